What follows belongs to an exercise in optimizing a design on an open flow for small area and a short achievable clock period; a production flow would make more cautious choices. In this exercise RTL edits were held to simulation tests only and were not proved equivalent to the original. Order is by start time. A run may have started before the one above it ended, and the first run may already hold edits. The series may have gaps, and a smaller design here may also do less where the tests do not look. Power figures rest on the tool's default switching activity, not on a simulated workload.

File: flow/config.mk
export PLATFORM = sky130hd
export DESIGN_NAME = adc_capture_top
export DESIGN_NICKNAME = adc_capture_top
export VERILOG_FILES = /design/flow/design.v
export SDC_FILE = /design/flow/constraint.sdc
export NUM_CORES = 4
export LEC_CHECK = 0
export CAP_MARGIN = 20
export CORE_MARGIN = 2
export CORE_UTILIZATION = 40
export SLEW_MARGIN = 20
File: flow/constraint.sdc
create_clock -name core_clock -period 6.6 [get_ports {main_clk}]
set_input_delay 1.3200 -clock core_clock [delete_from_list [all_inputs] [get_ports {main_clk}]]
set_output_delay 1.3200 -clock core_clock [all_outputs]
set_load 0.01 [all_outputs]
File: flow/design.v
`timescale 1ns/1ps
module lane_reorder
(
	input  logic                                             main_clk,
	input  logic                                             arst_n_i,
	input  logic [4*4*8-1:0] raw_i,
	output logic [4*4*8-1:0] ordered_o
);
	localparam int SW = 8;
	localparam int CW = 4 * 8;   
	localparam int LW = 2 * 8;   
	logic [4*CW-1:0] ordered_d;   
	always_comb
	begin
		for (int c = 0; c < 4; c++)
			for (int m = 0; m < 2; m++)
			begin
				ordered_d[c*CW + (2*m)*SW   +: SW] = raw_i[c*CW +      m*SW +: SW];
				ordered_d[c*CW + (2*m+1)*SW +: SW] = raw_i[c*CW + LW + m*SW +: SW];
			end
	end
	always_ff @(posedge main_clk or negedge arst_n_i)
	begin
		if (!arst_n_i)
			ordered_o <= '0;
		else
			ordered_o <= ordered_d;   
	end
endmodule
`timescale 1ns/1ps
module sample_convert
(
	input  logic                                             main_clk,
	input  logic                                             arst_n_i,
	input  logic [4*4*8-1:0] ordered_i,
	output logic [4*4*8-1:0] signed_o
);
	localparam int SW = 8;
	logic [4*4*SW-1:0] signed_d;
	always_comb
	begin
		for (int i = 0; i < 4*4; i++)
			signed_d[i*SW +: SW] = ordered_i[i*SW +: SW] ^ {1'b1, {(SW-1){1'b0}}};
	end
	always_ff @(posedge main_clk or negedge arst_n_i)
	begin
		if (!arst_n_i)
			signed_o <= '0;
		else
			signed_o <= signed_d;
	end
endmodule
`timescale 1ns/1ps
module peak_detect
(
	input  logic                                             main_clk,
	input  logic                                             arst_n_i,
	input  logic [4*4*8-1:0] ordered_i,
	input  logic                                             restart_i,   
	output logic [4*2*8-1:0]         peak_o       
);
	localparam int SW = 8;
	localparam int CW = 4 * 8;
	logic [SW-1:0] word_max [4];   
	logic [SW-1:0] word_min [4];
	logic [SW-1:0] s;
	always_comb
	begin
		for (int c = 0; c < 4; c++)
		begin
			word_max[c] = ordered_i[c*CW +: SW];
			word_min[c] = ordered_i[c*CW +: SW];
			for (int k = 1; k < 4; k++)
			begin
				s = ordered_i[c*CW + k*SW +: SW];
				if (s > word_max[c])
					word_max[c] = s;
				if (s < word_min[c])
					word_min[c] = s;
			end
		end
	end
	always_ff @(posedge main_clk or negedge arst_n_i)
	begin
		if (!arst_n_i)
		begin
			for (int c = 0; c < 4; c++)
			begin
				peak_o[c*2*SW + SW +: SW] <= '0;
				peak_o[c*2*SW      +: SW] <= '1;   
			end
		end
		else if (restart_i)
		begin
			for (int c = 0; c < 4; c++)
			begin
				peak_o[c*2*SW + SW +: SW] <= word_max[c];
				peak_o[c*2*SW      +: SW] <= word_min[c];
			end
		end
		else
		begin
			for (int c = 0; c < 4; c++)
			begin
				if (word_max[c] > peak_o[c*2*SW + SW +: SW])
					peak_o[c*2*SW + SW +: SW] <= word_max[c];
				if (word_min[c] < peak_o[c*2*SW +: SW])
					peak_o[c*2*SW +: SW] <= word_min[c];
			end
		end
	end
endmodule
`timescale 1ns/1ps
module snap_buffer
(
	input  logic                                             main_clk,
	input  logic                                             arst_n_i,
	input  logic [4*4*8-1:0] word_i,    
	input  logic                                             start_i,   
	input  logic                                             clear_i,   
	input  logic [8-1:0]                          addr_i,
	output logic                                             ready_o,
	output logic [8-1:0]                         data_o
);
	localparam int SW         = 8;
	localparam int CW         = 4 * 8;
	localparam int WW         = 4 * CW;
	localparam int WR_CNT_W   = $clog2(16);
	localparam int CORE_SEL_W = $clog2(4);
	localparam int SMP_SEL_W  = $clog2(4);
	localparam logic [1:0] SNAP_IDLE    = 2'd0;
	localparam logic [1:0] SNAP_CAPTURE = 2'd1;   
	localparam logic [1:0] SNAP_DONE    = 2'd2;   
	logic [1:0]                 state;
	logic [WR_CNT_W-1:0]        wr_cnt;
	logic                       wr_en;
	logic                       last_wr;
	logic [WW-1:0]              mem [16];
	logic [WR_CNT_W-1:0]        rd_word;
	logic [CORE_SEL_W-1:0]      rd_core;
	logic [SMP_SEL_W-1:0]       rd_smp;
	logic [WW-1:0]              rd_line;
	assign wr_en   = (state == SNAP_CAPTURE) && !clear_i;
	assign last_wr = (wr_cnt == WR_CNT_W'(16-1));
	always_ff @(posedge main_clk or negedge arst_n_i)
	begin
		if (!arst_n_i)
		begin
			state   <= SNAP_IDLE;
			wr_cnt  <= '0;
			ready_o <= 1'b0;
		end
		else if (clear_i)
		begin
			state   <= SNAP_IDLE;
			wr_cnt  <= '0;
			ready_o <= 1'b0;
		end
		else
		begin
			case (state)
				SNAP_IDLE,
				SNAP_DONE:
				begin
					if (start_i)
					begin
						state   <= SNAP_CAPTURE;
						wr_cnt  <= '0;
						ready_o <= 1'b0;
					end
				end
				SNAP_CAPTURE:
				begin
					wr_cnt <= wr_cnt + 1'b1;
					if (last_wr)
					begin
						state   <= SNAP_DONE;
						ready_o <= 1'b1;   
					end
				end
				default:
					state <= SNAP_IDLE;
			endcase
		end
	end
	always_ff @(posedge main_clk)
	begin
		if (wr_en)
			mem[wr_cnt] <= word_i;
	end
	assign rd_smp  = addr_i[SMP_SEL_W-1:0];
	assign rd_core = addr_i[SMP_SEL_W +: CORE_SEL_W];
	assign rd_word = addr_i[SMP_SEL_W+CORE_SEL_W +: WR_CNT_W];
	assign rd_line = mem[rd_word];
	always_ff @(posedge main_clk or negedge arst_n_i)
	begin
		if (!arst_n_i)
			data_o <= '0;
		else
			data_o <= rd_line[rd_core*CW + rd_smp*SW +: SW];   
	end
endmodule
`timescale 1ns/1ps
module adc_capture_top
(
	input  logic                      main_clk,
	input  logic                      arst_n_i,
	input  logic [127:0]              adc_raw_i,
	input  logic                      peak_rst_i,     
	input  logic                      snap_start_i,
	input  logic                      snap_rst_i,
	input  logic [7:0]                snap_addr_i,
	output logic [127:0]              adc_data_o,     
	output logic [63:0]               adc_peak_o,     
	output logic                      snap_ready_o,
	output logic [7:0]                snap_data_o
);
	logic [127:0] ordered_word;
	lane_reorder u_lane_reorder
	(
		.main_clk  (main_clk),
		.arst_n_i  (arst_n_i),
		.raw_i     (adc_raw_i),
		.ordered_o (ordered_word)
	);
	sample_convert u_sample_convert
	(
		.main_clk  (main_clk),
		.arst_n_i  (arst_n_i),
		.ordered_i (ordered_word),
		.signed_o  (adc_data_o)
	);
	peak_detect u_peak_detect
	(
		.main_clk  (main_clk),
		.arst_n_i  (arst_n_i),
		.ordered_i (ordered_word),
		.restart_i (peak_rst_i),
		.peak_o    (adc_peak_o)
	);
	snap_buffer u_snap_buffer
	(
		.main_clk (main_clk),
		.arst_n_i (arst_n_i),
		.word_i   (adc_data_o),
		.start_i  (snap_start_i),
		.clear_i  (snap_rst_i),
		.addr_i   (snap_addr_i),
		.ready_o  (snap_ready_o),
		.data_o   (snap_data_o)
	);
endmodule
File: flow/run.sh
#!/bin/bash
# synth_recipe.tcl (not shown) runs the flow's synth.tcl, then flattens the netlist and writes it again
# the make line also repeats each setting of config.mk as NAME=value (left out here)
make -C /OpenROAD-flow-scripts/flow DESIGN_CONFIG=/design/flow/config.mk WORK_HOME=/design/flow/orfs CLKGATE_MAP_FILE= SYNTH_SCRIPT=/design/flow/synth_recipe.tcl finish
==> metrics.yaml, run 1 <==
run_status:
  outcome: "timing/DRC/antenna clean"
grt:
  grtUsageMet1_pct: 27.3
  grt_pass1_wl_um: 344000
  antenna_found_initial: 8
  grt_usage_pct: 19.5
  grt_pass1_vias: 49000
  grtUsageMet3_pct: 3.28
  grt_max_degree: 134
  grt_overflow: 0
  grtUsageMet2_pct: 31.9
  busiest_layer: "met2"
timing:
  max_slew_margin_pct: 25.8
  min_period_over_period_pct: 96.7
  fmax_mhz: 157
  hold_viol_final: 0
  rsz0062_at_grt: "yes"
  worstMarginPinSlew_ns: 1.11
  period_minus_slack_ns: 6.38
  setup_viol: 0
  maxSlewViolCount: 0
  finClkSkew_ns: 0.0947
  hold_ws_ns: 0.421
layout:
  post-route-cell-area_sq_um: 113000
  fin_nets: 5412
  most-common-layout-cells: "edfxtp_1, mux4_2, clkdlybuf4s50_1"
  area_growth_pct: 18.8
  drive_above_1_share_pct: 29.8
  n_fill_cell: 19200
  final_common_cell: "edfxtp_1"
cts:
  cts_hold_buf: 0
  clock-sinks: 2383
  numCtsBuffers: 236
  clock-root-buffer: "clkbuf_16"
  cts-htree-levels: 4
  clock_latency_ns: 0.89
  clkSlewWorstSetupHoldPaths_ns: 0.07
  cts.path.max_buffers: 3
  cts_tree: "built"
min_path:
  worstHoldPathType: "reg -> reg"
synth:
  syn_nets: 4764
  syn-instance-count: 4415
  ys.flop_type: "edfxtp_1"
  yosysWarnings: 6
  synth_cell_types: 66
  syn_area_sq_um: 94700
  synth.top_cell.area_share_pct: 64.9
  avgSynthCellArea_sq_um: 21.5
  synth-edff-count: 2048
  synth_top_area_cell: "edfxtp_1"
  synth_seq_area_share_pct: 73.8
  synth-seq-cells: 2383
  ys_top_cells_by_area: "edfxtp_1, mux4_2, dfrtp_1, ha_1, mux2_2"
  async_flop_share_pct: 14.1
setup_path:
  path_max_fanout: 7
  arrival_ns: 7.16
  end_kind: "register"
  critPathKind: "reg -> reg"
  start_kind: "register"
  cp.required_ns: 7.38
floorplanning:
  initial_core_util_pct: 40.2
  core_area_sq_um: 235000
  io_pins: 342
  die_y_um: 491
  row_count: 178
  dieWidth_um: 491
  fp.dieArea_sq_um: 241000
route:
  drtIter0Drc: 4519
  avgViaCountPerCell: 5.55
  final_antenna_net_count: 0
  wirelength_um: 237000
  firstDrtPassIters: 7
  wl_per_cell_um: 28.1
  route.detailed.drc: 0
  vias: 46800
power_and_ir_drop:
  p_leak_nw: 38.2
  power_density_nw_per_um2: 314
  ir_drop_mv: 0.239
placed_design:
  place_hpwl_um: 142000
  portBuffers: 341
  postPlaceCellArea_sq_um: 104000
  gp_congestion: 0.872
job:
  max-cap-violations: 0
## cell families (layout without fill, tap and decap cells)
| kind of cell | Yosys count | in the layout | synth area share [%] |
|---|---|---|---|
| xor+xnor | 6 | 6 | 0.0555 |
| mux | 862 | 862 | 18.2 |
| simple gates | 282 | 282 | 1.49 |
| compound gates | 312 | 314 | 2.16 |
| flops | 2383 | 2383 | 73.8 |
| other cells | 0 | 3 | 0 |
| buf+inv | 359 | 1215 | 1.50 |
| fa+ha+maj | 211 | 211 | 2.78 |
## synthesized netlist by cell type, types with 3 or more instances
library cell and instances:
edfxtp_1 2048, mux4_2 680, dfrtp_1 303, ha_1 208
inv_1 189, clkbuf_1 93, mux2i_1 91, mux2_2 90
a21oi_1 85, nor2_1 75, o21ai_0 68, nand2_1 60
buf_2 50, a21o_1 35, dfstp_2 32, buf_1 26
nand3_1 24, nor2b_1 23, and2_1 20, nand4_1 20
nand2b_1 15, a22oi_1 14, o21a_1 14, a31o_2 13
and3_1 10, nor3_1 10, a21boi_0 9, o21bai_1 8
o22ai_1 8, o211ai_1 7, a211o_1 6, a211oi_1 6
o21ai_1 6, xnor2_1 6, a221oi_1 5, nor4_1 5
and4_1 4, o41ai_1 4, or2_2 4, nor3b_1 3
o31a_1 3, or3_1 3
## cell type report
class | instances | area [sq um] | share of cell area (%)
flip-flops and latches | 2383 | 69900 | 62.1
multi-input cells | 1675 | 24100 | 21.4
clock buffers | 298 | 6300 | 5.60
repair buffers | 578 | 5870 | 5.21
well taps | 3150 | 3940 | 3.50
clock inverters | 150 | 1730 | 1.53
inverters | 189 | 717 | 0.637
diodes | 3 | 7.51 | 0.00667
## critical path: stages (launching register included)
cell,delay [ns]
dfrtp_1,0.41
ha_4,0.28
nand4_1,0.18
o31a_1,0.35
nor2_4,0.26
buf_4,0.18
nand2_1,0.05
o21ai_1,0.14
ha_1,0.29
or2_2,0.30
maj3_1,0.40
o22ai_4,0.21
buf_4,0.16
mux2_2,0.36
ha_1,0.18
a21o_1,0.17
a21oi_1,0.14
o21ai_1,0.09
o21ai_2,0.12
buf_6,0.18
mux2i_1,0.37
ha_1,0.33
a21o_1,0.18
a21oi_1,0.13
o21ai_1,0.10
a21oi_2,0.20
buf_6,0.16
mux2_2,0.32
## routing by layer
layer / up-vias / routed length [um]
li1: 19600 / -
met1: 25400 / 101000
met2: 1463 / 117000
met3: 295 / 14000
met4: 4 / 4930
met5: - / 27
## repair_timing
action / in CTS / in global routing
setup endpoints to repair: 24 / 64
gates resized for setup: 10 / 151
pin swaps: 0 / 48
setup buffers: 0 / 23
cloned: 0 / 2
hold endpoints to repair: 0 / 0
## per-stage QoR
step	total power [mW]	std cells	worst slack, ns	setup TNS [ns]	utilization (%)
2_1_floorplan	19.9	4415	0.0733	0	-
3_3_place_gp	21.6	7951	-0.0885	-0.823	44.1
3_5_place_dp	21.7	7951	-0.251	-3.18	44.1
4_1_cts	35.4	8399	0.000560	0	47.5
5_1_grt	36.7	8425	-0.0967	-1.73	47.8
6_report	35.3	8426	0.221	0	47.8
## sequential cells by signal, summed over array words and instances, names as in the netlist
signal,flops
u_snap_buffer.data_o,8
u_lane_reorder.ordered_o,128
u_sample_convert.signed_o,128
u_snap_buffer.ready_o,1
u_peak_detect.peak_o,64
u_snap_buffer.wr_cnt,4
u_snap_buffer.mem,2048
u_snap_buffer.state,2
## worst paths after layout
kind | startpoint | to | slack [ns] | cells after the start
worst min-delay path | u_lane_reorder.ordered_o[34] | u_sample_convert.signed_o[34] | 0.42 | 0
min in group asynchronous | arst_n_i | u_sample_convert.signed_o[46] | 0.48 | 1
worst min register to register | u_lane_reorder.ordered_o[34] | u_sample_convert.signed_o[34] | 0.42 | 0
worst max register to register | u_lane_reorder.ordered_o[46] | u_peak_detect.peak_o[27] | 0.22 | 27
worst max-delay path | u_lane_reorder.ordered_o[46] | u_peak_detect.peak_o[27] | 0.22 | 27
max in group asynchronous | arst_n_i | u_peak_detect.peak_o[10] | 4.76 | 2
## power breakdown
part           internal (mW)  switching, mW
Clock                   7.83           5.85
Sequential              16.8          0.491
Combinational           2.28           2.11
Total                   26.9           8.45
==> run 2, diff against run 1 <==
--- a/flow/design.v
+++ b/flow/design.v
@@ -126,71 +126,63 @@
 	localparam int CW         = 4 * 8;
 	localparam int WW         = 4 * CW;
+	localparam int DEPTH      = 16;
 	localparam int WR_CNT_W   = $clog2(16);
-	localparam int CORE_SEL_W = $clog2(4);
-	localparam int SMP_SEL_W  = $clog2(4);
-	localparam logic [1:0] SNAP_IDLE    = 2'd0;
-	localparam logic [1:0] SNAP_CAPTURE = 2'd1;   
-	localparam logic [1:0] SNAP_DONE    = 2'd2;   
-	logic [1:0]                 state;
-	logic [WR_CNT_W-1:0]        wr_cnt;
-	logic                       wr_en;
-	logic                       last_wr;
-	logic [WW-1:0]              mem [16];
+	localparam int LINE_SEL_W = $clog2(4 * 4);
+	logic                       capturing;
+	logic [WR_CNT_W-1:0]        cnt;       
+	logic [DEPTH*WW-1:0]        ring;      
+	always_ff @(posedge main_clk or negedge arst_n_i)
+	begin
+		if (!arst_n_i)
+		begin
+			capturing <= 1'b0;
+			cnt       <= '0;
+			ready_o   <= 1'b0;
+		end
+		else
+		begin
+			if (!capturing && start_i)
+				cnt <= '0;
+			else
+				cnt <= cnt + 1'b1;
+			if (clear_i)
+			begin
+				capturing <= 1'b0;
+				ready_o   <= 1'b0;
+			end
+			else if (!capturing)
+			begin
+				if (start_i)
+				begin
+					capturing <= 1'b1;
+					ready_o   <= 1'b0;
+				end
+			end
+			else if (cnt == WR_CNT_W'(DEPTH-1))
+			begin
+				capturing <= 1'b0;
+				ready_o   <= 1'b1;   
+			end
+		end
+	end
+	always_ff @(posedge main_clk)
+	begin
+		ring <= {ring[(DEPTH-1)*WW-1:0], ready_o ? ring[(DEPTH-1)*WW +: WW] : word_i};
+	end
 	logic [WR_CNT_W-1:0]        rd_word;
-	logic [CORE_SEL_W-1:0]      rd_core;
-	logic [SMP_SEL_W-1:0]       rd_smp;
+	logic [LINE_SEL_W-1:0]      rd_byte;
+	logic [DEPTH-1:0]           stage_sel;
 	logic [WW-1:0]              rd_line;
-	assign wr_en   = (state == SNAP_CAPTURE) && !clear_i;
-	assign last_wr = (wr_cnt == WR_CNT_W'(16-1));
-	always_ff @(posedge main_clk or negedge arst_n_i)
-	begin
-		if (!arst_n_i)
-		begin
-			state   <= SNAP_IDLE;
-			wr_cnt  <= '0;
-			ready_o <= 1'b0;
-		end
-		else if (clear_i)
-		begin
-			state   <= SNAP_IDLE;
-			wr_cnt  <= '0;
-			ready_o <= 1'b0;
-		end
-		else
-		begin
-			case (state)
-				SNAP_IDLE,
-				SNAP_DONE:
-				begin
-					if (start_i)
-					begin
-						state   <= SNAP_CAPTURE;
-						wr_cnt  <= '0;
-						ready_o <= 1'b0;
-					end
-				end
-				SNAP_CAPTURE:
-				begin
-					wr_cnt <= wr_cnt + 1'b1;
-					if (last_wr)
-					begin
-						state   <= SNAP_DONE;
-						ready_o <= 1'b1;   
-					end
-				end
-				default:
-					state <= SNAP_IDLE;
-			endcase
-		end
-	end
-	always_ff @(posedge main_clk)
-	begin
-		if (wr_en)
-			mem[wr_cnt] <= word_i;
-	end
-	assign rd_smp  = addr_i[SMP_SEL_W-1:0];
-	assign rd_core = addr_i[SMP_SEL_W +: CORE_SEL_W];
-	assign rd_word = addr_i[SMP_SEL_W+CORE_SEL_W +: WR_CNT_W];
-	assign rd_line = mem[rd_word];
+	assign rd_byte = addr_i[LINE_SEL_W-1:0];
+	assign rd_word = addr_i[LINE_SEL_W +: WR_CNT_W];
+	always_comb
+	begin
+		rd_line = '0;
+		for (int s = 0; s < DEPTH; s++)
+		begin
+			stage_sel[s] = (rd_word == WR_CNT_W'(cnt + WR_CNT_W'(DEPTH-1-s)));
+			rd_line = rd_line | (ring[s*WW +: WW] & {WW{stage_sel[s]}});
+		end
+	end
 	always_ff @(posedge main_clk or negedge arst_n_i)
 	begin
@@ -198,5 +190,5 @@
 			data_o <= '0;
 		else
-			data_o <= rd_line[rd_core*CW + rd_smp*SW +: SW];   
+			data_o <= rd_line[rd_byte*SW +: SW];   
 	end
 endmodule
==> run 2 against run 1 <==
Effect of this change:
- now fails the layout checks on negative setup slack
- register-to-register slack lost 0.59 ns
- synthesized cell count increased by 40%
- count of clock-buffer cells in the layout increased by 28
- routed wire length rose by 9.1%
- setup slack lost 0.59 ns
- synthesized area is 21% lower
- combinational power grew to 2.6 times the previous value
- first-iteration DRC count increased by 26%
- non-clock buffer count increased by 319
- clock power about the same
- total power is 18% higher
==> metrics.yaml, run 2 <==
run_status:
  outcome: "complete, but fails checks"  # was timing/DRC/antenna clean
  check.faults: "negative setup slack"
power_and_ir_drop:
  ir_drop_mv: 0.300  # was 0.239 mV
  comb_power_share_pct: 28.0  # was 12.4%
  power_mw: 41.6  # was 35.3 mW
  switching_power_mw: 13.4  # was 8.45 mW
  pwr-share-seq_pct: 39.1  # was 48.9%
  internal_power_mw: 28.1  # was 26.9 mW
  swShare_pct: 32.3  # was 23.9%
  p_leak_nw: 39.8  # was 38.2 nW
  power_density_nw_per_um2: 439  # was 314 nW/um^2
  clockPowerShare_pct: 33.0  # was 38.7%
layout:
  fin_nets: 7349  # was 5,412
  fin_util_pct: 50.5  # was 47.8%
  drive_above_1_share_pct: 20.3  # was 29.8%
  largest_register_ffs: 2048  # unchanged
  post-route-cell-area_sq_um: 94600  # was 113,000 sq um
  final_common_cell: "dfxtp_1"  # was edfxtp_1
  final_cells: 9689  # was 8,426
  area_growth_pct: 26.0  # was 18.8%
  most-common-layout-cells: "dfxtp_1, nand2_1, buf_4"  # was edfxtp_1, mux4_2, clkdlybuf4s50_1
  largest_registers: "u_snap_buffer.ring (2048), u_lane_reorder.ordered_o (128), u_sample_convert.signed_o (128)"  # was u_snap_buffer.mem (2048), u_lane_reorder.ordered_o (128), u_sample_convert.signed_o (128)
  top_register: "u_snap_buffer.ring"  # was u_snap_buffer.mem
placed_design:
  place_inst: 9192  # was 7,951
  gp_congestion: 0.923  # was 0.872
  portBuffers: 341  # unchanged
  place_hpwl_um: 171000  # was 142,000 um
  postPlaceCellArea_sq_um: 84900  # was 104,000 sq um
synth:
  synth_top_cells_by_count: "dfxtp_1, nand2_1, a21oi_1"  # was edfxtp_1, mux4_2, dfrtp_1
  syn-instance-count: 6172  # was 4,415
  ys_top_cells_by_area: "dfxtp_1, dfrtp_1, ha_1, mux2i_1, nand2_1"  # was edfxtp_1, mux4_2, dfrtp_1, ha_1, mux2_2
  synth_cell_types: 102  # was 66
  yosysWarnings: 6  # unchanged
  synth_top_area_cell: "dfxtp_1"  # was edfxtp_1
  syn_area_sq_um: 75100  # was 94,700 sq um
  synth-edff-count: 0  # was 2,048
  avgSynthCellArea_sq_um: 12.2  # was 21.5 sq um
  async_flop_share_pct: 14.0  # was 14.1%
  ys.flop_type: "dfxtp_1"  # was edfxtp_1
  synth_seq_area_share_pct: 65.8  # was 73.8%
  synth-seq-cells: 2382  # was 2,383
  yosysMostFrequentCell: "dfxtp_1"  # was edfxtp_1
  synth.top_cell.area_share_pct: 54.6  # was 64.9%
  syn_nets: 6525  # was 4,764
floorplanning:
  dieWidth_um: 437  # was 491 um
  core_area_sq_um: 187000  # was 235,000 sq um
  fp.dieArea_sq_um: 191000  # was 241,000 sq um
  io_pins: 342  # unchanged
  row_count: 159  # was 178
  die_y_um: 437  # was 491 um
  initial_core_util_pct: 40.1  # was 40.2%
timing:
  layout_setup_ws_ns: -0.371  # was 0.221 ns
  finClkSkew_ns: 0.0330  # was 0.0947 ns
  fmax_mhz: 143  # was 157 MHz
  max_slew_margin_pct: 21.2  # was 25.8%
  period_minus_slack_ns: 6.97  # was 6.38 ns
  rsz0062_at_grt: "yes"  # unchanged
  min_period_over_period_pct: 106  # was 96.7%
  hold_ws_ns: 0.330  # was 0.421 ns
  worstMarginPinSlew_ns: 1.17  # was 1.11 ns
  hold_viol_final: 0  # unchanged
  maxSlewViolCount: 0  # unchanged
  setup_viol: 31  # was 0
grt:
  grt_pass1_wl_um: 372000  # was 344,000 um
  antenna_found_initial: 9  # was 8
  grt_overflow: 0  # unchanged
  grt_max_degree: 113  # was 134
  grt_usage_pct: 26.2  # was 19.5%
  grt_pass1_vias: 54500  # was 49,000
setup_path:
  crit_slowest_cell: "dfrtp_1"  # unchanged
  max_stage_delay_ns: 0.42  # was 0.41 ns
  start_kind: "register"  # unchanged
  path_max_fanout: 8  # was 7
  arrival_ns: 7.71  # was 7.16 ns
  critPathKind: "reg -> reg"  # unchanged
  cp_common_cell: "ha_4"
  end_kind: "register"  # unchanged
  cp.required_ns: 7.34  # was 7.38 ns
route:
  final_antenna_net_count: 0  # unchanged
  firstDrtPassIters: 9  # was 7
  wl_per_cell_um: 26.7  # was 28.1 um
  drtIter0Drc: 5691  # was 4,519
  avgViaCountPerCell: 5.56  # was 5.55
  vias: 53800  # was 46,800
  route.detailed.drc: 0  # unchanged
  wirelength_um: 258000  # was 237,000 um
cts:
  clock_latency_ns: 0.87  # was 0.89 ns
  cts_hold_buf: 0  # unchanged
  clkSlewWorstSetupHoldPaths_ns: 0.07  # about the same
  clock-sinks: 2382  # was 2,383
  cts.path.max_buffers: 3  # unchanged
  cts-htree-levels: 4  # unchanged
  clock-root-buffer: "clkbuf_16"  # unchanged
  cts_tree: "built"  # unchanged
  numCtsBuffers: 228  # was 236
job:
  max-cap-violations: 0  # unchanged
min_path:
  worstHoldPathType: "reg -> reg"  # unchanged
-- run 2: logic make-up (layout without fill, tap and decap cells) --
family | Yosys count | in the layout | share of synthesized area, %
mux | 470 | 470 | 6.67
compound gates | 1474 | 1474 | 13.8
simple gates | 1116 | 1116 | 6.74
fa+ha+maj | 212 | 212 | 3.53
other cells | 0 | 3 | 0
xor+xnor | 32 | 32 | 0.627
flops | 2382 | 2382 | 65.8
buf+inv | 486 | 1505 | 2.80
-- run 2: metrics by stage --
stage	setup TNS (ns)	setup WS (ns)
floorplan	-3.30	-0.246
global placement	-6.19	-0.385
detailed placement	-12.97	-0.533
CTS	-5.54	-0.229
global route	-20.43	-0.604
finish	-6.00	-0.371
-- run 2: final cells by class --
cell class / count / area (sq um)
Tap cell: 2495 / 3120
Clock buffer: 326 / 6770
Sequential cell: 2382 / 49400
Multi-Input combinational cell: 3304 / 25200
Antenna cell: 3 / 7.51
Inverter: 183 / 688
Fill cell: 16200 / 92600
Timing Repair Buffer: 897 / 8210
Clock inverter: 99 / 1230
-- run 2: power groups by stage --
stage	logic [mW]	registers, mW	clock network, mW
after floorplan	5.70	16.3	0
after global placement	10.7	16.5	0
after detailed placement	10.8	16.5	0
after CTS	11.1	16.2	13.8
after global routing	12.2	16.3	14.4
final	11.6	16.2	13.7
-- run 2: worst paths after layout --
check                                         startpoint                            to  slack, ns  depth (start not counted)
min in group asynchronous                       arst_n_i  u_lane_reorder.ordered_o[91]       0.42                          1
hold / removal                   u_snap_buffer.ring[171]       u_snap_buffer.ring[299]       0.33                          0
setup reg to reg           u_lane_reorder.ordered_o[111]      u_peak_detect.peak_o[60]      -0.37                         35
max in group asynchronous                       arst_n_i      u_peak_detect.peak_o[57]       4.94                          2
setup / recovery           u_lane_reorder.ordered_o[111]      u_peak_detect.peak_o[60]      -0.37                         35
hold reg to reg                  u_snap_buffer.ring[171]       u_snap_buffer.ring[299]       0.33                          0
-- run 2: per-layer routing --
| layer | vias up | wire [um] | GRT usage [%] |
|---|---|---|---|
| li1 | 23900 | - | - |
| met1 | 27000 | 113000 | 36.2 |
| met2 | 2437 | 118000 | 41.5 |
| met3 | 445 | 19500 | 4.32 |
| met4 | 2 | 8360 | 9.10 |
| met5 | - | 7 | 0 |
-- run 2: repair_timing --
| item | in CTS | in global routing |
|---|---|---|
| resized for setup | 70 | 179 |
| endpoints found under the setup margin | 63 | 64 |
| gates cloned | 0 | 1 |
| setup buffers | 31 | 37 |
| pin swaps | 57 | 76 |
-- run 2: worst max-delay path: cells and delay by family (launching register included) --
family | cells | cell delay (ns)
AND/OR/NAND/NOR | 14 | 2.43
AO/OA/AOI/OAI | 9 | 1.54
adder cells (fa/ha/maj) | 4 | 0.92
multiplexers | 3 | 0.91
buffers and inverters | 5 | 0.62
flip-flops | 1 | 0.42
==> run 3, diff against run 2 <==
--- a/flow/design.v
+++ b/flow/design.v
@@ -61,21 +61,42 @@
 );
 	localparam int SW = 8;
-	localparam int CW = 4 * 8;
+	localparam int NS = 4;
+	localparam int CW = NS * SW;
 	logic [SW-1:0] word_max [4];   
 	logic [SW-1:0] word_min [4];
-	logic [SW-1:0] s;
 	always_comb
 	begin
 		for (int c = 0; c < 4; c++)
 		begin
-			word_max[c] = ordered_i[c*CW +: SW];
-			word_min[c] = ordered_i[c*CW +: SW];
-			for (int k = 1; k < 4; k++)
-			begin
-				s = ordered_i[c*CW + k*SW +: SW];
-				if (s > word_max[c])
-					word_max[c] = s;
-				if (s < word_min[c])
-					word_min[c] = s;
+			logic [NS-1:0] lt [NS];
+			logic [NS-1:0] max_sel;
+			logic [NS-1:0] min_sel;
+			for (int i = 0; i < NS; i++)
+				for (int j = 0; j < NS; j++)
+					lt[i][j] = (i < j) && (ordered_i[c*CW + i*SW +: SW] < ordered_i[c*CW + j*SW +: SW]);
+			for (int i = 0; i < NS; i++)
+			begin
+				max_sel[i] = 1'b1;
+				min_sel[i] = 1'b1;
+				for (int j = 0; j < NS; j++)
+				begin
+					if (j > i)
+					begin
+						max_sel[i] = max_sel[i] & !lt[i][j];
+						min_sel[i] = min_sel[i] &  lt[i][j];
+					end
+					else if (j < i)
+					begin
+						max_sel[i] = max_sel[i] &  lt[j][i];
+						min_sel[i] = min_sel[i] & !lt[j][i];
+					end
+				end
+			end
+			word_max[c] = '0;
+			word_min[c] = '0;
+			for (int i = 0; i < NS; i++)
+			begin
+				word_max[c] = word_max[c] | (ordered_i[c*CW + i*SW +: SW] & {SW{max_sel[i]}});
+				word_min[c] = word_min[c] | (ordered_i[c*CW + i*SW +: SW] & {SW{min_sel[i]}});
 			end
 		end
@@ -91,19 +112,11 @@
 			end
 		end
-		else if (restart_i)
+		else
 		begin
 			for (int c = 0; c < 4; c++)
 			begin
-				peak_o[c*2*SW + SW +: SW] <= word_max[c];
-				peak_o[c*2*SW      +: SW] <= word_min[c];
-			end
-		end
-		else
-		begin
-			for (int c = 0; c < 4; c++)
-			begin
-				if (word_max[c] > peak_o[c*2*SW + SW +: SW])
+				if (restart_i || (word_max[c] > peak_o[c*2*SW + SW +: SW]))
 					peak_o[c*2*SW + SW +: SW] <= word_max[c];
-				if (word_min[c] < peak_o[c*2*SW +: SW])
+				if (restart_i || (word_min[c] < peak_o[c*2*SW +: SW]))
 					peak_o[c*2*SW +: SW] <= word_min[c];
 			end
==> run 3 against run 2 <==
Effect of this change:
- now clean on timing, DRC and antenna
- highest routed layer unchanged
- hold slack got worse by 0.018 ns
- largest power group unchanged
- via count fell by 5.9%
- register-to-register slack better by 1.7 ns
- synthesized area fell by 2.0%
- count of clock-buffer cells in the layout decreased by 21
- clock power fell by 4%
- synthesized cell count down 4.6%
- non-clock buffer count shrank 397
- setup slack better by 1.7 ns
- routed wire length fell by 2.1%
==> metrics.yaml, run 3 <==
timing:
  rsz0062_at_grt: "no"  # was yes
  finClkSkew_ns: 0.0594  # was 0.0330 ns
  worstMarginPinSlew_ns: 1.18  # was 1.17 ns
  min_period_over_period_pct: 79.4  # was 106%
  setup_viol: 0  # was 31
  fmax_mhz: 191  # was 143 MHz
  period_minus_slack_ns: 5.24  # was 6.97 ns
  hold_ws_ns: 0.312  # was 0.330 ns
  fin_tns_setup_ns: 0  # was -6.00 ns
  maxSlewViolCount: 0  # unchanged
  hold_viol_final: 0  # unchanged
  max_slew_margin_pct: 21.3  # was 21.2%
min_path:
  worstHoldPathType: "reg -> reg"  # unchanged
  whs_path_depth: 0  # unchanged
  holdPathEnd: "u_snap_buffer.ring[1994]"  # was u_snap_buffer.ring[299]
  hp-start: "u_snap_buffer.ring[1866]"  # was u_snap_buffer.ring[171]
grt:
  grt_overflow: 0  # unchanged
  grt_pass1_vias: 51000  # was 54,500
  antenna_found_initial: 27  # was 9
  grt_max_degree: 145  # was 113
  grt_usage_pct: 26.5  # was 26.2%
  grt_pass1_wl_um: 362000  # was 372,000 um
cts:
  clkSlewWorstSetupHoldPaths_ns: 0.06  # was 0.07 ns
  clock_latency_ns: 0.88  # was 0.87 ns
  clock-root-buffer: "clkbuf_16"  # unchanged
  cts-htree-levels: 4  # unchanged
  cts.path.max_buffers: 3  # unchanged
  cts_tree: "built"  # unchanged
  post_cts_buffers: 0  # was 31
  numCtsBuffers: 217  # was 228
  clock-sinks: 2382  # unchanged
  cts_hold_buf: 0  # unchanged
  cts_resized: 0  # was 70
synth:
  synth-seq-cells: 2382  # unchanged
  yosysMostFrequentCell: "dfxtp_1"  # unchanged
  ys.flop_type: "dfxtp_1"  # unchanged
  async_flop_share_pct: 14.0  # unchanged
  avgSynthCellArea_sq_um: 12.5  # was 12.2 sq um
  synth_top_area_cell: "dfxtp_1"  # unchanged
  synth.top_cell.area_share_pct: 55.7  # was 54.6%
  syn_area_sq_um: 73600  # was 75,100 sq um
  synth_seq_area_share_pct: 67.1  # was 65.8%
  yosysWarnings: 10  # was 6
  syn_nets: 6264  # was 6,525
  ys_top_cells_by_area: "dfxtp_1, dfrtp_1, ha_1, mux2i_1, nand2_1"  # unchanged
  syn-instance-count: 5887  # was 6,172
  synth_cell_types: 78  # was 102
  synth_top_cells_by_count: "dfxtp_1, nand2_1, a21oi_1"  # unchanged
  synth-edff-count: 0  # unchanged
power_and_ir_drop:
  comb_power_share_pct: 22.7  # was 28.0%
  swShare_pct: 31.4  # was 32.3%
  power_density_nw_per_um2: 432  # was 439 nW/um^2
  internal_power_mw: 26.2  # was 28.1 mW
  switching_power_mw: 12.0  # was 13.4 mW
  pwr-share-seq_pct: 42.8  # was 39.1%
  power_mw: 38.2  # was 41.6 mW
  ir_drop_mv: 0.263  # was 0.300 mV
  p_leak_nw: 36.7  # was 39.8 nW
  clockPowerShare_pct: 34.5  # was 33.0%
setup_path:
  crit_path_cell_trace: "inv_1 -> ha_1 -> a21oi_1 -> nor2b_1 -> a2111oi_0 -> o21ai_0 -> o21a_1 -> nor3_1 -> a222oi_1 -> nand2_1 -> ha_1 -> a21o_1 -> a21o_1 -> a21oi_1 -> a21oi_1 -> and3_1 -> nand2_1 -> nand2_1 -> a21oi_1 -> mux2_2"
  arrival_ns: 6.03  # was 7.71 ns
  start_kind: "register"  # unchanged
  rrSetupSlack_ns: 1.36  # was -0.37 ns
  cp_common_cell: "a21oi_1"  # was ha_4
  r2r-start: "u_lane_reorder.ordered_o[116]"  # was u_lane_reorder.ordered_o[111]
  path_max_fanout: 8  # unchanged
  max_stage_delay_ns: 0.78  # was 0.42 ns
  rr_worst_depth: 20  # was 35
  critPathKind: "reg -> reg"  # unchanged
  end_kind: "register"  # unchanged
  crit_slowest_cell: "nor3_1"  # was dfrtp_1
  cp.required_ns: 7.39  # was 7.34 ns
  r2r-end: "u_peak_detect.peak_o[53]"  # was u_peak_detect.peak_o[60]
route:
  final_antenna_net_count: 0  # unchanged
  wl_met2_um: 114000  # was 118,000 um
  firstDrtPassIters: 8  # was 9
  maxUsedRoutingLayer: "met5"  # unchanged
  met3_length_um: 20900  # was 19,500 um
  wl_per_cell_um: 28.2  # was 26.7 um
  route.detailed.drc: 0  # unchanged
  vias: 50600  # was 53,800
  drtIter0Drc: 5677  # was 5,691
  wirelength_um: 253000  # was 258,000 um
  met1Wirelength_um: 107000  # was 113,000 um
  avgViaCountPerCell: 5.64  # was 5.56
floorplanning:
  fp.dieArea_sq_um: 187000  # was 191,000 sq um
  row_count: 157  # was 159
  io_pins: 342  # unchanged
  die_y_um: 433  # was 437 um
  initial_core_util_pct: 40.2  # was 40.1%
  dieWidth_um: 433  # was 437 um
  core_area_sq_um: 183000  # was 187,000 sq um
layout:
  largest_register_ffs: 2048  # unchanged
  n_fill_cell: 16100  # was 16,200
  largest_registers: "u_snap_buffer.ring (2048), u_lane_reorder.ordered_o (128), u_sample_convert.signed_o (128)"  # unchanged
  top_register: "u_snap_buffer.ring"  # unchanged
  final_common_cell: "dfxtp_1"  # unchanged
  fin_nets: 6700  # was 7,349
  multi_input_area_sq_um: 22500  # was 25,200 sq um
  drive_above_1_share_pct: 12.2  # was 20.3%
  regArea_sq_um: 49400  # unchanged
  most-common-layout-cells: "dfxtp_1, nand2_1, a21oi_1"  # was dfxtp_1, nand2_1, buf_4
  area_growth_pct: 20.2  # was 26.0%
placed_design:
  gp_congestion: 0.905  # was 0.923
  place_hpwl_um: 170000  # was 171,000 um
  portBuffers: 341  # unchanged
job:
  max-cap-violations: 0  # unchanged
run_status:
  outcome: "timing/DRC/antenna clean"  # was complete, but fails checks
==> run 3: metal layers <==
| metal | global-route usage (%) | vias up |
|---|---|---|
| li1 | - | 22200 |
| met1 | 35.3 | 25400 |
| met2 | 41.7 | 2473 |
| met3 | 5.56 | 518 |
| met4 | 11.4 | 18 |
| met5 | 0 | - |
==> run 3: worst max-delay path: cells and delay by family, from the launching register on <==
kind	cells	cell delay, ns
compound gates	10	2.07
simple gates	6	1.41
fa+ha+maj	2	0.57
flops	1	0.56
mux	1	0.41
buf+inv	1	0.12
==> run 3: how the worst max path moves through the flow <==
stage / from / end / slack [ns] / depth (start not counted)
3_5_place_dp: snap_addr_i[7] / u_snap_buffer.data_o[4] / 0.61 / 11
5_1_grt: u_lane_reorder.ordered_o[116] / u_peak_detect.peak_o[52] / 0.89 / 20
4_1_cts: u_lane_reorder.ordered_o[57] / u_peak_detect.peak_o[31] / 1.41 / 16
6_report: u_lane_reorder.ordered_o[116] / u_peak_detect.peak_o[53] / 1.36 / 20
3_3_place_gp: snap_addr_i[7] / u_snap_buffer.data_o[4] / 0.61 / 11
2_1_floorplan: u_lane_reorder.ordered_o[57] / u_peak_detect.peak_o[25] / 2.39 / 16
==> run 3: power groups by stage <==
stage	Combinational (mW)	Sequential, mW	Clock (mW)
floorplan	4.71	16.3	0
global placement	8.52	16.6	0
detailed placement	8.56	16.6	0
CTS	8.61	16.3	13.3
global route	9.18	16.4	13.9
finish	8.70	16.4	13.2
==> run 3: final cells by class <==
cell class                      count  area share (%)
Sequential cell                  2382            55.9
Multi-Input combinational cell   3055            25.4
Clock buffer                      305            7.06
Timing Repair Buffer              500            5.85
Tap cell                         2464            3.49
Clock inverter                    104            1.59
Inverter                          167           0.709
Antenna cell                        8          0.0226
==> run 3: kinds of logic after synthesis <==
logic type                 share of synthesized area (%)
AOI/OAI and AO/OA                                   13.5
muxes                                               6.03
buffers and inverters                               2.64
DFF                                                 67.1
adders and majority gates                           4.01
and+or+nand+nor                                     6.12
xor gates and xnor gates                           0.604
==> run 3: per-stage QoR <==
stage,area [sq um],utilization [%],setup WS [ns],cells
global placement,80700,44.1,0.612,8567
floorplan,73600,-,2.39,5887
detailed placement,80700,44.2,0.611,8568
finish,88400,48.3,1.36,8985
CTS,88400,48.3,1.41,8977
global route,88400,48.3,0.892,8979
==> run 4, diff against run 3 <==
--- a/flow/design.v
+++ b/flow/design.v
@@ -5,4 +5,5 @@
 	input  logic                                             arst_n_i,
 	input  logic [4*4*8-1:0] raw_i,
+	output logic [4*4*8-1:0] ordered_d,   
 	output logic [4*4*8-1:0] ordered_o
 );
@@ -10,5 +11,4 @@
 	localparam int CW = 4 * 8;   
 	localparam int LW = 2 * 8;   
-	logic [4*CW-1:0] ordered_d;   
 	always_comb
 	begin
@@ -56,5 +56,6 @@
 	input  logic                                             main_clk,
 	input  logic                                             arst_n_i,
-	input  logic [4*4*8-1:0] ordered_i,
+	input  logic [4*4*8-1:0] ordered_d,   
+	input  logic [4*4*8-1:0] ordered_i,   
 	input  logic                                             restart_i,   
 	output logic [4*2*8-1:0]         peak_o       
@@ -63,16 +64,37 @@
 	localparam int NS = 4;
 	localparam int CW = NS * SW;
-	logic [SW-1:0] word_max [4];   
-	logic [SW-1:0] word_min [4];
-	always_comb
-	begin
-		for (int c = 0; c < 4; c++)
-		begin
-			logic [NS-1:0] lt [NS];
+	localparam int NC = 4;
+	logic [NS-1:0] lt_d [NC][NS];
+	logic [NS-1:0] lt_q [NC][NS];
+	always_comb
+	begin
+		for (int c = 0; c < NC; c++)
+			for (int i = 0; i < NS; i++)
+				for (int j = 0; j < NS; j++)
+					lt_d[c][i][j] = (i < j) && (ordered_d[c*CW + i*SW +: SW] < ordered_d[c*CW + j*SW +: SW]);
+	end
+	always_ff @(posedge main_clk or negedge arst_n_i)
+	begin
+		if (!arst_n_i)
+		begin
+			for (int c = 0; c < NC; c++)
+				for (int i = 0; i < NS; i++)
+					lt_q[c][i] <= '0;
+		end
+		else
+		begin
+			for (int c = 0; c < NC; c++)
+				for (int i = 0; i < NS; i++)
+					lt_q[c][i] <= lt_d[c][i];
+		end
+	end
+	logic [SW-1:0] word_max [NC];   
+	logic [SW-1:0] word_min [NC];
+	always_comb
+	begin
+		for (int c = 0; c < NC; c++)
+		begin
 			logic [NS-1:0] max_sel;
 			logic [NS-1:0] min_sel;
-			for (int i = 0; i < NS; i++)
-				for (int j = 0; j < NS; j++)
-					lt[i][j] = (i < j) && (ordered_i[c*CW + i*SW +: SW] < ordered_i[c*CW + j*SW +: SW]);
 			for (int i = 0; i < NS; i++)
 			begin
@@ -83,11 +105,11 @@
 					if (j > i)
 					begin
-						max_sel[i] = max_sel[i] & !lt[i][j];
-						min_sel[i] = min_sel[i] &  lt[i][j];
+						max_sel[i] = max_sel[i] & !lt_q[c][i][j];
+						min_sel[i] = min_sel[i] &  lt_q[c][i][j];
 					end
 					else if (j < i)
 					begin
-						max_sel[i] = max_sel[i] &  lt[j][i];
-						min_sel[i] = min_sel[i] & !lt[j][i];
+						max_sel[i] = max_sel[i] &  lt_q[c][j][i];
+						min_sel[i] = min_sel[i] & !lt_q[c][j][i];
 					end
 				end
@@ -106,5 +128,5 @@
 		if (!arst_n_i)
 		begin
-			for (int c = 0; c < 4; c++)
+			for (int c = 0; c < NC; c++)
 			begin
 				peak_o[c*2*SW + SW +: SW] <= '0;
@@ -114,5 +136,5 @@
 		else
 		begin
-			for (int c = 0; c < 4; c++)
+			for (int c = 0; c < NC; c++)
 			begin
 				if (restart_i || (word_max[c] > peak_o[c*2*SW + SW +: SW]))
@@ -222,4 +244,5 @@
 );
 	logic [127:0] ordered_word;
+	logic [127:0] ordered_next;   
 	lane_reorder u_lane_reorder
 	(
@@ -227,4 +250,5 @@
 		.arst_n_i  (arst_n_i),
 		.raw_i     (adc_raw_i),
+		.ordered_d (ordered_next),
 		.ordered_o (ordered_word)
 	);
@@ -240,4 +264,5 @@
 		.main_clk  (main_clk),
 		.arst_n_i  (arst_n_i),
+		.ordered_d (ordered_next),
 		.ordered_i (ordered_word),
 		.restart_i (peak_rst_i),
--- a/flow/config.mk
+++ b/flow/config.mk
@@ -6,6 +6,8 @@
 export NUM_CORES = 4
 export LEC_CHECK = 0
+export ABC_CLOCK_PERIOD_IN_PS = 3000
 export CAP_MARGIN = 20
 export CORE_MARGIN = 2
 export CORE_UTILIZATION = 40
+export SETUP_SLACK_MARGIN = 3.3
 export SLEW_MARGIN = 20
==> run 4 against run 3 <==
Effect of this change:
- synthesized cell count decreased by 0.32%
- clock power about the same
- critical endpoint is now u_snap_buffer.data_o[1]
- still clean
- sequential power about the same
- flip-flop and latch count increased by 24
- die area increased by 1.4%
- total power increased by 7.6%
- cell area increased by 5.5%
- sequential share of layout area decreased by 2.2 points
- global-route usage increased by 0.92 points
==> metrics.yaml, run 4 <==
setup_path:
  arrival_ns: 4.37  # was 6.03 ns
  start_kind: "input pin"  # was register
  path_max_fanout: 9  # was 8
  cp.required_ns: 7.33  # was 7.39 ns
  critPathKind: "in -> reg"  # was reg -> reg
  end_kind: "register"  # unchanged
route:
  route.detailed.drc: 0  # unchanged
  firstDrtPassIters: 7  # was 8
  wirelength_um: 270000  # was 253,000 um
  final_antenna_net_count: 0  # unchanged
  vias: 52800  # was 50,600
  wl_per_cell_um: 29.4  # was 28.2 um
  avgViaCountPerCell: 5.74  # was 5.64
  drtIter0Drc: 6327  # was 5,677
synth:
  synth_top_area_cell: "dfxtp_1"  # unchanged
  synth_top_cells_by_count: "dfxtp_1, nand2_1, dfrtp_1"  # was dfxtp_1, nand2_1, a21oi_1
  synth_seq_area_share_pct: 67.0  # was 67.1%
  syn-instance-count: 5868  # was 5,887
  synth.top_cell.area_share_pct: 55.0  # was 55.7%
  async_flop_share_pct: 14.9  # was 14.0%
  yosysWarnings: 8  # was 10
  syn_area_sq_um: 74600  # was 73,600 sq um
  avgSynthCellArea_sq_um: 12.7  # was 12.5 sq um
  ys.flop_type: "dfxtp_1"  # unchanged
  syn_nets: 6245  # was 6,264
  synth_cell_types: 85  # was 78
  synth-edff-count: 0  # unchanged
  yosysMostFrequentCell: "dfxtp_1"  # unchanged
  ys_top_cells_by_area: "dfxtp_1, dfrtp_1, ha_1, mux2_2, mux2i_1"  # was dfxtp_1, dfrtp_1, ha_1, mux2i_1, nand2_1
  synth-seq-cells: 2406  # was 2,382
timing:
  min_period_over_period_pct: 55.2  # was 79.4%
  period_minus_slack_ns: 3.65  # was 5.24 ns
  max_slew_margin_pct: 33.6  # was 21.3%
  setup_viol: 0  # unchanged
  hold_viol_final: 0  # unchanged
  layout_setup_ws_ns: 2.95  # was 1.36 ns
  fin_tns_setup_ns: 0  # unchanged
  maxSlewViolCount: 0  # unchanged
  fmax_mhz: 274  # was 191 MHz
  worstMarginPinSlew_ns: 0.990  # was 1.18 ns
  rsz0062_at_grt: "yes"  # was no
  finClkSkew_ns: 0.0359  # was 0.0594 ns
layout:
  regArea_sq_um: 50100  # was 49,400 sq um
  final_cells: 9210  # was 8,985
  largest_registers: "u_snap_buffer.ring (2048), u_lane_reorder.ordered_o (128), u_sample_convert.signed_o (128)"  # unchanged
  multi_input_area_sq_um: 23900  # was 22,500 sq um
  final_common_cell: "dfxtp_1"  # unchanged
  area_growth_pct: 25.0  # was 20.2%
  n_fill_cell: 15900  # was 16,100
  fin_nets: 6912  # was 6,700
  top_register: "u_snap_buffer.ring"  # unchanged
  drive_above_1_share_pct: 18.9  # was 12.2%
  largest_register_ffs: 2048  # unchanged
  most-common-layout-cells: "dfxtp_1, nand2_1, a21oi_1"  # unchanged
  post-route-cell-area_sq_um: 93300  # was 88,400 sq um
floorplanning:
  core_area_sq_um: 185000  # was 183,000 sq um
  io_pins: 342  # unchanged
  die_y_um: 436  # was 433 um
  fp.dieArea_sq_um: 190000  # was 187,000 sq um
  dieWidth_um: 436  # was 433 um
  row_count: 158  # was 157
  initial_core_util_pct: 40.2  # about the same
grt:
  grt_overflow: 0  # unchanged
  grt_pass1_vias: 52500  # was 51,000
  grt_pass1_wl_um: 381000  # was 362,000 um
  antenna_found_initial: 20  # was 27
  grt_max_degree: 125  # was 145
  grt_usage_pct: 27.5  # was 26.5%
power_and_ir_drop:
  p_leak_nw: 39.9  # was 36.7 nW
  ir_drop_mv: 0.257  # was 0.263 mV
  power_density_nw_per_um2: 441  # was 432 nW/um^2
placed_design:
  gp_congestion: 0.880  # was 0.905
  place_inst: 8570  # was 8,568
  postPlaceCellArea_sq_um: 82000  # was 80,700 sq um
  portBuffers: 341  # unchanged
  dp_worst_setup_slack_ns: 0.500  # was 0.611 ns
  place_hpwl_um: 165000  # was 170,000 um
run_status:
  outcome: "timing/DRC/antenna clean"  # unchanged
cts:
  clkSlewWorstSetupHoldPaths_ns: 0.06  # about the same
  numCtsBuffers: 216  # was 217
  cts_tree: "built"  # unchanged
  cts-htree-levels: 4  # unchanged
  clock-root-buffer: "clkbuf_16"  # unchanged
  clock_latency_ns: 0.86  # was 0.88 ns
  clock-sinks: 2406  # was 2,382
  cts.path.max_buffers: 3  # unchanged
min_path:
  worstHoldPathType: "reg -> reg"  # unchanged
job:
  max-cap-violations: 0  # unchanged
## run 4: worst paths after layout
kind / start / to / slack (ns) / cells after the start
min in group asynchronous: arst_n_i / u_peak_detect.lt_q[4][2] / 0.46 / 1
setup / recovery: snap_addr_i[7] / u_snap_buffer.data_o[1] / 2.95 / 12
setup reg to reg: u_snap_buffer.cnt[2] / u_snap_buffer.data_o[1] / 2.96 / 12
hold / removal: u_snap_buffer.ring[1178] / u_snap_buffer.ring[1306] / 0.33 / 0
max in group asynchronous: arst_n_i / u_sample_convert.signed_o[67] / 4.84 / 2
hold reg to reg: u_snap_buffer.ring[1178] / u_snap_buffer.ring[1306] / 0.33 / 0
## run 4: repair_timing
item / 4_1_cts / 5_1_grt
pin swaps: 84 / 56
setup buffers: 161 / 42
hold buffers: 0 / 0
cloned: 21 / 3
setup endpoints to repair: 148 / 41
hold endpoints to repair: 0 / 0
gates resized for setup: 335 / 123
## run 4: cell type report
| cell class | instances | share of cell area (%) |
|---|---|---|
| tap | 2480 | 3.33 |
| antenna | 8 | 0.0215 |
| timing repair buffer | 745 | 8.75 |
| clock inverter | 88 | 1.00 |
| multi-input combinational | 2989 | 25.6 |
| inverter | 177 | 0.720 |
| sequential | 2406 | 53.7 |
| clock buffer | 317 | 6.87 |
## run 4: critical path, stage by stage
cell and delay (ns):
buf_16 0.12, buf_8 0.12, xor3_4 0.51, buf_12 0.13
buf_16 0.14, mux2_2 0.35, a32o_1 0.22, a221oi_2 0.17
nand3_1 0.14, a41oi_2 0.34, nand4_1 0.45, o211a_1 0.32
## run 4: power by group
part / switching [mW] / internal, mW / leakage [nW]
Combinational: 7.09 / 4.83 / 14.9
Sequential: 0.743 / 15.6 / 21.4
Clock: 5.65 / 7.24 / 3.62
## run 4: cells by family (layout without fill, tap and decap cells)
kind of cell / Yosys count / in the layout / synth area share [%]
simple gates: 926 / 927 / 5.79
mux: 433 / 433 / 6.20
flops: 2406 / 2406 / 67.0
other cells: 0 / 8 / 0
buf+inv: 475 / 1327 / 2.74
compound gates: 1360 / 1360 / 13.6
fa+ha+maj: 236 / 236 / 3.96
xor+xnor: 32 / 33 / 0.661
## run 4: metrics by stage
| stage | total power, mW | hold slack (ns) | util (%) |
|---|---|---|---|
| CTS | 40.4 | 0.327 | 49.8 |
| floorplan | 21.3 | 0.323 | - |
| global route | 42.2 | 0.339 | 50.3 |
| finish | 41.1 | 0.326 | 50.3 |
| global placement | 25.9 | 0.325 | 44.2 |
| detailed placement | 25.9 | 0.328 | 44.2 |
## run 4: layer usage
layer	GRT usage (%)	routed length, um	up-vias
met2	41.7	118000	2901
met5	0	26	-
met1	37.9	114000	26700
li1	-	-	22700
met3	5.92	26600	544
met4	11.1	11600	4
==> run 5, diff against run 4 <==
--- a/flow/design.v
+++ b/flow/design.v
@@ -67,4 +67,27 @@
 	logic [NS-1:0] lt_d [NC][NS];
 	logic [NS-1:0] lt_q [NC][NS];
+	logic [NS-1:0] lt_pair [NC][NS];
+	for (genvar c = 0; c < NC; c++)
+	begin : g_core
+		for (genvar i = 0; i < NS; i++)
+		begin : g_i
+			for (genvar j = 0; j < NS; j++)
+			begin : g_j
+				if (i < j)
+				begin : g_cmp
+					peak_lt u_lt
+					(
+						.a_i  (ordered_d[c*CW + i*SW +: SW]),
+						.b_i  (ordered_d[c*CW + j*SW +: SW]),
+						.lt_o (lt_pair[c][i][j])
+					);
+				end
+				else
+				begin : g_none
+					assign lt_pair[c][i][j] = 1'b0;
+				end
+			end
+		end
+	end
 	always_comb
 	begin
@@ -72,5 +95,5 @@
 			for (int i = 0; i < NS; i++)
 				for (int j = 0; j < NS; j++)
-					lt_d[c][i][j] = (i < j) && (ordered_d[c*CW + i*SW +: SW] < ordered_d[c*CW + j*SW +: SW]);
+					lt_d[c][i][j] = (i < j) && lt_pair[c][i][j];
 	end
 	always_ff @(posedge main_clk or negedge arst_n_i)
@@ -124,4 +147,11 @@
 		end
 	end
+	logic [NC-1:0] max_up;   
+	logic [NC-1:0] min_dn;   
+	for (genvar c = 0; c < NC; c++)
+	begin : g_run
+		peak_lt u_max (.a_i(peak_o[c*2*SW + SW +: SW]), .b_i(word_max[c]), .lt_o(max_up[c]));
+		peak_lt u_min (.a_i(word_min[c]), .b_i(peak_o[c*2*SW +: SW]), .lt_o(min_dn[c]));
+	end
 	always_ff @(posedge main_clk or negedge arst_n_i)
 	begin
@@ -138,7 +168,7 @@
 			for (int c = 0; c < NC; c++)
 			begin
-				if (restart_i || (word_max[c] > peak_o[c*2*SW + SW +: SW]))
+				if (restart_i || max_up[c])
 					peak_o[c*2*SW + SW +: SW] <= word_max[c];
-				if (restart_i || (word_min[c] < peak_o[c*2*SW +: SW]))
+				if (restart_i || min_dn[c])
 					peak_o[c*2*SW +: SW] <= word_min[c];
 			end
@@ -146,4 +176,28 @@
 	end
 endmodule
+module peak_lt
+(
+	input  logic [8-1:0] a_i,
+	input  logic [8-1:0] b_i,
+	output logic                     lt_o
+);
+	logic [7:0] below;       
+	logic [7:0] not_above;   
+	logic [3:0] l1, k1;
+	logic [1:0] l2, k2;
+	assign below     = ~a_i & b_i;
+	assign not_above = ~(a_i & ~b_i);
+	for (genvar j = 0; j < 4; j++)
+	begin : g_l1
+		assign l1[j] = below[2*j+1] | (not_above[2*j+1] & below[2*j]);
+		assign k1[j] = not_above[2*j+1] & not_above[2*j];
+	end
+	for (genvar j = 0; j < 2; j++)
+	begin : g_l2
+		assign l2[j] = l1[2*j+1] | (k1[2*j+1] & l1[2*j]);
+		assign k2[j] = k1[2*j+1] & k1[2*j];
+	end
+	assign lt_o = l2[1] | (k2[1] & l2[0]);
+endmodule
 `timescale 1ns/1ps
 module snap_buffer
@@ -167,4 +221,6 @@
 	logic [WR_CNT_W-1:0]        cnt;       
 	logic [DEPTH*WW-1:0]        ring;      
+	logic [WR_CNT_W-1:0]        cnt_d;
+	assign cnt_d = (!capturing && start_i) ? '0 : WR_CNT_W'(cnt + 1'b1);
 	always_ff @(posedge main_clk or negedge arst_n_i)
 	begin
@@ -177,8 +233,5 @@
 		else
 		begin
-			if (!capturing && start_i)
-				cnt <= '0;
-			else
-				cnt <= cnt + 1'b1;
+			cnt <= cnt_d;
 			if (clear_i)
 			begin
@@ -205,18 +258,64 @@
 		ring <= {ring[(DEPTH-1)*WW-1:0], ready_o ? ring[(DEPTH-1)*WW +: WW] : word_i};
 	end
+	localparam int NBYTE = WW / SW;   
+	logic [DEPTH-1:0]           cnt_sum [WR_CNT_W];   
+	logic [WR_CNT_W-1:0]        stage_entry [DEPTH];
+	always_ff @(posedge main_clk or negedge arst_n_i)
+	begin
+		if (!arst_n_i)
+		begin
+			for (int i = 0; i < WR_CNT_W; i++)
+				cnt_sum[i] <= '0;
+		end
+		else
+		begin
+			for (int i = 0; i < WR_CNT_W; i++)
+				for (int c = 0; c < (1 << i); c++)
+				begin
+					logic [WR_CNT_W-1:0] sum;
+					sum = WR_CNT_W'(cnt_d + WR_CNT_W'(c));
+					cnt_sum[i][c] <= sum[i];
+				end
+		end
+	end
+	always_comb
+	begin
+		for (int s = 0; s < DEPTH; s++)
+			for (int i = 0; i < WR_CNT_W; i++)
+			begin
+				logic [WR_CNT_W-1:0] c;
+				c = WR_CNT_W'(DEPTH-1-s);
+				stage_entry[s][i] = cnt_sum[i][c % (1 << i)] ^ c[i];
+			end
+	end
 	logic [WR_CNT_W-1:0]        rd_word;
 	logic [LINE_SEL_W-1:0]      rd_byte;
 	logic [DEPTH-1:0]           stage_sel;
-	logic [WW-1:0]              rd_line;
+	logic [NBYTE-1:0]           byte_sel;
+	logic [SW-1:0]              rd_data;
 	assign rd_byte = addr_i[LINE_SEL_W-1:0];
 	assign rd_word = addr_i[LINE_SEL_W +: WR_CNT_W];
 	always_comb
 	begin
-		rd_line = '0;
-		for (int s = 0; s < DEPTH; s++)
-		begin
-			stage_sel[s] = (rd_word == WR_CNT_W'(cnt + WR_CNT_W'(DEPTH-1-s)));
-			rd_line = rd_line | (ring[s*WW +: WW] & {WW{stage_sel[s]}});
+		for (int b = 0; b < NBYTE; b++)
+			byte_sel[b] = (rd_byte == LINE_SEL_W'(b));
+	end
+	for (genvar s = 0; s < DEPTH; s++)
+	begin : g_stage
+		snap_nib_eq u_eq (.a_i(rd_word), .b_i(stage_entry[s]), .eq_o(stage_sel[s]));
+	end
+	for (genvar k = 0; k < SW; k++)
+	begin : g_bit
+		logic [2*NBYTE-1:0] part;   
+		for (genvar b = 0; b < NBYTE; b++)
+		begin : g_lane
+			logic [DEPTH-1:0] lane_bits;
+			for (genvar st = 0; st < DEPTH; st++)
+			begin : g_st
+				assign lane_bits[st] = ring[st*WW + b*SW + k];
+			end
+			snap_stage_or u_stage (.d_i(lane_bits), .sel_i(stage_sel), .part_o(part[2*b +: 2]));
 		end
+		snap_byte_or u_byte (.part_i(part), .sel_i(byte_sel), .y_o(rd_data[k]));
 	end
 	always_ff @(posedge main_clk or negedge arst_n_i)
@@ -225,6 +324,37 @@
 			data_o <= '0;
 		else
-			data_o <= rd_line[rd_byte*SW +: SW];   
+			data_o <= rd_data;   
+	end
+endmodule
+module snap_stage_or
+(
+	input  logic [15:0] d_i,
+	input  logic [15:0] sel_i,
+	output logic [1:0]  part_o
+);
+	assign part_o[0] = |(d_i[7:0]  & sel_i[7:0]);
+	assign part_o[1] = |(d_i[15:8] & sel_i[15:8]);
+endmodule
+module snap_byte_or
+(
+	input  logic [31:0] part_i,
+	input  logic [15:0] sel_i,
+	output logic        y_o
+);
+	logic [15:0] hit;
+	always_comb
+	begin
+		for (int b = 0; b < 16; b++)
+			hit[b] = sel_i[b] & (part_i[2*b] | part_i[2*b+1]);
 	end
+	assign y_o = |hit;
+endmodule
+module snap_nib_eq
+(
+	input  logic [3:0] a_i,
+	input  logic [3:0] b_i,
+	output logic       eq_o
+);
+	assign eq_o = (a_i == b_i);
 endmodule
 `timescale 1ns/1ps
--- a/flow/config.mk
+++ b/flow/config.mk
@@ -6,8 +6,10 @@
 export NUM_CORES = 4
 export LEC_CHECK = 0
-export ABC_CLOCK_PERIOD_IN_PS = 3000
 export CAP_MARGIN = 20
 export CORE_MARGIN = 2
 export CORE_UTILIZATION = 40
-export SETUP_SLACK_MARGIN = 3.3
+export CTS_CLUSTER_DIAMETER = 70
+export CTS_CLUSTER_SIZE = 24
+export SETUP_SLACK_MARGIN = 3.8
 export SLEW_MARGIN = 20
+export SYNTH_HIERARCHICAL = 1
==> run 5 against run 4 <==
Effect of this change:
- flip-flop and latch count is 11 higher
- clock power is 36% lower
- combinational power is about 40% lower
- critical endpoint is now u_snap_buffer.data_o[3]
- hold slack better by 0.0099 ns
- still clean
- die area is 4.5% lower
- sequential power hardly changed
- utilization is 1.4 points lower
- total power is 22% lower
- fmax is 14% higher
- first-iteration DRC count is 22% lower
- synthesized cell count is 8.3% lower
==> metrics.yaml, run 5 <==
run_status:
  outcome: "timing/DRC/antenna clean"  # unchanged
cts:
  cts_tree: "built"  # unchanged
  clock-root-buffer: "clkbuf_16"  # unchanged
  clock_latency_ns: 0.79  # was 0.86 ns
  clkSlewWorstSetupHoldPaths_ns: 0.09  # was 0.06 ns
  cts.path.max_buffers: 3  # unchanged
  cts_hold_buf: 0  # unchanged
  clock-sinks: 2417  # was 2,406
  cts-htree-levels: 3  # was 4
  numCtsBuffers: 120  # was 216
timing:
  setup_viol: 0  # unchanged
  min_period_over_period_pct: 48.4  # was 55.2%
  fmax_mhz: 313  # was 274 MHz
  hold_viol_final: 0  # unchanged
  fin_tns_setup_ns: 0  # unchanged
  hold_ws_ns: 0.336  # was 0.326 ns
  worstMarginPinSlew_ns: 1.10  # was 0.990 ns
  period_minus_slack_ns: 3.20  # was 3.65 ns
  maxSlewViolCount: 0  # unchanged
  finClkSkew_ns: 0.0428  # was 0.0359 ns
  rsz0062_at_grt: "yes"  # unchanged
  max_slew_margin_pct: 26.4  # was 33.6%
layout:
  post-route-cell-area_sq_um: 86300  # was 93,300 sq um
  drive_above_1_share_pct: 24.0  # was 18.9%
  final_common_cell: "dfxtp_1"  # unchanged
  largest_registers: "u_snap_buffer.ring (2048), u_lane_reorder.ordered_o (128), u_sample_convert.signed_o (128)"  # unchanged
  top_register: "u_snap_buffer.ring"  # unchanged
  n_fill_cell: 15400  # was 15,900
  fin_nets: 6228  # was 6,912
  most-common-layout-cells: "dfxtp_1, a22oi_1, nand4_1, buf_4, inv_1"  # was dfxtp_1, nand2_1, a21oi_1
  area_growth_pct: 21.2  # was 25.0%
  largest_register_ffs: 2048  # unchanged
  fin_util_pct: 48.9  # was 50.3%
route:
  final_antenna_net_count: 0  # unchanged
  avgViaCountPerCell: 5.71  # was 5.74
  wirelength_um: 241000  # was 270,000 um
  route.detailed.drc: 0  # unchanged
  firstDrtPassIters: 8  # was 7
  vias: 48500  # was 52,800
  wl_per_cell_um: 28.4  # was 29.4 um
  drtIter0Drc: 4964  # was 6,327
floorplanning:
  fp.dieArea_sq_um: 181000  # was 190,000 sq um
  core_area_sq_um: 176000  # was 185,000 sq um
  io_pins: 342  # unchanged
  row_count: 154  # was 158
  dieWidth_um: 426  # was 436 um
  die_y_um: 426  # was 436 um
  initial_core_util_pct: 40.3  # was 40.2%
grt:
  grt_max_degree: 133  # was 125
  grt_pass1_vias: 48300  # was 52,500
  grtUsageMet2_pct: 41.0  # was 41.7%
  grt_pass1_wl_um: 341000  # was 381,000 um
  grt_overflow: 0  # unchanged
  grtUsageMet1_pct: 34.6  # was 37.9%
  busiest_layer: "met2"  # unchanged
  antenna_found_initial: 17  # was 20
  grt_usage_pct: 25.7  # was 27.5%
  grtUsageMet3_pct: 4.50  # was 5.92%
setup_path:
  cp.required_ns: 7.27  # was 7.33 ns
  critPathKind: "in -> reg"  # unchanged
  worstSetupStartpoint: "snap_addr_i[5]"  # was snap_addr_i[7]
  start_kind: "input pin"  # unchanged
  crit_family: "simple AND/OR/NAND/NOR gates"  # was compound AO/OA/AOI/OAI gates
  path_max_fanout: 28  # was 9
  crit_slowest_cell: "or4_4"  # was xor3_4
  end_kind: "register"  # unchanged
  r2r-start: "u_snap_buffer.cnt[0]"  # was u_snap_buffer.cnt[2]
  crit_buf_inv: 3  # was 4
  max_stage_delay_ns: 0.55  # was 0.51 ns
  arrival_ns: 3.86  # was 4.37 ns
  crit_path_cell_trace: "buf_16 -> xor2_1 -> nor4_4 -> buf_12 -> buf_16 -> a22oi_1 -> nand4_1 -> o21ai_4 -> nand4_1 -> or4_4"  # was buf_16 -> buf_8 -> xor3_4 -> buf_12 -> buf_16 -> mux2_2 -> a32o_1 -> a221oi_2 -> nand3_1 -> a41oi_2 -> nand4_1 -> o211a_1
synth:
  synth-compound-area-share_pct: 15.8  # was 13.6%
  yosys.area_share.simple_pct: 6.04  # was 5.79%
  avgSynthCellArea_sq_um: 13.2  # was 12.7 sq um
  ys.flop_type: "dfxtp_1"  # unchanged
  yosysWarnings: 25  # was 8
  synth-adder-area-share_pct: 1.54  # was 3.96%
  synth-seq-cells: 2417  # was 2,406
  synth_seq_area_share_pct: 70.6  # was 67.0%
  muxShareOfSynthArea_pct: 2.06  # was 6.20%
  synth_comb_area_leader: "compound AO/OA/AOI/OAI gates"  # unchanged
  synth_xor_area_share_pct: 0.909  # was 0.661%
  ys_top_cells_by_area: "dfxtp_1, dfrtp_1, a22oi_1, nand4_1, mux2_2"  # was dfxtp_1, dfrtp_1, ha_1, mux2_2, mux2i_1
  synth_cell_types: 48  # was 85
  async_flop_share_pct: 15.3  # was 14.9%
  synth-edff-count: 0  # unchanged
  yosysMostFrequentCell: "dfxtp_1"  # unchanged
  syn_area_sq_um: 71200  # was 74,600 sq um
  synth_top_area_cell: "dfxtp_1"  # unchanged
  synth.top_cell.area_share_pct: 57.6  # was 55.0%
  syn-instance-count: 5381  # was 5,868
  syn_nets: 5523  # was 6,245
  synth_top_cells_by_count: "dfxtp_1, a22oi_1, dfrtp_1"  # was dfxtp_1, nand2_1, dfrtp_1
placed_design:
  place_hpwl_um: 149000  # was 165,000 um
  portBuffers: 341  # unchanged
  postPlaceCellArea_sq_um: 77700  # was 82,000 sq um
  gp_congestion: 0.851  # was 0.880
power_and_ir_drop:
  power_density_nw_per_um2: 371  # was 441 nW/um^2
  p_leak_nw: 33.9  # was 39.9 nW
  ir_drop_mv: 0.233  # was 0.257 mV
min_path:
  worstHoldPathType: "reg -> reg"  # unchanged
  hp-start: "u_snap_buffer.ring[440]"  # was u_snap_buffer.ring[1178]
job:
  max-cap-violations: 0  # unchanged
==> run 5: per-stage QoR <==
step           setup slack [ns]  power (mW)  instances
2_1_floorplan              1.20        19.8       5381
4_1_cts                    3.54        31.7       8437
3_5_place_dp               1.23        22.4       7986
3_3_place_gp               1.22        22.3       7986
5_1_grt                    3.38        33.1       8492
6_report                   3.40        32.0       8495
==> run 5: final timing paths <==
path	to	slack, ns	cells past startpoint
max	u_snap_buffer.data_o[3]	3.40	10
min	u_snap_buffer.ring[568]	0.34	0
max reg2reg	u_snap_buffer.data_o[3]	3.42	11
min reg2reg	u_snap_buffer.ring[568]	0.34	0
max in group asynchronous	u_sample_convert.signed_o[39]	4.70	2
min in group asynchronous	u_sample_convert.signed_o[12]	0.49	1
==> run 5: logic make-up (layout without fill, tap and decap cells) <==
family,after synthesis,in the layout
mux,130,130
buf+inv,431,1189
flops,2417,2417
xor+xnor,73,73
fa+ha+maj,97,97
other cells,0,8
simple gates,753,761
compound gates,1480,1480
==> run 5: area by class of cell <==
type | count | area [sq um] | share of cell area (%)
clock inverter | 30 | 390 | 0.452
inverter | 255 | 968 | 1.12
clock buffer | 153 | 3190 | 3.69
timing repair buffer | 751 | 8090 | 9.37
multi-input combinational | 2541 | 20300 | 23.5
antenna | 8 | 20.0 | 0.0232
tap | 2340 | 2930 | 3.39
sequential | 2417 | 50400 | 58.4
==> run 5: repair_timing <==
item                       in CTS  in global routing
pin swaps                     101                 91
setup endpoints to repair     326                108
hold endpoints to repair        0                  0
setup buffers                 227                 46
resized for setup            1305                115
gates cloned                   41                  3
==> run 5: metal layers <==
layer	routed length, um	vias up
li1	-	21300
met1	102000	24700
met2	112000	2086
met3	17400	374
met4	9750	8
met5	55	-
==> run 5: power by group <==
| part | leakage (nW) | total, mW | internal, mW | switching [mW] |
|---|---|---|---|---|
| registers | 21.5 | 16.5 | 15.7 | 0.809 |
| clock network | 1.74 | 8.32 | 3.54 | 4.78 |
| logic | 10.7 | 7.18 | 3.04 | 4.14 |
==> run 5: modules after synthesis (local to each module, per instance), excerpt <==
module          times used  cells  area, sq um
lane_reorder             1    256         4160
peak_detect              1    544         5290
peak_lt                 32     19          121
snap_buffer              1   2301        43600
snap_byte_or             8     21          116
snap_nib_eq             16      5         47.5
sample_convert           1    144         3260
snap_stage_or          128     10         72.6
==> run 6, diff against run 5 <==
--- a/flow/config.mk
+++ b/flow/config.mk
@@ -9,6 +9,4 @@
 export CORE_MARGIN = 2
 export CORE_UTILIZATION = 40
-export CTS_CLUSTER_DIAMETER = 70
-export CTS_CLUSTER_SIZE = 24
 export SETUP_SLACK_MARGIN = 3.8
 export SLEW_MARGIN = 20
==> run 6 against run 5 <==
Effect of this change:
- hold slack lost 0.012 ns
- cell area grew 3.9%
- synthesized area is the same
- utilization grew 1.9 points
- via count grew 1.1%
- synthesized cell count is the same
- still clean
- clock skew grew 0.0029 ns
- largest cell class unchanged
==> metrics.yaml, run 6 <==
layout:
  fin_nets: 6274  # was 6,228
  final_common_cell: "dfxtp_1"  # unchanged
  drive_above_1_share_pct: 25.6  # was 24.0%
  most-common-layout-cells: "dfxtp_1, a22oi_1, nand4_1"  # was dfxtp_1, a22oi_1, nand4_1, buf_4, inv_1
  largest_registers: "u_snap_buffer.ring (2048), u_lane_reorder.ordered_o (128), u_sample_convert.signed_o (128)"  # unchanged
  area_growth_pct: 25.9  # was 21.2%
  largest_register_ffs: 2048  # unchanged
  top_register: "u_snap_buffer.ring"  # unchanged
route:
  vias: 49000  # was 48,500
  avgViaCountPerCell: 5.65  # was 5.71
  final_antenna_net_count: 0  # unchanged
  drtIter0Drc: 5395  # was 4,964
  wirelength_um: 244000  # was 241,000 um
  route.detailed.drc: 0  # unchanged
  firstDrtPassIters: 6  # was 8
  wl_per_cell_um: 28.1  # was 28.4 um
floorplanning:
  fp.dieArea_sq_um: 181000  # unchanged
  row_count: 154  # unchanged
  die_y_um: 426  # unchanged
  initial_core_util_pct: 40.3  # unchanged
  dieWidth_um: 426  # unchanged
  core_area_sq_um: 176000  # unchanged
  io_pins: 342  # unchanged
grt:
  grt_usage_pct: 25.9  # was 25.7%
  grt_pass1_vias: 48800  # was 48,300
  grt_overflow: 0  # unchanged
  antenna_found_initial: 15  # was 17
  grt_pass1_wl_um: 343000  # was 341,000 um
  grt_max_degree: 133  # unchanged
synth:
  synth-edff-count: 0  # unchanged
  syn_nets: 5523  # unchanged
  yosysWarnings: 25  # unchanged
  synth_top_area_cell: "dfxtp_1"  # unchanged
  synth_seq_area_share_pct: 70.6  # unchanged
  synth-seq-cells: 2417  # unchanged
  yosysMostFrequentCell: "dfxtp_1"  # unchanged
  async_flop_share_pct: 15.3  # unchanged
  ys_top_cells_by_area: "dfxtp_1, dfrtp_1, a22oi_1, nand4_1, mux2_2"  # unchanged
  syn_area_sq_um: 71200  # unchanged
  synth.top_cell.area_share_pct: 57.6  # unchanged
  syn-instance-count: 5381  # unchanged
  avgSynthCellArea_sq_um: 13.2  # unchanged
  synth_cell_types: 48  # unchanged
  synth_top_cells_by_count: "dfxtp_1, a22oi_1, dfrtp_1"  # unchanged
  ys.flop_type: "dfxtp_1"  # unchanged
power_and_ir_drop:
  internal_power_mw: 26.1  # was 22.3 mW
  clockPowerShare_pct: 35.7  # was 26.0%
  switching_power_mw: 10.6  # was 9.73 mW
  p_leak_nw: 35.6  # was 33.9 nW
  pwr-share-seq_pct: 45.1  # was 51.6%
  power_density_nw_per_um2: 410  # was 371 nW/um^2
  swShare_pct: 28.9  # was 30.4%
  ir_drop_mv: 0.295  # was 0.233 mV
  comb_power_share_pct: 19.2  # was 22.4%
setup_path:
  rrSetupSlack_ns: 3.47  # was 3.42 ns
  arrival_ns: 3.94  # was 3.86 ns
  path_max_fanout: 7  # was 28
  start_kind: "input pin"  # unchanged
  max_stage_delay_ns: 0.87  # was 0.55 ns
  end_kind: "register"  # unchanged
  cp.required_ns: 7.39  # was 7.27 ns
  crit_family: "simple AND/OR/NAND/NOR gates"  # unchanged
  crit_path_cell_trace: "clkdlybuf4s50_1 -> nand2_1 -> nor2_1 -> buf_4 -> o21ai_1 -> nand4_1 -> or4_1"  # was buf_16 -> xor2_1 -> nor4_4 -> buf_12 -> buf_16 -> a22oi_1 -> nand4_1 -> o21ai_4 -> nand4_1 -> or4_4
  crit_slowest_cell: "nor2_1"  # was or4_4
  crit_buf_inv: 2  # was 3
  critPathKind: "in -> reg"  # unchanged
placed_design:
  gp_congestion: 0.851  # unchanged
  place_hpwl_um: 149000  # unchanged
  portBuffers: 341  # unchanged
  dp_worst_setup_slack_ns: 1.23  # unchanged
timing:
  maxSlewViolCount: 0  # unchanged
  fin_tns_setup_ns: 0  # unchanged
  fmax_mhz: 317  # was 313 MHz
  worstMarginPinSlew_ns: 1.08  # was 1.10 ns
  finClkSkew_ns: 0.0458  # was 0.0428 ns
  max_slew_margin_pct: 27.4  # was 26.4%
  hold_ws_ns: 0.324  # was 0.336 ns
  rsz0062_at_grt: "yes"  # unchanged
  setup_viol: 0  # unchanged
  layout_setup_ws_ns: 3.45  # was 3.40 ns
  period_minus_slack_ns: 3.15  # was 3.20 ns
  min_period_over_period_pct: 47.8  # was 48.4%
  hold_viol_final: 0  # unchanged
cts:
  cts-htree-levels: 4  # was 3
  cts.path.max_buffers: 3  # unchanged
  cts_tree: "built"  # unchanged
  clock_latency_ns: 0.86  # was 0.79 ns
  clock-sinks: 2417  # unchanged
  numCtsBuffers: 220  # was 120
  clock-root-buffer: "clkbuf_16"  # unchanged
  clkSlewWorstSetupHoldPaths_ns: 0.07  # was 0.09 ns
job:
  max-cap-violations: 0  # unchanged
run_status:
  outcome: "timing/DRC/antenna clean"  # unchanged
min_path:
  worstHoldPathType: "reg -> reg"  # unchanged
[run 6: modules after synthesis, one instance, submodules excluded, a selection]
module | copies in the design | flip-flops and latches | cells inside | area, sq um
peak_detect | 1 | 88 | 544 | 5290
peak_lt | 32 | 0 | 19 | 121
snap_buffer | 1 | 2073 | 2301 | 43600
snap_stage_or | 128 | 0 | 10 | 72.6
lane_reorder | 1 | 128 | 256 | 4160
snap_nib_eq | 16 | 0 | 5 | 47.5
sample_convert | 1 | 128 | 144 | 3260
snap_byte_or | 8 | 0 | 21 | 116
[run 6: worst paths after layout]
kind | startpoint | to | depth (start not counted)
setup / recovery | snap_addr_i[1] | u_snap_buffer.data_o[1] | 7
hold / removal | u_snap_buffer.ring[1092] | u_snap_buffer.ring[1220] | 0
setup reg to reg | u_snap_buffer.cnt[0] | u_snap_buffer.data_o[4] | 11
hold reg to reg | u_snap_buffer.ring[1092] | u_snap_buffer.ring[1220] | 0
max in group asynchronous | arst_n_i | u_sample_convert.signed_o[22] | 2
min in group asynchronous | arst_n_i | u_lane_reorder.ordered_o[8] | 1
[run 6: per-stage QoR]
stage / power [mW] / area (sq um) / std cells / util [%]
2_1_floorplan: 19.8 / 71300 / 5381 / -
3_3_place_gp: 22.3 / 77700 / 7986 / 44.0
3_5_place_dp: 22.4 / 77700 / 7986 / 44.0
4_1_cts: 36.4 / 88800 / 8629 / 50.3
5_1_grt: 37.9 / 89600 / 8667 / 50.8
6_report: 36.7 / 89600 / 8672 / 50.8
[run 6: kinds of logic (layout without fill, tap and decap cells)]
logic type | count (synthesis) | after routing | share of synthesized area, %
simple gates | 753 | 761 | 6.04
other cells | 0 | 10 | 0
flops | 2417 | 2417 | 70.6
buf+inv | 431 | 1364 | 3.05
mux | 130 | 130 | 2.06
xor+xnor | 73 | 73 | 0.909
fa+ha+maj | 97 | 97 | 1.54
compound gates | 1480 | 1480 | 15.8
[run 6: per-layer routing]
metal	vias to the layer above	track usage, %	wire (um)
met1	25000	34.7	103000
met4	8	10.3	9430
li1	21500	-	-
met5	-	0	52
met3	384	5.11	18800
met2	2198	41.0	113000
[run 6: power groups by stage]
stage / Sequential [mW] / Combinational [mW] / Clock, mW
3_3_place_gp: 16.9 / 5.46 / 0
4_1_cts: 16.5 / 6.65 / 13.2
2_1_floorplan: 16.6 / 3.24 / 0
6_report: 16.6 / 7.04 / 13.1
3_5_place_dp: 16.9 / 5.49 / 0
5_1_grt: 16.6 / 7.40 / 13.8
[run 6: cell type report]
class                   instances  area (sq um)
inverters                     255           963
well taps                    2340          2930
repair buffers                697          7610
clock buffers                 324          6480
fillers                     15100         86900
flip-flops and latches       2417         50400
clock inverters                88          1080
diodes                         10          25.0
multi-input cells            2541         20100
[run 6: timing repair]
action / CTS / global route
endpoints found under the hold margin: 0 / 0
resized for setup: 1374 / 128
cloned: 37 / 8
setup buffers: 194 / 25
hold buffers: 0 / 0
pin swaps: 73 / 69
endpoints found under the setup margin: 326 / 160
==> run 7, diff against run 6 <==
--- a/flow/design.v
+++ b/flow/design.v
@@ -222,5 +222,7 @@
 	logic [DEPTH*WW-1:0]        ring;      
 	logic [WR_CNT_W-1:0]        cnt_d;
+	logic                       wr_early;
 	assign cnt_d = (!capturing && start_i) ? '0 : WR_CNT_W'(cnt + 1'b1);
+	assign wr_early = capturing ? (cnt != WR_CNT_W'(DEPTH-1)) : (start_i || !ready_o);
 	always_ff @(posedge main_clk or negedge arst_n_i)
 	begin
@@ -256,5 +258,5 @@
 	always_ff @(posedge main_clk)
 	begin
-		ring <= {ring[(DEPTH-1)*WW-1:0], ready_o ? ring[(DEPTH-1)*WW +: WW] : word_i};
+		ring <= {ring[(DEPTH-1)*WW-1:0], wr_early ? word_i : ring[(DEPTH-1)*WW +: WW]};
 	end
 	localparam int NBYTE = WW / SW;   
@@ -285,5 +287,5 @@
 			begin
 				logic [WR_CNT_W-1:0] c;
-				c = WR_CNT_W'(DEPTH-1-s);
+				c = WR_CNT_W'(DEPTH-s);
 				stage_entry[s][i] = cnt_sum[i][c % (1 << i)] ^ c[i];
 			end
@@ -324,5 +326,5 @@
 			data_o <= '0;
 		else
-			data_o <= rd_data;   
+			data_o <= rd_data ^ {1'b1, {(SW-1){1'b0}}};   
 	end
 endmodule
@@ -403,5 +405,5 @@
 		.main_clk (main_clk),
 		.arst_n_i (arst_n_i),
-		.word_i   (adc_data_o),
+		.word_i   (ordered_word),
 		.start_i  (snap_start_i),
 		.clear_i  (snap_rst_i),
--- a/flow/config.mk
+++ b/flow/config.mk
@@ -9,4 +9,6 @@
 export CORE_MARGIN = 2
 export CORE_UTILIZATION = 40
+export CTS_CLUSTER_DIAMETER = 70
+export CTS_CLUSTER_SIZE = 24
 export SETUP_SLACK_MARGIN = 3.8
 export SLEW_MARGIN = 20
==> run 7 against run 6 <==
Effect of this change:
- still clean on timing, DRC and antenna
- setup slack lost 0.071 ns
- cell count shrank 2.9%
- clock skew shrank 0.015 ns
- first-iteration DRC count shrank 12%
- sequential share of layout area grew 2.2 points
- critical path depth grew 5
- combinational power shrank 1%
- synthesized cell count is essentially flat
- clock power shrank 31%
- sequential power is essentially flat
- critical path type unchanged
==> metrics.yaml, run 7 <==
run_status:
  outcome: "timing/DRC/antenna clean"  # unchanged
timing:
  worstMarginPinSlew_ns: 1.13  # was 1.08 ns
  maxSlewViolCount: 0  # unchanged
  min_period_over_period_pct: 48.9  # was 47.8%
  fmax_mhz: 310  # was 317 MHz
  period_minus_slack_ns: 3.23  # was 3.15 ns
  hold_ws_ns: 0.329  # was 0.324 ns
  setup_viol: 0  # unchanged
  fin_tns_setup_ns: 0  # unchanged
  max_slew_margin_pct: 24.7  # was 27.4%
  rsz0062_at_grt: "yes"  # unchanged
  hold_viol_final: 0  # unchanged
  finClkSkew_ns: 0.0312  # was 0.0458 ns
  layout_setup_ws_ns: 3.37  # was 3.45 ns
power_and_ir_drop:
  power_mw: 32.5  # was 36.7 mW
  p_leak_nw: 33.9  # was 35.6 nW
  ir_drop_mv: 0.230  # was 0.295 mV
  power_density_nw_per_um2: 378  # was 410 nW/um^2
setup_path:
  max_stage_delay_ns: 0.57  # was 0.87 ns
  cp.required_ns: 7.29  # was 7.39 ns
  start_kind: "input pin"  # unchanged
  crit_path_cell_trace: "buf_16 -> buf_4 -> xor2_4 -> nor4_4 -> buf_6 -> buf_4 -> buf_6 -> a22oi_1 -> nand4_1 -> o21ai_2 -> nand4_1 -> or4_1"  # was clkdlybuf4s50_1 -> nand2_1 -> nor2_1 -> buf_4 -> o21ai_1 -> nand4_1 -> or4_1
  end_kind: "register"  # unchanged
  crit_slowest_cell: "or4_1"  # was nor2_1
  arrival_ns: 3.92  # was 3.94 ns
  path_max_fanout: 15  # was 7
  critPathKind: "in -> reg"  # unchanged
grt:
  grt_pass1_wl_um: 323000  # was 343,000 um
  antenna_found_initial: 17  # was 15
  grt_pass1_vias: 47100  # was 48,800
  grt_usage_pct: 23.8  # was 25.9%
  grt_max_degree: 105  # was 133
  grt_overflow: 0  # unchanged
cts:
  clkSlewWorstSetupHoldPaths_ns: 0.09  # was 0.07 ns
  cts-htree-levels: 4  # unchanged
  numCtsBuffers: 133  # was 220
  cts.path.max_buffers: 3  # unchanged
  clock-root-buffer: "clkbuf_16"  # unchanged
  clock_latency_ns: 0.82  # was 0.86 ns
  clock-sinks: 2417  # unchanged
  cts_tree: "built"  # unchanged
synth:
  yosysMostFrequentCell: "dfxtp_1"  # unchanged
  syn_nets: 5525  # was 5,523
  async_flop_share_pct: 15.3  # unchanged
  syn-instance-count: 5383  # was 5,381
  synth_top_cells_by_count: "dfxtp_1, a22oi_1, dfrtp_1"  # unchanged
  ys.flop_type: "dfxtp_1"  # unchanged
  synth-edff-count: 0  # unchanged
  synth.top_cell.area_share_pct: 57.1  # was 57.6%
  synth_cell_types: 47  # was 48
  avgSynthCellArea_sq_um: 13.3  # was 13.2 sq um
  synth_top_area_cell: "dfxtp_1"  # unchanged
  synth-seq-cells: 2417  # unchanged
  synth_seq_area_share_pct: 70.0  # was 70.6%
  ys_top_cells_by_area: "dfxtp_1, dfrtp_1, a22oi_1, nand4_1, mux2_4"  # was dfxtp_1, dfrtp_1, a22oi_1, nand4_1, mux2_2
  syn_area_sq_um: 71800  # was 71,200 sq um
  yosysWarnings: 25  # unchanged
layout:
  most-common-layout-cells: "dfxtp_1, a22oi_1, dfrtp_1"  # was dfxtp_1, a22oi_1, nand4_1
  area_growth_pct: 19.9  # was 25.9%
  n_fill_cell: 15600  # was 15,100
  largest_register_ffs: 2048  # unchanged
  fin_util_pct: 48.3  # was 50.8%
  drive_above_1_share_pct: 21.3  # was 25.6%
  fin_nets: 6133  # was 6,274
  final_common_cell: "dfxtp_1"  # unchanged
  top_register: "u_snap_buffer.ring"  # unchanged
  largest_registers: "u_snap_buffer.ring (2048), u_lane_reorder.ordered_o (128), u_sample_convert.signed_o (128)"  # unchanged
route:
  route.detailed.drc: 0  # unchanged
  vias: 47600  # was 49,000
  avgViaCountPerCell: 5.65  # about the same
  drtIter0Drc: 4729  # was 5,395
  firstDrtPassIters: 8  # was 6
  wl_per_cell_um: 27.1  # was 28.1 um
  wirelength_um: 228000  # was 244,000 um
  final_antenna_net_count: 0  # unchanged
placed_design:
  portBuffers: 341  # unchanged
  dp_worst_setup_slack_ns: 1.24  # was 1.23 ns
  place_hpwl_um: 140000  # was 149,000 um
  gp_congestion: 0.841  # was 0.851
job:
  max-cap-violations: 0  # unchanged
floorplanning:
  dieWidth_um: 428  # was 426 um
  core_area_sq_um: 178000  # was 176,000 sq um
  io_pins: 342  # unchanged
  fp.dieArea_sq_um: 183000  # was 181,000 sq um
  row_count: 155  # was 154
  initial_core_util_pct: 40.3  # about the same
  die_y_um: 428  # was 426 um
min_path:
  worstHoldPathType: "reg -> reg"  # unchanged
run 7: final timing paths:
check,cells past startpoint,start,slack [ns],endpoint
min in group asynchronous,1,arst_n_i,0.56,u_lane_reorder.ordered_o[16]
min,0,u_snap_buffer.ring[1448],0.33,u_snap_buffer.ring[1576]
max,12,snap_addr_i[4],3.37,u_snap_buffer.data_o[2]
min reg2reg,0,u_snap_buffer.ring[1448],0.33,u_snap_buffer.ring[1576]
max in group asynchronous,2,arst_n_i,4.91,u_peak_detect.lt_q[6][3]
max reg2reg,13,u_snap_buffer.cnt[0],3.39,u_snap_buffer.data_o[4]
run 7: per-module statistics from Yosys, one instance, submodules excluded, excerpt:
module / flip-flops and latches / cell area (sq um) / cells / times used
lane_reorder: 128 / 4160 / 256 / 1
sample_convert: 128 / 3260 / 144 / 1
snap_buffer: 2073 / 44200 / 2303 / 1
snap_byte_or: 0 / 116 / 21 / 8
peak_lt: 0 / 121 / 19 / 32
snap_stage_or: 0 / 72.6 / 10 / 128
snap_nib_eq: 0 / 47.5 / 5 / 16
peak_detect: 88 / 5290 / 544 / 1
run 7: worst max-delay path: cells and delay by family:
kind                   cells  cell delay, ns
buffers and inverters      5            0.87
AO/OA/AOI/OAI              2            0.45
XOR/XNOR                   1            0.17
AND/OR/NAND/NOR            4            1.06
run 7: cell families after synthesis:
kind of cell	Yosys count	share of synthesized area, %
flip-flops	2417	70.0
adder cells (fa/ha/maj)	97	1.52
AND/OR/NAND/NOR	752	5.98
XOR/XNOR	73	0.890
AO/OA/AOI/OAI	1482	15.7
multiplexers	130	2.62
buffers and inverters	432	3.30
run 7: timing repair:
action / in CTS / in global routing
pin swaps: 73 / 119
gates resized for setup: 1011 / 210
setup buffers: 92 / 66
endpoints found under the setup margin: 273 / 132
hold buffers: 0 / 0
cloned: 26 / 11
run 7: layout make-up:
type                    count  area [sq um]  area share (%)
well taps                2355          2950            3.42
diodes                      6          15.0          0.0174
multi-input cells        2542         20800            24.1
clock inverters            43           558           0.648
repair buffers            641          6910            8.03
flip-flops and latches   2417         50300            58.5
clock buffers             160          3590            4.17
inverters                 256           965            1.12
run 7: power breakdown:
part           switching [mW]  internal, mW  leakage [nW]
logic                    4.04          2.92          10.4
registers               0.842          15.7          21.5
clock network            4.96          4.03          2.02
run 7: routing by layer:
metal	up-vias	GRT usage, %	part of all wire (%)
met4	6	8.29	3.7
met3	392	4.11	6.7
met1	24200	32.4	43
met5	-	0	0.017
met2	1900	38.3	46
li1	21100	-	-
run 7: stage by stage:
stage | cell area, sq um | cells
after detailed placement | 78300 | 8016
after global routing | 86100 | 8417
after global placement | 78300 | 8016
after CTS | 84700 | 8337
after floorplan | 72000 | 5383
final | 86100 | 8420
==> run 8, diff against run 7 <==
--- a/flow/design.v
+++ b/flow/design.v
@@ -295,5 +295,5 @@
 	logic [DEPTH-1:0]           stage_sel;
 	logic [NBYTE-1:0]           byte_sel;
-	logic [SW-1:0]              rd_data;
+	logic [SW-1:0]              rd_data_n;
 	assign rd_byte = addr_i[LINE_SEL_W-1:0];
 	assign rd_word = addr_i[LINE_SEL_W +: WR_CNT_W];
@@ -319,5 +319,5 @@
 			snap_stage_or u_stage (.d_i(lane_bits), .sel_i(stage_sel), .part_o(part[2*b +: 2]));
 		end
-		snap_byte_or u_byte (.part_i(part), .sel_i(byte_sel), .y_o(rd_data[k]));
+		snap_byte_or u_byte (.part_i(part), .sel_i(byte_sel), .y_n_o(rd_data_n[k]));
 	end
 	always_ff @(posedge main_clk or negedge arst_n_i)
@@ -326,5 +326,5 @@
 			data_o <= '0;
 		else
-			data_o <= rd_data ^ {1'b1, {(SW-1){1'b0}}};   
+			data_o <= ~rd_data_n ^ {1'b1, {(SW-1){1'b0}}};   
 	end
 endmodule
@@ -342,5 +342,5 @@
 	input  logic [31:0] part_i,
 	input  logic [15:0] sel_i,
-	output logic        y_o
+	output logic        y_n_o
 );
 	logic [15:0] hit;
@@ -350,5 +350,5 @@
 			hit[b] = sel_i[b] & (part_i[2*b] | part_i[2*b+1]);
 	end
-	assign y_o = |hit;
+	assign y_n_o = ~|hit;
 endmodule
 module snap_nib_eq
==> run 8 against run 7 <==
Effect of this change:
- still clean on timing, DRC and antenna
- combinational power rose by 4.7%
- die area barely moved
- total power rose by 1.8%
- clock power rose by 3.1%
- sequential share of layout area fell by 0.63 points
- largest cell class unchanged
- largest power group unchanged
==> metrics.yaml, run 8 <==
synth:
  synth_top_area_cell: "dfxtp_1"  # unchanged
  avgSynthCellArea_sq_um: 13.3  # about the same
  ys_top_cells_by_area: "dfxtp_1, dfrtp_1, a22oi_1, nand4_1, mux2_4"  # unchanged
  synth_cell_types: 47  # unchanged
  async_flop_share_pct: 15.3  # unchanged
  yosysWarnings: 25  # unchanged
  syn_area_sq_um: 71800  # about the same
  syn-instance-count: 5381  # was 5,383
  synth.top_cell.area_share_pct: 57.1  # about the same
  synth-edff-count: 0  # unchanged
  ys.flop_type: "dfxtp_1"  # unchanged
  synth_top_cells_by_count: "dfxtp_1, a22oi_1, dfrtp_1"  # unchanged
  yosysMostFrequentCell: "dfxtp_1"  # unchanged
  synth_seq_area_share_pct: 70.0  # about the same
  syn_nets: 5523  # was 5,525
  synth-seq-cells: 2417  # unchanged
placed_design:
  postPlaceCellArea_sq_um: 78200  # was 78,300 sq um
  dp_worst_setup_slack_ns: 1.53  # was 1.24 ns
  gp_congestion: 0.864  # was 0.841
  place_hpwl_um: 137000  # was 140,000 um
  portBuffers: 341  # unchanged
layout:
  most-common-layout-cells: "dfxtp_1, a22oi_1, dfrtp_1"  # unchanged
  post-route-cell-area_sq_um: 87000  # was 86,100 sq um
  fin_nets: 6148  # was 6,133
  n_fill_cell: 15500  # was 15,600
  drive_above_1_share_pct: 21.7  # was 21.3%
  largest_registers: "u_snap_buffer.ring (2048), u_lane_reorder.ordered_o (128), u_sample_convert.signed_o (128)"  # unchanged
  regArea_sq_um: 50300  # about the same
  final_common_cell: "dfxtp_1"  # unchanged
  largest_register_ffs: 2048  # unchanged
  area_growth_pct: 21.2  # was 19.9%
  multi_input_area_sq_um: 21100  # was 20,800 sq um
  top_register: "u_snap_buffer.ring"  # unchanged
cts:
  clock-root-buffer: "clkbuf_16"  # unchanged
  clock-sinks: 2417  # unchanged
  cts_tree: "built"  # unchanged
  cts.path.max_buffers: 3  # unchanged
  clkSlewWorstSetupHoldPaths_ns: 0.10  # was 0.09 ns
  cts-htree-levels: 4  # unchanged
  clock_latency_ns: 0.82  # about the same
  numCtsBuffers: 134  # was 133
route:
  wirelength_um: 232000  # was 228,000 um
  avgViaCountPerCell: 5.69  # was 5.65
  route.detailed.drc: 0  # unchanged
  drtIter0Drc: 5257  # was 4,729
  wl_per_cell_um: 27.5  # was 27.1 um
  firstDrtPassIters: 8  # unchanged
  final_antenna_net_count: 0  # unchanged
  vias: 48000  # was 47,600
power_and_ir_drop:
  clockPowerShare_pct: 28.0  # was 27.6%
  power_density_nw_per_um2: 380  # was 378 nW/um^2
  pwr-share-seq_pct: 50.0  # was 51.0%
  swShare_pct: 30.6  # was 30.3%
  switching_power_mw: 10.1  # was 9.84 mW
  internal_power_mw: 23.0  # was 22.7 mW
  ir_drop_mv: 0.240  # was 0.230 mV
  p_leak_nw: 34.2  # was 33.9 nW
  power_mw: 33.1  # was 32.5 mW
  comb_power_share_pct: 22.0  # was 21.4%
setup_path:
  cp.required_ns: 7.32  # was 7.29 ns
  max_stage_delay_ns: 0.32  # was 0.57 ns
  path_max_fanout: 20  # was 15
  crit_slowest_cell: "o21ai_4"  # was or4_1
  start_kind: "input pin"  # unchanged
  arrival_ns: 3.74  # was 3.92 ns
  crit_path_cell_trace: "buf_8 -> buf_12 -> xor2_4 -> nor4_4 -> buf_6 -> buf_4 -> buf_12 -> buf_12 -> a22oi_2 -> nand4_1 -> o21ai_4 -> nand4_1 -> nor4_2 -> inv_1"  # was buf_16 -> buf_4 -> xor2_4 -> nor4_4 -> buf_6 -> buf_4 -> buf_6 -> a22oi_1 -> nand4_1 -> o21ai_2 -> nand4_1 -> or4_1
  rrSetupSlack_ns: 3.60  # was 3.39 ns
  end_kind: "register"  # unchanged
  cp_common_cell: "buf_12"
  critPathKind: "in -> reg"  # unchanged
timing:
  min_period_over_period_pct: 45.7  # was 48.9%
  fmax_mhz: 331  # was 310 MHz
  maxSlewViolCount: 0  # unchanged
  max_slew_margin_pct: 30.7  # was 24.7%
  hold_viol_final: 0  # unchanged
  layout_setup_ws_ns: 3.58  # was 3.37 ns
  finClkSkew_ns: 0.0347  # was 0.0312 ns
  fin_tns_setup_ns: 0  # unchanged
  rsz0062_at_grt: "yes"  # unchanged
  period_minus_slack_ns: 3.02  # was 3.23 ns
  setup_viol: 0  # unchanged
  worstMarginPinSlew_ns: 1.04  # was 1.13 ns
job:
  max-cap-violations: 0  # unchanged
run_status:
  outcome: "timing/DRC/antenna clean"  # unchanged
grt:
  grt_pass1_vias: 47900  # was 47,100
  grt_max_degree: 137  # was 105
  grt_overflow: 0  # unchanged
  grt_pass1_wl_um: 331000  # was 323,000 um
  grt_usage_pct: 24.5  # was 23.8%
  antenna_found_initial: 11  # was 17
floorplanning:
  row_count: 155  # unchanged
  core_area_sq_um: 178000  # unchanged
  die_y_um: 428  # about the same
  initial_core_util_pct: 40.2  # was 40.3%
  fp.dieArea_sq_um: 183000  # about the same
  dieWidth_um: 428  # about the same
  io_pins: 342  # unchanged
min_path:
  worstHoldPathType: "reg -> reg"  # unchanged
run 8: changes by cell type after synthesis, sizes merged, moves of 2 or more:
cell / change
nand2: +3
inv: +6
nor4: +8
mux2: -2
mux2i: +2
buf: -2
nor3: -2
o21ai: -3
and2: -2
or4: -8
run 8: Yosys stat by module, one instance, submodules excluded, a selection:
| module | copies in the design | cell area (sq um) | flops+latches | cells inside |
|---|---|---|---|---|
| peak_lt | 32 | 121 | 0 | 19 |
| sample_convert | 1 | 3260 | 128 | 144 |
| snap_buffer | 1 | 44200 | 2073 | 2301 |
| peak_detect | 1 | 5290 | 88 | 544 |
| snap_stage_or | 128 | 72.6 | 0 | 10 |
| snap_nib_eq | 16 | 47.5 | 0 | 5 |
| snap_byte_or | 8 | 121 | 0 | 21 |
| lane_reorder | 1 | 4160 | 128 | 256 |
run 8: power groups by stage:
stage               registers (mW)  clock network [mW]  logic [mW]
global route                  16.6                9.96        7.68
finish                        16.5                9.27        7.29
CTS                           16.5                9.40        6.76
detailed placement            16.9                   0        5.53
floorplan                     16.6                   0        3.32
global placement              16.8                   0        5.47
run 8: path summary, 6_finish.rpt:
check                                       from                        endpoint  cells past startpoint
setup / recovery                  snap_addr_i[7]         u_snap_buffer.data_o[0]                     14
hold / removal             u_snap_buffer.ring[9]         u_snap_buffer.ring[137]                      0
setup reg to reg            u_snap_buffer.cnt[0]         u_snap_buffer.data_o[0]                     14
hold reg to reg            u_snap_buffer.ring[9]         u_snap_buffer.ring[137]                      0
min in group asynchronous               arst_n_i  u_sample_convert.signed_o[113]                      1
max in group asynchronous               arst_n_i        u_peak_detect.lt_q[4][3]                      2
run 8: final cells by class:
type,instances,share of cell area (%)
Inverter,262,1.15
Clock inverter,51,0.920
Antenna cell,5,0.0144
Multi-Input combinational cell,2537,24.2
Timing Repair Buffer,654,8.42
Tap cell,2355,3.39
Sequential cell,2417,57.8
Clock buffer,155,4.05
run 8: per-stage QoR:
| stage | hold WS, ns | utilization [%] | cells |
|---|---|---|---|
| floorplan | 0.332 | - | 5381 |
| global placement | 0.333 | 43.9 | 8011 |
| detailed placement | 0.335 | 43.9 | 8011 |
| CTS | 0.336 | 48.1 | 8375 |
| global route | 0.340 | 48.8 | 8432 |
| finish | 0.326 | 48.8 | 8436 |
run 8: timing repair:
| action | 4_1_cts | 5_1_grt |
|---|---|---|
| pin swaps | 129 | 88 |
| gates resized for setup | 1110 | 166 |
| hold buffers | 0 | 0 |
| cloned | 40 | 7 |
| setup buffers | 118 | 49 |
| endpoints found under the setup margin | 370 | 120 |
run 8: cell families (layout without fill, tap and decap cells):
logic type | Yosys count | after routing | share of synthesized area [%]
AO/OA/AOI/OAI | 1478 | 1479 | 15.7
XOR/XNOR | 75 | 75 | 0.915
adder cells (fa/ha/maj) | 97 | 97 | 1.52
buffers and inverters | 436 | 1122 | 3.31
flip-flops | 2417 | 2417 | 70.0
multiplexers | 130 | 130 | 2.56
other | 0 | 5 | 0
AND/OR/NAND/NOR | 748 | 756 | 6.00
run 8: worst max-delay path: cells and delay by family:
family | cells | cell delay, ns
AO/OA/AOI/OAI | 2 | 0.47
XOR/XNOR | 1 | 0.17
buffers and inverters | 7 | 1.01
AND/OR/NAND/NOR | 4 | 0.70
run 8: metal layers:
layer	global-route usage, %	vias to the layer above	share of wire, %
met1	33.3	24400	43
li1	-	21100	-
met5	0	-	0.016
met3	4.52	418	7.6
met4	8.95	6	4.2
met2	39.1	2056	46
==> run 9, diff against run 8 <==
--- a/flow/design.v
+++ b/flow/design.v
@@ -309,15 +309,15 @@
 	for (genvar k = 0; k < SW; k++)
 	begin : g_bit
-		logic [2*NBYTE-1:0] part;   
-		for (genvar b = 0; b < NBYTE; b++)
-		begin : g_lane
-			logic [DEPTH-1:0] lane_bits;
-			for (genvar st = 0; st < DEPTH; st++)
-			begin : g_st
-				assign lane_bits[st] = ring[st*WW + b*SW + k];
+		logic [2*DEPTH-1:0] part;   
+		for (genvar st = 0; st < DEPTH; st++)
+		begin : g_st
+			logic [NBYTE-1:0] stage_bits;
+			for (genvar b = 0; b < NBYTE; b++)
+			begin : g_lane
+				assign stage_bits[b] = ring[st*WW + b*SW + k];
 			end
-			snap_stage_or u_stage (.d_i(lane_bits), .sel_i(stage_sel), .part_o(part[2*b +: 2]));
+			snap_sel_or u_lanes (.d_i(stage_bits), .sel_i(byte_sel), .part_o(part[2*st +: 2]));
 		end
-		snap_byte_or u_byte (.part_i(part), .sel_i(byte_sel), .y_n_o(rd_data_n[k]));
+		snap_sel_nor u_stages (.part_i(part), .sel_i(stage_sel), .y_n_o(rd_data_n[k]));
 	end
 	always_ff @(posedge main_clk or negedge arst_n_i)
@@ -329,5 +329,5 @@
 	end
 endmodule
-module snap_stage_or
+module snap_sel_or
 (
 	input  logic [15:0] d_i,
@@ -338,5 +338,5 @@
 	assign part_o[1] = |(d_i[15:8] & sel_i[15:8]);
 endmodule
-module snap_byte_or
+module snap_sel_nor
 (
 	input  logic [31:0] part_i,
==> run 9 against run 8 <==
Effect of this change:
- clock skew rose by 0.0075 ns
- sequential share of layout area rose by 2.3 points
- sequential power barely moved
- non-clock buffer count fell by 100
- cell area fell by 3.8%
- global-route usage fell by 2.1 points
- count of clock-buffer cells in the layout fell by 2
- cell count fell by 1.2%
- routed wire length fell by 7.7%
- fmax rose by 1.7%
- clock power fell by 3.2%
- largest cell class unchanged
==> metrics.yaml, run 9 <==
placed_design:
  dp_worst_setup_slack_ns: 1.73  # was 1.53 ns
  portBuffers: 341  # unchanged
  place_hpwl_um: 137000  # about the same
  postPlaceCellArea_sq_um: 77800  # was 78,200 sq um
  place_inst: 7979  # was 8,011
  gp_congestion: 0.880  # was 0.864
layout:
  multi_input_area_sq_um: 20200  # was 21,100 sq um
  most-common-layout-cells: "dfxtp_1, a22oi_1, dfrtp_1"  # unchanged
  fin_util_pct: 46.9  # was 48.8%
  drive_above_1_share_pct: 19.1  # was 21.7%
  final_cells: 8331  # was 8,436
  largest_registers: "u_snap_buffer.ring (2048), u_lane_reorder.ordered_o (128), u_sample_convert.signed_o (128)"  # unchanged
  fin_nets: 6052  # was 6,148
  area_growth_pct: 16.6  # was 21.2%
  regArea_sq_um: 50300  # about the same
  largest_register_ffs: 2048  # unchanged
  top_register: "u_snap_buffer.ring"  # unchanged
  final_common_cell: "dfxtp_1"  # unchanged
  post-route-cell-area_sq_um: 83700  # was 87,000 sq um
  n_fill_cell: 15800  # was 15,500
cts:
  clkSlewWorstSetupHoldPaths_ns: 0.09  # was 0.10 ns
  cts-htree-levels: 4  # unchanged
  clock_latency_ns: 0.82  # about the same
  cts.path.max_buffers: 3  # unchanged
  numCtsBuffers: 132  # was 134
  clock-root-buffer: "clkbuf_16"  # unchanged
  clock-sinks: 2417  # unchanged
  cts_tree: "built"  # unchanged
route:
  route.detailed.drc: 0  # unchanged
  drtIter0Drc: 4226  # was 5,257
  wirelength_um: 214000  # was 232,000 um
  vias: 46100  # was 48,000
  final_antenna_net_count: 0  # unchanged
  wl_per_cell_um: 25.7  # was 27.5 um
  firstDrtPassIters: 6  # was 8
  avgViaCountPerCell: 5.53  # was 5.69
timing:
  worstMarginPinSlew_ns: 1.03  # was 1.04 ns
  rsz0062_at_grt: "yes"  # unchanged
  finClkSkew_ns: 0.0422  # was 0.0347 ns
  layout_setup_ws_ns: 3.63  # was 3.58 ns
  period_minus_slack_ns: 2.97  # was 3.02 ns
  min_period_over_period_pct: 45.0  # was 45.7%
  hold_viol_final: 0  # unchanged
  max_slew_margin_pct: 31.4  # was 30.7%
  fin_tns_setup_ns: 0  # unchanged
  setup_viol: 0  # unchanged
  maxSlewViolCount: 0  # unchanged
  hold_ws_ns: 0.328  # was 0.326 ns
  fmax_mhz: 337  # was 331 MHz
synth:
  syn_area_sq_um: 71800  # unchanged
  avgSynthCellArea_sq_um: 13.3  # unchanged
  syn_nets: 5523  # unchanged
  synth-edff-count: 0  # unchanged
  synth.top_cell.area_share_pct: 57.1  # unchanged
  ys_top_cells_by_area: "dfxtp_1, dfrtp_1, a22oi_1, nand4_1, mux2_4"  # unchanged
  yosysWarnings: 25  # unchanged
  yosysMostFrequentCell: "dfxtp_1"  # unchanged
  synth_top_cells_by_count: "dfxtp_1, a22oi_1, dfrtp_1"  # unchanged
  ys.flop_type: "dfxtp_1"  # unchanged
  async_flop_share_pct: 15.3  # unchanged
  synth_cell_types: 47  # unchanged
  synth-seq-cells: 2417  # unchanged
  synth_seq_area_share_pct: 70.0  # unchanged
  synth_top_area_cell: "dfxtp_1"  # unchanged
  syn-instance-count: 5381  # unchanged
setup_path:
  path_max_fanout: 128  # was 20
  critPathKind: "in -> reg"  # unchanged
  start_kind: "input pin"  # unchanged
  r2r-start: "u_peak_detect.lt_q[12][3]"  # was u_snap_buffer.cnt[0]
  end_kind: "register"  # unchanged
  cp.required_ns: 7.29  # was 7.32 ns
  worstSetupStartpoint: "snap_addr_i[2]"  # was snap_addr_i[7]
  arrival_ns: 3.65  # was 3.74 ns
min_path:
  hp-start: "u_snap_buffer.ring[1146]"  # was u_snap_buffer.ring[9]
  worstHoldPathType: "reg -> reg"  # unchanged
floorplanning:
  dieWidth_um: 428  # unchanged
  fp.dieArea_sq_um: 183000  # unchanged
  initial_core_util_pct: 40.2  # unchanged
  io_pins: 342  # unchanged
  row_count: 155  # unchanged
  die_y_um: 428  # unchanged
  core_area_sq_um: 178000  # unchanged
grt:
  grt_pass1_vias: 46600  # was 47,900
  grt_pass1_wl_um: 308000  # was 331,000 um
  grt_overflow: 0  # unchanged
  grt_max_degree: 163  # was 137
  antenna_found_initial: 12  # was 11
  grt_usage_pct: 22.4  # was 24.5%
power_and_ir_drop:
  p_leak_nw: 33.1  # was 34.2 nW
  power_density_nw_per_um2: 350  # was 380 nW/um^2
  ir_drop_mv: 0.198  # was 0.240 mV
  power_mw: 29.3  # was 33.1 mW
run_status:
  outcome: "timing/DRC/antenna clean"  # unchanged
job:
  max-cap-violations: 0  # unchanged
run 9: final timing paths:
| kind | cells after the start | slack [ns] | to |
|---|---|---|---|
| max | 9 | 3.63 | u_snap_buffer.data_o[1] |
| min | 0 | 0.33 | u_snap_buffer.ring[1274] |
| max reg2reg | 10 | 3.85 | u_peak_detect.peak_o[61] |
| min reg2reg | 0 | 0.33 | u_snap_buffer.ring[1274] |
| max in group asynchronous | 2 | 4.51 | u_peak_detect.lt_q[0][3] |
| min in group asynchronous | 1 | 0.53 | u_lane_reorder.ordered_o[80] |
run 9: cells by family after synthesis:
group	share of synthesized area, %
and+or+nand+nor	6.00
adders and majority gates	1.52
xor gates and xnor gates	0.915
AOI/OAI and AO/OA	15.7
buffers and inverters	3.31
muxes	2.56
DFF	70.0
run 9: area by class of cell:
| class | count | area share [%] |
|---|---|---|
| flip-flops and latches | 2417 | 60.1 |
| multi-input cells | 2543 | 24.1 |
| repair buffers | 554 | 6.19 |
| clock buffers | 153 | 4.15 |
| well taps | 2355 | 3.52 |
| inverters | 262 | 1.17 |
| clock inverters | 44 | 0.807 |
| diodes | 3 | 0.00896 |
run 9: per-module statistics from Yosys (local to each module, per instance), a selection:
module	cells inside	cell area, sq um	flip-flops and latches
peak_lt	19	121	0
snap_sel_nor	21	121	0
snap_nib_eq	5	47.5	0
lane_reorder	256	4160	128
snap_buffer	2301	44200	2073
peak_detect	544	5290	88
snap_sel_or	10	72.6	0
sample_convert	144	3260	128
run 9: timing repair:
action / CTS / global route
gates resized for setup: 855 / 191
setup buffers: 85 / 41
gates cloned: 16 / 10
setup endpoints to repair: 372 / 126
pin swaps: 32 / 90
hold buffers: 0 / 0
run 9: where the power goes:
group          total, mW  internal [mW]  switching, mW
Sequential          16.5           15.7          0.813
Clock               8.97           4.02           4.95
Combinational       3.79           1.66           2.14
Total               29.3           21.4           7.90
run 9: metal layers:
metal	wire length [um]	up-vias	part of all wire, %	track usage, %
met5	14	-	0.0065	0
met4	8830	2	4.1	8.84
met3	10600	358	5.0	3.40
met2	104000	1320	49	38.1
met1	90300	23500	42	28.7
li1	-	20900	-	-
run 9: critical path, stage by stage:
cell     delay (ns)
buf_4          0.20
nor4_4         0.08
buf_12         0.21
a22oi_2        0.37
nand4_1        0.38
o21ai_1        0.24
nand4_1        0.14
nor4_2         0.30
inv_1          0.07
==> run 10, diff against run 9 <==
--- a/flow/design.v
+++ b/flow/design.v
@@ -309,15 +309,15 @@
 	for (genvar k = 0; k < SW; k++)
 	begin : g_bit
-		logic [2*DEPTH-1:0] part;   
-		for (genvar st = 0; st < DEPTH; st++)
-		begin : g_st
-			logic [NBYTE-1:0] stage_bits;
-			for (genvar b = 0; b < NBYTE; b++)
-			begin : g_lane
-				assign stage_bits[b] = ring[st*WW + b*SW + k];
+		logic [2*NBYTE-1:0] part;   
+		for (genvar b = 0; b < NBYTE; b++)
+		begin : g_lane
+			logic [DEPTH-1:0] lane_bits;
+			for (genvar st = 0; st < DEPTH; st++)
+			begin : g_st
+				assign lane_bits[st] = ring[st*WW + b*SW + k];
 			end
-			snap_sel_or u_lanes (.d_i(stage_bits), .sel_i(byte_sel), .part_o(part[2*st +: 2]));
+			snap_stage_or u_stage (.d_i(lane_bits), .sel_i(stage_sel), .part_o(part[2*b +: 2]));
 		end
-		snap_sel_nor u_stages (.part_i(part), .sel_i(stage_sel), .y_n_o(rd_data_n[k]));
+		snap_byte_or u_byte (.part_i(part), .sel_i(byte_sel), .y_n_o(rd_data_n[k]));
 	end
 	always_ff @(posedge main_clk or negedge arst_n_i)
@@ -329,5 +329,5 @@
 	end
 endmodule
-module snap_sel_or
+module snap_stage_or
 (
 	input  logic [15:0] d_i,
@@ -338,5 +338,5 @@
 	assign part_o[1] = |(d_i[15:8] & sel_i[15:8]);
 endmodule
-module snap_sel_nor
+module snap_byte_or
 (
 	input  logic [31:0] part_i,
--- a/flow/config.mk
+++ b/flow/config.mk
@@ -8,5 +8,5 @@
 export CAP_MARGIN = 20
 export CORE_MARGIN = 2
-export CORE_UTILIZATION = 40
+export CORE_UTILIZATION = 52
 export CTS_CLUSTER_DIAMETER = 70
 export CTS_CLUSTER_SIZE = 24
==> run 10 against run 9 <==
Effect of this change:
- flip-flop and latch count stayed put
- sequential share of layout area is 0.83 points lower
- combinational power is 84% higher
- critical path type unchanged
==> metrics.yaml, run 10 <==
timing:
  min_period_over_period_pct: 47.8  # was 45.0%
  max_slew_margin_pct: 31.5  # was 31.4%
  worstMarginPinSlew_ns: 1.03  # about the same
  rsz0062_at_grt: "yes"  # unchanged
  maxSlewViolCount: 0  # unchanged
  fin_tns_setup_ns: 0  # unchanged
  fmax_mhz: 317  # was 337 MHz
  setup_viol: 0  # unchanged
  finClkSkew_ns: 0.0410  # was 0.0422 ns
  hold_viol_final: 0  # unchanged
  period_minus_slack_ns: 3.15  # was 2.97 ns
  hold_ws_ns: 0.330  # was 0.328 ns
  layout_setup_ws_ns: 3.45  # was 3.63 ns
layout:
  post-route-cell-area_sq_um: 84900  # was 83,700 sq um
  largest_register_ffs: 2048  # unchanged
  drive_above_1_share_pct: 19.1  # about the same
  fin_util_pct: 61.8  # was 46.9%
  n_fill_cell: 10600  # was 15,800
  final_common_cell: "dfxtp_1"  # unchanged
  area_growth_pct: 18.3  # was 16.6%
  fin_nets: 6102  # was 6,052
  top_register: "u_snap_buffer.ring"  # unchanged
  largest_registers: "u_snap_buffer.ring (2048), u_lane_reorder.ordered_o (128), u_sample_convert.signed_o (128)"  # unchanged
  most-common-layout-cells: "dfxtp_1, a22oi_1, dfrtp_1"  # unchanged
cts:
  cts_tree: "built"  # unchanged
  numCtsBuffers: 120  # was 132
  clock-root-buffer: "clkbuf_16"  # unchanged
  clock-sinks: 2417  # unchanged
  clkSlewWorstSetupHoldPaths_ns: 0.10  # was 0.09 ns
  cts-htree-levels: 3  # was 4
  cts.path.max_buffers: 3  # unchanged
  clock_latency_ns: 0.77  # was 0.82 ns
  cts_hold_buf: 0  # unchanged
min_path:
  worstHoldPathType: "reg -> reg"  # unchanged
synth:
  synth_xor_area_share_pct: 0.915  # unchanged
  syn_nets: 5523  # unchanged
  synth-adder-area-share_pct: 1.52  # unchanged
  yosysMostFrequentCell: "dfxtp_1"  # unchanged
  synth_cell_types: 47  # unchanged
  synth_top_area_cell: "dfxtp_1"  # unchanged
  synth-seq-cells: 2417  # unchanged
  synth-compound-area-share_pct: 15.7  # unchanged
  ys_top_cells_by_area: "dfxtp_1, dfrtp_1, a22oi_1, nand4_1, mux2_4"  # unchanged
  synth_seq_area_share_pct: 70.0  # unchanged
  avgSynthCellArea_sq_um: 13.3  # unchanged
  ys.flop_type: "dfxtp_1"  # unchanged
  synth_top_cells_by_count: "dfxtp_1, a22oi_1, dfrtp_1"  # unchanged
  synth.top_cell.area_share_pct: 57.1  # unchanged
  muxShareOfSynthArea_pct: 2.56  # unchanged
  synth_comb_area_leader: "compound AO/OA/AOI/OAI gates"  # unchanged
  yosysWarnings: 25  # unchanged
  syn-instance-count: 5381  # unchanged
  syn_area_sq_um: 71800  # unchanged
  yosys.area_share.simple_pct: 6.00  # unchanged
  async_flop_share_pct: 15.3  # unchanged
  synth-edff-count: 0  # unchanged
setup_path:
  critPathKind: "in -> reg"  # unchanged
  cp-endpoint: "u_snap_buffer.data_o[3]"  # was u_snap_buffer.data_o[1]
  r2r-end: "u_snap_buffer.data_o[2]"  # was u_peak_detect.peak_o[61]
  rrSetupSlack_ns: 3.51  # was 3.85 ns
  path_max_fanout: 37  # was 128
  end_kind: "register"  # unchanged
  rr_worst_depth: 12  # was 10
  r2r-start: "u_snap_buffer.cnt[0]"  # was u_peak_detect.lt_q[12][3]
  arrival_ns: 3.80  # was 3.65 ns
  cp.required_ns: 7.25  # was 7.29 ns
  start_kind: "input pin"  # unchanged
  worstSetupStartpoint: "snap_addr_i[4]"  # was snap_addr_i[2]
grt:
  grt_pass1_wl_um: 323000  # was 308,000 um
  grt_overflow: 0  # unchanged
  grt_max_degree: 138  # was 163
  grt_pass1_vias: 47100  # was 46,600
  antenna_found_initial: 9  # was 12
  grt_usage_pct: 30.9  # was 22.4%
power_and_ir_drop:
  power_density_nw_per_um2: 375  # was 350 nW/um^2
  ir_drop_mv: 0.264  # was 0.198 mV
  p_leak_nw: 33.6  # was 33.1 nW
route:
  firstDrtPassIters: 8  # was 6
  wl_per_cell_um: 28.5  # was 25.7 um
  drtIter0Drc: 5217  # was 4,226
  avgViaCountPerCell: 6.08  # was 5.53
  final_antenna_net_count: 0  # unchanged
  vias: 47500  # was 46,100
  route.detailed.drc: 0  # unchanged
  wirelength_um: 223000  # was 214,000 um
floorplanning:
  die_y_um: 376  # was 428 um
  initial_core_util_pct: 52.3  # was 40.2%
  io_pins: 342  # unchanged
  dieWidth_um: 376  # was 428 um
  core_area_sq_um: 137000  # was 178,000 sq um
  fp.dieArea_sq_um: 141000  # was 183,000 sq um
  row_count: 136  # was 155
placed_design:
  postPlaceCellArea_sq_um: 77600  # was 77,800 sq um
  portBuffers: 341  # unchanged
  place_hpwl_um: 139000  # was 137,000 um
  dp_worst_setup_slack_ns: 1.22  # was 1.73 ns
  gp_congestion: 0.866  # was 0.880
job:
  max-cap-violations: 0  # unchanged
run_status:
  outcome: "timing/DRC/antenna clean"  # unchanged
## run 10: how the worst min path moves through the flow
stage,start,endpoint,slack [ns],cells past startpoint
5_1_grt,u_snap_buffer.ring[569],u_snap_buffer.ring[697],0.32,0
2_1_floorplan,u_snap_buffer.ring[872],u_snap_buffer.ring[1000],0.33,0
6_report,u_snap_buffer.ring[1681],u_snap_buffer.ring[1809],0.33,0
4_1_cts,u_snap_buffer.ring[569],u_snap_buffer.ring[697],0.34,0
3_3_place_gp,u_snap_buffer.ring[239],u_snap_buffer.ring[367],0.33,0
3_5_place_dp,u_snap_buffer.ring[1773],u_snap_buffer.ring[1901],0.34,0
## run 10: stage by stage
| stage | power [mW] | cells |
|---|---|---|
| after global routing | 33.0 | 7820 |
| final | 31.8 | 7821 |
| after floorplan | 20.0 | 5381 |
| after global placement | 22.4 | 7466 |
| after detailed placement | 22.4 | 7467 |
| after CTS | 31.6 | 7790 |
## run 10: final cells by class
type / count / area (sq um) / share of cell area, %
sequential: 2417 / 50300 / 59.2
multi-input combinational: 2537 / 20900 / 24.6
timing repair buffer: 622 / 6890 / 8.11
clock buffer: 158 / 3230 / 3.80
tap: 1794 / 2240 / 2.64
inverter: 262 / 991 / 1.17
clock inverter: 30 / 395 / 0.466
antenna: 1 / 2.50 / 0.00295
## run 10: logic make-up (layout without fill, tap and decap cells)
family | count (synthesis) | in the layout
xor+xnor | 75 | 75
flops | 2417 | 2417
compound gates | 1478 | 1479
buf+inv | 436 | 1072
mux | 130 | 130
fa+ha+maj | 97 | 97
simple gates | 748 | 756
other cells | 0 | 1
## run 10: per-module statistics from Yosys, one instance, submodules excluded, excerpt
module,flip-flops and latches,copies in the design,cells
sample_convert,128,1,144
snap_byte_or,0,8,21
snap_nib_eq,0,16,5
snap_buffer,2073,1,2301
peak_lt,0,32,19
lane_reorder,128,1,256
snap_stage_or,0,128,10
peak_detect,88,1,544
## run 10: report_power, final
group          internal, mW  switching [mW]  total (mW)
Combinational          2.88            4.09        6.97
Clock                  3.59            4.73        8.32
Sequential             15.7           0.795        16.5
Total                  22.2            9.61        31.8
## run 10: routing by layer
layer  part of all wire [%]  track usage (%)  vias to the layer above
li1                       -                -                    21000
met1                     45             44.9                    24300
met2                     45             47.7                     1957
met3                    7.8             5.81                      294
met4                    2.3             7.77                        8
met5                  0.026                0                        -
## run 10: repair_timing
action | CTS | global route
gates cloned | 27 | 5
gates resized for setup | 834 | 113
pin swaps | 113 | 88
setup endpoints to repair | 368 | 82
setup buffers | 108 | 25
## run 10: worst max-delay path: stages
cell and delay [ns]:
buf_16 0.21, xor2_2 0.21, nor4_4 0.09, buf_12 0.19, buf_8 0.27, a22oi_1 0.20
nand4_1 0.16, o21ai_1 0.39, nand4_1 0.32, nor4_2 0.28, inv_1 0.07
==> run 11, diff against run 10 <==
--- a/flow/design.v
+++ b/flow/design.v
@@ -309,15 +309,15 @@
 	for (genvar k = 0; k < SW; k++)
 	begin : g_bit
-		logic [2*NBYTE-1:0] part;   
-		for (genvar b = 0; b < NBYTE; b++)
-		begin : g_lane
-			logic [DEPTH-1:0] lane_bits;
-			for (genvar st = 0; st < DEPTH; st++)
-			begin : g_st
-				assign lane_bits[st] = ring[st*WW + b*SW + k];
+		logic [2*DEPTH-1:0] part;   
+		for (genvar st = 0; st < DEPTH; st++)
+		begin : g_st
+			logic [NBYTE-1:0] stage_bits;
+			for (genvar b = 0; b < NBYTE; b++)
+			begin : g_lane
+				assign stage_bits[b] = ring[st*WW + b*SW + k];
 			end
-			snap_stage_or u_stage (.d_i(lane_bits), .sel_i(stage_sel), .part_o(part[2*b +: 2]));
+			snap_sel_or u_lanes (.d_i(stage_bits), .sel_i(byte_sel), .part_o(part[2*st +: 2]));
 		end
-		snap_byte_or u_byte (.part_i(part), .sel_i(byte_sel), .y_n_o(rd_data_n[k]));
+		snap_sel_nor u_stages (.part_i(part), .sel_i(stage_sel), .y_n_o(rd_data_n[k]));
 	end
 	always_ff @(posedge main_clk or negedge arst_n_i)
@@ -329,5 +329,5 @@
 	end
 endmodule
-module snap_stage_or
+module snap_sel_or
 (
 	input  logic [15:0] d_i,
@@ -338,5 +338,5 @@
 	assign part_o[1] = |(d_i[15:8] & sel_i[15:8]);
 endmodule
-module snap_byte_or
+module snap_sel_nor
 (
 	input  logic [31:0] part_i,
--- a/flow/config.mk
+++ b/flow/config.mk
@@ -8,8 +8,8 @@
 export CAP_MARGIN = 20
 export CORE_MARGIN = 2
-export CORE_UTILIZATION = 52
+export CORE_UTILIZATION = 40
 export CTS_CLUSTER_DIAMETER = 70
 export CTS_CLUSTER_SIZE = 24
-export SETUP_SLACK_MARGIN = 3.8
+export SETUP_SLACK_MARGIN = 3.6
 export SLEW_MARGIN = 20
 export SYNTH_HIERARCHICAL = 1
==> run 11 against run 10 <==
Effect of this change:
- routed wire length shrank 7.5%
- die area grew 30%
- critical path depth is the same
- hold slack lost 0.0021 ns
- cell area shrank 2.8%
- clock power grew about 10%
- first-iteration DRC count shrank 20%
- combinational power shrank 53%
- largest cell class unchanged
- largest power group unchanged
- highest routed layer unchanged
==> metrics.yaml, run 11 <==
run_status:
  outcome: "timing/DRC/antenna clean"  # unchanged
min_path:
  holdPathEnd: "u_snap_buffer.ring[564]"  # was u_snap_buffer.ring[1809]
  whs_path_depth: 0  # unchanged
  hp-start: "u_snap_buffer.ring[436]"  # was u_snap_buffer.ring[1681]
  worstHoldPathType: "reg -> reg"  # unchanged
synth:
  synth_top_cells_by_count: "dfxtp_1, a22oi_1, dfrtp_1"  # unchanged
  syn-instance-count: 5381  # unchanged
  async_flop_share_pct: 15.3  # unchanged
  synth_seq_area_share_pct: 70.0  # unchanged
  syn_area_sq_um: 71800  # unchanged
  ys.flop_type: "dfxtp_1"  # unchanged
  avgSynthCellArea_sq_um: 13.3  # unchanged
  synth-edff-count: 0  # unchanged
  synth-seq-cells: 2417  # unchanged
  syn_nets: 5523  # unchanged
  ys_top_cells_by_area: "dfxtp_1, dfrtp_1, a22oi_1, nand4_1, mux2_4"  # unchanged
  synth_top_area_cell: "dfxtp_1"  # unchanged
  yosysWarnings: 25  # unchanged
  synth_cell_types: 47  # unchanged
  yosysMostFrequentCell: "dfxtp_1"  # unchanged
  synth.top_cell.area_share_pct: 57.1  # unchanged
grt:
  antenna_found_initial: 21  # was 9
  grt_max_degree: 164  # was 138
  grt_overflow: 0  # unchanged
  grt_pass1_vias: 46300  # was 47,100
  grt_pass1_wl_um: 303000  # was 323,000 um
  grt_usage_pct: 22.1  # was 30.9%
timing:
  min_period_over_period_pct: 44.8  # was 47.8%
  rsz0062_at_grt: "yes"  # unchanged
  maxSlewViolCount: 0  # unchanged
  fin_tns_setup_ns: 0  # unchanged
  max_slew_margin_pct: 23.1  # was 31.5%
  setup_viol: 0  # unchanged
  period_minus_slack_ns: 2.95  # was 3.15 ns
  worstMarginPinSlew_ns: 1.15  # was 1.03 ns
  hold_viol_final: 0  # unchanged
  fmax_mhz: 339  # was 317 MHz
  finClkSkew_ns: 0.0361  # was 0.0410 ns
route:
  firstDrtPassIters: 6  # was 8
  wl_met2_um: 104000  # was 100,000 um
  met1Wirelength_um: 86200  # was 101,000 um
  vias: 45300  # was 47,500
  met3_length_um: 8910  # was 17,300 um
  wl_per_cell_um: 24.9  # was 28.5 um
  maxUsedRoutingLayer: "met5"  # unchanged
  final_antenna_net_count: 0  # unchanged
  wirelength_um: 206000  # was 223,000 um
  avgViaCountPerCell: 5.47  # was 6.08
  drtIter0Drc: 4190  # was 5,217
  route.detailed.drc: 0  # unchanged
setup_path:
  start_kind: "input pin"  # unchanged
  r2r-end: "u_peak_detect.peak_o[25]"  # was u_snap_buffer.data_o[2]
  cp.required_ns: 7.30  # was 7.25 ns
  end_kind: "register"  # unchanged
  crit_slowest_cell: "o21ai_0"  # was o21ai_1
  path_max_fanout: 67  # was 37
  crit_family: "simple AND/OR/NAND/NOR gates"  # unchanged
  crit_buf_inv: 4  # unchanged
  critPathKind: "in -> reg"  # unchanged
  crit_path_cell_trace: "clkbuf_4 -> nand2b_4 -> nor3_4 -> buf_12 -> buf_12 -> a22oi_1 -> nand4_1 -> o21ai_0 -> nand4_1 -> nor4_2 -> inv_1"  # was buf_16 -> xor2_2 -> nor4_4 -> buf_12 -> buf_8 -> a22oi_1 -> nand4_1 -> o21ai_1 -> nand4_1 -> nor4_2 -> inv_1
  r2r-start: "u_peak_detect.lt_q[4][1]"  # was u_snap_buffer.cnt[0]
  rrSetupSlack_ns: 3.65  # was 3.51 ns
  rr_worst_depth: 11  # was 12
  arrival_ns: 3.65  # was 3.80 ns
  max_stage_delay_ns: 0.34  # was 0.39 ns
power_and_ir_drop:
  ir_drop_mv: 0.222  # was 0.264 mV
  power_density_nw_per_um2: 352  # was 375 nW/um^2
  p_leak_nw: 32.8  # was 33.6 nW
cts:
  cts-htree-levels: 4  # was 3
  cts_hold_buf: 0  # unchanged
  clock-sinks: 2417  # unchanged
  cts_tree: "built"  # unchanged
  clock_latency_ns: 0.81  # was 0.77 ns
  clkSlewWorstSetupHoldPaths_ns: 0.09  # was 0.10 ns
  cts.path.max_buffers: 3  # unchanged
  numCtsBuffers: 135  # was 120
  clock-root-buffer: "clkbuf_16"  # unchanged
layout:
  area_growth_pct: 15.0  # was 18.3%
  fin_nets: 5984  # was 6,102
  n_fill_cell: 16000  # was 10,600
  most-common-layout-cells: "dfxtp_1, a22oi_1, dfrtp_1"  # unchanged
  post-route-cell-area_sq_um: 82500  # was 84,900 sq um
  final_common_cell: "dfxtp_1"  # unchanged
  regArea_sq_um: 50300  # about the same
  multi_input_area_sq_um: 19500  # was 20,900 sq um
  fin_util_pct: 46.3  # was 61.8%
  largest_registers: "u_snap_buffer.ring (2048), u_lane_reorder.ordered_o (128), u_sample_convert.signed_o (128)"  # unchanged
  top_register: "u_snap_buffer.ring"  # unchanged
  drive_above_1_share_pct: 13.9  # was 19.1%
  largest_register_ffs: 2048  # unchanged
floorplanning:
  core_area_sq_um: 178000  # was 137,000 sq um
  dieWidth_um: 428  # was 376 um
  fp.dieArea_sq_um: 183000  # was 141,000 sq um
  row_count: 155  # was 136
  die_y_um: 428  # was 376 um
  io_pins: 342  # unchanged
  initial_core_util_pct: 40.2  # was 52.3%
placed_design:
  postPlaceCellArea_sq_um: 77900  # was 77,600 sq um
  gp_congestion: 0.856  # was 0.866
  place_hpwl_um: 139000  # about the same
  portBuffers: 341  # unchanged
job:
  max-cap-violations: 0  # unchanged
==> run 11: worst register-to-register path: cells and delay by family, from the launching register on <==
family                   cells  cell delay [ns]
flip-flops                   1             0.45
adder cells (fa/ha/maj)      3             0.98
AO/OA/AOI/OAI                3             0.47
AND/OR/NAND/NOR              5             0.98
==> run 11: modules after synthesis, one instance, submodules excluded, excerpt <==
module          cell area (sq um)  flip-flops and latches  cells
peak_lt                       121                       0     19
sample_convert               3260                     128    144
peak_detect                  5290                      88    544
snap_sel_or                  72.6                       0     10
snap_nib_eq                  47.5                       0      5
snap_sel_nor                  121                       0     21
lane_reorder                 4160                     128    256
==> run 11: power by group <==
group	total (mW)	switching (mW)	internal, mW
Clock	9.17	5.02	4.15
Sequential	16.5	0.816	15.7
Combinational	3.31	1.94	1.37
==> run 11: layer usage <==
metal,GRT usage [%],vias to the layer above
met5,0,-
met4,7.96,8
met3,3.27,359
met2,38.1,1202
met1,28.0,22900
li1,-,20800
==> run 11: stage by stage <==
stage / setup slack [ns] / std cells / hold WS, ns / power (mW)
after floorplan: 1.42 / 5381 / 0.331 / 18.5
after global placement: 1.74 / 7989 / 0.333 / 20.2
after global routing: 3.49 / 8268 / 0.331 / 30.1
final: 3.65 / 8271 / 0.327 / 29.0
after detailed placement: 1.83 / 7990 / 0.335 / 20.2
after CTS: 3.56 / 8250 / 0.330 / 29.2
==> run 11: area by class of cell <==
| type | instances | share of cell area (%) |
|---|---|---|
| Tap cell | 2355 | 3.57 |
| Inverter | 262 | 1.19 |
| Antenna cell | 4 | 0.0121 |
| Timing Repair Buffer | 490 | 5.46 |
| Clock buffer | 160 | 4.38 |
| Multi-Input combinational cell | 2536 | 23.6 |
| Clock inverter | 47 | 0.856 |
| Sequential cell | 2417 | 60.9 |
==> run 11: timing repair <==
| item | in CTS | in global routing |
|---|---|---|
| setup buffers | 45 | 17 |
| pin swaps | 18 | 9 |
| gates cloned | 8 | 0 |
| setup endpoints to repair | 273 | 101 |
| resized for setup | 346 | 28 |
==> run 11: how the worst max path moves through the flow <==
| stage | from | to | cells after the start |
|---|---|---|---|
| detailed placement | snap_addr_i[0] | u_snap_buffer.data_o[0] | 10 |
| floorplan | snap_addr_i[2] | u_snap_buffer.data_o[7] | 6 |
| CTS | snap_addr_i[1] | u_snap_buffer.data_o[0] | 11 |
| global route | u_peak_detect.lt_q[9][3] | u_peak_detect.peak_o[41] | 11 |
| finish | snap_addr_i[2] | u_snap_buffer.data_o[0] | 11 |
| global placement | snap_addr_i[2] | u_snap_buffer.data_o[4] | 10 |
==> run 11: kinds of logic (layout without fill, tap and decap cells) <==
group | Yosys count | count (layout) | share of synthesized area (%)
flops | 2417 | 2417 | 70.0
compound gates | 1478 | 1478 | 15.7
simple gates | 748 | 756 | 6.00
buf+inv | 436 | 959 | 3.31
mux | 130 | 130 | 2.56
fa+ha+maj | 97 | 97 | 1.52
xor+xnor | 75 | 75 | 0.915
other cells | 0 | 4 | 0
==> run 12, diff against run 11 <==
--- a/flow/config.mk
+++ b/flow/config.mk
@@ -9,7 +9,7 @@
 export CORE_MARGIN = 2
 export CORE_UTILIZATION = 40
-export CTS_CLUSTER_DIAMETER = 70
-export CTS_CLUSTER_SIZE = 24
-export SETUP_SLACK_MARGIN = 3.6
+export CTS_CLUSTER_DIAMETER = 76
+export CTS_CLUSTER_SIZE = 28
+export SETUP_SLACK_MARGIN = 3.8
 export SLEW_MARGIN = 20
 export SYNTH_HIERARCHICAL = 1
==> run 12 against run 11 <==
Effect of this change:
- synthesized cell count is the same
- critical path depth shrank 2
- sequential share of layout area shrank 0.31 points
- critical path type unchanged
- clock power shrank 11%
- die area is the same
- combinational power grew 15%
- synthesized area is the same
- total power shrank 1.7%
- still clean
- count of clock-buffer cells in the layout shrank 29
==> metrics.yaml, run 12 <==
run_status:
  outcome: "timing/DRC/antenna clean"  # unchanged
layout:
  most-common-layout-cells: "dfxtp_1, a22oi_1, dfrtp_1"  # unchanged
  n_fill_cell: 15900  # was 16,000
  fin_nets: 6027  # was 5,984
  largest_registers: "u_snap_buffer.ring (2048), u_lane_reorder.ordered_o (128), u_sample_convert.signed_o (128)"  # unchanged
  final_common_cell: "dfxtp_1"  # unchanged
  drive_above_1_share_pct: 18.6  # was 13.9%
  final_cells: 8301  # was 8,271
  largest_register_ffs: 2048  # unchanged
  top_register: "u_snap_buffer.ring"  # unchanged
  area_growth_pct: 15.6  # was 15.0%
power_and_ir_drop:
  power_density_nw_per_um2: 343  # was 352 nW/um^2
  switching_power_mw: 7.78  # about the same
  power_mw: 28.5  # was 29.0 mW
  internal_power_mw: 20.7  # was 21.2 mW
  ir_drop_mv: 0.217  # was 0.222 mV
  pwr-share-seq_pct: 58.0  # was 57.0%
  comb_power_share_pct: 13.3  # was 11.4%
  swShare_pct: 27.3  # was 26.8%
  clockPowerShare_pct: 28.8  # was 31.6%
  p_leak_nw: 32.8  # about the same
setup_path:
  max_stage_delay_ns: 0.37  # was 0.34 ns
  cp.required_ns: 7.30  # about the same
  end_kind: "register"  # unchanged
  crit_slowest_cell: "nand4_1"  # was o21ai_0
  cp_num_cells: 9  # was 11
  arrival_ns: 3.67  # was 3.65 ns
  crit_buf_inv: 3  # was 4
  crit_family: "simple AND/OR/NAND/NOR gates"  # unchanged
  start_kind: "input pin"  # unchanged
  crit_path_cell_trace: "buf_4 -> nor4_4 -> buf_12 -> a22oi_1 -> nand4_1 -> o21ai_1 -> nand4_1 -> nor4_4 -> inv_1"  # was clkbuf_4 -> nand2b_4 -> nor3_4 -> buf_12 -> buf_12 -> a22oi_1 -> nand4_1 -> o21ai_0 -> nand4_1 -> nor4_2 -> inv_1
  path_max_fanout: 128  # was 67
  rr_worst_depth: 11  # unchanged
  critPathKind: "in -> reg"  # unchanged
floorplanning:
  initial_core_util_pct: 40.2  # unchanged
  fp.dieArea_sq_um: 183000  # unchanged
  dieWidth_um: 428  # unchanged
  die_y_um: 428  # unchanged
  row_count: 155  # unchanged
  io_pins: 342  # unchanged
  core_area_sq_um: 178000  # unchanged
grt:
  grt_pass1_vias: 46500  # was 46,300
  grt_usage_pct: 22.3  # was 22.1%
  grt_pass1_wl_um: 307000  # was 303,000 um
  antenna_found_initial: 13  # was 21
  grt_overflow: 0  # unchanged
  grt_max_degree: 163  # was 164
timing:
  fin_tns_setup_ns: 0  # unchanged
  finClkSkew_ns: 0.0530  # was 0.0361 ns
  fmax_mhz: 337  # was 339 MHz
  period_minus_slack_ns: 2.96  # was 2.95 ns
  setup_viol: 0  # unchanged
  maxSlewViolCount: 0  # unchanged
  min_period_over_period_pct: 44.9  # was 44.8%
  rsz0062_at_grt: "yes"  # unchanged
  max_slew_margin_pct: 36.5  # was 23.1%
  hold_viol_final: 0  # unchanged
  worstMarginPinSlew_ns: 0.953  # was 1.15 ns
placed_design:
  place_hpwl_um: 137000  # was 139,000 um
  place_inst: 7979  # was 7,990
  portBuffers: 341  # unchanged
  gp_congestion: 0.880  # was 0.856
route:
  drtIter0Drc: 4231  # was 4,190
  avgViaCountPerCell: 5.54  # was 5.47
  maxUsedRoutingLayer: "met5"  # unchanged
  wirelength_um: 214000  # was 206,000 um
  final_antenna_net_count: 0  # unchanged
  route.detailed.drc: 0  # unchanged
  wl_per_cell_um: 25.8  # was 24.9 um
  wl_met2_um: 104000  # about the same
  met3_length_um: 9950  # was 8910 um
  met1Wirelength_um: 90800  # was 86,200 um
  vias: 46000  # was 45,300
  firstDrtPassIters: 6  # unchanged
synth:
  synth_seq_area_share_pct: 70.0  # unchanged
  async_flop_share_pct: 15.3  # unchanged
  avgSynthCellArea_sq_um: 13.3  # unchanged
  syn_area_sq_um: 71800  # unchanged
  yosysMostFrequentCell: "dfxtp_1"  # unchanged
  syn_nets: 5523  # unchanged
  yosysWarnings: 25  # unchanged
  ys_top_cells_by_area: "dfxtp_1, dfrtp_1, a22oi_1, nand4_1, mux2_4"  # unchanged
  synth_top_area_cell: "dfxtp_1"  # unchanged
  synth.top_cell.area_share_pct: 57.1  # unchanged
  ys.flop_type: "dfxtp_1"  # unchanged
  synth-edff-count: 0  # unchanged
  syn-instance-count: 5381  # unchanged
  synth_cell_types: 47  # unchanged
  synth-seq-cells: 2417  # unchanged
  synth_top_cells_by_count: "dfxtp_1, a22oi_1, dfrtp_1"  # unchanged
cts:
  cts_hold_buf: 0  # unchanged
  cts-htree-levels: 3  # was 4
  numCtsBuffers: 111  # was 135
  clock-sinks: 2417  # unchanged
  clock_latency_ns: 0.81  # about the same
  cts_tree: "built"  # unchanged
  clock-root-buffer: "clkbuf_16"  # unchanged
  clkSlewWorstSetupHoldPaths_ns: 0.11  # was 0.09 ns
  cts.path.max_buffers: 3  # unchanged
min_path:
  worstHoldPathType: "reg -> reg"  # unchanged
  whs_path_depth: 0  # unchanged
job:
  max-cap-violations: 0  # unchanged
==> run 12: per-module statistics from Yosys (local to each module, per instance), a selection <==
module | cells | copies in the design | cell area, sq um | flip-flops and latches
snap_buffer | 2301 | 1 | 44200 | 2073
lane_reorder | 256 | 1 | 4160 | 128
snap_sel_nor | 21 | 8 | 121 | 0
peak_detect | 544 | 1 | 5290 | 88
snap_sel_or | 10 | 128 | 72.6 | 0
snap_nib_eq | 5 | 16 | 47.5 | 0
sample_convert | 144 | 1 | 3260 | 128
peak_lt | 19 | 32 | 121 | 0
==> run 12: repair_timing <==
item,in CTS,in global routing
resized for setup,870,170
endpoints found under the setup margin,372,122
cloned,16,10
pin swaps,36,93
setup buffers,84,38
==> run 12: cells by family after synthesis <==
group	count (synthesis)	synth area share, %
compound gates	1478	15.7
xor+xnor	75	0.915
fa+ha+maj	97	1.52
buf+inv	436	3.31
flops	2417	70.0
mux	130	2.56
simple gates	748	6.00
==> run 12: worst register-to-register path, stage by stage (launching register included) <==
cell and delay (ns):
dfrtp_2 0.46, nor3b_4 0.35, a22oi_2 0.14, nand3_1 0.13, inv_1 0.05, maj3_2 0.30
maj3_2 0.30, maj3_2 0.33, o21ai_2 0.15, or2_4 0.27, nor2_2 0.06, a41oi_2 0.15
==> run 12: layout make-up <==
type                    instances  area (sq um)  area share [%]
flip-flops and latches       2417         50300            60.6
clock buffers                 131          2910            3.51
diodes                          6          15.0          0.0181
well taps                    2355          2950            3.55
clock inverters                37           602           0.725
multi-input cells            2543         20100            24.2
inverters                     262           983            1.18
repair buffers                550          5160            6.22
==> run 12: path summary, 6_finish.rpt <==
check,start,slack (ns),to
setup reg to reg,u_peak_detect.lt_q[1][2],3.82,u_peak_detect.peak_o[12]
hold reg to reg,u_snap_buffer.ring[825],0.33,u_snap_buffer.ring[953]
hold / removal,u_snap_buffer.ring[825],0.33,u_snap_buffer.ring[953]
min in group asynchronous,arst_n_i,0.52,u_lane_reorder.ordered_o[80]
setup / recovery,snap_addr_i[2],3.64,u_snap_buffer.data_o[3]
max in group asynchronous,arst_n_i,4.57,u_snap_buffer.ready_o
==> run 12: through the flow <==
| step | utilization (%) | worst slack, ns | cell area (sq um) | hold slack (ns) |
|---|---|---|---|---|
| after floorplan | - | 1.42 | 71900 | 0.331 |
| after global placement | 43.6 | 1.76 | 77800 | 0.333 |
| after detailed placement | 43.6 | 1.73 | 77800 | 0.335 |
| after CTS | 46.0 | 3.71 | 82200 | 0.314 |
| after global routing | 46.5 | 3.71 | 83000 | 0.320 |
| final | 46.5 | 3.64 | 83000 | 0.327 |
==> run 12: power groups by stage <==
| stage | sequential, mW | combinational, mW | clock [mW] |
|---|---|---|---|
| 2_1_floorplan | 16.6 | 1.84 | 0 |
| 3_3_place_gp | 16.9 | 3.31 | 0 |
| 3_5_place_dp | 16.9 | 3.37 | 0 |
| 4_1_cts | 16.5 | 3.64 | 8.33 |
| 5_1_grt | 16.6 | 4.02 | 8.87 |
| 6_report | 16.5 | 3.79 | 8.20 |
==> run 12: per-layer routing <==
metal	vias to the layer above	global-route usage, %
met5	-	0
met4	2	9.01
met3	382	3.08
met2	1306	37.9
met1	23400	28.7
li1	20900	-
==> run 13, diff against run 12 <==
--- a/flow/config.mk
+++ b/flow/config.mk
@@ -11,5 +11,5 @@
 export CTS_CLUSTER_DIAMETER = 76
 export CTS_CLUSTER_SIZE = 28
-export SETUP_SLACK_MARGIN = 3.8
+export SETUP_SLACK_MARGIN = 3.5
 export SLEW_MARGIN = 20
 export SYNTH_HIERARCHICAL = 1
==> run 13 against run 12 <==
Effect of this change:
- flip-flop and latch count stayed put
- count of clock-buffer cells in the layout is the same
- hold slack lost 0.0019 ns
- critical path type unchanged
- sequential share of layout area is 0.65 points higher
- global-route usage fell by 0.39 points
- clock power rose by 2%
- register-to-register slack got worse by 0.17 ns
- critical path depth is 2 higher
- cell count shrank 0.84%
- synthesized area unchanged
- synthesized cell count is the same
- non-clock buffer count fell by 72
==> metrics.yaml, run 13 <==
synth:
  synth-compound-area-share_pct: 15.7  # unchanged
  synth_cell_types: 47  # unchanged
  yosys.area_share.simple_pct: 6.00  # unchanged
  synth-seq-cells: 2417  # unchanged
  ys_top_cells_by_area: "dfxtp_1, dfrtp_1, a22oi_1, nand4_1, mux2_4"  # unchanged
  muxShareOfSynthArea_pct: 2.56  # unchanged
  synth_top_cells_by_count: "dfxtp_1, a22oi_1, dfrtp_1"  # unchanged
  syn_area_sq_um: 71800  # unchanged
  async_flop_share_pct: 15.3  # unchanged
  yosysMostFrequentCell: "dfxtp_1"  # unchanged
  syn_nets: 5523  # unchanged
  synth-adder-area-share_pct: 1.52  # unchanged
  synth_xor_area_share_pct: 0.915  # unchanged
  ys.flop_type: "dfxtp_1"  # unchanged
  synth-edff-count: 0  # unchanged
  synth_seq_area_share_pct: 70.0  # unchanged
  synth_top_area_cell: "dfxtp_1"  # unchanged
  synth.top_cell.area_share_pct: 57.1  # unchanged
  synth_comb_area_leader: "compound AO/OA/AOI/OAI gates"  # unchanged
  yosysWarnings: 25  # unchanged
  avgSynthCellArea_sq_um: 13.3  # unchanged
  syn-instance-count: 5381  # unchanged
power_and_ir_drop:
  pwr-share-seq_pct: 58.7  # was 58.0%
  swShare_pct: 27.1  # was 27.3%
  switching_power_mw: 7.63  # was 7.78 mW
  p_leak_nw: 32.5  # was 32.8 nW
  clockPowerShare_pct: 29.6  # was 28.8%
  ir_drop_mv: 0.222  # was 0.217 mV
  internal_power_mw: 20.5  # was 20.7 mW
  power_density_nw_per_um2: 343  # about the same
  comb_power_share_pct: 11.7  # was 13.3%
timing:
  fmax_mhz: 327  # was 337 MHz
  hold_viol_final: 0  # unchanged
  max_slew_margin_pct: 22.0  # was 36.5%
  period_minus_slack_ns: 3.06  # was 2.96 ns
  maxSlewViolCount: 0  # unchanged
  setup_viol: 0  # unchanged
  rsz0062_at_grt: "no"  # was yes
  min_period_over_period_pct: 46.4  # was 44.9%
  worstMarginPinSlew_ns: 1.17  # was 0.953 ns
  finClkSkew_ns: 0.0736  # was 0.0530 ns
  fin_tns_setup_ns: 0  # unchanged
setup_path:
  worstSetupStartpoint: "snap_addr_i[2]"  # unchanged
  crit_slowest_cell: "o21ai_0"  # was nand4_1
  r2r-end: "u_peak_detect.peak_o[10]"  # was u_peak_detect.peak_o[12]
  start_kind: "input pin"  # unchanged
  critPathKind: "in -> reg"  # unchanged
  rr_worst_depth: 11  # unchanged
  max_stage_delay_ns: 0.31  # was 0.37 ns
  rrSetupSlack_ns: 3.65  # was 3.82 ns
  arrival_ns: 3.75  # was 3.67 ns
  r2r-start: "u_peak_detect.lt_q[0][1]"  # was u_peak_detect.lt_q[1][2]
  end_kind: "register"  # unchanged
  path_max_fanout: 67  # was 128
  cp.required_ns: 7.29  # was 7.30 ns
  crit_path_cell_trace: "buf_2 -> nand2b_4 -> nor3_4 -> buf_12 -> buf_12 -> a22oi_1 -> nand4_1 -> o21ai_0 -> nand4_1 -> nor4_2 -> inv_1"  # was buf_4 -> nor4_4 -> buf_12 -> a22oi_1 -> nand4_1 -> o21ai_1 -> nand4_1 -> nor4_4 -> inv_1
min_path:
  whs_path_depth: 0  # unchanged
  holdPathEnd: "u_snap_buffer.ring[623]"  # was u_snap_buffer.ring[953]
  hp-start: "u_snap_buffer.ring[495]"  # was u_snap_buffer.ring[825]
  worstHoldPathType: "reg -> reg"  # unchanged
layout:
  final_common_cell: "dfxtp_1"  # unchanged
  largest_registers: "u_snap_buffer.ring (2048), u_lane_reorder.ordered_o (128), u_sample_convert.signed_o (128)"  # unchanged
  post-route-cell-area_sq_um: 82100  # was 83,000 sq um
  most-common-layout-cells: "dfxtp_1, a22oi_1, dfrtp_1"  # unchanged
  largest_register_ffs: 2048  # unchanged
  top_register: "u_snap_buffer.ring"  # unchanged
  final_cells: 8231  # was 8,301
  area_growth_pct: 14.3  # was 15.6%
  fin_nets: 5950  # was 6,027
  n_fill_cell: 16000  # was 15,900
  drive_above_1_share_pct: 12.5  # was 18.6%
  fin_util_pct: 46.0  # was 46.5%
placed_design:
  place_hpwl_um: 139000  # was 137,000 um
  place_inst: 7990  # was 7,979
  gp_congestion: 0.856  # was 0.880
  postPlaceCellArea_sq_um: 77900  # was 77,800 sq um
  portBuffers: 341  # unchanged
grt:
  grt_pass1_wl_um: 302000  # was 307,000 um
  grt_overflow: 0  # unchanged
  grt_max_degree: 164  # was 163
  grt_pass1_vias: 45900  # was 46,500
  grt_usage_pct: 22.0  # was 22.3%
  antenna_found_initial: 21  # was 13
route:
  route.detailed.drc: 0  # unchanged
  avgViaCountPerCell: 5.49  # was 5.54
  wl_per_cell_um: 25.0  # was 25.8 um
  vias: 45200  # was 46,000
  drtIter0Drc: 4218  # was 4,231
  firstDrtPassIters: 9  # was 6
  wirelength_um: 206000  # was 214,000 um
  final_antenna_net_count: 0  # unchanged
floorplanning:
  row_count: 155  # unchanged
  fp.dieArea_sq_um: 183000  # unchanged
  core_area_sq_um: 178000  # unchanged
  dieWidth_um: 428  # unchanged
  io_pins: 342  # unchanged
  die_y_um: 428  # unchanged
  initial_core_util_pct: 40.2  # unchanged
cts:
  clock_latency_ns: 0.81  # about the same
  cts_tree: "built"  # unchanged
  clkSlewWorstSetupHoldPaths_ns: 0.10  # was 0.11 ns
  clock-sinks: 2417  # unchanged
  clock-root-buffer: "clkbuf_16"  # unchanged
  numCtsBuffers: 113  # was 111
  cts.path.max_buffers: 3  # unchanged
  cts-htree-levels: 3  # unchanged
  cts_hold_buf: 0  # unchanged
job:
  max-cap-violations: 0  # unchanged
run_status:
  outcome: "timing/DRC/antenna clean"  # unchanged
## run 13: cell types whose count changed in the layout (fill, tap and decap cells not counted), moves of 17 or more
cell,previous run,this run
a22oi_1,1026,1088
a22oi_2,62,0
buf_2,97,4
buf_4,163,110
buf_6,47,1
clkdlybuf4s15_1,41,6
clkdlybuf4s15_2,20,0
clkdlybuf4s50_1,134,222
dfrtp_1,304,333
dfrtp_2,33,4
dlygate4sd2_1,2,99
o21ai_0,66,97
o21ai_1,73,56
## run 13: layout make-up
class	instances	area (sq um)	share of cell area, %
timing repair buffer	478	4650	5.66
inverter	262	983	1.20
sequential	2417	50300	61.2
antenna	10	25.0	0.0305
clock inverter	42	782	0.953
clock buffer	131	2930	3.57
multi-input combinational	2536	19500	23.8
tap	2355	2950	3.59
## run 13: repair_timing
action,CTS,global route
setup endpoints to repair,173,81
setup buffers,38,12
resized for setup,148,31
pin swaps,14,9
gates cloned,8,0
## run 13: Yosys stat by module, one instance, submodules excluded, a selection
| module | cells | cell area [sq um] |
|---|---|---|
| sample_convert | 144 | 3260 |
| snap_sel_or | 10 | 72.6 |
| lane_reorder | 256 | 4160 |
| snap_sel_nor | 21 | 121 |
| peak_detect | 544 | 5290 |
| peak_lt | 19 | 121 |
| snap_buffer | 2301 | 44200 |
| snap_nib_eq | 5 | 47.5 |
## run 13: kinds of logic after synthesis
logic type / count (synthesis)
flip-flops: 2417
multiplexers: 130
AO/OA/AOI/OAI: 1478
adder cells (fa/ha/maj): 97
XOR/XNOR: 75
buffers and inverters: 436
AND/OR/NAND/NOR: 748
## run 13: power groups by stage
stage	Clock, mW	Sequential [mW]	Combinational (mW)
3_5_place_dp	0	16.9	3.35
2_1_floorplan	0	16.6	1.84
4_1_cts	8.53	16.5	3.28
5_1_grt	9.06	16.7	3.54
6_report	8.35	16.5	3.29
3_3_place_gp	0	16.9	3.29
## run 13: worst max-delay path by stage
stage                               to  slack (ns)  cells past startpoint
2_1_floorplan  u_snap_buffer.data_o[7]        1.42                      6
3_3_place_gp   u_snap_buffer.data_o[4]        1.74                     10
3_5_place_dp   u_snap_buffer.data_o[0]        1.83                     10
4_1_cts        u_snap_buffer.data_o[0]        3.49                     11
5_1_grt                 adc_data_o[56]        3.50                      1
6_report       u_snap_buffer.data_o[2]        3.54                     11
## run 13: critical path: cells and delay by family
family	cells	cell delay [ns]
buffers and inverters	4	0.73
AND/OR/NAND/NOR	5	1.09
AO/OA/AOI/OAI	2	0.53
## run 13: per-layer routing
layer / GRT usage [%] / vias to the layer above / routed length, um
li1: - / 20700 / -
met1: 28.1 / 22900 / 85700
met2: 38.1 / 1276 / 103000
met3: 2.77 / 348 / 9400
met4: 7.68 / 2 / 7800
met5: 0 / - / 11
## run 13: metrics by stage
step / hold slack, ns / setup slack (ns) / power (mW)
after floorplan: 0.331 / 1.42 / 18.5
after global placement: 0.333 / 1.74 / 20.2
after detailed placement: 0.335 / 1.83 / 20.2
after CTS: 0.298 / 3.49 / 28.3
after global routing: 0.307 / 3.50 / 29.3
final: 0.325 / 3.54 / 28.2

## separate check: timing with driven ports
The flow's constraints put no driver on any port. The routed layouts listed below were extracted and timed again, unchanged, in two steps.
Step 1 (the two cells are an assumption about what drives the block):
set clk [get_ports {main_clk}]
set_driving_cell -lib_cell sky130_fd_sc_hd__clkbuf_16 $clk
set_driving_cell -lib_cell sky130_fd_sc_hd__buf_2 [delete_from_list [all_inputs] $clk]
Step 2 times the ports against the registers' clock, not the clock port: input delays grow and output delays shrink by t, the midpoint of the rising clock arrivals with the driver on.
Slacks: no drivers / after step 1 / after step 2; pairs: no drivers / after step 1.
run | t (ns) | setup WS [ns] | worst setup path after step 2
run 1 | 0.940 | 0.221 / 0.221 / 0.221 | register to register
run 2 | 0.939 | -0.371 / -0.371 / -0.371 | register to register
run 3 | 0.947 | 1.362 / 1.362 / 0.445 | input to register
run 4 | 0.932 | 2.954 / 2.944 / 2.012 | input to register
run 5 | 0.859 | 3.405 / 3.352 / 2.493 | input to register
run 6 | 0.921 | 3.445 / 3.386 / 2.465 | input to register
run 7 | 0.897 | 3.374 / 3.394 / 2.502 | input to register
run 8 | 0.888 | 3.581 / 3.571 / 2.683 | input to register
run 9 | 0.877 | 3.632 / 3.677 / 2.800 | input to register
run 10 | 0.828 | 3.448 / 3.431 / 2.604 | input to register
run 11 | 0.885 | 3.646 / 3.582 / 2.813 | input to register
run 12 | 0.867 | 3.636 / 3.688 / 2.820 | input to register
run 13 | 0.849 | 3.538 / 3.485 / 2.741 | input to register
The setup slack of run 6, which loses most, moves by -0.059 ns with the drivers and by -0.980 ns with both steps.
